Source: an optimization exercise on an open RTL-to-GDS flow (aim: small area, a short achievable clock period and few clock cycles per item). Production flows keep margins and buffers that such runs may drop.
At most, simulation tests tie the RTL to the original design; equivalence was not proved.
The runs stand in the order in which they began. Some may have run side by side, so a run need not build on the results above it, and the first need not be the original design.
Not every run is shown, and edits may drop behaviour that the tests do not exercise.
No functional check of the RTL was part of runs 6 to 9 and 11 to 20.

<file path="design.v">
`timescale 1ns / 1ps
package bfdc_pkg;
  typedef enum logic [2:0] {
    FUNC_UPDATE = 3'd0,
    FUNC_PREDIM = 3'd1,
    FUNC_OFF    = 3'd2,
    FUNC_ON     = 3'd3,
    FUNC_RESET  = 3'd4
  } func_t;
  typedef enum logic [2:0] {
    CFG_BRIGHTNESS    = 3'd0,
    CFG_SLEEP_TIMEOUT = 3'd1,
    CFG_DIM_LEAD      = 3'd2,
    CFG_DIM_END_FRAC  = 3'd3,
    CFG_PREDIM_FRAC   = 3'd4,
    CFG_MIN_DIM_DUTY  = 3'd5
  } cfg_idx_t;
  typedef struct packed {
    logic load;
    logic prep;
    logic div_init;
    logic div_step;
    logic commit;
  } cmd_t;
  typedef struct packed {
    logic need_div;
    logic div_last;
  } status_t;
endpackage
`timescale 1ns / 1ps
module backlight_fade_dim_controller #(
  parameter int TIME_BITS = 32,
  parameter int DUTY_BITS = 8
) (
  input  logic                 clk,
  input  logic                 rst,
  input  logic                 cfg_valid,
  output logic                 cfg_ready,
  input  logic [2:0]           cfg_index,
  input  logic [TIME_BITS-1:0] cfg_data,
  input  logic                 in_valid,
  output logic                 in_ready,
  input  logic [2:0]           func,
  input  logic [TIME_BITS-1:0] now_ms,
  input  logic [TIME_BITS-1:0] last_activity_ms,
  input  logic                 in_dim_phase,
  output logic                 out_valid,
  input  logic                 out_ready,
  output logic [DUTY_BITS-1:0] duty,
  output logic                 duty_written,
  output logic                 pwm_running,
  output logic                 backlight_cut
);
  assign cfg_ready = 1'b1;
  logic [7:0]  cB, cFe, cFp, cM;
  logic [31:0] cT, cL;
  always_ff @(posedge clk) begin
    if (rst) begin
      cB  <= 8'd180;
      cT  <= 32'd30000;
      cL  <= 32'd5000;
      cFe <= 8'd31;
      cFp <= 8'd77;
      cM  <= 8'd4;
    end else if (cfg_valid) begin
      case (cfg_index)
        3'd0: cB  <= cfg_data[7:0];
        3'd1: cT  <= cfg_data;
        3'd2: cL  <= cfg_data;
        3'd3: cFe <= cfg_data[7:0];
        3'd4: cFp <= cfg_data[7:0];
        3'd5: cM  <= cfg_data[7:0];
        default: begin
        end
      endcase
    end
  end
  logic [7:0] dd;      
  logic [7:0] ec;      
  logic [7:0] plc;     
  logic       lbok;    
  logic [1:0] pc;      
  logic       tE2, tP2, tE3, tP3, tE4, tP4;
  logic sv;            
  logic adv;           
  logic acc;
  assign adv      = !sv;
  assign in_ready = !sv && !pc[1];
  assign acc      = in_valid && in_ready;
  logic [31:0] st_start;
  logic        st_started;
  logic        st_cut;
  logic m_tick, m_wrf, m_clrf, m_srcp, m_cut;
  always_comb begin
    m_tick = (func == 3'd0) && !st_cut;
    m_wrf  = (func == 3'd1) || ((func == 3'd3) && st_cut);
    m_clrf = ((func == 3'd2) && !st_cut) || (func == 3'd4);
    m_srcp = (func == 3'd1);
    m_cut  = (func == 3'd2) ? 1'b1 : (func == 3'd3) ? 1'b0 : st_cut;
  end
  always_ff @(posedge clk) begin
    if (rst) begin
      st_start   <= '0;
      st_started <= 1'b0;
      st_cut     <= 1'b0;
    end else if (acc) begin
      st_cut <= m_cut;
      if (m_tick && !st_started) begin
        st_start   <= now_ms;
        st_started <= 1'b1;
      end
      if (func == 3'd4) begin
        st_start   <= '0;
        st_started <= 1'b0;
      end
    end
  end
  logic        v1, tick1, dim1, wrf1, clrf1, srcp1, cut1;
  logic [31:0] now1, last1;
  always_ff @(posedge clk) begin
    if (rst) begin
      v1 <= 1'b0;
    end else if (adv) begin
      v1 <= acc;
    end
  end
  always_ff @(posedge clk) begin
    if (adv) begin
      tick1 <= m_tick;
      dim1  <= in_dim_phase;
      wrf1  <= m_wrf;
      clrf1 <= m_clrf;
      srcp1 <= m_srcp;
      cut1  <= m_cut;
      now1  <= now_ms;
      last1 <= last_activity_ms;
    end
  end
  logic [31:0] elapsed1, pos1;
  assign elapsed1 = now1 - st_start;
  assign pos1     = (now1 - last1) - (cT - cL);
  logic        v2, tick2, dim2, wrf2, clrf2, srcp2, cut2, ehz2;
  logic [7:0]  elo2;
  logic [31:0] pos2;
  always_ff @(posedge clk) begin
    if (rst) begin
      v2 <= 1'b0;
    end else if (adv) begin
      v2 <= v1;
    end
  end
  always_ff @(posedge clk) begin
    if (adv) begin
      tick2 <= tick1;
      dim2  <= dim1;
      wrf2  <= wrf1;
      clrf2 <= clrf1;
      srcp2 <= srcp1;
      cut2  <= cut1;
      elo2  <= elapsed1[7:0];
      ehz2  <= (elapsed1[31:8] == 24'd0);
      if (pc == 2'd3)      pos2 <= {24'd0, cFe};
      else if (pc == 2'd2) pos2 <= {24'd0, cFp};
      else                 pos2 <= pos1;
    end
  end
  logic       lt2, plt2, wt2, isdiv2, wr2, clr2;
  logic [7:0] lvq2;
  always_comb begin
    lt2    = ehz2 && (elo2 < cB);
    plt2   = pos2 < cL;
    wt2    = lt2 || dim2 || (cB != 8'hFF);
    isdiv2 = tick2 && !lt2 && dim2 && plt2 && lbok;
    wr2    = tick2 ? wt2 : wrf2;
    clr2   = tick2 ? !wt2 : clrf2;
    lvq2   = (tick2 && lt2) ? elo2 : (tick2 && dim2) ? ec : cB;
  end
  function automatic logic [79:0] csa(input logic [39:0] a, input logic [39:0] b,
                                      input logic [39:0] c);
    logic [39:0] s, k;
    s = a ^ b ^ c;
    k = (a & b) | (a & c) | (b & c);
    csa = {s, k[38:0], 1'b0};
  endfunction
  logic [7:0][39:0] pp;
  logic [5:0][39:0] l1;
  logic [3:0][39:0] l2;
  logic [2:0][39:0] l3;
  logic [39:0] ms2, mc2;
  always_comb begin
    for (int j = 0; j < 8; j++) begin
      pp[j] = dd[j] ? ({8'd0, pos2} << j) : 40'd0;
    end
    {l1[0], l1[1]} = csa(pp[0], pp[1], pp[2]);
    {l1[2], l1[3]} = csa(pp[3], pp[4], pp[5]);
    l1[4] = pp[6];
    l1[5] = pp[7];
    {l2[0], l2[1]} = csa(l1[0], l1[1], l1[2]);
    {l2[2], l2[3]} = csa(l1[3], l1[4], l1[5]);
    {l3[0], l3[1]} = csa(l2[0], l2[1], l2[2]);
    l3[2] = l2[3];
    {ms2, mc2} = csa(l3[0], l3[1], l3[2]);
  end
  logic [10:3][13:0] mt;
  logic [39:0] ms3, mc3;
  always_ff @(posedge clk) begin
    if (rst) begin
      mt[3][13] <= 1'b0;
    end else if (adv) begin
      mt[3][13] <= v2;
    end
  end
  always_ff @(posedge clk) begin
    if (adv) begin
      mt[3][12:0] <= {wr2, clr2, cut2, isdiv2, srcp2 && !tick2, lvq2};
      ms3         <= ms2;
      mc3         <= mc2;
    end
  end
  logic [39:0] x3;
  logic [40:0] ys3, yc3, y3;
  logic        q7;
  logic [38:0] r7n;
  always_comb begin
    x3  = ms3 + mc3;
    ys3 = {1'b0, ms3} ^ {1'b0, mc3} ^ ~{2'b0, cL, 7'd0};
    yc3 = ({1'b0, ms3} & {1'b0, mc3}) | (({1'b0, ms3} | {1'b0, mc3}) & ~{2'b0, cL, 7'd0});
    yc3 = {yc3[39:0], 1'b1};
    y3  = ys3 + yc3;
    q7  = !y3[40];
    r7n = q7 ? y3[38:0] : x3[38:0];
  end
  logic [7:1][38:0] rr;
  always_ff @(posedge clk) begin
    if (rst) begin
      mt[4][13] <= 1'b0;
    end else if (adv) begin
      mt[4][13] <= mt[3][13];
    end
  end
  always_ff @(posedge clk) begin
    if (adv) begin
      rr[7]       <= r7n;
      mt[4][12:0] <= {mt[3][12:8], mt[3][9] ? q7 : mt[3][7], mt[3][6:0]};
    end
  end
  for (genvar i = 1; i <= 6; i++) begin : g_step
    logic [33:0] d;
    logic        q;
    logic [38:0] rn;
    logic [13:0] mn;
    always_comb begin
      d  = {1'b0, rr[i+1][32+i:i]} - {2'b0, cL};
      q  = !d[33];
      rn = '0;
      rn[31+i:0] = rr[i+1][31+i:0];
      if (q) rn[31+i:i] = d[31:0];
      mn = mt[10-i];
      if (mt[10-i][9]) mn[i] = q;
    end
    always_ff @(posedge clk) begin
      if (rst) begin
        mt[11-i][13] <= 1'b0;
      end else if (adv) begin
        mt[11-i][13] <= mn[13];
      end
    end
    always_ff @(posedge clk) begin
      if (adv) begin
        rr[i]          <= rn;
        mt[11-i][12:0] <= mn[12:0];
      end
    end
  end
  logic        v10, wr10, clr10, cut10, isdiv10, srcp10;
  logic [7:0]  lvq10;
  assign {v10, wr10, clr10, cut10, isdiv10, srcp10, lvq10} = mt[10];
  logic        q0;
  logic [7:0]  a0, a1, c0, c1, level;
  logic [7:0]  r_duty;
  logic        r_pwm;
  logic        prod;
  always_comb begin
    q0     = rr[1][32:0] >= {1'b0, cL};
    a0     = cB - {lvq10[7:1], 1'b0};
    a1     = cB - {lvq10[7:1], 1'b1};
    c0     = (a0 < cM) ? cM : a0;
    c1     = (a1 < cM) ? cM : a1;
    level  = isdiv10 ? (q0 ? c1 : c0) : (srcp10 ? plc : lvq10);
    r_duty = wr10 ? level : duty;
    r_pwm  = wr10 || (!clr10 && pwm_running);
    prod   = v10 && adv;
  end
  logic [7:0] sd;
  logic       sw, sp, sc;
  logic       deliver;
  assign deliver = out_valid && out_ready;
  always_ff @(posedge clk) begin
    if (rst) begin
      out_valid     <= 1'b0;
      sv            <= 1'b0;
      duty          <= '0;
      duty_written  <= 1'b0;
      pwm_running   <= 1'b1;
      backlight_cut <= 1'b0;
    end else if (sv) begin
      if (deliver) begin
        sv            <= 1'b0;
        duty          <= sd;
        duty_written  <= sw;
        pwm_running   <= sp;
        backlight_cut <= sc;
      end
    end else if (prod) begin
      if (!out_valid || deliver) begin
        out_valid     <= 1'b1;
        duty          <= r_duty;
        duty_written  <= wr10;
        pwm_running   <= r_pwm;
        backlight_cut <= cut10;
      end else begin
        sv <= 1'b1;
        sd <= r_duty;
        sw <= wr10;
        sp <= r_pwm;
        sc <= cut10;
      end
    end else if (deliver) begin
      out_valid <= 1'b0;
    end
  end
  always_ff @(posedge clk) begin
    if (rst) begin
      pc   <= 2'd0;
      tE2  <= 1'b0;
      tP2  <= 1'b0;
      tE3  <= 1'b0;
      tP3  <= 1'b0;
      tE4  <= 1'b0;
      tP4  <= 1'b0;
      dd   <= 8'd159;
      ec   <= 8'd21;
      plc  <= 8'd54;
      lbok <= 1'b1;
    end else if (cfg_valid) begin
      pc  <= 2'd3;
      tE2 <= 1'b0;
      tP2 <= 1'b0;
      tE3 <= 1'b0;
      tP3 <= 1'b0;
      tE4 <= 1'b0;
      tP4 <= 1'b0;
    end else begin
      if (pc != 2'd0) pc <= pc - 2'd1;
      tE2 <= (pc == 2'd3);
      tP2 <= (pc == 2'd2);
      tE3 <= tE2;
      tP3 <= tP2;
      tE4 <= tE3;
      tP4 <= tP3;
      if (pc == 2'd3) dd <= cB;
      if (tE3) ec <= x3[15:8];
      if (tE4) begin
        dd   <= cB - ec;
        lbok <= (cL != 32'd0) && (cB > ec);
        ec   <= (ec < cM) ? cM : ec;
      end
      if (tP3) plc <= x3[15:8];
      if (tP4) plc <= (plc < cM) ? cM : plc;
    end
  end
endmodule
</file>
<file path="run.sh">
#!/bin/bash
# synth_recipe.tcl (not shown) runs the flow's synth.tcl, then flattens the netlist and writes it again
# the make line also repeats each setting of config.mk as NAME=value (left out here)
make -C /OpenROAD-flow-scripts/flow DESIGN_CONFIG=/design/flow/config.mk WORK_HOME=/design/flow/orfs CLKGATE_MAP_FILE= SYNTH_SCRIPT=/design/flow/synth_recipe.tcl finish
</file>
<file path="config.mk">
export PLATFORM = sky130hd
export DESIGN_NAME = backlight_fade_dim_controller
export DESIGN_NICKNAME = backlight_fade_dim_controller
export VERILOG_FILES = /design/flow/design.v
export SDC_FILE = /design/flow/constraint.sdc
export NUM_CORES = 4
export LEC_CHECK = 0
export CAP_MARGIN = 20
export CORE_MARGIN = 2
export CORE_UTILIZATION = 40
export SLEW_MARGIN = 20
</file>
<file path="constraint.sdc">
create_clock -name core_clock -period 9.0 [get_ports {clk}]
set_input_delay 1.8000 -clock core_clock [delete_from_list [all_inputs] [get_ports {clk}]]
set_output_delay 1.8000 -clock core_clock [all_outputs]
set_load 0.01 [all_outputs]
</file>
==> impl_results.md, run 1 <==
- Status: finished clean
- Detailed Routing Iterations Pass 1: 6
- Fin Setup TNS: 0 ps
- Standard-cell row count: 136
- Avg Cell Area, Syn: 9.91 um2
- Clock latency on the worst-skew pair: 730 ps
- Kind of launch point of the worst setup path: register
- Maximum number of pins on one net before global-route repair: around 170
- Area of the mapped netlist: 55600 um2
- DRT Wirelength: 138000 um
- Initial core utilization: 40.4%
- Sequential area share after synthesis: between 30% and 40%
- Post-route antenna net violation count: 0
- RSZ-0062 raised after global routing: false
- Count of buffers added by post-CTS timing repair for setup: 0
- Area grow syn2layout: 11.2%
- Slew at the pin closest to its max-slew limit: roughly 1200 ps
- Number of different library cells in the post-synthesis netlist: 83
- Port bufs: 120
- Die Wd: 377 um
- Final design area excluding fillers: between 60000 and 70000 um2
- Fin. Hold Viols: 0
- Worst-case clock skew: 51.2 ps
- Worst r2r dst: pos2[28]
- Die Ht: 377 um
- Worst setup slack before clock tree synthesis: 3720 ps
- Nets: 6604
- Detail-routed via count per cell: 5.34
- Post-CTS Resized: 0
- Period minus WS final: 5420 ps
- Most used flip-flop cell after synthesis: edfxtp_1
- Wire length of the first global-routing pass: 219000 um
- Cell count after synthesis: 5609
- Final Slew Violations: 0
- GPL Wtd Cong: 0.936
- Area of the core region: 138000 um2
- Number of hold buffers added after CTS: 0
- All-layer global routing usage: between 15 and 20%
- Final Worst Setup Slack: 3580 ps
- Total number of clock tree sinks: 744
- Number of synthesized flops with an enable pin: 558
- Leading cell types in the layout, fill and taps excluded: inv_1 (638), edfxtp_1 (558), ha_1 (493)
- Via count: 40481
- Worst hold-check path type: register to register
- Category of the critical setup timing path: register to register
- Req. time, crit path: 9430 ps
- Die area: between 100000 and 150000 um2
- Number of maximum-capacitance violations: 0
- Crit end category: register
- Post-route non-filler standard cell count: 7582
- CTS Buf Count: 86
- Total congestion overflow after global routing: 0
- Number of antenna violations at the first check in global routing: 1
- Post-DP Area: 58900 um2
- Final setup violating endpoints: 0
- Yosys Warn Count: 1
- Cell accounting for the most synthesized area: edfxtp_1
- Initial DRC count: around 2400
- Reg2Reg Depth: 15
- Wire per inst: 18.2 um
- Number of stages on the worst hold path: 0
- Internal reg-to-reg setup slack: 3580 ps
- Slew headroom: 17.5%
- Total of flip-flops plus latches after synthesis: roughly 740
- Share of the cycle needed by the critical path after routing: 60.2%
- Net count after synthesis: 6497
- I/O pin count: 122
- Antenna Diode Count: 0
- Most common library cell in the layout ignoring fill and taps: inv_1
- Post-route DRC: 0
- Start of the worst register-to-register path: cL[2]
- Proportion of register bits with asynchronous set or reset after synthesis: 0%
- Cell types with the largest area share after synthesis: edfxtp_1 (30%), ha_1 (11%), fa_1 (10%), dfxtp_1 (6.7%), inv_1 (4.3%)
- Arrival time of data at the critical path endpoint: around 6000 ps
- Clock tree from TritonCTS: built
- Deepest level of the CTS H-tree: 3
- Vias in the first global route: 40815
- Fraction of layout cells with a size suffix above 1: 6.17%
- Cell Count Post-Placement: 7422
- Clock-pin slew on the worst setup and hold paths: around 60 ps
- Critical path peak fanout: 9
- Post-DP HPWL: 106000 um
- Origin of the worst min-delay path: rr[195]
- Max clock buf depth: 3
- Share of Yosys cell area claimed by the top area cell type: between 30 and 40%
- End point of the worst hold path: rr[156]
- Cell at the root of the clock tree: clkbuf_16
- Highest Clock Rate: 185 MHz
through the flow:
step | utilization, % | hold WS (ps)
floorplan | - | 400
global placement | 42.8 | 400
detailed placement | 42.8 | 405
CTS | 44.9 | 414
global route | 44.9 | 420
finish | 44.9 | 413
per-layer routing:
metal  up-vias  part of all wire (%)  track usage [%]
li1      19833                     -                -
met1     19697                    46             25.6
met2       754                    47             32.9
met3       197                   3.9             2.20
met4         0                   3.1             6.84
met5         -                     0                0
cell families (layout without fill, tap and decap cells):
family / Yosys count / after routing / synth area share [%]
simple gates: 1516 / 1516 / 13.2
compound gates: 1322 / 1322 / 15.2
buf+inv: 791 / 970 / 5.42
fa+ha+maj: 780 / 780 / 21.4
flops: 744 / 744 / 36.8
xor+xnor: 271 / 271 / 4.27
mux: 184 / 184 / 3.67
other cells: 1 / 1 / 0.00675
worst max-delay path by stage:
stage | cells past startpoint | startpoint | endpoint
2_1_floorplan | 7 | sv | duty[0]
3_3_place_gp | 15 | cL[2] | pos2[28]
3_5_place_dp | 15 | cL[2] | pos2[28]
4_1_cts | 15 | cL[2] | pos2[28]
5_1_grt | 15 | cL[2] | pos2[28]
6_report | 15 | cL[2] | pos2[28]
area by class of cell:
| class | count | area (um2) |
|---|---|---|
| clock inverters | 52 | 624 |
| repair buffers | 170 | 1600 |
| multi-input cells | 4074 | 32100 |
| flip-flops and latches | 744 | 20500 |
| fillers | 12953 | 75900 |
| clock buffers | 108 | 2280 |
| inverters | 640 | 2420 |
| well taps | 1794 | 2240 |
registers in the layout, summed over array words and instances, names as in the netlist, 32 cells and up:
register,count
mc3,35
st_start,32
cL,32
mt,112
last1,32
pos2,32
cT,32
ms3,39
now1,32
rr,252
worst max-delay path, cell delays in order (launching register included):
cell and delay [ps]:
dfxtp_1 350, inv_1 490, fa_1 550, fa_1 510, inv_1 50, ha_1 310, a21oi_1 270, o221ai_1 270
a21oi_1 340, a211oi_1 250, a221oi_1 440, o21ai_0 320, or4_1 500, a41oi_1 260, xor2_1 160, nor2_1 50
synthesized netlist by cell type, drive strengths merged (60+ instances only):
master,count
a21o,162
a21oi,427
and2,219
clkbuf,124
dfxtp,186
edfxtp,558
fa,287
ha,493
inv,638
mux2,122
mux2i,62
nand2,459
nand2b,75
nand3,63
nor2,382
nor2b,60
nor3,63
o21ai,270
xnor2,163
xor2,108
Testbench counts, summed over its fixed seeds: cycles 13,575, items 13,015.
Power of run 1 is not shown: the default activity estimate is doubtful for this run.
==> run 2: changes to the inputs <==
--- a/config.mk
+++ b/config.mk
@@ -8,4 +8,5 @@
 export CAP_MARGIN = 20
 export CORE_MARGIN = 2
 export CORE_UTILIZATION = 40
+export SETUP_SLACK_MARGIN = 5
 export SLEW_MARGIN = 20
==> run 2 against run 1 <==
  * Synthesized cell count is the same
  * Routed wire length increased by 4.6%
  * First-iteration DRC count is 14% higher
  * Clock skew rose by 3.7 ps
  * Flip-flop and latch count is the same
  * Maximum frequency is 29% higher
  * Worst hold slack worse by 3.5 ps
  * Count of clock-buffer cells in the layout is 1 higher
  * Via count increased by 1.8%
  * Critical path depth shrank 1
  * Sequential share of layout area down 1.2 points
  * Critical endpoint unchanged
==> impl_results.md, run 2 <==
- Maximum number of pins on one net before global-route repair: about 180
- Internal reg-to-reg setup slack: 4800 ps
- Deepest level of the CTS H-tree: 3
- Yosys Warn Count: 1
- Max clock buf depth: 3
- Number of maximum-capacitance violations: 0
- Final Slew Violations: 0
- Status: finished clean
- Critical path's largest stage delay: 510 ps
- Cell with the most instances after synthesis: inv_1
- Number of stages on the worst hold path: 0
- Wire length of the first global-routing pass: 225000 um
- Post-route DRC: 0
- DRT Wirelength: 144000 um
- Flip-flop count of the largest register after layout: 252
- Worst-case clock skew: 54.9 ps
- Post-route antenna net violation count: 0
- Leading cell types in the layout, fill and taps excluded: inv_1 (614), edfxtp_1 (558), nand2_1 (456)
- Avg Cell Area, Syn: 9.91 um2
- Detailed Routing Iterations Pass 1: 6
- Crit end category: register
- Critical path peak fanout: 4
- Cell accounting for the most synthesized area: edfxtp_1
- Cell count after synthesis: 5609
- Die area: approximately 140000 um2
- Total of flip-flops plus latches after synthesis: 744
- Antenna Diode Count: 0
- Number of antenna violations at the first check in global routing: 4
- Standard-cell row count: 136
- Origin of the worst min-delay path: rr[117]
- Post-DP HPWL: 104000 um
- Largest regs: rr: 252 flops, mt: 112 flops, ms3: 39 flops
- Req. time, crit path: 9440 ps
- Via count: 41210
- Share of Yosys cell area claimed by the top area cell type: 30.1%
- Cell at the root of the clock tree: clkbuf_16
- CTS Buf Count: 85
- I/O pin count: 122
- Clock-pin slew on the worst setup and hold paths: 60 ps
- End point of the worst hold path: rr[78]
- Port bufs: 120
- Number of synthesized flops with an enable pin: 558
- Most used standard cells in the synthesized netlist: inv_1 (638), edfxtp_1 (558), ha_1 (493)
- Reg2Reg Depth: 14
- Start of the worst register-to-register path: cL[12]
- Arrival time of data at the critical path endpoint: between 4000 and 5000 ps
- Largest register by flop count: rr
- Worst r2r dst: pos2[28]
- Category of the critical setup timing path: register to register
- Kind of launch point of the worst setup path: register
- Net count after synthesis: 6497
- Worst hold-check path type: register to register
- Initial core utilization: between 40% and 50%
- All-layer global routing usage: 19.8%
- Total congestion overflow after global routing: 0
- Sequential area share after synthesis: 36.8%
- Worst Path Buf+Inv: 2
- Share of the cycle needed by the critical path after routing: 46.7%
- Proportion of register bits with asynchronous set or reset after synthesis: 0%
- Total number of clock tree sinks: 744
- Die Ht: approximately 380 um
- Initial DRC count: roughly 2700
- Area of the mapped netlist: 55600 um2
- Clock latency on the worst-skew pair: 720 ps
- Gate family responsible for the most delay along the worst path: adder cells
- Slew at the pin closest to its max-slew limit: 1100 ps
- Period minus WS final: ~4200 ps
- Nets: 6705
- Fin. Hold Viols: 0
- Cell-by-cell listing of the critical path: inv_1, fa_1, fa_1, inv_1, ha_1, a2111o_1, nor3b_4, a211oi_4, a221oi_4, o21ai_4, or4_4, a41oi_2, xor2_1, nor2_1
- Most common library cell in the layout ignoring fill and taps: inv_1
- Slowest library cell on the worst path: fa_1
- Highest Clock Rate: 238 MHz
- Vias in the first global route: roughly 42000
- Area of the core region: 138000 um2
- Wire per inst: 18.8 um
- Slew headroom: approximately a quarter
- Detail-routed via count per cell: around 5.4
- Number of different library cells in the post-synthesis netlist: 83
- Fin Setup TNS: 0 ps
- GPL Wtd Cong: 0.908
- Final setup violating endpoints: 0
- Most used flip-flop cell after synthesis: edfxtp_1
- Die Wd: 377 um
- Fraction of layout cells with a size suffix above 1: 11.1%
- RSZ-0062 raised after global routing: true
- Cell types with the largest area share after synthesis: edfxtp_1 (30%), ha_1 (11%), fa_1 (10%), dfxtp_1 (6.7%), inv_1 (4.3%)
- Clock tree from TritonCTS: built
- Area grow syn2layout: 15.7%
## run 2: cell counts after synthesis
No cell type changed its count.
## run 2: timing repair
action / CTS / global route
endpoints found under the setup margin: 268 / 241
gates cloned: 4 / 10
gates resized for setup: 133 / 181
setup buffers: 63 / 35
hold buffers: 0 / 0
pin swaps: 20 / 44
## run 2: worst max-delay path by stage
stage | start | to | slack [ps] | depth (start not counted)
floorplan | cT[0] | pos2[28] | 5010 | 17
global placement | cL[1] | rr[163] | 4090 | 13
detailed placement | cL[1] | rr[164] | 3940 | 13
CTS | cT[0] | pos2[28] | 4720 | 17
global route | cT[0] | pos2[28] | 4650 | 17
finish | cL[12] | pos2[28] | 4800 | 14
## run 2: through the flow
stage | worst slack (ps) | hold slack [ps] | instances | cell area (um2) | util, %
after global routing | 4650 | 419 | 7679 | 64300 | 46.7
after CTS | 4720 | 412 | 7634 | 62900 | 45.7
after global placement | 4090 | 400 | 7412 | 58900 | 42.8
after floorplan | 5010 | 400 | 5609 | 55600 | -
after detailed placement | 3940 | 405 | 7412 | 58900 | 42.8
final | 4800 | 409 | 7679 | 64300 | 46.7
## run 2: per-layer routing
metal	vias to the layer above	share of wire (%)	track usage (%)
li1	20075	-	-
met1	20071	45	26.2
met2	852	48	33.8
met3	208	3.9	2.43
met4	4	3.2	6.31
met5	-	0.018	0
## run 2: kinds of logic after synthesis
group	after synthesis	synth area share [%]
xor gates and xnor gates	271	4.27
and+or+nand+nor	1516	13.2
DFF	744	36.8
muxes	184	3.67
buffers and inverters	791	5.42
other	1	0.00675
AOI/OAI and AO/OA	1322	15.2
adders and majority gates	780	21.4
## run 2: area by class of cell
cell class,instances,area (um2)
Multi-Input combinational cell,4077,33300
Clock inverter,46,692
Sequential cell,744,20600
Timing Repair Buffer,269,2730
Clock buffer,109,2270
Tap cell,1794,2240
Fill cell,12556,73300
Inverter,640,2510
Power of run 2 is not shown: the default activity estimate is doubtful for this run.
==> run 3: changes to the inputs <==
--- a/config.mk
+++ b/config.mk
@@ -5,6 +5,7 @@
 export SDC_FILE = /design/flow/constraint.sdc
 export NUM_CORES = 4
 export LEC_CHECK = 0
+export ABC_CLOCK_PERIOD_IN_PS = 3000
 export CAP_MARGIN = 20
 export CORE_MARGIN = 2
 export CORE_UTILIZATION = 40
==> run 3 against run 2 <==
  * First-iteration DRC count did not move
  * Critical path depth stayed put
  * Non-clock buffer count is the same
  * Worst setup slack stayed put
  * Sequential share of layout area is the same
  * Synthesized cell count is the same
  * Routed wire length unchanged
  * Flip-flop and latch count is the same
  * Clock skew unchanged
  * Die area did not move
  * Critical path type unchanged
  * Critical endpoint unchanged
==> impl_results.md, run 3 <==
- Via count: ~41000
- Kind of launch point of the worst setup path: register
- GPL Wtd Cong: 0.908
- Die area: 142000 um2
- Worst hold-check path type: register to register
- Maximum number of pins on one net before global-route repair: 184
- Cell accounting for the most synthesized area: edfxtp_1
- Category of the critical setup timing path: register to register
- Final Slew Violations: 0
- DRT Wirelength: about 140000 um
- Yosys Warn Count: 1
- Wire per inst: 18.8 um
- Standard-cell row count: 136
- Sequential area share after synthesis: 36.8%
- Number of antenna violations at the first check in global routing: 4
- End point of the worst hold path: rr[78]
- Largest register by flop count: rr
- Critical path peak fanout: 4
- Port bufs: 120
- Worst-case clock skew: between 50 and 60 ps
- Internal reg-to-reg setup slack: 4800 ps
- Antenna Diode Count: 0
- Net count after synthesis: 6497
- Post-route DRC: 0
- Clock tree from TritonCTS: built
- Avg Cell Area, Syn: 9.91 um2
- Largest regs: rr: 252 flops, mt: 112 flops, ms3: 39 flops
- Cell with the most instances after synthesis: inv_1
- Initial DRC count: around 2700
- Cell types with the largest area share after synthesis: edfxtp_1 (30%), ha_1 (11%), fa_1 (10%), dfxtp_1 (6.7%), inv_1 (4.3%)
- Critical path's largest stage delay: 510 ps
- Slew headroom: 26.4%
- Arrival time of data at the critical path endpoint: around 4600 ps
- Share of the cycle needed by the critical path after routing: between 40 and 50%
- Area of the mapped netlist: 55600 um2
- Flip-flop count of the largest register after layout: 252
- Deepest level of the CTS H-tree: 3
- Reg2Reg Depth: 14
- Crit end category: register
- Area grow syn2layout: 15.7%
- Proportion of register bits with asynchronous set or reset after synthesis: 0%
- All-layer global routing usage: 19.8%
- Fin. Hold Viols: 0
- Post-DP HPWL: between 100000 and 150000 um
- Area of the core region: 138000 um2
- Highest Clock Rate: 238 MHz
- CTS Buf Count: 85
- Total number of clock tree sinks: 744
- Number of synthesized flops with an enable pin: 558
- Post-route antenna net violation count: 0
- Fraction of layout cells with a size suffix above 1: 11.1%
- Die Ht: 377 um
- Max clock buf depth: 3
- Vias in the first global route: 41569
- Detail-routed via count per cell: 5.37
- Detailed Routing Iterations Pass 1: 6
- Start of the worst register-to-register path: cL[12]
- I/O pin count: 122
- Most common library cell in the layout ignoring fill and taps: inv_1
- Number of different library cells in the post-synthesis netlist: 83
- Fin Setup TNS: 0 ps
- Origin of the worst min-delay path: rr[117]
- Clock latency on the worst-skew pair: 720 ps
- Slowest library cell on the worst path: fa_1
- Slew at the pin closest to its max-slew limit: 1100 ps
- Cell at the root of the clock tree: clkbuf_16
- Req. time, crit path: 9440 ps
- Clock-pin slew on the worst setup and hold paths: ~60 ps
- RSZ-0062 raised after global routing: true
- Period minus WS final: 4200 ps
- Total of flip-flops plus latches after synthesis: 744
- Most used standard cells in the synthesized netlist: inv_1 (638), edfxtp_1 (558), ha_1 (493)
- Worst r2r dst: pos2[28]
- Wire length of the first global-routing pass: 225000 um
- Total congestion overflow after global routing: 0
- Cell-by-cell listing of the critical path: inv_1, fa_1, fa_1, inv_1, ha_1, a2111o_1, nor3b_4, a211oi_4, a221oi_4, o21ai_4, or4_4, a41oi_2, xor2_1, nor2_1
- Nets: around 6700
- Leading cell types in the layout, fill and taps excluded: inv_1 (614), edfxtp_1 (558), nand2_1 (456)
- Initial core utilization: 40.4%
- Number of maximum-capacitance violations: 0
- Share of Yosys cell area claimed by the top area cell type: 30.1%
- Final setup violating endpoints: 0
- Cell count after synthesis: 5609
- Die Wd: 377 um
- Status: finished clean
- Number of stages on the worst hold path: 0
- Most used flip-flop cell after synthesis: edfxtp_1
run 3: critical path, delay by kind of cell (launching register included):
family | cells | cell delay (ps)
XOR/XNOR | 1 | 150
buffers and inverters | 2 | 180
adder cells (fa/ha/maj) | 3 | 1230
flip-flops | 1 | 450
AO/OA/AOI/OAI | 5 | 1190
AND/OR/NAND/NOR | 3 | 730
run 3: cells by family (layout without fill, tap and decap cells):
| logic type | Yosys count | after routing | synth area share [%] |
|---|---|---|---|
| AO/OA/AOI/OAI | 1322 | 1325 | 15.2 |
| adder cells (fa/ha/maj) | 780 | 780 | 21.4 |
| other | 1 | 1 | 0.00675 |
| AND/OR/NAND/NOR | 1516 | 1516 | 13.2 |
| flip-flops | 744 | 744 | 36.8 |
| buffers and inverters | 791 | 1064 | 5.42 |
| XOR/XNOR | 271 | 271 | 4.27 |
| multiplexers | 184 | 184 | 3.67 |
run 3: worst max path at each step:
stage               startpoint  endpoint  slack [ps]  depth (start not counted)
global placement         cL[1]   rr[163]        4090                         13
global route             cT[0]  pos2[28]        4650                         17
CTS                      cT[0]  pos2[28]        4720                         17
floorplan                cT[0]  pos2[28]        5010                         17
detailed placement       cL[1]   rr[164]        3940                         13
finish                  cL[12]  pos2[28]        4800                         14
run 3: area by class of cell:
type	instances	area, um2
multi-input combinational	4077	33300
tap	1794	2240
fill	12556	73300
clock inverter	46	692
timing repair buffer	269	2730
sequential	744	20600
clock buffer	109	2270
inverter	640	2510
run 3: what timing repair did:
action | 4_1_cts | 5_1_grt
pin swaps | 20 | 44
cloned | 4 | 10
gates resized for setup | 133 | 181
hold buffers | 0 | 0
setup buffers | 63 | 35
endpoints found under the setup margin | 268 | 241
run 3: stage by stage:
stage	cell area (um2)	instances	hold slack (ps)	util [%]	setup slack, ps
after detailed placement	58900	7412	405	42.8	3940
after global routing	64300	7679	419	46.7	4650
after global placement	58900	7412	400	42.8	4090
after floorplan	55600	5609	400	-	5010
after CTS	62900	7634	412	45.7	4720
final	64300	7679	409	46.7	4800
run 3: per-layer routing:
metal | GRT usage, % | up-vias | wire length [um]
li1 | - | 20075 | -
met1 | 26.2 | 20071 | 64700
met2 | 33.8 | 852 | 69100
met3 | 2.43 | 208 | 5690
met4 | 6.31 | 4 | 4550
met5 | 0 | - | 26
Power of run 3 is not shown: the default activity estimate is doubtful for this run.
==> run 4: changes to the inputs <==
--- a/design.v
+++ b/design.v
@@ -138,7 +138,15 @@
   end
   logic [31:0] elapsed1, pos1;
   assign elapsed1 = now1 - st_start;
-  assign pos1     = (now1 - last1) - (cT - cL);
+  logic [31:0] ps_a, pc_a, ps_b, pc_b;
+  always_comb begin
+    ps_a = now1 ^ ~last1 ^ ~cT;
+    pc_a = {(now1[30:0] & ~last1[30:0]) | (now1[30:0] & ~cT[30:0]) | (~last1[30:0] & ~cT[30:0]),
+            1'b1};
+    ps_b = ps_a ^ pc_a ^ cL;
+    pc_b = {(ps_a[30:0] & pc_a[30:0]) | (ps_a[30:0] & cL[30:0]) | (pc_a[30:0] & cL[30:0]), 1'b1};
+  end
+  assign pos1 = ps_b + pc_b;
   logic        v2, tick2, dim2, wrf2, clrf2, srcp2, cut2, ehz2;
   logic [7:0]  elo2;
   logic [31:0] pos2;
@@ -217,20 +225,15 @@
       mc3         <= mc2;
     end
   end
-  logic [39:0] x3;
-  logic [40:0] ys3, yc3, y3;
-  logic        q7;
-  logic [38:0] r7n;
+  logic [39:0] lsh3, ys3, yc3, y3;
   always_comb begin
-    x3  = ms3 + mc3;
-    ys3 = {1'b0, ms3} ^ {1'b0, mc3} ^ ~{2'b0, cL, 7'd0};
-    yc3 = ({1'b0, ms3} & {1'b0, mc3}) | (({1'b0, ms3} | {1'b0, mc3}) & ~{2'b0, cL, 7'd0});
-    yc3 = {yc3[39:0], 1'b1};
-    y3  = ys3 + yc3;
-    q7  = !y3[40];
-    r7n = q7 ? y3[38:0] : x3[38:0];
+    lsh3 = (tE3 || tP3) ? 40'd0 : {1'b0, cL, 7'd0};
+    ys3  = ms3 ^ mc3 ^ ~lsh3;
+    yc3  = (ms3 & mc3) | ((ms3 | mc3) & ~lsh3);
+    yc3  = {yc3[38:0], 1'b1};
+    y3   = ys3 + yc3;
   end
-  logic [7:1][38:0] rr;
+  logic [7:1][39:0] rr;
   always_ff @(posedge clk) begin
     if (rst) begin
       mt[4][13] <= 1'b0;
@@ -240,21 +243,25 @@
   end
   always_ff @(posedge clk) begin
     if (adv) begin
-      rr[7]       <= r7n;
-      mt[4][12:0] <= {mt[3][12:8], mt[3][9] ? q7 : mt[3][7], mt[3][6:0]};
+      rr[7]       <= y3;
+      mt[4][12:0] <= {mt[3][12:8], mt[3][9] ? !y3[39] : mt[3][7], mt[3][6:0]};
     end
   end
   for (genvar i = 1; i <= 6; i++) begin : g_step
-    logic [33:0] d;
+    logic        sg;
+    logic [33:0] u, lx;
+    logic [34:0] d;
     logic        q;
-    logic [38:0] rn;
+    logic [39:0] rn;
     logic [13:0] mn;
     always_comb begin
-      d  = {1'b0, rr[i+1][32+i:i]} - {2'b0, cL};
+      sg = rr[i+1][33+i];
+      u  = rr[i+1][33+i:i];
+      lx = sg ? {2'b0, cL} : ~{2'b0, cL};
+      d  = {u, 1'b1} + {lx, !sg};
       q  = !d[33];
       rn = '0;
-      rn[31+i:0] = rr[i+1][31+i:0];
-      if (q) rn[31+i:i] = d[31:0];
+      rn[32+i:0] = {d[33:1], rr[i+1][i-1:0]};
       mn = mt[10-i];
       if (mt[10-i][9]) mn[i] = q;
     end
@@ -276,12 +283,14 @@
   logic [7:0]  lvq10;
   assign {v10, wr10, clr10, cut10, isdiv10, srcp10, lvq10} = mt[10];
   logic        q0;
+  logic [34:0] d0;
   logic [7:0]  a0, a1, c0, c1, level;
   logic [7:0]  r_duty;
   logic        r_pwm;
   logic        prod;
   always_comb begin
-    q0     = rr[1][32:0] >= {1'b0, cL};
+    d0     = {rr[1][33:0], 1'b1} + {(rr[1][33] ? {2'b0, cL} : ~{2'b0, cL}), !rr[1][33]};
+    q0     = !d0[33];
     a0     = cB - {lvq10[7:1], 1'b0};
     a1     = cB - {lvq10[7:1], 1'b1};
     c0     = (a0 < cM) ? cM : a0;
@@ -359,13 +368,13 @@
       tE4 <= tE3;
       tP4 <= tP3;
       if (pc == 2'd3) dd <= cB;
-      if (tE3) ec <= x3[15:8];
+      if (tE3) ec <= y3[15:8];
       if (tE4) begin
         dd   <= cB - ec;
         lbok <= (cL != 32'd0) && (cB > ec);
         ec   <= (ec < cM) ? cM : ec;
       end
-      if (tP3) plc <= x3[15:8];
+      if (tP3) plc <= y3[15:8];
       if (tP4) plc <= (plc < cM) ? cM : plc;
     end
   end
==> flow/run.sh (new file) <==
#!/bin/bash
# Standard layout with a tighter setup repair target (SETUP_SLACK_MARGIN=6 ns).
set -euo pipefail
sed 's/"\${@:-finish}"/SETUP_SLACK_MARGIN=6 "\${@:-finish}"/' standard.sh > standard_margin.sh
grep -q "SETUP_SLACK_MARGIN=6" standard_margin.sh
bash standard_margin.sh finish > flow_make.log 2>&1
==> standard.sh (new file) <==
#!/bin/bash
# synth_recipe.tcl (not shown) runs the flow's synth.tcl, then flattens the netlist and writes it again
# the make line also repeats each setting of config.mk as NAME=value (left out here)
make -C /OpenROAD-flow-scripts/flow DESIGN_CONFIG=/design/flow/config.mk WORK_HOME=/design/flow/orfs CLKGATE_MAP_FILE= SYNTH_SCRIPT=/design/flow/synth_recipe.tcl "${@:-finish}"
--- a/config.mk
+++ b/config.mk
@@ -5,9 +5,7 @@
 export SDC_FILE = /design/flow/constraint.sdc
 export NUM_CORES = 4
 export LEC_CHECK = 0
-export ABC_CLOCK_PERIOD_IN_PS = 3000
 export CAP_MARGIN = 20
 export CORE_MARGIN = 2
 export CORE_UTILIZATION = 40
-export SETUP_SLACK_MARGIN = 5
 export SLEW_MARGIN = 20
removed: run.sh
==> run 4 against run 3 <==
  * Synthesized area shrank 4.2%
  * Clock skew is 15 ps higher
  * Sequential share of layout area is 2.2 points lower
  * Critical path depth shrank 1
  * Synthesized cell count fell by 7.1%
  * Global-route usage rose by 2.6 points
  * Via count did not move
  * Flip-flop and latch count rose by 7
  * First-iteration DRC count shrank 8.4%
  * Worst hold slack better by 4.7 ps
==> impl_results.md, run 4 <==
- Kind of launch point of the worst setup path: register
- Number of synthesized flops with an enable pin: between 500 and 600
- Detailed Routing Iterations Pass 1: 5
- Slew headroom: 28.8%
- Detail-routed via count per cell: between 5 and 6
- Cell accounting for the most synthesized area: edfxtp_1
- Cell at the root of the clock tree: clkbuf_16
- Die Ht: 369 um
- Wire per inst: 20.8 um
- Category of the critical setup timing path: register to register
- Storage element area: 20800 um2
- Number of antenna violations at the first check in global routing: 3
- Number of maximum-capacitance violations: 0
- Initial core utilization: approximately 40%
- Nets: 6659
- Leading cell types in the layout, fill and taps excluded: edfxtp_1 (565), inv_1 (433), nand2_1 (430)
- Worst-case clock skew: 69.9 ps
- Avg Cell Area, Syn: approximately 10 um2
- Post-route antenna net violation count: 0
- Maximum number of pins on one net before global-route repair: between 150 and 200
- Max clock buf depth: 3
- Initial DRC count: around 2500
- Die area: 136000 um2
- I/O pin count: 122
- Post-route DRC: 0
- Most common library cell in the layout ignoring fill and taps: edfxtp_1
- Clock-pin slew on the worst setup and hold paths: 70 ps
- Critical path peak fanout: 5
- DRT Wirelength: 160000 um
- Total congestion overflow after global routing: 0
- Most used standard cells in the synthesized netlist: edfxtp_1 (565), inv_1 (500), nand2_1 (471)
- Cell with the most instances after synthesis: edfxtp_1
- Number of different library cells in the post-synthesis netlist: 90
- Req. time, crit path: 9470 ps
- Clock tree from TritonCTS: built
- Total area of multi-input combinational cells: around 35000 um2
- Status: finished clean
- Final Worst Setup Slack: 5070 ps
- Proportion of register bits with asynchronous set or reset after synthesis: 0%
- Standard-cell row count: between 100 and 150
- Total of flip-flops plus latches after synthesis: 751
- Wire length of the first global-routing pass: 238000 um
- Arrival time of data at the critical path endpoint: 4400 ps
- Net count after synthesis: 6022
- Post-DP HPWL: 105000 um
- Share of Yosys cell area claimed by the top area cell type: 31.9%
- Port bufs: 120
- Highest Clock Rate: 254 MHz
- Die Wd: approximately 370 um
- Total number of clock tree sinks: 751
- Cell count after synthesis: 5208
- Vias in the first global route: ~41000
- Slew at the pin closest to its max-slew limit: 1070 ps
- Crit end category: register
- RSZ-0062 raised after global routing: true
- Via count: 41210
- Area of the mapped netlist: 53200 um2
- Most used flip-flop cell after synthesis: edfxtp_1
- Area grow syn2layout: 31.2%
- Fin. Hold Viols: 0
- Clock latency on the worst-skew pair: roughly 740 ps
- Number of inserted filler cells in the final layout: between 10000 and 15000
- Fin Setup TNS: 0 ps
- Period minus WS final: 3930 ps
- All-layer global routing usage: 22.5%
- Cell types with the largest area share after synthesis: edfxtp_1 (32%), fa_1 (11%), ha_1 (10%), dfxtp_1 (7.0%), xnor2_1 (6.8%)
- Largest regs: rr: 259 flops, mt: 112 flops, ms3: 39 flops
- Sequential area share after synthesis: 38.9%
- Yosys Warn Count: 1
- Final setup violating endpoints: 0
- Share of the cycle needed by the critical path after routing: 43.7%
- GPL Wtd Cong: 0.901
- Worst setup slack before clock tree synthesis: 4250 ps
- Final Slew Violations: 0
- Worst hold-check path type: register to register
- CTS Buf Count: 90
- Area of the core region: ~130000 um2
- Largest register by flop count: rr
- Flip-flop count of the largest register after layout: 259
- Deepest level of the CTS H-tree: 3
- Fraction of layout cells with a size suffix above 1: 27.4%
==> run 4: per-layer routing <==
layer	GRT usage (%)	share of wire, %	vias up
met4	10.3	5.2	2
met3	3.16	4.3	392
met2	39.0	50	1129
li1	-	-	19435
met5	0	0.0081	-
met1	27.6	41	20252
==> run 4: stage by stage <==
step	std cells	utilization (%)	hold slack, ps	area [um2]
floorplan	5208	-	400	54100
global placement	6971	43.3	401	57000
detailed placement	6971	43.3	405	57000
CTS	7532	50.4	413	66400
global route	7676	53.0	422	69800
finish	7677	53.0	414	69800
==> run 4: final timing paths <==
kind	from	to	slack [ps]	depth (start not counted)
max	now1[11]	pos2[25]	5070	13
min	mt[88]	mt[102]	410	0
max reg2reg	now1[11]	pos2[25]	5070	13
min reg2reg	mt[88]	mt[102]	410	0
==> run 4: timing repair <==
action | in CTS | in global routing
setup endpoints to repair | 468 | 427
setup buffers | 375 | 140
resized for setup | 808 | 506
hold endpoints to repair | 0 | 0
cloned | 18 | 4
pin swaps | 435 | 411
hold buffers | 0 | 0
==> run 4: cell families after synthesis <==
group	count (synthesis)	share of synthesized area, %
AOI/OAI and AO/OA	1141	14.1
xor gates and xnor gates	496	8.16
adders and majority gates	706	20.5
buffers and inverters	679	4.85
DFF	751	38.9
muxes	49	0.957
other	1	0.00704
and+or+nand+nor	1385	12.6
==> run 4: worst max-delay path, cell delays in order (launching register included) <==
cell      delay, ps
edfxtp_1        530
fa_1            610
fa_1            480
ha_4            210
a21o_1          180
a21o_1          170
a21oi_2         190
o21ai_2          90
or3_4           340
o211ai_1        250
nand2_1         150
a31oi_1         180
xor2_1          230
nor2_1           70
==> run 4: cell type report <==
cell class                 count  area share [%]
clock inverter                54           0.873
sequential                   751            29.7
timing repair buffer         720            10.4
clock buffer                 114            3.43
tap                         1755            3.14
inverter                     501            2.72
antenna                        1         0.00358
multi-input combinational   3781            49.7
Testbench counts for the RTL of run 4, summed over its fixed seeds: cycles 13,575, items 13,015.
Power of run 4 is not shown: the default activity estimate is doubtful for this run.
==> run 5: changes to the inputs <==
==> flow/run.sh (replaced) <==
#!/bin/bash
# Standard layout with a tighter setup repair target (SETUP_SLACK_MARGIN=6.5 ns).
set -euo pipefail
sed 's/"\${@:-finish}"/SETUP_SLACK_MARGIN=6.5 "\${@:-finish}"/' standard.sh > standard_margin.sh
grep -q "SETUP_SLACK_MARGIN=6.5" standard_margin.sh
bash standard_margin.sh finish > flow_make.log 2>&1
--- a/config.mk
+++ b/config.mk
@@ -7,5 +7,5 @@
 export LEC_CHECK = 0
 export CAP_MARGIN = 20
 export CORE_MARGIN = 2
-export CORE_UTILIZATION = 40
+export CORE_UTILIZATION = 55
 export SLEW_MARGIN = 20
==> run 5 against run 4 <==
  * Still clean on timing, DRC and antenna
  * Maximum frequency is 4.1% lower
  * Synthesized area stayed put
  * Critical path depth is 1 higher
  * Flip-flop and latch count stayed put
  * Clock skew is 43 ps lower
  * First-iteration DRC count is 23% higher
  * Largest cell class unchanged
  * Highest routed layer unchanged
==> impl_results.md, run 5 <==
- Die Ht: about 320 um
- Via count: 42757
- Flip-flop count of the largest register after layout: ~260
- Fin. Hold Viols: 0
- Cell types with the largest area share after synthesis: edfxtp_1 (32%), fa_1 (11%), ha_1 (10%), dfxtp_1 (7.0%), xnor2_1 (6.8%)
- Die Wd: 315 um
- Area of the core region: 96300 um2
- Maximum number of pins on one net before global-route repair: between 90 and 100
- Worst hold-check path type: register to register
- RSZ-0062 raised after global routing: true
- Post-DP Area: 56400 um2
- Number of hold buffers added after CTS: 0
- Share of Yosys cell area claimed by the top area cell type: 31.9%
- Fin Setup TNS: 0 ps
- Area of the mapped netlist: 53200 um2
- Slowest library cell on the worst path: fa_1
- Vias in the first global route: 42092
- Final setup violating endpoints: 0
- Number of inserted filler cells in the final layout: 6500
- Worst-case clock skew: 26.5 ps
- Period minus WS final: 4100 ps
- Cell with the most instances after synthesis: edfxtp_1
- Worst Path Buf+Inv: 1
- Critical path's largest stage delay: 560 ps
- Number of synthesized flops with an enable pin: 565
- Most used standard cells in the synthesized netlist: edfxtp_1 (565), inv_1 (500), nand2_1 (471)
- Clock latency on the worst-skew pair: approximately 700 ps
- Total area of multi-input combinational cells: 35900 um2
- Proportion of register bits with asynchronous set or reset after synthesis: 0%
- Total of flip-flops plus latches after synthesis: 751
- Cell-by-cell listing of the critical path: fa_1, fa_1, ha_4, a21o_1, a21o_1, a21oi_2, o21ai_2, or3_4, o211ai_1, buf_4, nand2_2, a31oi_2, xor2_1, nor2_1
- Cell accounting for the most synthesized area: edfxtp_1
- Final design area excluding fillers: between 70000 and 80000 um2
- Kind of launch point of the worst setup path: register
- Post-route non-filler standard cell count: 7305
- Slew at the pin closest to its max-slew limit: 1220 ps
- Wire per inst: about 23 um
- Sequential area share after synthesis: about two fifths
- Area grow syn2layout: 35.2%
- Leading cell types in the layout, fill and taps excluded: edfxtp_1 (565), nand2_1 (432), inv_1 (419)
- Detail-routed via count per cell: 5.85
- Util after Layout: 74.7%
- Share of the cycle needed by the critical path after routing: 45.5%
- Req. time, crit path: 9420 ps
- Number of antenna violations at the first check in global routing: 7
- Total number of clock tree sinks: 751
- Net count after synthesis: 6022
- Gate family responsible for the most delay along the worst path: adder cells
- Max clock buf depth: 3
- Total congestion overflow after global routing: 0
- Standard-cell row count: 114
- Largest regs: rr: 259 flops, mt: 112 flops, ms3: 39 flops
- Most common library cell in the layout ignoring fill and taps: edfxtp_1
- Port bufs: 120
- Die area: 99300 um2
- CTS Buf Count: 87
- Final Slew Violations: 0
- All-layer global routing usage: approximately a third
- Post-DP HPWL: 103000 um
- I/O pin count: roughly 120
- Crit end category: register
- Initial DRC count: 3040
- DRT Wirelength: 168000 um
- Post-route DRC: 0
- Cell count after synthesis: ~5200
- Fraction of layout cells with a size suffix above 1: 32.1%
- Clock-pin slew on the worst setup and hold paths: approximately 60 ps
- Status: finished clean
- Storage element area: 20800 um2
- Yosys Warn Count: 1
- Cell Count Post-Placement: 6485
- Critical path peak fanout: 3
- Detailed Routing Iterations Pass 1: 5
- Number of maximum-capacitance violations: 0
- Arrival time of data at the critical path endpoint: 4510 ps
- Highest Clock Rate: 244 MHz
- Cell at the root of the clock tree: clkbuf_16
- Largest register by flop count: rr
- Number of different library cells in the post-synthesis netlist: 90
- Wire length of the first global-routing pass: ~240000 um
- Most used flip-flop cell after synthesis: edfxtp_1
- Initial core utilization: around 55%
- GPL Wtd Cong: 0.907
- Deepest level of the CTS H-tree: 3
- Post-route antenna net violation count: 0
- Avg Cell Area, Syn: 10.2 um2
- Slew headroom: 18.3%
- Category of the critical setup timing path: register to register
- Nets: 6767
- Clock tree from TritonCTS: built
-- run 5: cell types whose count changed in the layout (fill, tap and decap cells not counted), moves of 18 or more --
| cell | delta |
|---|---|
| buf_6 | +68 |
| ha_1 | -29 |
| a21oi_1 | -32 |
| xnor2_1 | -27 |
| a21oi_2 | +21 |
| buf_4 | +23 |
| ha_4 | +18 |
| xnor2_2 | +23 |
-- run 5: worst paths after layout --
kind | to | slack (ps) | startpoint | depth (start not counted)
hold reg to reg | mt[109] | 410 | mt[95] | 0
setup / recovery | pos2[27] | 4900 | now1[12] | 14
hold / removal | mt[109] | 410 | mt[95] | 0
setup reg to reg | pos2[27] | 4900 | now1[12] | 14
-- run 5: cell families after synthesis --
kind of cell               Yosys count  share of synthesized area [%]
xor gates and xnor gates           496                           8.16
buffers and inverters              679                           4.85
AOI/OAI and AO/OA                 1141                           14.1
DFF                                751                           38.9
other                                1                        0.00704
adders and majority gates          706                           20.5
muxes                               49                          0.957
and+or+nand+nor                   1385                           12.6
-- run 5: metal layers --
metal / GRT usage (%) / routed length [um] / up-vias
met1: 39.0 / 66600 / 21257
met5: 0 / 81 / -
li1: - / - / 19733
met4: 13.8 / 8870 / 12
met3: 4.53 / 8870 / 451
met2: 55.4 / 83100 / 1304
-- run 5: timing repair --
| item | in CTS | in global routing |
|---|---|---|
| resized for setup | 1017 | 668 |
| gates cloned | 32 | 7 |
| pin swaps | 476 | 452 |
| setup buffers | 378 | 238 |
| endpoints found under the setup margin | 777 | 520 |
-- run 5: cell type report --
cell class | count | area share, %
Clock buffer | 111 | 3.26
Tap cell | 1276 | 2.22
Timing Repair Buffer | 830 | 12.1
Clock inverter | 53 | 0.890
Sequential cell | 751 | 28.9
Antenna cell | 1 | 0.00348
Multi-Input combinational cell | 3782 | 49.9
Inverter | 501 | 2.66
-- run 5: metrics by stage --
| step | hold slack [ps] | setup WS (ps) |
|---|---|---|
| after floorplan | 400 | 5380 |
| after global placement | 400 | 4650 |
| after detailed placement | 405 | 4650 |
| after CTS | 412 | 5060 |
| after global routing | 419 | 4860 |
| final | 414 | 4900 |
Power of run 5 is not shown: the default activity estimate is doubtful for this run.
==> run 6: changes to the inputs <==
--- a/design.v
+++ b/design.v
@@ -116,7 +116,13 @@
     end
   end
   logic        v1, tick1, dim1, wrf1, clrf1, srcp1, cut1;
-  logic [31:0] now1, last1;
+  logic [31:0] now1, ps1, pc1;
+  logic [31:0] ps0, pc0;
+  always_comb begin
+    ps0 = now_ms ^ ~last_activity_ms ^ ~cT;
+    pc0 = {(now_ms[30:0] & ~last_activity_ms[30:0]) | (now_ms[30:0] & ~cT[30:0]) |
+           (~last_activity_ms[30:0] & ~cT[30:0]), 1'b1};
+  end
   always_ff @(posedge clk) begin
     if (rst) begin
       v1 <= 1'b0;
@@ -133,18 +139,16 @@
       srcp1 <= m_srcp;
       cut1  <= m_cut;
       now1  <= now_ms;
-      last1 <= last_activity_ms;
+      ps1   <= ps0;
+      pc1   <= pc0;
     end
   end
   logic [31:0] elapsed1, pos1;
   assign elapsed1 = now1 - st_start;
-  logic [31:0] ps_a, pc_a, ps_b, pc_b;
+  logic [31:0] ps_b, pc_b;
   always_comb begin
-    ps_a = now1 ^ ~last1 ^ ~cT;
-    pc_a = {(now1[30:0] & ~last1[30:0]) | (now1[30:0] & ~cT[30:0]) | (~last1[30:0] & ~cT[30:0]),
-            1'b1};
-    ps_b = ps_a ^ pc_a ^ cL;
-    pc_b = {(ps_a[30:0] & pc_a[30:0]) | (ps_a[30:0] & cL[30:0]) | (pc_a[30:0] & cL[30:0]), 1'b1};
+    ps_b = ps1 ^ pc1 ^ cL;
+    pc_b = {(ps1[30:0] & pc1[30:0]) | (ps1[30:0] & cL[30:0]) | (pc1[30:0] & cL[30:0]), 1'b1};
   end
   assign pos1 = ps_b + pc_b;
   logic        v2, tick2, dim2, wrf2, clrf2, srcp2, cut2, ehz2;
@@ -167,9 +171,8 @@
       cut2  <= cut1;
       elo2  <= elapsed1[7:0];
       ehz2  <= (elapsed1[31:8] == 24'd0);
-      if (pc == 2'd3)      pos2 <= {24'd0, cFe};
-      else if (pc == 2'd2) pos2 <= {24'd0, cFp};
-      else                 pos2 <= pos1;
+      pos2[31:8] <= pos1[31:8] & {24{!pc[1]}};
+      pos2[7:0]  <= !pc[1] ? pos1[7:0] : pc[0] ? cFe : cFp;
     end
   end
   logic       lt2, plt2, wt2, isdiv2, wr2, clr2;
==> run.sh (new file) <==
#!/bin/bash
# synth_recipe.tcl (not shown) runs the flow's synth.tcl, then flattens the netlist and writes it again
# the make line also repeats each setting of config.mk as NAME=value (left out here)
make -C /OpenROAD-flow-scripts/flow DESIGN_CONFIG=/design/flow/config.mk WORK_HOME=/design/flow/orfs CLKGATE_MAP_FILE= SYNTH_SCRIPT=/design/flow/synth_recipe.tcl finish
--- a/config.mk
+++ b/config.mk
@@ -7,5 +7,6 @@
 export LEC_CHECK = 0
 export CAP_MARGIN = 20
 export CORE_MARGIN = 2
-export CORE_UTILIZATION = 55
+export CORE_UTILIZATION = 40
+export SETUP_SLACK_MARGIN = 4
 export SLEW_MARGIN = 20
removed: flow/run.sh
removed: standard.sh
==> run 6 against run 5 <==
  * Non-clock buffer count decreased by 653
  * Synthesized cell count rose by 0.67%
  * Sequential share of layout area grew 6.8 points
  * Highest routed layer unchanged
==> impl_results.md, run 6 <==
- Number of different library cells in the post-synthesis netlist: approximately 100
- Detail-routed via count per cell: approximately 5.2
- Initial DRC count: 2257
- Post-route DRC: 0
- Leading cell types in the layout, fill and taps excluded: edfxtp_1 (596), inv_1 (490), nand2_1 (463)
- Via count: approximately 38000
- Deepest level of the CTS H-tree: 3
- Period minus WS final: around 4600 ps
- Total of flip-flops plus latches after synthesis: 782
- DRT Wirelength: 136000 um
- Final Slew Violations: 0
- Area of the core region: 135000 um2
- Post-route antenna net violation count: 0
- Cell accounting for the most synthesized area: edfxtp_1
- Most used standard cells in the synthesized netlist: edfxtp_1 (596), inv_1 (491), nand2_1 (464)
- I/O pin count: between 100 and 150
- Vias in the first global route: roughly 38000
- Arrival time of data at the critical path endpoint: 5040 ps
- Net count after synthesis: 6057
- Port bufs: 120
- Number of maximum-capacitance violations: 0
- Total number of clock tree sinks: 782
- Count of buffers added by post-CTS timing repair for setup: 0
- CTS Buf Count: 92
- Worst hold-check path type: register to register
- Initial core utilization: 40.2%
- Kind of launch point of the worst setup path: register
- Share of the cycle needed by the critical path after routing: 51.3%
- Flip-flop count of the largest register after layout: 259
- Cell with the most instances after synthesis: edfxtp_1
- Slew headroom: 25.0%
- Number of synthesized flops with an enable pin: about 600
- Largest regs: rr: 259 flops, mt: 112 flops, ms3: 39 flops
- Cell types with the largest area share after synthesis: edfxtp_1 (33%), fa_1 (10%), ha_1 (9.8%), dfxtp_1 (6.9%), xnor2_1 (6.4%)
- Category of the critical setup timing path: register to register
- Post-DP HPWL: 102000 um
- Status: finished clean
- Slew at the pin closest to its max-slew limit: 1120 ps
- Clock-pin slew on the worst setup and hold paths: ~60 ps
- Most common library cell in the layout ignoring fill and taps: edfxtp_1
- Number of inserted filler cells in the final layout: between 10000 and 15000
- Fraction of layout cells with a size suffix above 1: 5.09%
- Req. time, crit path: around 9400 ps
- Highest Clock Rate: ~220 MHz
- Fin. Hold Viols: 0
- Clock tree from TritonCTS: built
- Maximum number of pins on one net before global-route repair: roughly 170
- Sequential area share after synthesis: 39.9%
- Yosys Warn Count: 1
- Area grow syn2layout: 11.6%
- Worst-case clock skew: 50.6 ps
- Critical path peak fanout: 8
- Wire per inst: around 19 um
- Cell at the root of the clock tree: clkbuf_16
- Fin Setup TNS: 0 ps
- Die Ht: about 370 um
- Crit end category: register
- Share of Yosys cell area claimed by the top area cell type: 33.0%
- RSZ-0062 raised after global routing: false
- Most used flip-flop cell after synthesis: edfxtp_1
- Avg Cell Area, Syn: between 10 and 15 um2
- Max clock buf depth: 3
- Antenna Diode Count: 0
- Standard-cell row count: 135
- Largest register by flop count: rr
- All-layer global routing usage: between 10% and 20%
- Detailed Routing Iterations Pass 1: 7
- Area of the mapped netlist: 54200 um2
- Die area: 138000 um2
- Total congestion overflow after global routing: 0
- Final setup violating endpoints: 0
- GPL Wtd Cong: 0.903
- Number of antenna violations at the first check in global routing: 5
- Proportion of register bits with asynchronous set or reset after synthesis: 0%
- Nets: 6158
- Die Wd: 372 um
- Clock latency on the worst-skew pair: 720 ps
- Cell count after synthesis: 5243
- Wire length of the first global-routing pass: 212000 um
[run 6: changes by cell type after synthesis, sizes merged, moves of 12 or more]
cell	change
xor2	+17
nor2	+23
xnor2	-20
mux2i	+12
edfxtp	+31
a21oi	+19
[run 6: final timing paths]
kind | slack, ps | endpoint | start | cells past startpoint
max | 4390 | mt[21] | cL[17] | 14
min | 410 | mt[33] | mt[19] | 0
max reg2reg | 4390 | mt[21] | cL[17] | 14
min reg2reg | 410 | mt[33] | mt[19] | 0
[run 6: repair_timing]
item                       CTS  global route
hold buffers                 0             0
gates resized for setup      0             1
setup endpoints to repair    0             1
[run 6: cell type report]
cell class                      instances  area, um2  area share, %
Clock buffer                          124       2500           4.14
Clock inverter                         47        536          0.885
Inverter                              495       1880           3.11
Multi-Input combinational cell       3796      30100           49.7
Sequential cell                       782      21600           35.7
Tap cell                             1781       2230           3.68
Timing Repair Buffer                  177       1650           2.73
[run 6: per-layer routing]
metal	global-route usage (%)	part of all wire, %	vias to the layer above
met2	33.6	48	713
li1	-	-	18534
met5	0	0.018	-
met3	2.30	3.6	201
met4	7.77	3.8	4
met1	25.1	44	18319
[run 6: kinds of logic (layout without fill, tap and decap cells)]
kind of cell	after synthesis	after routing	share of synthesized area, %
other cells	1	1	0.00692
simple gates	1380	1380	12.2
compound gates	1156	1156	14.0
mux	60	60	1.14
buf+inv	665	843	4.64
xor+xnor	493	493	7.97
fa+ha+maj	706	706	20.2
flops	782	782	39.9
[run 6: stage by stage]
stage	utilization (%)	setup slack (ps)	hold WS (ps)	area, um2	cells
after global routing	44.8	4010	421	60500	7202
after global placement	42.6	4270	400	57500	7031
after CTS	44.8	4260	416	60500	7202
final	44.8	4390	414	60500	7202
after floorplan	-	4700	400	54200	5243
after detailed placement	42.6	4270	405	57500	7031
[run 6: critical path, cell delays in order, from the launching register on]
cell	delay, ps
dfxtp_1	830
buf_4	330
nand2_1	110
fa_1	440
ha_1	410
a21oi_1	120
o21bai_1	140
a21o_1	130
a31oi_1	70
o21ai_0	300
nor3_1	120
a211oi_1	330
o221ai_1	210
xnor2_1	620
mux2i_1	170
Power of run 6 is not shown: the default activity estimate is doubtful for this run.
==> run 7: changes to the inputs <==
--- a/config.mk
+++ b/config.mk
@@ -8,5 +8,5 @@
 export CAP_MARGIN = 20
 export CORE_MARGIN = 2
 export CORE_UTILIZATION = 40
-export SETUP_SLACK_MARGIN = 4
+export SETUP_SLACK_MARGIN = 5
 export SLEW_MARGIN = 20
==> run 7 against run 6 <==
  * Maximum frequency up 13%
  * Design area up 1.7%
  * Sequential share of layout area down 0.54 points
  * Synthesized cell count unchanged
  * Utilization up 0.78 points
  * Worst setup slack better by 520 ps
  * Synthesized area unchanged
  * Flip-flop and latch count unchanged
  * Count of clock-buffer cells in the layout down 7
==> impl_results.md, run 7 <==
- Total number of clock tree sinks: 782
- Number of maximum-capacitance violations: 0
- Cell at the root of the clock tree: clkbuf_16
- Detail-routed via count per cell: 5.27
- Share of Yosys cell area claimed by the top area cell type: 33.0%
- Vias in the first global route: 38278
- Nets: 6205
- DRT Wirelength: around 140000 um
- Fin Setup TNS: 0 ps
- Crit end category: register
- Most common library cell in the layout ignoring fill and taps: edfxtp_1
- Fin. Hold Viols: 0
- Clock latency on the worst-skew pair: approximately 740 ps
- Reg2Reg Depth: 15
- Most used flip-flop cell after synthesis: edfxtp_1
- Internal reg-to-reg setup slack: just under 5000 ps
- Total congestion overflow after global routing: 0
- Slew headroom: 24.7%
- Util after Layout: between 40% and 50%
- Synthesized-area fraction occupied by and/or/nand/nor cells: 12.2%
- Launching element of the worst setup path: tP3
- Flip-flop count of the largest register after layout: 259
- Share of the cycle needed by the critical path after routing: 45.5%
- Number of hold buffers added after CTS: 0
- Detailed Routing Iterations Pass 1: 5
- Wire per inst: 19.3 um
- Leading cell types in the layout, fill and taps excluded: edfxtp_1 (596), inv_1 (488), nand2_1 (460)
- Cell accounting for the most synthesized area: edfxtp_1
- Sequential area share after synthesis: between 30% and 40%
- Status: finished clean
- Slew at the pin closest to its max-slew limit: 1130 ps
- Post-route antenna net violation count: 0
- Largest regs: rr: 259 flops, mt: 112 flops, ms3: 39 flops
- Final Slew Violations: 0
- Worst hold-check path type: register to register
- Initial DRC count: about 2300
- Port bufs: 120
- Standard-cell row count: between 100 and 150
- Area of the mapped netlist: 54200 um2
- Post-route DRC: 0
- Critical path peak fanout: 6
- Highest Clock Rate: 244 MHz
- Number of antenna violations at the first check in global routing: 6
- Number of synthesized flops with an enable pin: roughly 600
- End point of the critical path: rr[276]
- Fraction of layout cells with a size suffix above 1: 7.32%
- GPL Wtd Cong: 0.906
- Most used standard cells in the synthesized netlist: edfxtp_1 (596), inv_1 (491), nand2_1 (464)
- Total of flip-flops plus latches after synthesis: 782
- Area grow syn2layout: 13.6%
- Worst-case clock skew: approximately 54 ps
- Worst r2r dst: rr[276]
- Clock-pin slew on the worst setup and hold paths: approximately 60 ps
- Net count after synthesis: 6057
- Fraction of synthesized area in multiplexers: around 1.1%
- Worst setup slack before clock tree synthesis: 4140 ps
- Cell types with the largest area share after synthesis: edfxtp_1 (33%), fa_1 (10%), ha_1 (9.8%), dfxtp_1 (6.9%), xnor2_1 (6.4%)
- Die area: about 140000 um2
- Category of the critical setup timing path: register to register
- Deepest level of the CTS H-tree: 3
- Clock tree from TritonCTS: built
- Max clock buf depth: 3
- Compound-cell area share of the yosys netlist: 14.0%
- CTS Buf Count: 91
- Start of the worst register-to-register path: tP3
- Wire length of the first global-routing pass: 218000 um
- Cell with the most instances after synthesis: edfxtp_1
- Origin of the worst min-delay path: rr[163]
- All-layer global routing usage: about a fifth
- Number of stages on the worst hold path: 0
- Die Wd: 372 um
- Hold_ws: 412 ps
- Kind of launch point of the worst setup path: register
- Maximum number of pins on one net before global-route repair: around 160
- Yosys Warn Count: 1
- Largest register by flop count: rr
- Post-DP HPWL: a little over 100000 um
- Main combinational cell family by area after synthesis: adder cells
- Adder-cell share of the synthesized area: 20.2%
- I/O pin count: ~120
- RSZ-0062 raised after global routing: true
- Via count: 38203
- Arrival time of data at the critical path endpoint: between 4000 and 5000 ps
- Initial core utilization: 40.2%
- Period minus WS final: 4090 ps
- Req. time, crit path: about 9400 ps
- Final Worst Setup Slack: 4910 ps
- Final setup violating endpoints: 0
- Xor and xnor fraction of the mapped netlist area: 7.97%
- Die Ht: 372 um
- Proportion of register bits with asynchronous set or reset after synthesis: 0%
- Number of different library cells in the post-synthesis netlist: 103
- Avg Cell Area, Syn: 10.3 um2
- Cell count after synthesis: 5243
- Area of the core region: 135000 um2
==> run 7: kinds of logic after synthesis <==
family	Yosys count
fa+ha+maj	706
compound gates	1156
simple gates	1380
buf+inv	665
mux	60
other cells	1
flops	782
xor+xnor	493
==> run 7: routing by layer <==
layer  global-route usage, %  share of wire [%]
met1                    26.1                 44
met4                    8.10                4.4
met5                       0              0.027
met2                    34.2                 48
met3                    2.69                3.7
==> run 7: final cells by class <==
type / instances / area, um2
Antenna cell: 2 / 5.00
Clock buffer: 117 / 2500
Clock inverter: 52 / 606
Fill cell: 12605 / 73400
Inverter: 495 / 1890
Multi-Input combinational cell: 3797 / 30500
Sequential cell: 782 / 21700
Tap cell: 1781 / 2230
Timing Repair Buffer: 224 / 2200
==> run 7: metrics by stage <==
step	std cells	area (um2)
final	7250	61600
after global routing	7249	61600
after CTS	7223	61100
after detailed placement	7036	57500
after global placement	7036	57500
after floorplan	5243	54200
==> run 7: worst min path at each step <==
stage,to,slack [ps]
after floorplan,clrf2,400
after global placement,rr[201],400
after detailed placement,mt[108],400
after CTS,srcp2,410
after global routing,wrf2,420
final,rr[123],410
==> run 7: what timing repair did <==
action | in CTS | in global routing
pin swaps | 28 | 41
setup endpoints to repair | 67 | 59
gates resized for setup | 58 | 70
gates cloned | 3 | 1
hold endpoints to repair | 0 | 0
setup buffers | 15 | 24
==> run 7: worst max-delay path, stage by stage, from the launching register on <==
cell and delay, ps:
dfxtp_4 360, nor2_4 180, buf_12 150, nand2_4 50
fa_1 530, ha_4 220, a21o_1 200, o32ai_2 360
nand4bb_4 210, a21oi_4 50, o211a_1 260, a221o_2 410
a2111o_1 440, a21o_1 180, a21oi_2 120, xnor2_1 70
Power of run 7 is not shown: the default activity estimate is doubtful for this run.
==> run 8: changes to the inputs <==
--- a/design.v
+++ b/design.v
@@ -229,12 +229,14 @@
     end
   end
   logic [39:0] lsh3, ys3, yc3, y3;
+  logic [15:0] xr3;    
   always_comb begin
-    lsh3 = (tE3 || tP3) ? 40'd0 : {1'b0, cL, 7'd0};
+    lsh3 = {1'b0, cL, 7'd0};
     ys3  = ms3 ^ mc3 ^ ~lsh3;
     yc3  = (ms3 & mc3) | ((ms3 | mc3) & ~lsh3);
     yc3  = {yc3[38:0], 1'b1};
     y3   = ys3 + yc3;
+    xr3  = y3[15:0] + {cL[8:0], 7'd0};
   end
   logic [7:1][39:0] rr;
   always_ff @(posedge clk) begin
@@ -371,13 +373,13 @@
       tE4 <= tE3;
       tP4 <= tP3;
       if (pc == 2'd3) dd <= cB;
-      if (tE3) ec <= y3[15:8];
+      if (tE3) ec <= xr3[15:8];
       if (tE4) begin
         dd   <= cB - ec;
         lbok <= (cL != 32'd0) && (cB > ec);
         ec   <= (ec < cM) ? cM : ec;
       end
-      if (tP3) plc <= y3[15:8];
+      if (tP3) plc <= xr3[15:8];
       if (tP4) plc <= (plc < cM) ? cM : plc;
     end
   end
--- a/config.mk
+++ b/config.mk
@@ -7,6 +7,6 @@
 export LEC_CHECK = 0
 export CAP_MARGIN = 20
 export CORE_MARGIN = 2
-export CORE_UTILIZATION = 40
+export CORE_UTILIZATION = 60
 export SETUP_SLACK_MARGIN = 5
 export SLEW_MARGIN = 20
==> run 8 against run 7 <==
  * Count of clock-buffer cells in the layout increased by 6
  * Flip-flop and latch count is the same
  * Synthesized area increased by 0.31%
  * Highest routed layer is now met4
==> impl_results.md, run 8 <==
- Number of stages on the worst hold path: 0
- Fraction of synthesized area in multiplexers: 0.870%
- Largest regs: rr: 259 flops, mt: 112 flops, ms3: 39 flops
- Share of the cycle needed by the critical path after routing: between 40% and 50%
- Number of synthesized flops with an enable pin: 596
- Initial core utilization: about 61%
- Detailed Routing Iterations Pass 1: 5
- Total congestion overflow after global routing: 0
- Reg2Reg Depth: 20
- Xor and xnor fraction of the mapped netlist area: 8.25%
- Post-route DRC: 0
- Detail-routed via count per cell: 5.75
- Final Slew Violations: 0
- Nets: 6272
- Number of different library cells in the post-synthesis netlist: a little under 90
- Wire length of the first global-routing pass: 211000 um
- Internal reg-to-reg setup slack: 4930 ps
- Max clock buf depth: 3
- Slew headroom: roughly a quarter
- Die Wd: just over 300 um
- Fraction of layout cells with a size suffix above 1: 7.61%
- Worst r2r dst: ec[7]
- Util after Layout: 68.4%
- DRT Wirelength: 137000 um
- Post-DP HPWL: 101000 um
- Clock tree from TritonCTS: built
- Standard-cell row count: 110
- Share of Yosys cell area claimed by the top area cell type: roughly 33%
- Kind of launch point of the worst setup path: register
- Maximum number of pins on one net before global-route repair: between 150 and 200
- Crit end category: register
- Start of the worst register-to-register path: cL[2]
- Compound-cell area share of the yosys netlist: 13.6%
- Synthesized-area fraction occupied by and/or/nand/nor cells: 11.9%
- Most used flip-flop cell after synthesis: edfxtp_1
- Proportion of register bits with asynchronous set or reset after synthesis: 0%
- Deepest level of the CTS H-tree: 3
- Total of flip-flops plus latches after synthesis: between 700 and 800
- GPL Wtd Cong: 0.912
- Worst-case clock skew: 32.1 ps
- Status: finished clean
- Category of the critical setup timing path: register to register
- Cell at the root of the clock tree: clkbuf_16
- Fin. Hold Viols: 0
- Wire per inst: 20.4 um
- Initial DRC count: 2757
- Cell types with the largest area share after synthesis: edfxtp_1 (33%), fa_1 (10%), ha_1 (10%), xnor2_1 (7.1%), dfxtp_1 (6.8%)
- Total number of clock tree sinks: roughly 780
- Most common library cell in the layout ignoring fill and taps: edfxtp_1
- Clock-pin slew on the worst setup and hold paths: 60 ps
- End point of the worst hold path: mt[81]
- Req. time, crit path: 9610 ps
- Avg Cell Area, Syn: 10.3 um2
- Critical path peak fanout: 13
- Worst hold-check path type: register to register
- Arrival time of data at the critical path endpoint: ~4700 ps
- Period minus WS final: 4070 ps
- Sequential area share after synthesis: 39.8%
- Via count: roughly 38000
- Largest register by flop count: rr
- Cell count after synthesis: 5279
- Area of the mapped netlist: 54400 um2
- Clock latency on the worst-skew pair: 680 ps
- Leading cell types in the layout, fill and taps excluded: edfxtp_1 (596), inv_1 (584), xnor2_1 (430)
- All-layer global routing usage: 29.1%
- Area of the core region: ~90000 um2
- I/O pin count: 122
- Cell with the most instances after synthesis: edfxtp_1
- Cell accounting for the most synthesized area: edfxtp_1
- Antenna Diode Count: 0
- Area grow syn2layout: 13.0%
- Most used standard cells in the synthesized netlist: edfxtp_1 (596), inv_1 (589), xnor2_1 (438)
- Adder-cell share of the synthesized area: 20.3%
- Flip-flop count of the largest register after layout: 259
- Die area: 93100 um2
- Number of hold buffers added after CTS: 0
- CTS Buf Count: 90
- Final setup violating endpoints: 0
- Port bufs: between 100 and 150
- Main combinational cell family by area after synthesis: adder cells
- Die Ht: 305 um
- Number of antenna violations at the first check in global routing: 1
- Net count after synthesis: between 6000 and 7000
- Post-route antenna net violation count: 0
- Number of maximum-capacitance violations: 0
- Number of inserted filler cells in the final layout: 6985
- RSZ-0062 raised after global routing: true
- Origin of the worst min-delay path: mt[67]
- Yosys Warn Count: 1
- Launching element of the worst setup path: cL[2]
- Slew at the pin closest to its max-slew limit: 1110 ps
- Vias in the first global route: between 30000 and 40000
- Highest Clock Rate: 246 MHz
==> run 8: metal layers <==
layer	global-route usage [%]	routed length (um)	vias up
met3	3.20	5770	228
met2	50.1	67500	906
met1	38.5	58900	18792
met5	0	0	-
met4	9.48	4540	0
li1	-	-	18559
==> run 8: area by class of cell <==
type | instances | area, um2 | share of cell area (%)
Multi-Input combinational cell | 3736 | 30700 | 49.9
Timing Repair Buffer | 248 | 2380 | 3.87
Tap cell | 1176 | 1470 | 2.39
Inverter | 591 | 2230 | 3.62
Clock inverter | 41 | 444 | 0.723
Clock buffer | 123 | 2640 | 4.29
Sequential cell | 782 | 21600 | 35.2
==> run 8: logic make-up (layout without fill, tap and decap cells) <==
kind of cell	Yosys count	count (layout)
AND/OR/NAND/NOR	1316	1317
other	1	1
adder cells (fa/ha/maj)	715	715
multiplexers	46	46
AO/OA/AOI/OAI	1145	1145
buffers and inverters	762	1003
XOR/XNOR	512	512
flip-flops	782	782
==> run 8: repair_timing <==
action                                  4_1_cts  5_1_grt
gates cloned                                  1        1
endpoints found under the setup margin       93       65
pin swaps                                    31       46
hold endpoints to repair                      0        0
resized for setup                            86      117
setup buffers                                26       32
==> run 8: worst max-delay path, cell delays in order (launching register included) <==
cell	delay (ps)
dfxtp_1	300
buf_4	220
fa_1	550
inv_1	60
ha_4	300
nand2_2	100
nor2_1	120
nor2_1	50
a21oi_2	230
xor2_2	210
ha_1	290
inv_1	120
a21oi_2	60
o21ai_1	150
nand2b_1	100
a21o_1	180
a21oi_2	170
xnor2_2	90
xnor2_2	170
a2111oi_2	390
a31o_2	140
==> run 8: through the flow <==
stage	setup slack (ps)	cells	hold slack (ps)	TNS, ps	cell area (um2)
after global routing	4670	6697	420	0	61500
after detailed placement	4140	6473	405	0	57000
after global placement	4200	6473	400	0	57000
after floorplan	-687	5279	400	-412550	54400
final	4930	6697	413	0	61500
after CTS	4980	6664	415	0	60700
==> run 8: worst max path at each step <==
stage | cells past startpoint | end
5_1_grt | 17 | ec[7]
3_5_place_dp | 20 | plc[7]
3_3_place_gp | 20 | plc[7]
2_1_floorplan | 2 | clrf1
4_1_cts | 22 | plc[7]
6_report | 20 | ec[7]
Power of run 8 is not shown: the default activity estimate is doubtful for this run.
==> run 9: changes to the inputs <==
--- a/config.mk
+++ b/config.mk
@@ -7,6 +7,6 @@
 export LEC_CHECK = 0
 export CAP_MARGIN = 20
 export CORE_MARGIN = 2
-export CORE_UTILIZATION = 60
+export CORE_UTILIZATION = 40
 export SETUP_SLACK_MARGIN = 5
 export SLEW_MARGIN = 20
==> run 9 against run 8 <==
  * Still clean on timing, DRC and antenna
  * Die area rose by 49%
  * Worst hold slack got worse by 1.0 ps
  * Clock skew rose by 34 ps
  * Count of clock-buffer cells in the layout fell by 5
  * Register-to-register slack got worse by 40 ps
  * Maximum frequency fell by 0.92%
  * Synthesized area did not move
  * First-iteration DRC count fell by 21%
  * Critical path type unchanged
==> impl_results.md, run 9 <==
- Slew at the pin closest to its max-slew limit: 1100 ps
- Number of different library cells in the post-synthesis netlist: 89
- Total of flip-flops plus latches after synthesis: 782
- Reg2Reg Depth: 17
- Detail-routed via count per cell: approximately 5.3
- Period minus WS final: 4110 ps
- Yosys Warn Count: 1
- Vias in the first global route: between 30000 and 40000
- Cell at the root of the clock tree: clkbuf_16
- Area of the mapped netlist: 54400 um2
- Post-route DRC: 0
- Metal-1 WL: 63600 um
- Proportion of register bits with asynchronous set or reset after synthesis: 0%
- Number of maximum-capacitance violations: 0
- Req. time, crit path: 9660 ps
- Final Slew Violations: 0
- Most used standard cells in the synthesized netlist: edfxtp_1 (596), inv_1 (589), xnor2_1 (438)
- Leading cell types in the layout, fill and taps excluded: edfxtp_1 (596), inv_1 (584), xnor2_1 (432)
- Internal reg-to-reg setup slack: a little under 5000 ps
- Cell with the most instances after synthesis: edfxtp_1
- Util after Layout: between 40% and 50%
- Wire length of the first global-routing pass: 217000 um
- Hold_ws: around 410 ps
- GPL Wtd Cong: between 0.8 and 0.9
- Area of the core region: 135000 um2
- Cell accounting for the most synthesized area: edfxtp_1
- Clock tree from TritonCTS: built
- Clock-pin slew on the worst setup and hold paths: 60 ps
- I/O pin count: approximately 120
- Clock latency on the worst-skew pair: around 730 ps
- Launching element of the worst setup path: cL[3]
- Initial DRC count: about 2200
- Most used flip-flop cell after synthesis: edfxtp_1
- Total congestion overflow after global routing: 0
- Worst setup slack before clock tree synthesis: 4390 ps
- Final setup violating endpoints: 0
- Detailed Routing Iterations Pass 1: 5
- DRT Wirelength: 142000 um
- Slew headroom: 26.5%
- Nets: approximately 6300
- Die Wd: around 370 um
- Cell count after synthesis: 5279
- Fin Setup TNS: 0 ps
- Status: finished clean
- Highest Clock Rate: 243 MHz
- Max clock buf depth: 3
- Fraction of layout cells with a size suffix above 1: 7.35%
- Maximum number of pins on one net before global-route repair: between 150 and 200
- Die Ht: 373 um
- Start of the worst register-to-register path: cL[3]
- Fin. Hold Viols: 0
- Category of the critical setup timing path: register to register
- Flip-flop count of the largest register after layout: approximately 260
- Initial core utilization: 40.2%
- Worst hold-check path type: register to register
- Share of the cycle needed by the critical path after routing: between 40 and 50%
- Routed length on met3: 5920 um
- Highest layer used for signal routing: met5
- Via count: 38277
- Sequential area share after synthesis: approximately two fifths
- CTS Buf Count: 91
- Largest register by flop count: rr
- Share of Yosys cell area claimed by the top area cell type: 32.9%
- Avg Cell Area, Syn: 10.3 um2
- End point of the critical path: ec[7]
- Number of antenna violations at the first check in global routing: 6
- Antenna Diode Count: 0
- Total met2 wirelength after detailed routing: 67900 um
- Critical path peak fanout: 12
- Final Worst Setup Slack: 4890 ps
- Arrival time of data at the critical path endpoint: 4770 ps
- Standard-cell row count: 135
- Number of synthesized flops with an enable pin: approximately 600
- Post-DP HPWL: around 110000 um
- Total number of clock tree sinks: 782
- Die area: between 100000 and 150000 um2
- Post-route antenna net violation count: 0
- Net count after synthesis: just over 6000
- Port bufs: 120
- Area grow syn2layout: 14.1%
- Cell types with the largest area share after synthesis: edfxtp_1 (33%), fa_1 (10%), ha_1 (10%), xnor2_1 (7.1%), dfxtp_1 (6.8%)
- Deepest level of the CTS H-tree: 3
- Kind of launch point of the worst setup path: register
- RSZ-0062 raised after global routing: true
- All-layer global routing usage: roughly a fifth
- Number of hold buffers added after CTS: 0
- Wire per inst: 19.5 um
- Largest regs: rr: 259 flops, mt: 112 flops, ms3: 39 flops
- Crit end category: register
- Worst r2r dst: ec[7]
- Most common library cell in the layout ignoring fill and taps: edfxtp_1
- Worst-case clock skew: between 60 and 70 ps
## run 9: cell counts after synthesis
Identical to the previous run, type by type.
## run 9: what timing repair did
item	CTS	global route
gates resized for setup	77	121
cloned	0	4
pin swaps	27	32
setup endpoints to repair	92	72
setup buffers	19	24
endpoints found under the hold margin	0	0
## run 9: worst min-delay path by stage
stage / to / depth (start not counted) / startpoint / slack (ps)
final: mt[109] / 0 / mt[95] / 410
after global routing: mt[61] / 0 / mt[47] / 420
after CTS: mt[109] / 0 / mt[95] / 420
after detailed placement: mt[109] / 0 / mt[95] / 400
after global placement: mt[108] / 0 / mt[94] / 400
after floorplan: clrf2 / 0 / clrf1 / 400
## run 9: logic make-up after synthesis
logic type / Yosys count / share of synthesized area, %
fa+ha+maj: 715 / 20.3
compound gates: 1145 / 13.6
flops: 782 / 39.8
mux: 46 / 0.870
simple gates: 1316 / 11.9
buf+inv: 762 / 5.28
other cells: 1 / 0.00690
xor+xnor: 512 / 8.25
## run 9: per-layer routing
metal	vias to the layer above	global-route usage [%]
met5	-	0
met4	12	6.24
met3	221	2.71
met2	720	33.8
met1	18757	26.4
li1	18567	-
## run 9: worst max-delay path, stage by stage, from the launching register on
cell	delay, ps
dfxtp_4	430
fa_1	550
inv_1	40
ha_1	350
a21o_1	210
nor3_2	230
a21oi_2	120
a21o_1	190
a21oi_1	230
xnor2_2	180
ha_1	320
a21o_1	200
a21oi_2	170
xnor2_2	130
xnor2_1	80
buf_4	170
a2111oi_4	290
a31o_2	150
## run 9: through the flow
stage,cells,area [um2]
finish,7290,62100
global route,7290,62100
CTS,7261,61300
detailed placement,7075,57700
global placement,7075,57700
floorplan,5279,54400
## run 9: layout make-up
type	instances	area [um2]
inverters	591	2230
multi-input cells	3737	30600
flip-flops and latches	782	21600
clock buffers	118	2500
repair buffers	232	2240
clock inverters	49	617
well taps	1781	2230
fillers	12540	73100
Power of run 9 is not shown: the default activity estimate is doubtful for this run.
==> run 10: changes to the inputs <==
==> design.v: back to that of run 4 <==
==> run 10 against run 9 <==
  * Still clean on timing, DRC and antenna
  * Worst setup slack lost 25 ps
  * Flip-flop and latch count shrank 31
  * Clock skew shrank 25 ps
  * Non-clock buffer count shrank 23
  * Worst hold slack lost 7.6 ps
  * Sequential share of layout area shrank 0.58 points
  * Via count shrank 1.3%
  * Design area shrank 2.7%
  * Maximum frequency shrank 0.61%
  * Critical path depth shrank 4
  * Register-to-register slack lost 30 ps
  * Cell count shrank 1.8%
  * Critical path type unchanged
  * Largest cell class unchanged
  * Highest routed layer unchanged
==> impl_results.md, run 10 <==
- Status: finished clean
- Maximum number of pins on one net before global-route repair: 205
- Number of maximum-capacitance violations: 0
- Worst hold-check path type: register to register
- Port bufs: 120
- Max clock buf depth: 3
- Detail-routed via count per cell: roughly 5.3
- Crit end category: register
- Leading cell types in the layout, fill and taps excluded: edfxtp_1 (565), inv_1 (498), nand2_1 (470)
- Area of the core region: 132000 um2
- DRT Wirelength: about 140000 um
- Start of the worst register-to-register path: now1[12]
- RSZ-0062 raised after global routing: true
- Yosys Warn Count: 1
- Post-route DRC: 0
- Sequential area share after synthesis: around two fifths
- Total of flip-flops plus latches after synthesis: 751
- Initial DRC count: 2027
- Via count: 37771
- Proportion of register bits with asynchronous set or reset after synthesis: 0%
- Area of the mapped netlist: 53200 um2
- Die area: 136000 um2
- Avg Cell Area, Syn: 10.2 um2
- Fin Setup TNS: 0 ps
- Number of synthesized flops with an enable pin: 565
- Wire per inst: 19.0 um
- Clock tree from TritonCTS: built
- Clock latency on the worst-skew pair: a little over 700 ps
- Total congestion overflow after global routing: 0
- Req. time, crit path: ~9500 ps
- Cell types with the largest area share after synthesis: edfxtp_1 (32%), fa_1 (11%), ha_1 (10%), dfxtp_1 (7.0%), xnor2_1 (6.8%)
- Wire length of the first global-routing pass: 213000 um
- Largest register by flop count: rr
- Cell accounting for the most synthesized area: edfxtp_1
- Net count after synthesis: 6022
- Slew headroom: 25.5%
- CTS Buf Count: 88
- Total number of clock tree sinks: 751
- Launching element of the worst setup path: now1[12]
- Slew at the pin closest to its max-slew limit: approximately 1100 ps
- Highest Clock Rate: 242 MHz
- Cell with the most instances after synthesis: edfxtp_1
- Post-DP HPWL: between 100000 and 150000 um
- Post-route antenna net violation count: 0
- Most common library cell in the layout ignoring fill and taps: edfxtp_1
- Most used flip-flop cell after synthesis: edfxtp_1
- Initial core utilization: between 40% and 50%
- Fin. Hold Viols: 0
- Deepest level of the CTS H-tree: 3
- Most used standard cells in the synthesized netlist: edfxtp_1 (565), inv_1 (500), nand2_1 (471)
- Kind of launch point of the worst setup path: register
- Cell at the root of the clock tree: clkbuf_16
- Flip-flop count of the largest register after layout: 259
- Nets: 6144
- Share of the cycle needed by the critical path after routing: a little under half
- Share of Yosys cell area claimed by the top area cell type: roughly a third
- I/O pin count: 122
- Standard-cell row count: 133
- Critical path peak fanout: 4
- Origin of the worst min-delay path: rr[200]
- Fraction of layout cells with a size suffix above 1: 7.08%
- Vias in the first global route: 38007
- Internal reg-to-reg setup slack: 4870 ps
- Number of antenna violations at the first check in global routing: 4
- Area grow syn2layout: 13.4%
- Clock-pin slew on the worst setup and hold paths: 60 ps
- Die Ht: between 300 and 400 um
- Detailed Routing Iterations Pass 1: 5
- Storage element area: 20700 um2
- Worst-case clock skew: 41.5 ps
- Number of different library cells in the post-synthesis netlist: 90
- Number of inserted filler cells in the final layout: 12338
- Final setup violating endpoints: 0
- Period minus WS final: 4130 ps
- Largest regs: rr: 259 flops, mt: 112 flops, ms3: 39 flops
- Total area of multi-input combinational cells: approximately 31000 um2
- Die Wd: 369 um
- Final Slew Violations: 0
- Arrival time of data at the critical path endpoint: 4590 ps
- Cell count after synthesis: 5208
- All-layer global routing usage: between 10% and 20%
- GPL Wtd Cong: approximately 0.9
- Category of the critical setup timing path: register to register
- Number of hold buffers added after CTS: 0
## run 10: routing by layer
metal	vias to the layer above	GRT usage, %	routed length, um
li1	18423	-	-
met1	18311	24.7	58400
met2	758	34.5	65800
met3	273	3.07	5430
met4	6	8.18	6160
met5	-	0	42
## run 10: what timing repair did
item,in CTS,in global routing
endpoints found under the setup margin,95,69
cloned,1,0
pin swaps,30,45
setup buffers,12,11
resized for setup,52,101
## run 10: cell type report
class	count	area share, %
multi-input cells	3779	50.6
well taps	1755	3.64
clock buffers	119	3.99
flip-flops and latches	751	34.3
diodes	1	0.00414
repair buffers	209	3.31
inverters	501	3.13
clock inverters	47	1.04
## run 10: path summary, 6_finish.rpt
check / cells after the start / endpoint
setup reg to reg: 13 / pos2[23]
hold / removal: 0 / rr[160]
hold reg to reg: 0 / rr[160]
setup / recovery: 13 / pos2[23]
## run 10: kinds of logic (layout without fill, tap and decap cells)
logic type	after synthesis	after routing	share of synthesized area, %
buffers and inverters	679	876	4.85
AO/OA/AOI/OAI	1141	1141	14.1
XOR/XNOR	496	496	8.16
multiplexers	49	49	0.957
flip-flops	751	751	38.9
AND/OR/NAND/NOR	1385	1386	12.6
other	1	2	0.00704
adder cells (fa/ha/maj)	706	706	20.5
## run 10: metrics by stage
step | util (%) | instances | hold slack, ps | area, um2 | setup slack [ps]
6_report | 45.8 | 7162 | 404 | 60400 | 4870
3_3_place_gp | 42.8 | 6970 | 401 | 56500 | 3870
4_1_cts | 45.4 | 7149 | 402 | 59800 | 4890
2_1_floorplan | - | 5208 | 400 | 53200 | 5110
3_5_place_dp | 42.8 | 6970 | 405 | 56500 | 4210
5_1_grt | 45.8 | 7161 | 420 | 60400 | 4780
## run 10: worst max-delay path, cell delays in order, from the launching register on
cell	delay, ps
edfxtp_1	550
fa_1	620
fa_1	470
ha_4	270
a21o_1	150
a21o_1	160
a21oi_2	190
o21ai_2	80
or3_4	400
o211ai_1	350
nand2_1	150
buf_4	170
xnor2_1	230
nor2_1	80
Testbench counts for the RTL of run 10, summed over its fixed seeds: cycles 13,575, items 13,015.
Power of run 10 is not shown: the default activity estimate is doubtful for this run.
==> run 11: changes to the inputs <==
--- a/design.v
+++ b/design.v
@@ -28,6 +28,37 @@
   } status_t;
 endpackage
 `timescale 1ns / 1ps
+module bfdc_add #(
+  parameter int N = 32
+) (
+  input  logic [N-1:0] a,
+  input  logic [N-1:0] b,
+  input  logic         ci,
+  output logic [N-1:0] s,
+  output logic         co
+);
+  localparam int LV = $clog2(N);
+  logic [LV:0][N-1:0] g, p;
+  logic [N-1:0]       x;
+  assign x    = a ^ b;
+  assign p[0] = x;
+  assign g[0] = (a & b) | {{(N-1){1'b0}}, x[0] & ci};
+  for (genvar l = 0; l < LV; l++) begin : g_lv
+    for (genvar i = 0; i < N; i++) begin : g_bit
+      if (((i >> l) & 1) == 1) begin : g_op
+        localparam int J = ((i >> l) << l) - 1;
+        assign g[l+1][i] = g[l][i] | (p[l][i] & g[l][J]);
+        assign p[l+1][i] = p[l][i] & p[l][J];
+      end else begin : g_pass
+        assign g[l+1][i] = g[l][i];
+        assign p[l+1][i] = p[l][i];
+      end
+    end
+  end
+  assign s  = x ^ {g[LV][N-2:0], ci};
+  assign co = g[LV][N-1];
+endmodule
+`timescale 1ns / 1ps
 module backlight_fade_dim_controller #(
   parameter int TIME_BITS = 32,
   parameter int DUTY_BITS = 8
@@ -116,7 +147,13 @@
     end
   end
   logic        v1, tick1, dim1, wrf1, clrf1, srcp1, cut1;
-  logic [31:0] now1, last1;
+  logic [31:0] now1, ps1, pc1;
+  logic [31:0] ps0, pc0;
+  always_comb begin
+    ps0 = now_ms ^ ~last_activity_ms ^ ~cT;
+    pc0 = {(now_ms[30:0] & ~last_activity_ms[30:0]) | (now_ms[30:0] & ~cT[30:0]) |
+           (~last_activity_ms[30:0] & ~cT[30:0]), 1'b1};
+  end
   always_ff @(posedge clk) begin
     if (rst) begin
       v1 <= 1'b0;
@@ -133,20 +170,19 @@
       srcp1 <= m_srcp;
       cut1  <= m_cut;
       now1  <= now_ms;
-      last1 <= last_activity_ms;
+      ps1   <= ps0;
+      pc1   <= pc0;
     end
   end
   logic [31:0] elapsed1, pos1;
-  assign elapsed1 = now1 - st_start;
-  logic [31:0] ps_a, pc_a, ps_b, pc_b;
+  bfdc_add #(.N(32)) u_elapsed (
+    .a(now1), .b(~st_start), .ci(1'b1), .s(elapsed1), .co());
+  logic [31:0] ps_b, pc_b;
   always_comb begin
-    ps_a = now1 ^ ~last1 ^ ~cT;
-    pc_a = {(now1[30:0] & ~last1[30:0]) | (now1[30:0] & ~cT[30:0]) | (~last1[30:0] & ~cT[30:0]),
-            1'b1};
-    ps_b = ps_a ^ pc_a ^ cL;
-    pc_b = {(ps_a[30:0] & pc_a[30:0]) | (ps_a[30:0] & cL[30:0]) | (pc_a[30:0] & cL[30:0]), 1'b1};
+    ps_b = ps1 ^ pc1 ^ cL;
+    pc_b = {(ps1[30:0] & pc1[30:0]) | (ps1[30:0] & cL[30:0]) | (pc1[30:0] & cL[30:0]), 1'b1};
   end
-  assign pos1 = ps_b + pc_b;
+  bfdc_add #(.N(32)) u_pos (.a(ps_b), .b(pc_b), .ci(1'b0), .s(pos1), .co());
   logic        v2, tick2, dim2, wrf2, clrf2, srcp2, cut2, ehz2;
   logic [7:0]  elo2;
   logic [31:0] pos2;
@@ -167,16 +203,18 @@
       cut2  <= cut1;
       elo2  <= elapsed1[7:0];
       ehz2  <= (elapsed1[31:8] == 24'd0);
-      if (pc == 2'd3)      pos2 <= {24'd0, cFe};
-      else if (pc == 2'd2) pos2 <= {24'd0, cFp};
-      else                 pos2 <= pos1;
+      pos2[31:8] <= pos1[31:8] & {24{!pc[1]}};
+      pos2[7:0]  <= !pc[1] ? pos1[7:0] : pc[0] ? cFe : cFp;
     end
   end
   logic       lt2, plt2, wt2, isdiv2, wr2, clr2;
+  logic       pos_ge_l;
+  logic [31:0] pos_m_l;
+  bfdc_add #(.N(32)) u_plt (.a(pos2), .b(~cL), .ci(1'b1), .s(pos_m_l), .co(pos_ge_l));
   logic [7:0] lvq2;
   always_comb begin
     lt2    = ehz2 && (elo2 < cB);
-    plt2   = pos2 < cL;
+    plt2   = !pos_ge_l;
     wt2    = lt2 || dim2 || (cB != 8'hFF);
     isdiv2 = tick2 && !lt2 && dim2 && plt2 && lbok;
     wr2    = tick2 ? wt2 : wrf2;
@@ -226,12 +264,14 @@
     end
   end
   logic [39:0] lsh3, ys3, yc3, y3;
+  logic [15:0] xr3;    
+  bfdc_add #(.N(40)) u_y3 (.a(ys3), .b(yc3), .ci(1'b0), .s(y3), .co());
   always_comb begin
-    lsh3 = (tE3 || tP3) ? 40'd0 : {1'b0, cL, 7'd0};
+    lsh3 = {1'b0, cL, 7'd0};
     ys3  = ms3 ^ mc3 ^ ~lsh3;
     yc3  = (ms3 & mc3) | ((ms3 | mc3) & ~lsh3);
     yc3  = {yc3[38:0], 1'b1};
-    y3   = ys3 + yc3;
+    xr3  = y3[15:0] + {cL[8:0], 7'd0};
   end
   logic [7:1][39:0] rr;
   always_ff @(posedge clk) begin
@@ -250,18 +290,18 @@
   for (genvar i = 1; i <= 6; i++) begin : g_step
     logic        sg;
     logic [33:0] u, lx;
-    logic [34:0] d;
+    logic [33:0] d;
     logic        q;
     logic [39:0] rn;
     logic [13:0] mn;
+    bfdc_add #(.N(34)) u_step (.a(u), .b(lx), .ci(!sg), .s(d), .co());
     always_comb begin
       sg = rr[i+1][33+i];
       u  = rr[i+1][33+i:i];
       lx = sg ? {2'b0, cL} : ~{2'b0, cL};
-      d  = {u, 1'b1} + {lx, !sg};
-      q  = !d[33];
+      q  = !d[32];
       rn = '0;
-      rn[32+i:0] = {d[33:1], rr[i+1][i-1:0]};
+      rn[32+i:0] = {d[32:0], rr[i+1][i-1:0]};
       mn = mt[10-i];
       if (mt[10-i][9]) mn[i] = q;
     end
@@ -283,14 +323,15 @@
   logic [7:0]  lvq10;
   assign {v10, wr10, clr10, cut10, isdiv10, srcp10, lvq10} = mt[10];
   logic        q0;
-  logic [34:0] d0;
+  logic [33:0] d0;
+  bfdc_add #(.N(34)) u_last (
+    .a(rr[1][33:0]), .b(rr[1][33] ? {2'b0, cL} : ~{2'b0, cL}), .ci(!rr[1][33]), .s(d0), .co());
   logic [7:0]  a0, a1, c0, c1, level;
   logic [7:0]  r_duty;
   logic        r_pwm;
   logic        prod;
   always_comb begin
-    d0     = {rr[1][33:0], 1'b1} + {(rr[1][33] ? {2'b0, cL} : ~{2'b0, cL}), !rr[1][33]};
-    q0     = !d0[33];
+    q0     = !d0[32];
     a0     = cB - {lvq10[7:1], 1'b0};
     a1     = cB - {lvq10[7:1], 1'b1};
     c0     = (a0 < cM) ? cM : a0;
@@ -368,13 +409,13 @@
       tE4 <= tE3;
       tP4 <= tP3;
       if (pc == 2'd3) dd <= cB;
-      if (tE3) ec <= y3[15:8];
+      if (tE3) ec <= xr3[15:8];
       if (tE4) begin
         dd   <= cB - ec;
         lbok <= (cL != 32'd0) && (cB > ec);
         ec   <= (ec < cM) ? cM : ec;
       end
-      if (tP3) plc <= y3[15:8];
+      if (tP3) plc <= xr3[15:8];
       if (tP4) plc <= (plc < cM) ? cM : plc;
     end
   end
==> run 11 against run 10 <==
  * Non-clock buffer count is 16 higher
  * Clock skew is 4.2 ps lower
  * Die area is 2.0% lower
  * Highest routed layer is now met4
==> impl_results.md, run 11 <==
- Most used standard cells in the synthesized netlist: inv_1 (640), edfxtp_1 (596), ha_1 (422)
- Post-route DRC: 0
- Clock latency on the worst-skew pair: 700 ps
- Total area of multi-input combinational cells: 28100 um2
- Die Wd: 365 um
- Number of maximum-capacitance violations: 0
- Share of the cycle needed by the critical path after routing: 45.7%
- Period minus WS final: approximately 4000 ps
- Area grow syn2layout: 13.9%
- Port bufs: 120
- Largest register by flop count: rr
- Initial DRC count: 1747
- Internal reg-to-reg setup slack: 4890 ps
- Clock tree from TritonCTS: built
- Origin of the worst min-delay path: mt[63]
- Number of synthesized flops with an enable pin: between 500 and 600
- RSZ-0062 raised after global routing: true
- Antenna Diode Count: 0
- Leading cell types in the layout, fill and taps excluded: inv_1 (637), edfxtp_1 (596), ha_1 (412)
- Number of antenna violations at the first check in global routing: 1
- Cell accounting for the most synthesized area: edfxtp_1
- Number of stages on the worst hold path: 0
- Post-DP HPWL: about 90000 um
- End point of the worst hold path: mt[77]
- Slew at the pin closest to its max-slew limit: 1120 ps
- Max clock buf depth: 3
- Vias in the first global route: 34733
- Worst hold-check path type: register to register
- Kind of launch point of the worst setup path: register
- GPL Wtd Cong: a little under 0.9
- Total number of clock tree sinks: roughly 780
- Critical path peak fanout: 3
- Area of the core region: 129000 um2
- All-layer global routing usage: 18.0%
- Worst-case clock skew: approximately 37 ps
- Highest Clock Rate: 243 MHz
- Via count: between 30000 and 40000
- Standard-cell row count: 132
- Flip-flop count of the largest register after layout: 259
- Cell count after synthesis: 4835
- Fin Setup TNS: 0 ps
- I/O pin count: 122
- Category of the critical setup timing path: register to register
- Initial core utilization: 40.3%
- Share of Yosys cell area claimed by the top area cell type: around 34%
- Fin. Hold Viols: 0
- Die area: 133000 um2
- Crit end category: register
- Clock-pin slew on the worst setup and hold paths: 60 ps
- Most used flip-flop cell after synthesis: edfxtp_1
- Most common library cell in the layout ignoring fill and taps: inv_1
- Wire length of the first global-routing pass: 189000 um
- Area of the mapped netlist: 52200 um2
- Cell types with the largest area share after synthesis: edfxtp_1 (34%), fa_1 (12%), ha_1 (10%), dfxtp_1 (7.1%), xnor2_1 (6.2%)
- Status: finished clean
- Detailed Routing Iterations Pass 1: 6
- CTS Buf Count: 88
- Number of different library cells in the post-synthesis netlist: 97
- Final Slew Violations: 0
- Avg Cell Area, Syn: 10.8 um2
- Cell with the most instances after synthesis: inv_1
- Proportion of register bits with asynchronous set or reset after synthesis: 0%
- Deepest level of the CTS H-tree: 3
- Number of inserted filler cells in the final layout: roughly 12000
- Nets: 5849
- Sequential area share after synthesis: 41.5%
- Worst r2r dst: ec[7]
- Final setup violating endpoints: 0
- Largest regs: rr: 259 flops, mt: 112 flops, ms3: 39 flops
- Yosys Warn Count: 1
- Total congestion overflow after global routing: 0
- Detail-routed via count per cell: 5.00
- Req. time, crit path: 9540 ps
- Start of the worst register-to-register path: mc3[7]
- Reg2Reg Depth: 20
- Wire per inst: 17.4 um
- Cell at the root of the clock tree: clkbuf_16
- Arrival time of data at the critical path endpoint: 4650 ps
- Number of hold buffers added after CTS: 0
- Net count after synthesis: 5687
- DRT Wirelength: ~120000 um
- Storage element area: 21600 um2
- Post-route antenna net violation count: 0
- Slew headroom: 25.6%
- Total of flip-flops plus latches after synthesis: just under 800
- Maximum number of pins on one net before global-route repair: 172
- Die Ht: 365 um
- Fraction of layout cells with a size suffix above 1: 8.03%
## run 11: cell types whose count changed in the layout (fill, tap and decap cells not counted), moves of 22 or more
cell / change
o21ai_0: -82
o21bai_1: -22
a21oi_1: -110
xnor2_1: -56
fa_1: +41
edfxtp_1: +31
nand3_1: -33
nand2_1: -106
a21o_1: -40
inv_1: +139
nand2b_1: -26
## run 11: layer usage
metal / vias to the layer above / global-route usage [%] / routed length (um)
met5: - / 0 / 0
met4: 0 / 6.20 / 3410
met3: 155 / 2.38 / 4940
met2: 577 / 30.6 / 56400
met1: 16569 / 23.7 / 53600
li1: 16759 / - / -
## run 11: area by class of cell
cell class / instances / area share [%]
multi-input combinational: 3257 / 47.3
sequential: 782 / 36.4
inverter: 643 / 4.11
clock buffer: 110 / 3.97
tap: 1742 / 3.67
timing repair buffer: 225 / 3.51
clock inverter: 54 / 1.04
## run 11: worst max-delay path: stages (launching register included)
cell      delay (ps)
edfxtp_1         350
inv_2             40
fa_1             510
inv_2             50
ha_4             280
nand2_4           60
a211oi_4         220
nor3_2           100
fa_2             440
xnor2_4          200
ha_4             240
nor2b_1          120
o21ai_1          200
a21oi_2          100
o21ai_2          140
a21oi_1           90
xnor2_1          230
xnor2_2          130
mux2_4           290
mux2i_1          120
nor2_1            50
## run 11: timing repair
item                       in CTS  in global routing
setup buffers                  23                 23
gates cloned                    0                  1
gates resized for setup        61                 63
setup endpoints to repair      69                 55
pin swaps                      29                 53
## run 11: worst max-delay path by stage
stage	to	slack (ps)	startpoint	depth (start not counted)
5_1_grt	ec[7]	4710	mc3[7]	21
3_5_place_dp	ehz2	4280	now1[0]	17
6_report	ec[7]	4890	mc3[7]	20
2_1_floorplan	ec[7]	5040	ms3[7]	19
3_3_place_gp	ehz2	4360	now1[0]	17
4_1_cts	ehz2	4730	now1[0]	17
## run 11: logic make-up (layout without fill, tap and decap cells)
kind of cell | count (synthesis) | count (layout) | share of synthesized area (%)
and+or+nand+nor | 1207 | 1207 | 11.3
AOI/OAI and AO/OA | 802 | 803 | 10.4
buffers and inverters | 797 | 1032 | 5.75
DFF | 782 | 782 | 41.5
adders and majority gates | 744 | 744 | 22.5
xor gates and xnor gates | 442 | 442 | 7.44
muxes | 60 | 60 | 1.19
other | 1 | 1 | 0.00719
## run 11: through the flow
stage	std cells	cell area [um2]	hold WS [ps]	util [%]	setup WS, ps
floorplan	4835	52200	400	-	5040
detailed placement	6602	55500	405	42.8	4280
global placement	6602	55500	401	42.8	4360
finish	6813	59400	403	45.9	4890
CTS	6789	58900	403	45.5	4730
global route	6813	59400	422	45.9	4710
Power of run 11 is not shown: the default activity estimate is doubtful for this run.
==> run 12: changes to the inputs <==
--- a/design.v
+++ b/design.v
@@ -264,14 +264,12 @@
     end
   end
   logic [39:0] lsh3, ys3, yc3, y3;
-  logic [15:0] xr3;    
   bfdc_add #(.N(40)) u_y3 (.a(ys3), .b(yc3), .ci(1'b0), .s(y3), .co());
   always_comb begin
     lsh3 = {1'b0, cL, 7'd0};
     ys3  = ms3 ^ mc3 ^ ~lsh3;
     yc3  = (ms3 & mc3) | ((ms3 | mc3) & ~lsh3);
     yc3  = {yc3[38:0], 1'b1};
-    xr3  = y3[15:0] + {cL[8:0], 7'd0};
   end
   logic [7:1][39:0] rr;
   always_ff @(posedge clk) begin
@@ -379,6 +377,14 @@
       out_valid <= 1'b0;
     end
   end
+  logic [15:0] xr;
+  logic [7:0]  xe, xec, xpc;
+  always_comb begin
+    xr  = rr[7][15:0] + {cL[8:0], 7'd0};
+    xe  = xr[15:8];
+    xec = (xe < cM) ? cM : xe;
+    xpc = xec;
+  end
   always_ff @(posedge clk) begin
     if (rst) begin
       pc   <= 2'd0;
@@ -409,14 +415,12 @@
       tE4 <= tE3;
       tP4 <= tP3;
       if (pc == 2'd3) dd <= cB;
-      if (tE3) ec <= xr3[15:8];
       if (tE4) begin
-        dd   <= cB - ec;
-        lbok <= (cL != 32'd0) && (cB > ec);
-        ec   <= (ec < cM) ? cM : ec;
+        dd   <= cB - xe;
+        lbok <= (cL != 32'd0) && (cB > xe);
+        ec   <= xec;
       end
-      if (tP3) plc <= xr3[15:8];
-      if (tP4) plc <= (plc < cM) ? cM : plc;
+      if (tP4) plc <= xpc;
     end
   end
 endmodule
==> run 12 against run 11 <==
  * Still clean on timing, DRC and antenna
  * Sequential share of layout area up 0.96 points
  * Maximum frequency up 4.6%
  * Utilization down 0.44 points
==> impl_results.md, run 12 <==
- Status: finished clean
- Area of the mapped netlist: 51200 um2
- Final Slew Violations: 0
- Maximum number of pins on one net before global-route repair: 139
- Most used standard cells in the synthesized netlist: inv_1 (638), edfxtp_1 (596), ha_1 (414)
- Avg Cell Area, Syn: approximately 11 um2
- Total number of clock tree sinks: 782
- Die area: around 130000 um2
- Number of different library cells in the post-synthesis netlist: 81
- Antenna Diode Count: 0
- Sequential area share after synthesis: between 40% and 50%
- Cell count after synthesis: between 4000 and 5000
- Number of antenna violations at the first check in global routing: 3
- Total of flip-flops plus latches after synthesis: 782
- Cell types with the largest area share after synthesis: edfxtp_1 (35%), fa_1 (13%), ha_1 (10%), dfxtp_1 (7.3%), xnor2_1 (6.2%)
- Area grow syn2layout: 12.9%
- Worst hold-check path type: register to register
- Slew at the pin closest to its max-slew limit: 1030 ps
- Arrival time of data at the critical path endpoint: 4390 ps
- Fin Setup TNS: 0 ps
- Highest Clock Rate: between 200 and 300 MHz
- Wire per inst: between 15 and 20 um
- Number of synthesized flops with an enable pin: 596
- Cell with the most instances after synthesis: inv_1
- Hold_ws: 410 ps
- Number of hold buffers added after CTS: 0
- Fraction of layout cells with a size suffix above 1: between 6 and 7%
- Detail-routed via count per cell: between 5 and 6
- Share of the cycle needed by the critical path after routing: a little over two fifths
- Max clock buf depth: 3
- Critical path peak fanout: 37
- Initial core utilization: 40.2%
- Worst-case clock skew: 48.3 ps
- Req. time, crit path: 9460 ps
- Via count: between 30000 and 40000
- Category of the critical setup timing path: input pin to register
- Clock-pin slew on the worst setup and hold paths: 60 ps
- Proportion of register bits with asynchronous set or reset after synthesis: 0%
- Post-DP HPWL: 93400 um
- All-layer global routing usage: ~20%
- Cell Count Post-Placement: 6412
- Total congestion overflow after global routing: 0
- Clock tree from TritonCTS: built
- Final setup violating endpoints: 0
- Number of maximum-capacitance violations: 0
- Deepest level of the CTS H-tree: 3
- RSZ-0062 raised after global routing: true
- Fin. Hold Viols: 0
- Detailed Routing Iterations Pass 1: 5
- Post-route antenna net violation count: 0
- Standard-cell row count: 131
- Vias in the first global route: 33703
- CTS Buf Count: 92
- Nets: roughly 5700
- Most used flip-flop cell after synthesis: edfxtp_1
- Slew headroom: 31.2%
- Leading cell types in the layout, fill and taps excluded: inv_1 (638), edfxtp_1 (596), ha_1 (413)
- Cell at the root of the clock tree: clkbuf_16
- Period minus WS final: slightly below 4000 ps
- I/O pin count: between 100 and 150
- Post-route DRC: 0
- Wire length of the first global-routing pass: 197000 um
- Port bufs: 120
- Largest register by flop count: rr
- Largest regs: rr: 259 flops, mt: 112 flops, ms3: 39 flops
- Util after Layout: approximately 45%
- Initial DRC count: 2068
- Cell accounting for the most synthesized area: edfxtp_1
- DRT Wirelength: 128000 um
- Clock latency on the worst-skew pair: 690 ps
- Share of Yosys cell area claimed by the top area cell type: approximately a third
- Yosys Warn Count: 1
- Area of the core region: 127000 um2
- Die Wd: 362 um
- GPL Wtd Cong: ~0.85
- Post-route non-filler standard cell count: 6593
- Kind of launch point of the worst setup path: input pin
- Die Ht: 362 um
- Most common library cell in the layout ignoring fill and taps: inv_1
- Crit end category: register
- Net count after synthesis: between 5000 and 6000
- Flip-flop count of the largest register after layout: 259
run 12: cell count changes after synthesis, sizes merged, moves of 13 or more:
| cell | before | now |
|---|---|---|
| nand2 | 366 | 331 |
| a21boi | 8 | 21 |
| o21a | 69 | 44 |
| a211oi | 41 | 22 |
| nor2b | 40 | 61 |
| nor3 | 80 | 56 |
| nor2 | 284 | 257 |
| xor2 | 74 | 89 |
| a21o | 98 | 79 |
| and2 | 210 | 228 |
| a21oi | 253 | 280 |
run 12: per-stage QoR:
stage,cell area [um2],setup WS (ps)
finish,57900,5070
global route,57900,4810
CTS,57500,4980
detailed placement,54400,4450
global placement,54400,4480
floorplan,51200,5210
run 12: cell type report:
cell class / count / area (um2)
well taps: 1662 / 2080
clock buffers: 114 / 2430
multi-input cells: 3146 / 26900
inverters: 641 / 2430
flip-flops and latches: 782 / 21600
fillers: 11732 / 69500
repair buffers: 192 / 1890
clock inverters: 56 / 514
run 12: cell families (layout without fill, tap and decap cells):
logic type	count (synthesis)	count (layout)	synth area share (%)
adders and majority gates	736	736	22.7
and+or+nand+nor	1137	1137	10.9
AOI/OAI and AO/OA	762	762	9.43
other	1	1	0.00732
DFF	782	782	42.2
muxes	59	59	1.20
buffers and inverters	790	1003	5.82
xor gates and xnor gates	451	451	7.71
run 12: path summary, 6_finish.rpt:
path / slack, ps / endpoint / cells past startpoint / startpoint
max: 5070 / cL[24] / 6 / cfg_valid
min: 410 / mt[89] / 0 / mt[75]
max reg2reg: 5080 / rr[279] / 14 / cL[21]
min reg2reg: 410 / mt[89] / 0 / mt[75]
run 12: routing by layer:
| metal | track usage (%) | routed length [um] | up-vias |
|---|---|---|---|
| met2 | 33.1 | 61600 | 728 |
| met3 | 2.57 | 5410 | 198 |
| met5 | 0 | 24 | - |
| met4 | 5.79 | 4070 | 4 |
| met1 | 26.1 | 56700 | 16711 |
| li1 | - | - | 16189 |
run 12: repair_timing:
item	CTS	global route
setup buffers	3	8
gates resized for setup	28	74
endpoints found under the setup margin	81	65
pin swaps	7	24
run 12: worst max-delay path: stages:
cell	delay, ps
clkdlybuf4s50_1	870
nand2b_1	220
nor2_2	140
buf_4	450
nand2_1	120
a21oi_1	760
Power of run 12 is not shown: the default activity estimate is doubtful for this run.
==> run 13: changes to the inputs <==
==> flow/run.sh (new file) <==
#!/bin/bash
# Standard layout with a tighter setup repair target (SETUP_SLACK_MARGIN=5.5 ns).
set -euo pipefail
sed 's/"\${@:-finish}"/SETUP_SLACK_MARGIN=5.5 "\${@:-finish}"/' standard.sh > standard_margin.sh
grep -q "SETUP_SLACK_MARGIN=5.5" standard_margin.sh
bash standard_margin.sh finish > flow_make.log 2>&1
==> standard.sh (new file) <==
#!/bin/bash
# synth_recipe.tcl (not shown) runs the flow's synth.tcl, then flattens the netlist and writes it again
# the make line also repeats each setting of config.mk as NAME=value (left out here)
make -C /OpenROAD-flow-scripts/flow DESIGN_CONFIG=/design/flow/config.mk WORK_HOME=/design/flow/orfs CLKGATE_MAP_FILE= SYNTH_SCRIPT=/design/flow/synth_recipe.tcl "${@:-finish}"
--- a/config.mk
+++ b/config.mk
@@ -8,5 +8,4 @@
 export CAP_MARGIN = 20
 export CORE_MARGIN = 2
 export CORE_UTILIZATION = 40
-export SETUP_SLACK_MARGIN = 5
 export SLEW_MARGIN = 20
removed: run.sh
==> run 13 against run 12 <==
  * Flip-flop and latch count unchanged
  * Synthesized cell count unchanged
  * Critical path type is now register to register
  * Count of clock-buffer cells in the layout up 11
  * Design area up 6.9%
  * Routed wire length up 7.9%
  * Non-clock buffer count up 193
  * Critical endpoint is now ehz2
==> impl_results.md, run 13 <==
- Status: finished clean
- Via count: 35290
- Share of the cycle needed by the critical path after routing: between 40% and 50%
- Wire per inst: slightly above 20 um
- Cell at the root of the clock tree: clkbuf_16
- Max clock buf depth: 3
- Critical path's largest stage delay: approximately 530 ps
- Cell with the most instances after synthesis: inv_1
- Req. time, crit path: 9500 ps
- Total of flip-flops plus latches after synthesis: 782
- I/O pin count: 122
- Area of the mapped netlist: 51200 um2
- Share of Yosys cell area claimed by the top area cell type: 34.9%
- Number of synthesized flops with an enable pin: 596
- Initial DRC count: about 2500
- Detailed Routing Iterations Pass 1: 5
- Highest Clock Rate: 255 MHz
- Vias in the first global route: 35168
- Die Ht: 362 um
- Fin Setup TNS: 0 ps
- Maximum number of pins on one net before global-route repair: 178
- Slowest library cell on the worst path: fa_1
- Area of the core region: around 130000 um2
- Most common library cell in the layout ignoring fill and taps: inv_1
- GPL Wtd Cong: 0.855
- Worst hold-check path type: register to register
- Slew headroom: just under 30%
- Slew at the pin closest to its max-slew limit: approximately 1100 ps
- Cell accounting for the most synthesized area: edfxtp_1
- Post-route non-filler standard cell count: 6784
- Xor and xnor fraction of the mapped netlist area: 7.71%
- Post-route antenna net violation count: 0
- Arrival time of data at the critical path endpoint: 4430 ps
- Post-route DRC: 0
- Critical path peak fanout: 2
- Adder-cell share of the synthesized area: 22.7%
- Clock tree from TritonCTS: built
- Avg Cell Area, Syn: 10.9 um2
- Total area of multi-input combinational cells: 28600 um2
- Deepest level of the CTS H-tree: 3
- Nets: 5892
- All-layer global routing usage: about a fifth
- Detail-routed via count per cell: 5.20
- Sequential area share after synthesis: 42.2%
- Cell count after synthesis: around 4700
- Post-DP Area: 54500 um2
- Fraction of layout cells with a size suffix above 1: between 10% and 20%
- Cell Count Post-Placement: 6412
- Number of inserted filler cells in the final layout: 11318
- Cell types with the largest area share after synthesis: edfxtp_1 (35%), fa_1 (13%), ha_1 (10%), dfxtp_1 (7.3%), xnor2_1 (6.2%)
- Die Wd: 362 um
- Worst-case clock skew: 58.5 ps
- Largest regs: rr: 259 flops, mt: 112 flops, ms3: 39 flops
- Clock-pin slew on the worst setup and hold paths: 60 ps
- Period minus WS final: 3930 ps
- Proportion of register bits with asynchronous set or reset after synthesis: 0%
- Kind of launch point of the worst setup path: register
- Wire length of the first global-routing pass: between 200000 and 250000 um
- Yosys Warn Count: 1
- Fin. Hold Viols: 0
- Clock latency on the worst-skew pair: 690 ps
- Number of maximum-capacitance violations: 0
- Flip-flop count of the largest register after layout: about 260
- Leading cell types in the layout, fill and taps excluded: inv_1 (630), edfxtp_1 (596), ha_1 (380)
- Final setup violating endpoints: 0
- Hold_ws: 406 ps
- Standard-cell row count: 131
- Synthesized-area fraction occupied by and/or/nand/nor cells: 10.9%
- Most used flip-flop cell after synthesis: edfxtp_1
- DRT Wirelength: around 140000 um
- Die area: 131000 um2
- Fraction of synthesized area in multiplexers: 1.20%
- Total number of clock tree sinks: 782
- Final design area excluding fillers: 61900 um2
- Port bufs: 120
- Final Slew Violations: 0
- Number of different library cells in the post-synthesis netlist: 81
- Antenna Diode Count: 0
- Most used standard cells in the synthesized netlist: inv_1 (638), edfxtp_1 (596), ha_1 (414)
- Net count after synthesis: 5562
- Main combinational cell family by area after synthesis: adder cells
- Storage element area: 21700 um2
- Largest register by flop count: rr
- Initial core utilization: 40.2%
- Number of hold buffers added after CTS: 0
- Category of the critical setup timing path: register to register
- CTS Buf Count: 91
- Number of antenna violations at the first check in global routing: 7
- Cell-by-cell listing of the critical path: inv_1, ha_2, fa_2, nor2b_2, o2111ai_2, and3_1, nor2b_1, o21a_1, nor2_1, fa_1, nand4_1, nor3_2, o311ai_1, nor3_1, o21ai_1, nor3_1, o311ai_1, a211o_1, nor4_4
- Total congestion overflow after global routing: 0
- Crit end category: register
- Post-DP HPWL: 95300 um
- Compound-cell area share of the yosys netlist: 9.43%
- RSZ-0062 raised after global routing: true
- Area grow syn2layout: 20.8%
run 13: cell count changes in the layout (fill, tap and decap cells not counted), moves of 18 or more:
cell | previous run | this run
buf_4 | 47 | 177
a21oi_1 | 272 | 217
a21oi_2 | 6 | 54
ha_1 | 413 | 380
o21ai_0 | 109 | 76
xnor2_1 | 362 | 333
buf_12 | 4 | 30
ha_4 | 1 | 26
xnor2_2 | 0 | 23
buf_6 | 16 | 38
o21ai_1 | 8 | 26
run 13: area by class of cell:
type | instances | area share [%]
timing repair buffer | 385 | 6.54
clock inverter | 42 | 0.787
multi-input combinational | 3147 | 46.2
inverter | 641 | 3.94
sequential | 782 | 35.0
tap | 1662 | 3.36
clock buffer | 125 | 4.12
run 13: worst max-delay path, delay by kind of cell, from the launching register on:
kind | cells | cell delay, ps
adders and majority gates | 3 | 1060
DFF | 1 | 320
buffers and inverters | 1 | 40
AOI/OAI and AO/OA | 6 | 970
and+or+nand+nor | 9 | 1370
run 13: kinds of logic (layout without fill, tap and decap cells):
group                    count (synthesis)  in the layout
AND/OR/NAND/NOR                       1137           1137
buffers and inverters                  790           1193
flip-flops                             782            782
AO/OA/AOI/OAI                          762            763
adder cells (fa/ha/maj)                736            736
XOR/XNOR                               451            451
multiplexers                            59             59
other                                    1              1
run 13: timing repair:
item	4_1_cts	5_1_grt
setup endpoints to repair	191	115
setup buffers	92	98
gates cloned	11	3
gates resized for setup	306	244
pin swaps	101	149
run 13: final timing paths:
check                              from      to  slack, ps  cells after the start
worst min-delay path             mt[42]  mt[56]        410                      0
worst min register to register   mt[42]  mt[56]        410                      0
worst max register to register  now1[0]    ehz2       5070                     19
worst max-delay path            now1[0]    ehz2       5070                     19
run 13: layer usage:
layer | vias to the layer above | GRT usage (%) | wire [um]
li1 | 16587 | - | -
met1 | 17616 | 27.5 | 60000
met2 | 818 | 34.7 | 66800
met3 | 263 | 2.71 | 5940
met4 | 6 | 7.51 | 5220
met5 | - | 0 | 46
run 13: per-stage QoR:
step	utilization, %	setup WS, ps
floorplan	-	5500
global placement	42.8	4330
detailed placement	42.8	4340
CTS	47.0	5080
global route	48.6	4780
finish	48.6	5070
Power of run 13 is not shown: the default activity estimate is doubtful for this run.
==> run 14: changes to the inputs <==
--- a/design.v
+++ b/design.v
@@ -147,13 +147,7 @@
     end
   end
   logic        v1, tick1, dim1, wrf1, clrf1, srcp1, cut1;
-  logic [31:0] now1, ps1, pc1;
-  logic [31:0] ps0, pc0;
-  always_comb begin
-    ps0 = now_ms ^ ~last_activity_ms ^ ~cT;
-    pc0 = {(now_ms[30:0] & ~last_activity_ms[30:0]) | (now_ms[30:0] & ~cT[30:0]) |
-           (~last_activity_ms[30:0] & ~cT[30:0]), 1'b1};
-  end
+  logic [31:0] now1, last1;
   always_ff @(posedge clk) begin
     if (rst) begin
       v1 <= 1'b0;
@@ -170,15 +164,17 @@
       srcp1 <= m_srcp;
       cut1  <= m_cut;
       now1  <= now_ms;
-      ps1   <= ps0;
-      pc1   <= pc0;
+      last1 <= last_activity_ms;
     end
   end
   logic [31:0] elapsed1, pos1;
   bfdc_add #(.N(32)) u_elapsed (
     .a(now1), .b(~st_start), .ci(1'b1), .s(elapsed1), .co());
-  logic [31:0] ps_b, pc_b;
+  logic [31:0] ps1, pc1, ps_b, pc_b;
   always_comb begin
+    ps1 = now1 ^ ~last1 ^ ~cT;
+    pc1 = {(now1[30:0] & ~last1[30:0]) | (now1[30:0] & ~cT[30:0]) | (~last1[30:0] & ~cT[30:0]),
+           1'b1};
     ps_b = ps1 ^ pc1 ^ cL;
     pc_b = {(ps1[30:0] & pc1[30:0]) | (ps1[30:0] & cL[30:0]) | (pc1[30:0] & cL[30:0]), 1'b1};
   end
@@ -228,24 +224,34 @@
     k = (a & b) | (a & c) | (b & c);
     csa = {s, k[38:0], 1'b0};
   endfunction
-  logic [7:0][39:0] pp;
-  logic [5:0][39:0] l1;
-  logic [3:0][39:0] l2;
-  logic [2:0][39:0] l3;
-  logic [39:0] ms2, mc2;
+  logic [3:0]       bneg, bone, btwo;
+  logic [5:0][39:0] br;
+  logic [3:0][39:0] l1;
+  logic [2:0][39:0] l2;
+  logic [39:0]      ms2, mc2;
   always_comb begin
-    for (int j = 0; j < 8; j++) begin
-      pp[j] = dd[j] ? ({8'd0, pos2} << j) : 40'd0;
-    end
-    {l1[0], l1[1]} = csa(pp[0], pp[1], pp[2]);
-    {l1[2], l1[3]} = csa(pp[3], pp[4], pp[5]);
-    l1[4] = pp[6];
-    l1[5] = pp[7];
+    for (int k = 0; k < 4; k++) begin
+      logic       b2, b1, b0;
+      logic [32:0] mag;
+      logic [33:0] pat;
+      b2 = dd[2*k+1];
+      b1 = dd[2*k];
+      b0 = (k == 0) ? 1'b0 : dd[2*k-1];
+      bneg[k] = b2 && !(b1 && b0);
+      bone[k] = b1 ^ b0;
+      btwo[k] = (b2 && !b1 && !b0) || (!b2 && b1 && b0);
+      mag = bone[k] ? {1'b0, pos2} : btwo[k] ? {pos2, 1'b0} : 33'd0;
+      pat = bneg[k] ? ~{1'b0, mag} : {1'b0, mag};
+      br[k] = {6'd0, ~pat[33], pat[32:0]} << (2 * k);
+    end
+    br[4] = dd[7] ? {pos2, 8'd0} : 40'd0;
+    br[5] = {1'b0, 1'b1, 1'b0, 1'b1, 1'b0, 1'b1, 1'b1, 26'd0, bneg[3], 1'b0, bneg[2], 1'b0,
+             bneg[1], 1'b0, bneg[0]};
+    {l1[0], l1[1]} = csa(br[0], br[1], br[2]);
+    {l1[2], l1[3]} = csa(br[3], br[4], br[5]);
     {l2[0], l2[1]} = csa(l1[0], l1[1], l1[2]);
-    {l2[2], l2[3]} = csa(l1[3], l1[4], l1[5]);
-    {l3[0], l3[1]} = csa(l2[0], l2[1], l2[2]);
-    l3[2] = l2[3];
-    {ms2, mc2} = csa(l3[0], l3[1], l3[2]);
+    l2[2] = l1[3];
+    {ms2, mc2} = csa(l2[0], l2[1], l2[2]);
   end
   logic [10:3][13:0] mt;
   logic [39:0] ms3, mc3;
==> run.sh (new file) <==
#!/bin/bash
# synth_recipe.tcl (not shown) runs the flow's synth.tcl, then flattens the netlist and writes it again
# the make line also repeats each setting of config.mk as NAME=value (left out here)
make -C /OpenROAD-flow-scripts/flow DESIGN_CONFIG=/design/flow/config.mk WORK_HOME=/design/flow/orfs CLKGATE_MAP_FILE= SYNTH_SCRIPT=/design/flow/synth_recipe.tcl finish
--- a/config.mk
+++ b/config.mk
@@ -8,4 +8,5 @@
 export CAP_MARGIN = 20
 export CORE_MARGIN = 2
 export CORE_UTILIZATION = 40
+export SETUP_SLACK_MARGIN = 5
 export SLEW_MARGIN = 20
removed: flow/run.sh
removed: standard.sh
==> run 14 against run 13 <==
  * Flip-flop and latch count down 28
  * Clock skew increased by 8.9 ps
  * Utilization shrank 2.4 points
  * Worst hold slack lost 9.8 ps
  * Sequential share of layout area rose by 1.4 points
  * First-iteration DRC count fell by 0.37%
  * Via count is 2.4% lower
  * Cell count is 3.9% lower
  * Still clean on timing, DRC and antenna
  * Global-route usage shrank 0.37 points
  * Maximum frequency is 2.0% lower
  * Routed wire length shrank 5.0%
==> impl_results.md, run 14 <==
- Slowest library cell on the worst path: fa_1
- Via count: 34439
- Area grow syn2layout: 14.4%
- Req. time, crit path: 9410 ps
- Period minus WS final: 4010 ps
- Number of maximum-capacitance violations: 0
- Vias in the first global route: 34058
- Die Ht: 357 um
- Post-DP HPWL: 93500 um
- Clock-pin slew on the worst setup and hold paths: about 60 ps
- Fin Setup TNS: 0 ps
- Worst Path Buf+Inv: 2
- Largest register by flop count: rr
- Standard-cell row count: 129
- Max clock buf depth: 3
- Fraction of layout cells with a size suffix above 1: 8.58%
- Number of hold buffers added after CTS: 0
- Post-route antenna net violation count: 0
- Wire per inst: roughly 20 um
- Detail-routed via count per cell: 5.28
- Slew headroom: approximately 30%
- Gate family responsible for the most delay along the worst path: compound AO/OA/AOI/OAI gates
- All-layer global routing usage: 20.3%
- Avg Cell Area, Syn: 10.6 um2
- Wire length of the first global-routing pass: between 200000 and 250000 um
- Port bufs: 120
- Cell types with the largest area share after synthesis: edfxtp_1 (34%), ha_1 (11%), fa_1 (9.4%), xnor2_1 (7.6%), dfxtp_1 (7.5%)
- CP most frequent cell: a21oi_2
- Most used standard cells in the synthesized netlist: edfxtp_1 (568), inv_1 (480), ha_1 (447)
- Critical path's largest stage delay: around 530 ps
- Category of the critical setup timing path: register to register
- Post-route DRC: 0
- Final Slew Violations: 0
- Number of antenna violations at the first check in global routing: 10
- I/O pin count: 122
- Total congestion overflow after global routing: 0
- Nets: 5602
- Maximum number of pins on one net before global-route repair: 175
- Initial core utilization: 40.4%
- Total number of clock tree sinks: 754
- Kind of launch point of the worst setup path: register
- Fin. Hold Viols: 0
- Number of different library cells in the post-synthesis netlist: 70
- Initial DRC count: 2450
- Total of flip-flops plus latches after synthesis: ~750
- Worst setup slack before clock tree synthesis: 4060 ps
- Clock tree from TritonCTS: built
- Die area: 128000 um2
- Cell at the root of the clock tree: clkbuf_16
- GPL Wtd Cong: 0.874
- Number of synthesized flops with an enable pin: 568
- Cell-by-cell listing of the critical path: buf_12, fa_1, inv_1, ha_4, a21o_1, a31o_2, o21ai_2, a21oi_2, nor3_4, a21oi_2, o21bai_2, a21oi_2, o31a_1, or2_2, fa_2, xor2_1
- Final setup violating endpoints: 0
- Highest Clock Rate: around 250 MHz
- Cell accounting for the most synthesized area: edfxtp_1
- Final Worst Setup Slack: approximately 5000 ps
- Sequential area share after synthesis: 41.6%
- CTS Buf Count: 86
- Flip-flop count of the largest register after layout: about 260
- RSZ-0062 raised after global routing: true
- Slew at the pin closest to its max-slew limit: 1050 ps
- Proportion of register bits with asynchronous set or reset after synthesis: 0%
- Most common library cell in the layout ignoring fill and taps: edfxtp_1
- Worst-case clock skew: 67.4 ps
- Die Wd: between 300 and 400 um
- Largest regs: rr: 259 flops, mt: 112 flops, ms3: 40 flops
- Util after Layout: 46.2%
- Clock latency on the worst-skew pair: 710 ps
- Critical path peak fanout: 7
- Detailed Routing Iterations Pass 1: 6
- Most used flip-flop cell after synthesis: edfxtp_1
- Yosys Warn Count: 1
- Number of inserted filler cells in the final layout: 11464
- Arrival time of data at the critical path endpoint: between 4000 and 5000 ps
- Area of the core region: 124000 um2
- Worst hold-check path type: register to register
- Crit end category: register
- Area of the mapped netlist: 50000 um2
- DRT Wirelength: 131000 um
- Deepest level of the CTS H-tree: 3
- Leading cell types in the layout, fill and taps excluded: edfxtp_1 (568), inv_1 (476), ha_1 (438)
- Share of Yosys cell area claimed by the top area cell type: 34.1%
- Status: finished clean
- Cell count after synthesis: roughly 4700
- Share of the cycle needed by the critical path after routing: 44.6%
- Net count after synthesis: 5487
- Cell with the most instances after synthesis: edfxtp_1
## run 14: changes by cell type after synthesis, moves of 52 or more
cell and change:
and2_1 -185, inv_1 -158, a22oi_1 +91, fa_1 -87, xnor2_1 +72, clkbuf_1 +52
## run 14: cell families (layout without fill, tap and decap cells)
group,Yosys count,after routing,share of synthesized area [%]
AO/OA/AOI/OAI,930,932,12.2
XOR/XNOR,545,545,9.55
adder cells (fa/ha/maj),682,682,20.6
buffers and inverters,699,883,5.27
flip-flops,754,754,41.6
multiplexers,62,62,1.30
other,1,2,0.00751
AND/OR/NAND/NOR,1024,1025,9.43
## run 14: path summary, 6_finish.rpt
path / start / to / slack (ps) / depth (start not counted)
setup / recovery: cL[10] / rr[273] / 4990 / 16
hold / removal: rr[163] / rr[123] / 400 / 0
setup reg to reg: cL[10] / rr[273] / 4990 / 16
hold reg to reg: rr[163] / rr[123] / 400 / 0
## run 14: final cells by class
class / count / area, um2 / area share [%]
Clock buffer: 108 / 2260 / 3.96
Sequential cell: 754 / 20800 / 36.4
Multi-Input combinational cell: 3247 / 27200 / 47.6
Timing Repair Buffer: 239 / 2330 / 4.08
Tap cell: 1637 / 2050 / 3.58
Clock inverter: 52 / 654 / 1.14
Antenna cell: 1 / 2.50 / 0.00438
Inverter: 484 / 1850 / 3.24
## run 14: stage by stage
step	std cells	hold slack [ps]	area [um2]
2_1_floorplan	4697	400	50000
3_3_place_gp	6304	400	53000
3_5_place_dp	6304	405	53000
4_1_cts	6484	392	56400
5_1_grt	6521	398	57200
6_report	6522	397	57200
## run 14: what timing repair did
item / in CTS / in global routing
resized for setup: 73 / 110
hold endpoints to repair: 0 / 0
pin swaps: 36 / 58
setup buffers: 19 / 33
gates cloned: 1 / 3
setup endpoints to repair: 144 / 96
## run 14: per-layer routing
layer  track usage (%)  vias up  part of all wire, %  wire length [um]
li1                  -    16556                    -                 -
met1              26.3    16798                   43             56100
met2              34.5      846                   48             63500
met3              3.35      225                  5.3              6950
met4              6.99       14                  3.5              4530
met5                 0        -                0.069                91
Power of run 14 is not shown: the default activity estimate is doubtful for this run.
==> run 15: changes to the inputs <==
--- a/design.v
+++ b/design.v
@@ -224,34 +224,24 @@
     k = (a & b) | (a & c) | (b & c);
     csa = {s, k[38:0], 1'b0};
   endfunction
-  logic [3:0]       bneg, bone, btwo;
-  logic [5:0][39:0] br;
-  logic [3:0][39:0] l1;
-  logic [2:0][39:0] l2;
-  logic [39:0]      ms2, mc2;
+  logic [7:0][39:0] pp;
+  logic [5:0][39:0] l1;
+  logic [3:0][39:0] l2;
+  logic [2:0][39:0] l3;
+  logic [39:0] ms2, mc2;
   always_comb begin
-    for (int k = 0; k < 4; k++) begin
-      logic       b2, b1, b0;
-      logic [32:0] mag;
-      logic [33:0] pat;
-      b2 = dd[2*k+1];
-      b1 = dd[2*k];
-      b0 = (k == 0) ? 1'b0 : dd[2*k-1];
-      bneg[k] = b2 && !(b1 && b0);
-      bone[k] = b1 ^ b0;
-      btwo[k] = (b2 && !b1 && !b0) || (!b2 && b1 && b0);
-      mag = bone[k] ? {1'b0, pos2} : btwo[k] ? {pos2, 1'b0} : 33'd0;
-      pat = bneg[k] ? ~{1'b0, mag} : {1'b0, mag};
-      br[k] = {6'd0, ~pat[33], pat[32:0]} << (2 * k);
+    for (int j = 0; j < 8; j++) begin
+      pp[j] = dd[j] ? ({8'd0, pos2} << j) : 40'd0;
     end
-    br[4] = dd[7] ? {pos2, 8'd0} : 40'd0;
-    br[5] = {1'b0, 1'b1, 1'b0, 1'b1, 1'b0, 1'b1, 1'b1, 26'd0, bneg[3], 1'b0, bneg[2], 1'b0,
-             bneg[1], 1'b0, bneg[0]};
-    {l1[0], l1[1]} = csa(br[0], br[1], br[2]);
-    {l1[2], l1[3]} = csa(br[3], br[4], br[5]);
+    {l1[0], l1[1]} = csa(pp[0], pp[1], pp[2]);
+    {l1[2], l1[3]} = csa(pp[3], pp[4], pp[5]);
+    l1[4] = pp[6];
+    l1[5] = pp[7];
     {l2[0], l2[1]} = csa(l1[0], l1[1], l1[2]);
-    l2[2] = l1[3];
-    {ms2, mc2} = csa(l2[0], l2[1], l2[2]);
+    {l2[2], l2[3]} = csa(l1[3], l1[4], l1[5]);
+    {l3[0], l3[1]} = csa(l2[0], l2[1], l2[2]);
+    l3[2] = l2[3];
+    {ms2, mc2} = csa(l3[0], l3[1], l3[2]);
   end
   logic [10:3][13:0] mt;
   logic [39:0] ms3, mc3;
==> run 15 against run 14 <==
  * Still clean on timing, DRC and antenna
  * Worst hold slack better by 19 ps
  * First-iteration DRC count fell by 28%
  * Design area grew 0.75%
  * Global-route usage decreased by 1.7 points
  * Routed wire length shrank 7.8%
==> impl_results.md, run 15 <==
- Initial core utilization: 40.3%
- CTS Buf Count: 87
- Largest register by flop count: rr
- Number of different library cells in the post-synthesis netlist: 80
- Area grow syn2layout: 13.9%
- Area of the core region: between 100000 and 150000 um2
- Yosys Warn Count: 1
- Cell-by-cell listing of the critical path: inv_2, ha_2, fa_2, nor2b_2, o31a_1, o211a_1, a21o_1, a21boi_2, fa_2, o2111ai_2, nor4_2, o2111ai_1, a211oi_2, nand3_1, or3_4, a2111oi_4
- Slew at the pin closest to its max-slew limit: 1060 ps
- RSZ-0062 raised after global routing: true
- Number of hold buffers added after CTS: 0
- Highest Clock Rate: 244 MHz
- Cell count after synthesis: 4714
- Reg2Reg Depth: 16
- Critical path's largest stage delay: 540 ps
- Via count: around 33000
- Total congestion overflow after global routing: 0
- Number of antenna violations at the first check in global routing: 7
- Post-DP HPWL: 90600 um
- Worst hold-check path type: register to register
- Cell accounting for the most synthesized area: edfxtp_1
- Slowest library cell on the worst path: fa_2
- Detailed Routing Iterations Pass 1: 5
- Share of Yosys cell area claimed by the top area cell type: 33.6%
- Initial DRC count: between 1500 and 2000
- Req. time, crit path: 9520 ps
- Die Wd: 359 um
- Post-route antenna net violation count: 0
- Worst-case clock skew: 69.3 ps
- CP most frequent cell: fa_2
- Slew headroom: 29.2%
- Wire per inst: about 18 um
- Total number of clock tree sinks: between 700 and 800
- DRT Wirelength: 121000 um
- Clock-pin slew on the worst setup and hold paths: 60 ps
- Fraction of layout cells with a size suffix above 1: 7.56%
- Leading cell types in the layout, fill and taps excluded: inv_1 (662), edfxtp_1 (565), ha_1 (411)
- Port bufs: between 100 and 150
- Deepest level of the CTS H-tree: 3
- Fin Setup TNS: 0 ps
- Critical path depth in cells: 16
- Detail-routed via count per cell: around 5.1
- Cell types with the largest area share after synthesis: edfxtp_1 (34%), fa_1 (13%), ha_1 (10%), dfxtp_1 (7.4%), xnor2_1 (6.5%)
- Kind of launch point of the worst setup path: register
- Worst setup slack before clock tree synthesis: 4420 ps
- Sequential area share after synthesis: 40.9%
- Category of the critical setup timing path: register to register
- Proportion of register bits with asynchronous set or reset after synthesis: 0%
- Most used flip-flop cell after synthesis: edfxtp_1
- Number of synthesized flops with an enable pin: 565
- I/O pin count: roughly 120
- Most used standard cells in the synthesized netlist: inv_1 (667), edfxtp_1 (565), ha_1 (414)
- Final Slew Violations: 0
- Hold_ws: 415 ps
- All-layer global routing usage: 18.7%
- Clock latency on the worst-skew pair: 700 ps
- Net count after synthesis: 5558
- Final setup violating endpoints: 0
- Flip-flop count of the largest register after layout: 259
- GPL Wtd Cong: about 0.86
- Final Worst Setup Slack: 4900 ps
- Critical path peak fanout: 4
- Maximum number of pins on one net before global-route repair: 186
- Most common library cell in the layout ignoring fill and taps: inv_1
- Arrival time of data at the critical path endpoint: ~4600 ps
- Avg Cell Area, Syn: 10.7 um2
- Area of the mapped netlist: 50600 um2
- Standard-cell row count: 130
- Crit end category: register
- Worst r2r dst: ehz2
- Post-route DRC: 0
- End point of the critical path: ehz2
- Period minus WS final: 4100 ps
- Fin. Hold Viols: 0
- Largest regs: rr: 259 flops, mt: 112 flops, ms3: 39 flops
- Start of the worst register-to-register path: now1[0]
- Launching element of the worst setup path: now1[0]
- Cell with the most instances after synthesis: inv_1
- Die Ht: 359 um
- Vias in the first global route: 33535
- Internal reg-to-reg setup slack: 4900 ps
- Clock tree from TritonCTS: built
- Number of maximum-capacitance violations: 0
- Cell at the root of the clock tree: clkbuf_16
- Total of flip-flops plus latches after synthesis: 751
- Max clock buf depth: 3
- Worst Path Buf+Inv: 1
- Gate family responsible for the most delay along the worst path: compound AO/OA/AOI/OAI gates
- Die area: between 100000 and 150000 um2
- Share of the cycle needed by the critical path after routing: 45.6%
- Status: finished clean
- Nets: 5707
- Wire length of the first global-routing pass: 190000 um
## run 15: changes by cell type after synthesis, sizes merged, moves of 44 or more
cell    before  now
a22oi      126   32
and2        43  219
clkbuf     192  136
fa         235  322
inv        480  667
nor2       290  246
o21ai      158  110
xnor2      434  373
## run 15: routing by layer
metal,global-route usage (%),part of all wire [%],vias up
met3,2.73,4.4,194
met2,32.3,49,670
met4,6.00,3.3,10
met1,24.0,44,16417
li1,-,-,16201
met5,0,0.059,-
## run 15: cell families after synthesis
family | synth area share (%)
simple gates | 10.4
compound gates | 10.2
other cells | 0.00742
flops | 40.9
fa+ha+maj | 23.0
buf+inv | 6.08
xor+xnor | 8.02
mux | 1.28
## run 15: worst min path at each step
| stage | start | end | slack [ps] | depth (start not counted) |
|---|---|---|---|---|
| floorplan | clrf1 | clrf2 | 400 | 0 |
| global placement | mt[8] | mt[22] | 400 | 0 |
| detailed placement | mt[24] | mt[38] | 400 | 0 |
| CTS | mt[25] | mt[39] | 420 | 0 |
| global route | mt[95] | mt[109] | 420 | 0 |
| finish | mt[54] | mt[68] | 420 | 0 |
## run 15: final cells by class
class | count | area, um2
clock buffer | 98 | 2280
antenna | 2 | 5.00
timing repair buffer | 206 | 1960
fill | 11620 | 68000
tap | 1650 | 2060
clock inverter | 64 | 728
sequential | 751 | 20700
inverter | 667 | 2510
multi-input combinational | 3150 | 27300
## run 15: through the flow
stage                     instances  utilization (%)  instance area, um2
after floorplan                4714                -               50600
after global placement         6394             42.8               53700
after detailed placement       6394             42.8               53700
after CTS                      6562             45.4               57000
after global routing           6586             45.9               57600
final                          6588             45.9               57600
## run 15: timing repair
item                       in CTS  in global routing
pin swaps                       6                 38
setup buffers                   6                 22
cloned                          0                  2
setup endpoints to repair      88                 74
resized for setup              42                 91
Power of run 15 is not shown: the default activity estimate is doubtful for this run.
==> run 16: changes to the inputs <==
--- a/design.v
+++ b/design.v
@@ -224,21 +224,37 @@
     k = (a & b) | (a & c) | (b & c);
     csa = {s, k[38:0], 1'b0};
   endfunction
-  logic [7:0][39:0] pp;
-  logic [5:0][39:0] l1;
+  logic [3:0]       bneg, bone, btwo;
+  logic [6:0][39:0] br;
+  logic [4:0][39:0] l1;
   logic [3:0][39:0] l2;
   logic [2:0][39:0] l3;
-  logic [39:0] ms2, mc2;
+  logic [39:0]      ms2, mc2;
   always_comb begin
-    for (int j = 0; j < 8; j++) begin
-      pp[j] = dd[j] ? ({8'd0, pos2} << j) : 40'd0;
-    end
-    {l1[0], l1[1]} = csa(pp[0], pp[1], pp[2]);
-    {l1[2], l1[3]} = csa(pp[3], pp[4], pp[5]);
-    l1[4] = pp[6];
-    l1[5] = pp[7];
+    for (int k = 0; k < 4; k++) begin
+      logic       b2, b1, b0;
+      logic [32:0] mag;
+      logic [33:0] pat;
+      b2 = dd[2*k+1];
+      b1 = dd[2*k];
+      b0 = (k == 0) ? 1'b0 : dd[2*k-1];
+      bneg[k] = b2 && !(b1 && b0);
+      bone[k] = b1 ^ b0;
+      btwo[k] = (b2 && !b1 && !b0) || (!b2 && b1 && b0);
+      mag = bone[k] ? {1'b0, pos2} : btwo[k] ? {pos2, 1'b0} : 33'd0;
+      pat = bneg[k] ? ~{1'b0, mag} : {1'b0, mag};
+      br[k] = {6'd0, ~pat[33], pat[32:0]} << (2 * k);
+    end
+    br[4] = dd[7] ? {pos2, 8'd0} : 40'd0;
+    br[5] = {1'b0, 1'b1, 1'b0, 1'b1, 1'b0, 1'b1, 1'b1, 25'd0, !(tE2 || tP2), bneg[3], 1'b0, bneg[2],
+             1'b0, bneg[1], 1'b0, bneg[0]};
+    br[6] = (tE2 || tP2) ? 40'd0 : {~{1'b0, cL}, 7'd0};
+    {l1[0], l1[1]} = csa(br[0], br[1], br[2]);
+    {l1[2], l1[3]} = csa(br[3], br[4], br[5]);
+    l1[4] = br[6];
     {l2[0], l2[1]} = csa(l1[0], l1[1], l1[2]);
-    {l2[2], l2[3]} = csa(l1[3], l1[4], l1[5]);
+    l2[2] = l1[3];
+    l2[3] = l1[4];
     {l3[0], l3[1]} = csa(l2[0], l2[1], l2[2]);
     l3[2] = l2[3];
     {ms2, mc2} = csa(l3[0], l3[1], l3[2]);
@@ -259,14 +275,8 @@
       mc3         <= mc2;
     end
   end
-  logic [39:0] lsh3, ys3, yc3, y3;
-  bfdc_add #(.N(40)) u_y3 (.a(ys3), .b(yc3), .ci(1'b0), .s(y3), .co());
-  always_comb begin
-    lsh3 = {1'b0, cL, 7'd0};
-    ys3  = ms3 ^ mc3 ^ ~lsh3;
-    yc3  = (ms3 & mc3) | ((ms3 | mc3) & ~lsh3);
-    yc3  = {yc3[38:0], 1'b1};
-  end
+  logic [39:0] y3;    
+  bfdc_add #(.N(40)) u_y3 (.a(ms3), .b(mc3), .ci(1'b0), .s(y3), .co());
   logic [7:1][39:0] rr;
   always_ff @(posedge clk) begin
     if (rst) begin
@@ -373,11 +383,9 @@
       out_valid <= 1'b0;
     end
   end
-  logic [15:0] xr;
   logic [7:0]  xe, xec, xpc;
   always_comb begin
-    xr  = rr[7][15:0] + {cL[8:0], 7'd0};
-    xe  = xr[15:8];
+    xe  = rr[7][15:8];
     xec = (xe < cM) ? cM : xe;
     xpc = xec;
   end
--- a/config.mk
+++ b/config.mk
@@ -8,5 +8,5 @@
 export CAP_MARGIN = 20
 export CORE_MARGIN = 2
 export CORE_UTILIZATION = 40
-export SETUP_SLACK_MARGIN = 5
+export SETUP_SLACK_MARGIN = 4.5
 export SLEW_MARGIN = 20
==> run 16 against run 15 <==
  * Still clean on timing, DRC and antenna
  * Utilization decreased by 0.60 points
  * First-iteration DRC count grew 20%
  * Non-clock buffer count shrank 13
  * Via count down 0.30%
  * Synthesized area down 1.6%
  * Critical path depth fell by 3
  * Cell count is 1.7% lower
  * Die area decreased by 1.5%
  * Clock skew shrank 18 ps
  * Maximum frequency is 6.2% lower
  * Sequential share of layout area increased by 1.1 points
  * Flip-flop and latch count up 2
  * Largest cell class unchanged
==> impl_results.md, run 16 <==
- Worst hold-check path type: register to register
- Total of flip-flops plus latches after synthesis: 753
- Initial DRC count: 2122
- Post-route DRC: 0
- Largest regs: rr: 259 flops, mt: 112 flops, ms3: 40 flops
- Cell count after synthesis: 4700
- Fin Setup TNS: 0 ps
- Critical path peak fanout: 5
- Number of maximum-capacitance violations: 0
- Vias in the first global route: between 30000 and 40000
- Category of the critical setup timing path: register to register
- Wire length of the first global-routing pass: 185000 um
- Leading cell types in the layout, fill and taps excluded: edfxtp_1 (567), inv_1 (480), ha_1 (436)
- Slew at the pin closest to its max-slew limit: 1150 ps
- Cell types with the largest area share after synthesis: edfxtp_1 (34%), ha_1 (11%), fa_1 (9.4%), dfxtp_1 (7.5%), xnor2_1 (7.1%)
- Final setup violating endpoints: 0
- Reg2Reg Depth: 13
- Flip-flop count of the largest register after layout: between 200 and 300
- End point of the worst hold path: mt[28]
- Start of the worst register-to-register path: now1[6]
- Sequential area share after synthesis: a little over two fifths
- Number of stages on the worst hold path: 0
- DRT Wirelength: 116000 um
- Proportion of register bits with asynchronous set or reset after synthesis: 0%
- Cell accounting for the most synthesized area: edfxtp_1
- Number of different library cells in the post-synthesis netlist: 85
- Share of Yosys cell area claimed by the top area cell type: between 30 and 40%
- Number of synthesized flops with an enable pin: 567
- Worst-case clock skew: 51.6 ps
- Number of inserted filler cells in the final layout: around 12000
- Cell at the root of the clock tree: clkbuf_16
- Nets: about 5500
- Post-DP HPWL: 85700 um
- Share of the cycle needed by the critical path after routing: 48.6%
- Most common library cell in the layout ignoring fill and taps: edfxtp_1
- Area of the mapped netlist: 49800 um2
- Cell Count Post-Placement: 6304
- Area of the core region: 124000 um2
- Die Ht: 357 um
- Total congestion overflow after global routing: 0
- Initial core utilization: 40.3%
- Number of hold buffers added after CTS: 0
- All-layer global routing usage: a little under a fifth
- GPL Wtd Cong: 0.865
- Max clock buf depth: 3
- Largest register by flop count: rr
- Fraction of synthesized area in multiplexers: 1.23%
- RSZ-0062 raised after global routing: true
- Synthesized-area fraction occupied by and/or/nand/nor cells: between 10% and 20%
- Adder-cell share of the synthesized area: between 20 and 25%
- Internal reg-to-reg setup slack: 4620 ps
- Status: finished clean
- Arrival time of data at the critical path endpoint: 4780 ps
- Kind of launch point of the worst setup path: register
- Req. time, crit path: 9400 ps
- Post-route non-filler standard cell count: 6474
- Wire per inst: 18.0 um
- Via count: 33392
- Detail-routed via count per cell: 5.16
- Standard-cell row count: 129
- Worst r2r dst: pos2[28]
- Highest Clock Rate: ~230 MHz
- Crit end category: register
- Clock tree from TritonCTS: built
- Area grow syn2layout: 12.4%
- Origin of the worst min-delay path: mt[14]
- Avg Cell Area, Syn: between 10 and 15 um2
- Clock latency on the worst-skew pair: about 700 ps
- Detailed Routing Iterations Pass 1: 6
- Final Slew Violations: 0
- Most used flip-flop cell after synthesis: edfxtp_1
- Port bufs: between 100 and 150
- Fraction of layout cells with a size suffix above 1: 5.93%
- Fin. Hold Viols: 0
- Total number of clock tree sinks: 753
- CTS Buf Count: 87
- Maximum number of pins on one net before global-route repair: 194
- Main combinational cell family by area after synthesis: adder cells
- I/O pin count: around 120
- Die area: 127000 um2
- Post-route antenna net violation count: 0
- Yosys Warn Count: 1
- Most used standard cells in the synthesized netlist: edfxtp_1 (567), inv_1 (481), ha_1 (437)
- Xor and xnor fraction of the mapped netlist area: 9.38%
- Slew headroom: about 23%
- Net count after synthesis: 5478
- Deepest level of the CTS H-tree: 3
- Clock-pin slew on the worst setup and hold paths: 60 ps
- Cell with the most instances after synthesis: edfxtp_1
- Period minus WS final: 4380 ps
- Compound-cell area share of the yosys netlist: 11.8%
- Number of antenna violations at the first check in global routing: 0
- Die Wd: 357 um
==> run 16: changes by cell type after synthesis, moves of 37 or more <==
cell	before	now
and2_1	218	48
nor2_1	246	293
inv_1	667	481
xor2_1	90	127
fa_1	322	233
a22oi_1	32	129
clkbuf_1	136	193
==> run 16: worst max-delay path: stages (launching register included) <==
cell and delay (ps):
edfxtp_1 420, fa_1 500, fa_1 540, ha_1 210
or3_1 370, o31a_1 370, inv_2 120, o21ai_4 100
a2111oi_4 490, o21bai_4 120, o31ai_4 280, nor2_1 60
or3_1 300, and3_1 190
==> run 16: worst max-delay path by stage <==
stage	end	slack, ps	from	cells after the start
floorplan	ms3[7]	4700	dd[1]	15
global placement	ms3[33]	3850	dd[1]	13
detailed placement	ms3[21]	3730	dd[1]	13
CTS	ms3[21]	4470	dd[1]	13
global route	ehz2	4320	now1[0]	19
finish	pos2[28]	4620	now1[6]	13
==> run 16: kinds of logic after synthesis <==
group | after synthesis
AND/OR/NAND/NOR | 1098
XOR/XNOR | 533
flip-flops | 753
AO/OA/AOI/OAI | 883
other | 1
multiplexers | 59
adder cells (fa/ha/maj) | 670
buffers and inverters | 703
==> run 16: timing repair <==
| action | 4_1_cts | 5_1_grt |
|---|---|---|
| setup buffers | 0 | 8 |
| gates resized for setup | 17 | 17 |
| pin swaps | 1 | 7 |
| cloned | 1 | 1 |
| setup endpoints to repair | 84 | 73 |
==> run 16: layout make-up <==
type                    instances  area, um2  share of cell area, %
multi-input cells            3245      26500                   47.4
flip-flops and latches        753      20800                   37.1
clock buffers                 109       2300                   4.11
well taps                    1637       2050                   3.66
inverters                     486       1860                   3.32
repair buffers                193       1850                   3.30
clock inverters                50        622                   1.11
diodes                          1       2.50                0.00447
==> run 16: per-stage QoR <==
stage	utilization [%]	hold WS, ps	area, um2	worst slack [ps]
finish	45.3	399	56000	4620
global route	45.3	392	56000	4320
floorplan	-	400	49800	4700
CTS	45.1	387	55800	4470
detailed placement	42.7	405	52800	3730
global placement	42.7	401	52800	3850
==> run 16: metal layers <==
layer | wire length [um] | share of wire [%] | vias up | GRT usage, %
met5 | 0 | 0 | - | 0
met4 | 3560 | 3.1 | 0 | 6.03
met3 | 5070 | 4.4 | 165 | 2.41
met2 | 55200 | 47 | 683 | 31.0
met1 | 52500 | 45 | 16130 | 24.3
li1 | - | - | 16414 | -
Power of run 16 is not shown: the default activity estimate is doubtful for this run.
==> run 17: changes to the inputs <==
--- a/config.mk
+++ b/config.mk
@@ -8,5 +8,5 @@
 export CAP_MARGIN = 20
 export CORE_MARGIN = 2
 export CORE_UTILIZATION = 40
-export SETUP_SLACK_MARGIN = 4.5
+export SETUP_SLACK_MARGIN = 5
 export SLEW_MARGIN = 20
==> run 17 against run 16 <==
  * Flip-flop and latch count unchanged
  * Routed wire length increased by 1.6%
  * Non-clock buffer count increased by 53
  * Design area increased by 1.8%
  * Count of clock-buffer cells in the layout decreased by 2
  * Via count increased by 1.3%
  * Cell count increased by 0.79%
  * Clock skew increased by 13 ps
  * Critical path depth increased by 1
  * Sequential share of layout area decreased by 0.63 points
==> impl_results.md, run 17 <==
- Maximum number of pins on one net before global-route repair: 169
- Worst Path Buf+Inv: 1
- GPL Wtd Cong: 0.856
- Initial DRC count: 2198
- Origin of the worst min-delay path: rr[241]
- Category of the critical setup timing path: register to register
- CTS Buf Count: 87
- Yosys Warn Count: 1
- Clock latency on the worst-skew pair: 700 ps
- Req. time, crit path: ~9400 ps
- Avg Cell Area, Syn: 10.6 um2
- Worst hold-check path type: register to register
- Critical path peak fanout: 5
- Via count: 33829
- Final setup violating endpoints: 0
- Largest regs: rr: 259 flops, mt: 112 flops, ms3: 40 flops
- Critical path's largest stage delay: approximately 560 ps
- GR Util met3: 2.32%
- Fraction of synthesized area in multiplexers: 1.23%
- Xor and xnor fraction of the mapped netlist area: a little under a tenth
- Cell with the most instances after synthesis: edfxtp_1
- Leading cell types in the layout, fill and taps excluded: edfxtp_1 (567), inv_1 (478), ha_1 (433)
- Met1 routing resource usage after global routing: 24.0%
- Launching element of the worst setup path: now1[1]
- I/O pin count: 122
- Share of the cycle needed by the critical path after routing: between 40% and 50%
- Synthesized-area fraction occupied by and/or/nand/nor cells: 10.2%
- Die Wd: roughly 360 um
- Standard-cell row count: 129
- Post-route antenna net violation count: 0
- Proportion of register bits with asynchronous set or reset after synthesis: 0%
- Arrival time of data at the critical path endpoint: about 4600 ps
- Die area: 127000 um2
- Clock tree from TritonCTS: built
- Number of antenna violations at the first check in global routing: 0
- Gate family responsible for the most delay along the worst path: adder cells
- All-layer global routing usage: 18.5%
- Flip-flop count of the largest register after layout: roughly 260
- RSZ-0062 raised after global routing: true
- Total congestion overflow after global routing: 0
- Port bufs: 120
- Max clock buf depth: 3
- Routing usage on met2: 31.8%
- Total of flip-flops plus latches after synthesis: 753
- Cell accounting for the most synthesized area: edfxtp_1
- Number of synthesized flops with an enable pin: 567
- Deepest level of the CTS H-tree: 3
- Cell count after synthesis: 4700
- Most used flip-flop cell after synthesis: edfxtp_1
- Sequential area share after synthesis: 41.7%
- Number of stages on the worst hold path: 0
- Most used standard cells in the synthesized netlist: edfxtp_1 (567), inv_1 (481), ha_1 (437)
- Fin Setup TNS: 0 ps
- Crit end category: register
- Largest register by flop count: rr
- Most common library cell in the layout ignoring fill and taps: edfxtp_1
- Period minus WS final: 4120 ps
- Antenna Diode Count: 0
- Detail-routed via count per cell: 5.18
- Slew at the pin closest to its max-slew limit: between 900 and 1000 ps
- Die Ht: 357 um
- Area grow syn2layout: 14.5%
- Slowest library cell on the worst path: fa_1
- Vias in the first global route: approximately 34000
- Detailed Routing Iterations Pass 1: 5
- Net count after synthesis: 5478
- Highest Clock Rate: 243 MHz
- Number of maximum-capacitance violations: 0
- CP most frequent cell: fa_1
- Initial core utilization: around 40%
- Share of Yosys cell area claimed by the top area cell type: roughly a third
- Cell-by-cell listing of the critical path: fa_1, fa_1, fa_2, a21oi_4, nor2_2, o31a_1, inv_2, o21ai_4, a2111oi_4, o21bai_4, o31ai_4, nor2_1, or3_1, and3_1
- Compound-cell area share of the yosys netlist: about an eighth
- Cell at the root of the clock tree: clkbuf_16
- Fin. Hold Viols: 0
- Worst r2r dst: pos2[28]
- Nets: 5597
- Internal reg-to-reg setup slack: 4880 ps
- Adder-cell share of the synthesized area: around 20%
- Final Slew Violations: 0
- Most used routing layer: met2
- Slew headroom: 38.0%
- Util after Layout: a little under half
- Status: finished clean
- Wire length of the first global-routing pass: 186000 um
- Fraction of layout cells with a size suffix above 1: 7.90%
- End point of the worst hold path: rr[201]
- Post-route DRC: 0
- Total number of clock tree sinks: 753
- Area of the core region: around 120000 um2
- Kind of launch point of the worst setup path: register
- Number of different library cells in the post-synthesis netlist: 85
- Clock-pin slew on the worst setup and hold paths: 60 ps
- Area of the mapped netlist: 49800 um2
- Start of the worst register-to-register path: now1[1]
- Post-DP HPWL: 85200 um
- Worst-case clock skew: ~65 ps
- Cell types with the largest area share after synthesis: edfxtp_1 (34%), ha_1 (11%), fa_1 (9.4%), dfxtp_1 (7.5%), xnor2_1 (7.1%)
- Reg2Reg Depth: 14
- DRT Wirelength: roughly 120000 um
- Main combinational cell family by area after synthesis: adder cells
- Wire per inst: 18.1 um
==> run 17: cell type report <==
class,instances,area [um2]
clock inverters,51,576
well taps,1637,2050
clock buffers,107,2250
repair buffers,246,2550
flip-flops and latches,753,20800
fillers,11438,66700
inverters,486,1870
multi-input cells,3245,26900
==> run 17: worst max path at each step <==
stage	cells past startpoint	slack (ps)	end
6_report	14	4880	pos2[28]
5_1_grt	16	4690	pos2[31]
4_1_cts	13	4700	pos2[28]
3_5_place_dp	14	4120	ms3[7]
3_3_place_gp	14	4100	ms3[7]
2_1_floorplan	15	5020	ms3[7]
==> run 17: cells by family after synthesis <==
group                    Yosys count
AO/OA/AOI/OAI                    883
other                              1
AND/OR/NAND/NOR                 1098
multiplexers                      59
buffers and inverters            703
XOR/XNOR                         533
flip-flops                       753
adder cells (fa/ha/maj)          670
==> run 17: stage by stage <==
| stage | worst slack (ps) | instance area [um2] | cells | hold slack (ps) |
|---|---|---|---|---|
| 2_1_floorplan | 5020 | 49800 | 4700 | 400 |
| 3_3_place_gp | 4100 | 52800 | 6308 | 401 |
| 3_5_place_dp | 4120 | 52800 | 6308 | 405 |
| 4_1_cts | 4700 | 56500 | 6503 | 417 |
| 5_1_grt | 4690 | 57000 | 6525 | 417 |
| 6_report | 4880 | 57000 | 6525 | 415 |
==> run 17: metal layers <==
layer | up-vias | wire [um]
met4 | 0 | 3640
met2 | 764 | 57200
li1 | 16538 | -
met1 | 16348 | 52200
met5 | - | 0
met3 | 179 | 5090
==> run 17: what timing repair did <==
| action | 4_1_cts | 5_1_grt |
|---|---|---|
| endpoints found under the hold margin | 0 | 0 |
| pin swaps | 38 | 34 |
| gates resized for setup | 81 | 73 |
| endpoints found under the setup margin | 108 | 78 |
| hold buffers | 0 | 0 |
| setup buffers | 31 | 19 |
| cloned | 6 | 3 |
==> run 17: worst reg2reg max path, stage by stage, from the launching register on <==
cell	delay [ps]
edfxtp_1	410
fa_1	560
fa_1	440
fa_2	390
a21oi_4	180
nor2_2	70
o31a_1	300
inv_2	110
o21ai_4	90
a2111oi_4	390
o21bai_4	110
o31ai_4	220
nor2_1	70
or3_1	350
and3_1	180
Power of run 17 is not shown: the default activity estimate is doubtful for this run.
==> run 18: changes to the inputs <==
--- a/design.v
+++ b/design.v
@@ -225,10 +225,9 @@
     csa = {s, k[38:0], 1'b0};
   endfunction
   logic [3:0]       bneg, bone, btwo;
-  logic [6:0][39:0] br;
-  logic [4:0][39:0] l1;
-  logic [3:0][39:0] l2;
-  logic [2:0][39:0] l3;
+  logic [5:0][39:0] br;
+  logic [3:0][39:0] l1;
+  logic [2:0][39:0] l2;
   logic [39:0]      ms2, mc2;
   always_comb begin
     for (int k = 0; k < 4; k++) begin
@@ -246,18 +245,13 @@
       br[k] = {6'd0, ~pat[33], pat[32:0]} << (2 * k);
     end
     br[4] = dd[7] ? {pos2, 8'd0} : 40'd0;
-    br[5] = {1'b0, 1'b1, 1'b0, 1'b1, 1'b0, 1'b1, 1'b1, 25'd0, !(tE2 || tP2), bneg[3], 1'b0, bneg[2],
-             1'b0, bneg[1], 1'b0, bneg[0]};
-    br[6] = (tE2 || tP2) ? 40'd0 : {~{1'b0, cL}, 7'd0};
+    br[5] = {1'b0, 1'b1, 1'b0, 1'b1, 1'b0, 1'b1, 1'b1, 26'd0, bneg[3], 1'b0, bneg[2], 1'b0,
+             bneg[1], 1'b0, bneg[0]};
     {l1[0], l1[1]} = csa(br[0], br[1], br[2]);
     {l1[2], l1[3]} = csa(br[3], br[4], br[5]);
-    l1[4] = br[6];
     {l2[0], l2[1]} = csa(l1[0], l1[1], l1[2]);
     l2[2] = l1[3];
-    l2[3] = l1[4];
-    {l3[0], l3[1]} = csa(l2[0], l2[1], l2[2]);
-    l3[2] = l2[3];
-    {ms2, mc2} = csa(l3[0], l3[1], l3[2]);
+    {ms2, mc2} = csa(l2[0], l2[1], l2[2]);
   end
   logic [10:3][13:0] mt;
   logic [39:0] ms3, mc3;
@@ -275,8 +269,14 @@
       mc3         <= mc2;
     end
   end
-  logic [39:0] y3;    
-  bfdc_add #(.N(40)) u_y3 (.a(ms3), .b(mc3), .ci(1'b0), .s(y3), .co());
+  logic [39:0] lsh3, ys3, yc3, y3;
+  bfdc_add #(.N(40)) u_y3 (.a(ys3), .b(yc3), .ci(1'b0), .s(y3), .co());
+  always_comb begin
+    lsh3 = {1'b0, cL, 7'd0};
+    ys3  = ms3 ^ mc3 ^ ~lsh3;
+    yc3  = (ms3 & mc3) | ((ms3 | mc3) & ~lsh3);
+    yc3  = {yc3[38:0], 1'b1};
+  end
   logic [7:1][39:0] rr;
   always_ff @(posedge clk) begin
     if (rst) begin
@@ -383,9 +383,11 @@
       out_valid <= 1'b0;
     end
   end
+  logic [15:0] xr;
   logic [7:0]  xe, xec, xpc;
   always_comb begin
-    xe  = rr[7][15:8];
+    xr  = rr[7][15:0] + {cL[8:0], 7'd0};
+    xe  = xr[15:8];
     xec = (xe < cM) ? cM : xe;
     xpc = xec;
   end
--- a/config.mk
+++ b/config.mk
@@ -7,6 +7,7 @@
 export LEC_CHECK = 0
 export CAP_MARGIN = 20
 export CORE_MARGIN = 2
-export CORE_UTILIZATION = 40
+export CORE_UTILIZATION = 70
+export CTS_BUF_LIST = sky130_fd_sc_hd__clkbuf_8
 export SETUP_SLACK_MARGIN = 5
 export SLEW_MARGIN = 20
==> run 18 against run 17 <==
  * Synthesized cell count is essentially flat
  * Worst setup slack worse by 18 ps
  * Synthesized area grew 0.40%
  * Via count up 5.0%
  * Clock skew decreased by 18 ps
  * First-iteration DRC count is 39% higher
  * Highest routed layer is now met5
  * Cell count shrank 9.6%
  * Count of clock-buffer cells in the layout increased by 41
  * Flip-flop and latch count increased by 1
  * Register-to-register slack got worse by 20 ps
  * Non-clock buffer count down 12
  * Sequential share of layout area increased by 0.85 points
  * Still clean on timing, DRC and antenna
  * Critical endpoint is now pos2[22]
==> impl_results.md, run 18 <==
- RSZ-0062 raised after global routing: true
- Clock latency on the worst-skew pair: 810 ps
- Fraction of layout cells with a size suffix above 1: under 10%
- Area grow syn2layout: 11.6%
- Total of flip-flops plus latches after synthesis: 754
- Category of the critical setup timing path: register to register
- Total area of multi-input combinational cells: 27100 um2
- Number of synthesized flops with an enable pin: 568
- Number of different library cells in the post-synthesis netlist: 70
- Port bufs: 120
- Number of hold buffers added after CTS: 0
- Number of inserted filler cells in the final layout: between 4000 and 5000
- Slew at the pin closest to its max-slew limit: approximately 1100 ps
- Storage element area: 20800 um2
- Area of the mapped netlist: 50000 um2
- Post-route DRC: 0
- Cell accounting for the most synthesized area: edfxtp_1
- Share of the cycle needed by the critical path after routing: 46.0%
- Die area: 73500 um2
- Slowest library cell on the worst path: fa_1
- CTS Buf Count: between 100 and 150
- DRT Wirelength: between 100000 and 150000 um
- Die Ht: 271 um
- Total congestion overflow after global routing: 0
- Wire per inst: approximately 21 um
- Number of antenna violations at the first check in global routing: 4
- Fin. Hold Viols: 0
- Final Slew Violations: 0
- CP most frequent cell: fa_1
- Largest regs: rr: 259 flops, mt: 112 flops, ms3: 40 flops
- Fin Setup TNS: 0 ps
- Initial DRC count: 3058
- Post-route antenna net violation count: 0
- Kind of launch point of the worst setup path: register
- Largest register by flop count: rr
- Highest Clock Rate: approximately 240 MHz
- I/O pin count: between 100 and 150
- Maximum number of pins on one net before global-route repair: roughly 160
- Proportion of register bits with asynchronous set or reset after synthesis: 0%
- Avg Cell Area, Syn: 10.6 um2
- Number of stages on the worst hold path: 0
- Most common library cell in the layout ignoring fill and taps: edfxtp_1
- Leading cell types in the layout, fill and taps excluded: edfxtp_1 (568), inv_1 (502), ha_1 (439)
- Sequential area share after synthesis: 41.6%
- Cell-by-cell listing of the critical path: fa_1, fa_1, fa_2, a211oi_4, o21ai_2, a311oi_2, o21a_1, o31a_1, buf_4, o21ai_4, a31o_2, xnor2_2, nor2_1
- Detail-routed via count per cell: 6.02
- Standard-cell row count: slightly below 100
- Arrival time of data at the critical path endpoint: 4650 ps
- Area of the core region: slightly above 70000 um2
- Net count after synthesis: 5487
- Number of maximum-capacitance violations: 0
- Cell with the most instances after synthesis: edfxtp_1
- Crit end category: register
- Die Wd: 271 um
- Most used flip-flop cell after synthesis: edfxtp_1
- Worst hold-check path type: register to register
- Wire length of the first global-routing pass: slightly below 200000 um
- Vias in the first global route: 35574
- Cell types with the largest area share after synthesis: edfxtp_1 (34%), ha_1 (11%), fa_1 (9.4%), xnor2_1 (7.6%), dfxtp_1 (7.5%)
- Nets: 5640
- Via count: 35516
- All-layer global routing usage: 33.9%
- Post-DP HPWL: between 80000 and 90000 um
- Detailed Routing Iterations Pass 1: 5
- Yosys Warn Count: 1
- Clock-pin slew on the worst setup and hold paths: 70 ps
- Reg2Reg Depth: 13
- Critical path peak fanout: 3
- Period minus WS final: between 4000 and 5000 ps
- Initial core utilization: a little under three quarters
- Cell count after synthesis: 4697
- Req. time, crit path: 9510 ps
- Total number of clock tree sinks: around 750
- Max clock buf depth: 3
- GPL Wtd Cong: 0.911
- Clock tree from TritonCTS: built
- Cell at the root of the clock tree: clkbuf_8
- Critical path's largest stage delay: 530 ps
- Most used standard cells in the synthesized netlist: edfxtp_1 (568), inv_1 (480), ha_1 (447)
- Final setup violating endpoints: 0
- Flip-flop count of the largest register after layout: 259
- Slew headroom: 23.4%
- Deepest level of the CTS H-tree: 4
- Worst-case clock skew: 46.9 ps
- Status: finished clean
- Share of Yosys cell area claimed by the top area cell type: 34.1%
-- run 18: changes by cell type after synthesis, moves of 16 or more --
cell / previous run / this run
a21boi_0: 3 / 21
a21o_1: 92 / 119
nand2_1: 370 / 333
nor3_1: 78 / 56
o21ai_0: 130 / 156
xnor2_1: 406 / 434
xor2_1: 127 / 111
-- run 18: worst max-delay path: cells and delay by family, from the launching register on --
family | cells | cell delay [ps]
AOI/OAI and AO/OA | 7 | 1500
adders and majority gates | 3 | 1440
DFF | 1 | 430
xor gates and xnor gates | 1 | 220
buffers and inverters | 1 | 190
and+or+nand+nor | 1 | 60
-- run 18: kinds of logic after synthesis --
group,synth area share [%]
flops,41.6
fa+ha+maj,20.6
xor+xnor,9.55
other cells,0.00751
compound gates,12.2
mux,1.30
simple gates,9.43
buf+inv,5.27
-- run 18: through the flow --
step	util, %	worst slack [ps]	hold WS (ps)	std cells	area (um2)
global route	79.2	4770	426	5894	55800
global placement	74.0	3980	401	5606	52100
floorplan	-	5010	400	4697	50000
finish	79.3	4860	410	5897	55800
detailed placement	74.0	3870	405	5606	52100
CTS	78.6	4890	415	5871	55300
-- run 18: path summary, 6_finish.rpt --
kind                               from  endpoint  slack (ps)
worst min register to register   mt[61]    mt[75]         410
worst max-delay path            now1[1]  pos2[22]        4860
worst min-delay path             mt[61]    mt[75]         410
worst max register to register  now1[1]  pos2[22]        4860
-- run 18: cell type report --
cell class	instances	area share, %
Inverter	484	3.34
Antenna cell	4	0.0179
Timing Repair Buffer	234	4.07
Sequential cell	754	37.3
Tap cell	940	2.11
Clock inverter	87	0.904
Clock buffer	148	3.65
Multi-Input combinational cell	3246	48.6
-- run 18: repair_timing --
action                     4_1_cts  5_1_grt
resized for setup              104       63
cloned                           3        0
setup endpoints to repair      150       88
pin swaps                       47       37
setup buffers                   27       22
-- run 18: layer usage --
| metal | track usage [%] | up-vias | routed length [um] |
|---|---|---|---|
| li1 | - | 16640 | - |
| met1 | 44.0 | 17096 | 49600 |
| met2 | 55.9 | 1446 | 58800 |
| met3 | 6.40 | 332 | 9850 |
| met4 | 14.6 | 2 | 5030 |
| met5 | 0 | - | 10 |
Power of run 18 is not shown: the default activity estimate is doubtful for this run.
==> run 19: changes to the inputs <==
==> flow/run.sh (new file) <==
#!/bin/bash
# Standard layout, with plain buf_1 cells (instead of the default pick) as the port buffers.
set -euo pipefail
sed "s/\"\${@:-finish}\"/'BUFFER_PORTS_ARGS=-buffer_cell sky130_fd_sc_hd__buf_1' \"\${@:-finish}\"/" standard.sh > standard_ports.sh
grep -q "BUFFER_PORTS_ARGS" standard_ports.sh
bash standard_ports.sh finish > flow_make.log 2>&1
==> standard.sh (new file) <==
#!/bin/bash
# synth_recipe.tcl (not shown) runs the flow's synth.tcl, then flattens the netlist and writes it again
# the make line also repeats each setting of config.mk as NAME=value (left out here)
make -C /OpenROAD-flow-scripts/flow DESIGN_CONFIG=/design/flow/config.mk WORK_HOME=/design/flow/orfs CLKGATE_MAP_FILE= SYNTH_SCRIPT=/design/flow/synth_recipe.tcl "${@:-finish}"
removed: run.sh
==> run 19 against run 18 <==
  * Largest cell class unchanged
  * Design area fell by 1.2%
  * Count of clock-buffer cells in the layout fell by 3
  * Still clean on timing, DRC and antenna
  * Utilization fell by 0.94 points
  * Critical endpoint is now pos2[31]
  * Sequential share of layout area rose by 0.43 points
  * Flip-flop and latch count did not move
==> impl_results.md, run 19 <==
- Status: finished clean
- Reg2Reg Depth: 16
- Share of the cycle needed by the critical path after routing: 44.3%
- Critical path peak fanout: 4
- Number of different library cells in the post-synthesis netlist: 70
- I/O pin count: 122
- Leading cell types in the layout, fill and taps excluded: edfxtp_1 (568), inv_1 (511), ha_1 (434)
- Largest regs: rr: 259 flops, mt: 112 flops, ms3: 40 flops
- Worst-case clock skew: 44.2 ps
- Die area: 73500 um2
- Crit end category: register
- Slew at the pin closest to its max-slew limit: 1090 ps
- Final setup violating endpoints: 0
- Share of Yosys cell area claimed by the top area cell type: 34.1%
- Port bufs: 120
- Via count: 35344
- Number of hold buffers added after CTS: 0
- Standard-cell row count: 97
- Proportion of register bits with asynchronous set or reset after synthesis: 0%
- Cell accounting for the most synthesized area: edfxtp_1
- Wire length of the first global-routing pass: 189000 um
- Largest register by flop count: rr
- GPL Wtd Cong: 0.901
- Deepest level of the CTS H-tree: 4
- Xor and xnor fraction of the mapped netlist area: 9.55%
- Detail-routed via count per cell: 5.99
- Synthesized-area fraction occupied by and/or/nand/nor cells: 9.43%
- Total of flip-flops plus latches after synthesis: 754
- Max clock buf depth: 3
- RSZ-0062 raised after global routing: true
- DRT Wirelength: ~120000 um
- Number of inserted filler cells in the final layout: 4695
- Sequential area share after synthesis: between 40% and 50%
- Avg Cell Area, Syn: 10.6 um2
- Post-DP HPWL: 87200 um
- Number of synthesized flops with an enable pin: 568
- Area grow syn2layout: 10.3%
- Cell types with the largest area share after synthesis: edfxtp_1 (34%), ha_1 (11%), fa_1 (9.4%), xnor2_1 (7.6%), dfxtp_1 (7.5%)
- Most common library cell in the layout ignoring fill and taps: edfxtp_1
- Clock tree from TritonCTS: built
- Req. time, crit path: 9530 ps
- Maximum number of pins on one net before global-route repair: 173
- Total number of clock tree sinks: between 700 and 800
- Fraction of layout cells with a size suffix above 1: 9.22%
- Post-route DRC: 0
- Number of maximum-capacitance violations: 0
- Worst r2r dst: pos2[31]
- Cell count after synthesis: 4697
- End point of the critical path: pos2[31]
- Initial core utilization: 71.0%
- Vias in the first global route: 34886
- Category of the critical setup timing path: register to register
- Internal reg-to-reg setup slack: around 5000 ps
- Kind of launch point of the worst setup path: register
- Arrival time of data at the critical path endpoint: 4510 ps
- Adder-cell share of the synthesized area: roughly a fifth
- Worst hold-check path type: register to register
- Util after Layout: around four fifths
- Nets: 5640
- Wire per inst: between 20 and 25 um
- Clock latency on the worst-skew pair: about 800 ps
- Initial DRC count: 2996
- Most used flip-flop cell after synthesis: edfxtp_1
- Highest Clock Rate: 251 MHz
- Critical path's largest stage delay: 490 ps
- Detailed Routing Iterations Pass 1: 6
- Post-route antenna net violation count: 0
- Slew headroom: 27.2%
- Total area of multi-input combinational cells: 27200 um2
- All-layer global routing usage: about a third
- Die Wd: roughly 270 um
- Period minus WS final: 3990 ps
- Number of antenna violations at the first check in global routing: 4
- Die Ht: 271 um
- Fraction of synthesized area in multiplexers: 1.30%
- Compound-cell area share of the yosys netlist: 12.2%
- Area of the core region: 70400 um2
- Cell with the most instances after synthesis: edfxtp_1
- Main combinational cell family by area after synthesis: adder cells
- Total congestion overflow after global routing: 0
- Clock-pin slew on the worst setup and hold paths: 70 ps
- Yosys Warn Count: 1
- Flip-flop count of the largest register after layout: 259
- Area of the mapped netlist: 50000 um2
- Launching element of the worst setup path: now1[0]
- Final Slew Violations: 0
- Cell at the root of the clock tree: clkbuf_8
- Net count after synthesis: ~5500
- Origin of the worst min-delay path: mt[73]
- Most used standard cells in the synthesized netlist: edfxtp_1 (568), inv_1 (480), ha_1 (447)
- Storage element area: about 21000 um2
- CTS Buf Count: 131
- Slowest library cell on the worst path: fa_1
- Fin Setup TNS: 0 ps
- Cell-by-cell listing of the critical path: buf_4, fa_1, inv_2, ha_4, inv_1, fa_2, a211oi_4, o21ai_2, a311oi_4, o21a_1, o31a_1, o22ai_4, a311o_1, a21oi_2, xnor2_1, nor2_1
- Fin. Hold Viols: 0
- Start of the worst register-to-register path: now1[0]
run 19: layout make-up:
class / count / area share, %
Antenna cell: 2 / 0.00908
Clock buffer: 145 / 3.62
Clock inverter: 94 / 0.933
Inverter: 484 / 3.35
Multi-Input combinational cell: 3247 / 49.4
Sequential cell: 754 / 37.7
Tap cell: 940 / 2.13
Timing Repair Buffer: 232 / 2.85
run 19: what timing repair did:
item | 4_1_cts | 5_1_grt
setup buffers | 18 | 26
cloned | 2 | 3
endpoints found under the hold margin | 0 | 0
endpoints found under the setup margin | 111 | 98
pin swaps | 26 | 62
resized for setup | 65 | 111
run 19: critical path, delay by kind of cell (launching register included):
kind / cells / cell delay, ps
compound gates: 8 / 1740
xor+xnor: 1 / 130
fa+ha+maj: 3 / 1170
buf+inv: 3 / 250
flops: 1 / 390
simple gates: 1 / 50
run 19: logic make-up (layout without fill, tap and decap cells):
kind of cell	after synthesis	after routing
mux	62	62
other cells	1	3
compound gates	930	931
xor+xnor	545	545
fa+ha+maj	682	682
simple gates	1024	1026
flops	754	754
buf+inv	699	955
run 19: routing by layer:
metal / vias up / track usage [%] / wire (um) / part of all wire [%]
met5: - / 0 / 21 / 0.017
met2: 1385 / 54.3 / 58300 / 47
met1: 16977 / 43.3 / 49900 / 41
met4: 4 / 14.3 / 5720 / 4.6
met3: 330 / 6.88 / 9250 / 7.5
li1: 16648 / - / - / -
run 19: through the flow:
stage / setup slack [ps] / hold slack [ps] / instances / area (um2)
floorplan: 5010 / 400 / 4697 / 50000
global placement: 4430 / 401 / 5606 / 51300
detailed placement: 4370 / 405 / 5608 / 51400
CTS: 4880 / 382 / 5867 / 54400
global route: 4840 / 406 / 5898 / 55100
finish: 5010 / 382 / 5898 / 55100
run 19: how the worst min path moves through the flow:
stage | end | depth (start not counted) | slack [ps]
after floorplan | clrf2 | 0 | 400
after global placement | mt[81] | 0 | 400
after detailed placement | mt[14] | 0 | 400
after CTS | mt[87] | 0 | 380
after global routing | mt[87] | 0 | 410
final | mt[87] | 0 | 380
Power of run 19 is not shown: the default activity estimate is doubtful for this run.
==> run 20: changes to the inputs <==
--- a/config.mk
+++ b/config.mk
@@ -7,7 +7,6 @@
 export LEC_CHECK = 0
 export CAP_MARGIN = 20
 export CORE_MARGIN = 2
-export CORE_UTILIZATION = 70
-export CTS_BUF_LIST = sky130_fd_sc_hd__clkbuf_8
+export CORE_UTILIZATION = 40
 export SETUP_SLACK_MARGIN = 5
 export SLEW_MARGIN = 20
==> run 20 against run 19 <==
  * Flip-flop and latch count stayed put
  * Die area is 74% higher
  * Count of clock-buffer cells in the layout is 33 lower
  * Non-clock buffer count is 5 lower
  * Sequential share of layout area is 0.76 points lower
  * Utilization is 33 points lower
  * Maximum frequency is 2.2% lower
  * Synthesized cell count stayed put
  * Worst setup slack worse by 89 ps
  * Routed wire length is 4.5% higher
  * Via count is 3.1% lower
  * Critical path type unchanged
==> impl_results.md, run 20 <==
- Status: finished clean
- Total number of clock tree sinks: between 700 and 800
- Leading cell types in the layout, fill and taps excluded: edfxtp_1 (568), inv_1 (477), ha_1 (438)
- Cell-by-cell listing of the critical path: inv_1, fa_1, fa_1, fa_2, a211oi_4, o21ai_2, a311oi_2, o21a_1, o31a_1, buf_6, o22ai_4, a311o_1, buf_4, xnor2_2, nor2_1
- Worst r2r dst: pos2[30]
- Nets: 5590
- Cell with the most instances after synthesis: edfxtp_1
- End point of the critical path: pos2[30]
- Worst setup slack before clock tree synthesis: 3820 ps
- Most used flip-flop cell after synthesis: edfxtp_1
- Gate family responsible for the most delay along the worst path: compound AO/OA/AOI/OAI gates
- Worst Path Buf+Inv: 3
- Detail-routed via count per cell: 5.26
- Cell types with the largest area share after synthesis: edfxtp_1 (34%), ha_1 (11%), fa_1 (9.4%), xnor2_1 (7.6%), dfxtp_1 (7.5%)
- Total area of multi-input combinational cells: 27200 um2
- Worst-case clock skew: 62.3 ps
- Number of synthesized flops with an enable pin: 568
- DRT Wirelength: between 100000 and 150000 um
- Fraction of layout cells with a size suffix above 1: 8.29%
- Post-route DRC: 0
- Most used standard cells in the synthesized netlist: edfxtp_1 (568), inv_1 (480), ha_1 (447)
- Clock latency on the worst-skew pair: 700 ps
- Final setup violating endpoints: 0
- Arrival time of data at the critical path endpoint: 4500 ps
- Detailed Routing Iterations Pass 1: 5
- Start of the worst register-to-register path: cT[1]
- Worst hold-check path type: register to register
- Reg2Reg Depth: 15
- Wire length of the first global-routing pass: 197000 um
- Die Wd: 357 um
- Clock-pin slew on the worst setup and hold paths: around 60 ps
- Critical path's largest stage delay: 550 ps
- Total of flip-flops plus latches after synthesis: between 700 and 800
- Req. time, crit path: between 9000 and 10000 ps
- Sequential area share after synthesis: 41.6%
- Cell accounting for the most synthesized area: edfxtp_1
- Post-route antenna net violation count: 0
- Initial DRC count: around 2200
- Cell count after synthesis: 4697
- Flip-flop count of the largest register after layout: 259
- Slew headroom: between 30 and 40%
- CTS Buf Count: 86
- Internal reg-to-reg setup slack: 4930 ps
- GPL Wtd Cong: approximately 0.88
- Share of the cycle needed by the critical path after routing: 45.3%
- Final Slew Violations: 0
- Number of maximum-capacitance violations: 0
- Deepest level of the CTS H-tree: 3
- Largest regs: rr: 259 flops, mt: 112 flops, ms3: 40 flops
- Vias in the first global route: 33905
- Share of Yosys cell area claimed by the top area cell type: 34.1%
- Number of inserted filler cells in the final layout: 11480
- Port bufs: between 100 and 150
- I/O pin count: 122
- Kind of launch point of the worst setup path: register
- Crit end category: register
- Critical path peak fanout: 5
- Storage element area: 20800 um2
- Proportion of register bits with asynchronous set or reset after synthesis: 0%
- Critical path depth in cells: 15
- Highest Clock Rate: roughly 250 MHz
- Die Ht: roughly 360 um
- Number of different library cells in the post-synthesis netlist: 70
- Largest register by flop count: rr
- Period minus WS final: 4070 ps
- Wire per inst: just under 20 um
- Final Worst Setup Slack: 4930 ps
- Via count: 34261
- Die area: 128000 um2
- Maximum number of pins on one net before global-route repair: 176
- All-layer global routing usage: 20.0%
- Avg Cell Area, Syn: 10.6 um2
- Post-DP HPWL: between 90000 and 100000 um
- Area grow syn2layout: 12.7%
- Cell at the root of the clock tree: clkbuf_16
- Initial core utilization: 40.4%
- Fin Setup TNS: 0 ps
- Number of antenna violations at the first check in global routing: 10
- CP most frequent cell: fa_1
- Slew at the pin closest to its max-slew limit: 1020 ps
- Max clock buf depth: 3
- Yosys Warn Count: 1
- Area of the core region: 124000 um2
- Category of the critical setup timing path: register to register
- Most common library cell in the layout ignoring fill and taps: edfxtp_1
- Area of the mapped netlist: between 40000 and 50000 um2
- Slowest library cell on the worst path: fa_1
- Total congestion overflow after global routing: 0
- Fin. Hold Viols: 0
- Clock tree from TritonCTS: built
- Standard-cell row count: 129
- Net count after synthesis: 5487
- Launching element of the worst setup path: cT[1]
- Number of hold buffers added after CTS: 0
- RSZ-0062 raised after global routing: true
[run 20: per-layer routing]
| metal | GRT usage (%) | part of all wire [%] | wire, um |
|---|---|---|---|
| met5 | 0 | 0.094 | 121 |
| met3 | 3.00 | 5.0 | 6380 |
| met4 | 6.93 | 3.5 | 4570 |
| met2 | 34.1 | 49 | 62500 |
| met1 | 25.7 | 43 | 55100 |
[run 20: cell families (layout without fill, tap and decap cells)]
kind of cell / Yosys count / count (layout) / synth area share (%)
and+or+nand+nor: 1024 / 1026 / 9.43
AOI/OAI and AO/OA: 930 / 931 / 12.2
DFF: 754 / 754 / 41.6
buffers and inverters: 699 / 871 / 5.27
adders and majority gates: 682 / 682 / 20.6
xor gates and xnor gates: 545 / 545 / 9.55
muxes: 62 / 62 / 1.30
other: 1 / 2 / 0.00751
[run 20: final cells by class]
cell class              count  share of cell area, %
multi-input cells        3247                   48.3
flip-flops and latches    754                   37.0
clock buffers             112                   4.10
well taps                1637                   3.64
inverters                 484                   3.28
repair buffers            227                   2.58
clock inverters            48                   1.12
diodes                      1                0.00444
[run 20: per-stage QoR]
| step | cells | instance area [um2] | util [%] | hold WS (ps) |
|---|---|---|---|---|
| 2_1_floorplan | 4697 | 50000 | - | 400 |
| 3_3_place_gp | 6303 | 52200 | 42.2 | 400 |
| 3_5_place_dp | 6303 | 52200 | 42.2 | 405 |
| 4_1_cts | 6482 | 55700 | 45.0 | 413 |
| 5_1_grt | 6509 | 56300 | 45.5 | 413 |
| 6_report | 6510 | 56300 | 45.5 | 412 |
[run 20: worst min path at each step]
stage / depth (start not counted) / from / to / slack (ps)
2_1_floorplan: 0 / clrf1 / clrf2 / 400
3_3_place_gp: 0 / rr[163] / rr[123] / 400
3_5_place_dp: 0 / mt[14] / mt[28] / 400
4_1_cts: 0 / rr[204] / rr[164] / 410
5_1_grt: 0 / mt[30] / mt[44] / 410
6_report: 0 / rr[204] / rr[164] / 410
[run 20: repair_timing]
item                                    4_1_cts  5_1_grt
resized for setup                            85       83
pin swaps                                    37       47
setup buffers                                17       24
cloned                                        2        3
endpoints found under the setup margin      153       99
Power of run 20 is not shown: the default activity estimate is doubtful for this run.
==> run 21: changes to the inputs <==
--- a/design.v
+++ b/design.v
@@ -37,7 +37,7 @@
   output logic [N-1:0] s,
   output logic         co
 );
-  localparam int LV = $clog2(N);
+  localparam int LV = (N > 32) ? 6 : (N > 16) ? 5 : (N > 8) ? 4 : (N > 4) ? 3 : (N > 2) ? 2 : 1;
   logic [LV:0][N-1:0] g, p;
   logic [N-1:0]       x;
   assign x    = a ^ b;
--- a/config.mk
+++ b/config.mk
@@ -7,6 +7,7 @@
 export LEC_CHECK = 0
 export CAP_MARGIN = 20
 export CORE_MARGIN = 2
-export CORE_UTILIZATION = 40
+export CORE_UTILIZATION = 70
+export CTS_BUF_LIST = sky130_fd_sc_hd__clkbuf_8
 export SETUP_SLACK_MARGIN = 5
 export SLEW_MARGIN = 20
==> run 21 against run 20 <==
  * Via count increased by 3.2%
  * Critical path type unchanged
  * Worst hold slack got worse by 30 ps
  * First-iteration DRC count rose by 34%
  * Critical endpoint is now pos2[31]
  * Clock skew shrank 18 ps
  * Highest routed layer unchanged
  * Cell count down 9.4%
  * Worst setup slack improved by 89 ps
  * Flip-flop and latch count is the same
  * Still clean
  * Utilization is 33 points higher
  * Routed wire length decreased by 4.3%
==> impl_results.md, run 21 <==
- Status: finished clean
- Xor and xnor fraction of the mapped netlist area: 9.55%
- Deepest level of the CTS H-tree: 4
- Number of different library cells in the post-synthesis netlist: 70
- Share of the cycle needed by the critical path after routing: 44.3%
- Worst hold-check path type: register to register
- Slew at the pin closest to its max-slew limit: 1090 ps
- Largest register by flop count: rr
- Crit end category: register
- Final Worst Setup Slack: roughly 5000 ps
- DRT Wirelength: between 100000 and 150000 um
- Flip-flop count of the largest register after layout: 259
- Die area: about 74000 um2
- Post-route antenna net violation count: 0
- Area of the mapped netlist: roughly 50000 um2
- Initial core utilization: 71.0%
- Cell accounting for the most synthesized area: edfxtp_1
- Adder-cell share of the synthesized area: about a fifth
- Main combinational cell family by area after synthesis: adder cells
- Cell count after synthesis: roughly 4700
- Largest regs: rr: 259 flops, mt: 112 flops, ms3: 40 flops
- Wire length of the first global-routing pass: roughly 190000 um
- Synthesized-area fraction occupied by and/or/nand/nor cells: 9.43%
- Fin Setup TNS: 0 ps
- Initial DRC count: 2996
- Compound-cell area share of the yosys netlist: 12.2%
- Leading cell types in the layout, fill and taps excluded: edfxtp_1 (568), inv_1 (511), ha_1 (434)
- Number of maximum-capacitance violations: 0
- Cell types with the largest area share after synthesis: edfxtp_1 (34%), ha_1 (11%), fa_1 (9.4%), xnor2_1 (7.6%), dfxtp_1 (7.5%)
- Detailed Routing Iterations Pass 1: 6
- Share of Yosys cell area claimed by the top area cell type: 34.1%
- Category of the critical setup timing path: register to register
- GPL Wtd Cong: 0.901
- Vias in the first global route: 34886
- Die Ht: 271 um
- Total number of clock tree sinks: between 700 and 800
- Hold_ws: about 380 ps
- Critical path peak fanout: 4
- Most common library cell in the layout ignoring fill and taps: edfxtp_1
- Req. time, crit path: between 9000 and 10000 ps
- Clock latency on the worst-skew pair: 810 ps
- Number of antenna violations at the first check in global routing: 4
- Cell at the root of the clock tree: clkbuf_8
- Most used flip-flop cell after synthesis: edfxtp_1
- Area grow syn2layout: 10.3%
- Arrival time of data at the critical path endpoint: 4510 ps
- Fraction of layout cells with a size suffix above 1: 9.22%
- Kind of launch point of the worst setup path: register
- Proportion of register bits with asynchronous set or reset after synthesis: 0%
- Port bufs: 120
- Fin. Hold Viols: 0
- Worst-case clock skew: about 44 ps
- RSZ-0062 raised after global routing: true
- Most used standard cells in the synthesized netlist: edfxtp_1 (568), inv_1 (480), ha_1 (447)
- Util after Layout: 78.3%
- Wire per inst: 20.9 um
- Post-route DRC: 0
- Post-DP HPWL: ~87000 um
- I/O pin count: between 100 and 150
- Die Wd: 271 um
- Via count: 35344
- Number of synthesized flops with an enable pin: 568
- Detail-routed via count per cell: 5.99
- Area of the core region: 70400 um2
- Clock-pin slew on the worst setup and hold paths: 70 ps
- Sequential area share after synthesis: between 40% and 50%
- Slew headroom: 27.2%
- Fraction of synthesized area in multiplexers: 1.30%
- Max clock buf depth: 3
- Final Slew Violations: 0
- Clock tree from TritonCTS: built
- Avg Cell Area, Syn: 10.6 um2
- Cell with the most instances after synthesis: edfxtp_1
- Period minus WS final: ~4000 ps
- Highest Clock Rate: 251 MHz
- All-layer global routing usage: 33.2%
- Nets: 5640
- Yosys Warn Count: 1
- Number of hold buffers added after CTS: 0
- Maximum number of pins on one net before global-route repair: 173
- Total of flip-flops plus latches after synthesis: between 700 and 800
- Standard-cell row count: 97
- CTS Buf Count: 131
- Final setup violating endpoints: 0
- Worst setup slack before clock tree synthesis: 4370 ps
- Total congestion overflow after global routing: 0
- Net count after synthesis: between 5000 and 6000
-- run 21: repair_timing --
action,in CTS,in global routing
cloned,2,3
setup buffers,18,26
setup endpoints to repair,111,98
resized for setup,65,111
pin swaps,26,62
-- run 21: final cells by class --
type | count | area, um2
antenna | 2 | 5.00
clock buffer | 145 | 2000
clock inverter | 94 | 514
fill | 4695 | 15300
inverter | 484 | 1850
multi-input combinational | 3247 | 27200
sequential | 754 | 20800
tap | 940 | 1180
timing repair buffer | 232 | 1570
-- run 21: worst max-delay path: stages (launching register included) --
cell and delay [ps]:
edfxtp_1 390, buf_4 150, fa_1 490, inv_2 50, ha_4 260, inv_1 50
fa_2 420, a211oi_4 260, o21ai_2 140, a311oi_4 280, o21a_1 200, o31a_1 240
o22ai_4 130, a311o_1 330, a21oi_2 160, xnor2_1 130, nor2_1 50
-- run 21: path summary, 6_finish.rpt --
kind | from | endpoint | slack, ps | depth (start not counted)
worst max-delay path | now1[0] | pos2[31] | 5010 | 16
worst min-delay path | mt[73] | mt[87] | 380 | 0
worst max register to register | now1[0] | pos2[31] | 5010 | 16
worst min register to register | mt[73] | mt[87] | 380 | 0
-- run 21: per-stage QoR --
step / cell area [um2] / std cells
after global placement: 51300 / 5606
after global routing: 55100 / 5898
after CTS: 54400 / 5867
after floorplan: 50000 / 4697
after detailed placement: 51400 / 5608
final: 55100 / 5898
-- run 21: cells by family after synthesis --
kind of cell               count (synthesis)
and+or+nand+nor                         1024
AOI/OAI and AO/OA                        930
DFF                                      754
buffers and inverters                    699
adders and majority gates                682
xor gates and xnor gates                 545
muxes                                     62
other                                      1
-- run 21: layer usage --
layer	global-route usage, %	vias up	wire length [um]
met2	54.3	1385	58300
met4	14.3	4	5720
met3	6.88	330	9250
li1	-	16648	-
met1	43.3	16977	49900
met5	0	-	21
Testbench counts for the RTL of run 21, summed over its fixed seeds: cycles 13,575, items 13,015.
Power of run 21 is not shown: the default activity estimate is doubtful for this run.
==> run 22: changes to the inputs <==
--- a/config.mk
+++ b/config.mk
@@ -5,9 +5,9 @@
 export SDC_FILE = /design/flow/constraint.sdc
 export NUM_CORES = 4
 export LEC_CHECK = 0
-export CAP_MARGIN = 20
+export CAP_MARGIN = 5
 export CORE_MARGIN = 2
 export CORE_UTILIZATION = 70
 export CTS_BUF_LIST = sky130_fd_sc_hd__clkbuf_8
 export SETUP_SLACK_MARGIN = 5
-export SLEW_MARGIN = 20
+export SLEW_MARGIN = 5
==> run 22 against run 21 <==
  * Worst hold slack better by 9.4 ps
  * Synthesized area stayed put
  * Die area stayed put
  * Synthesized cell count stayed put
  * Largest cell class unchanged
  * Critical endpoint unchanged
  * Flip-flop and latch count stayed put
  * Routed wire length is 0.46% lower
  * Critical path depth stayed put
  * Worst setup slack worse by 170 ps
==> impl_results.md, run 22 <==
- Status: finished clean
- Maximum number of pins on one net before global-route repair: 173
- Fin Setup TNS: 0 ps
- Most common library cell in the layout ignoring fill and taps: edfxtp_1
- Net count after synthesis: 5487
- Deepest level of the CTS H-tree: 3
- Worst-case clock skew: 49.1 ps
- Most used standard cells in the synthesized netlist: edfxtp_1 (568), inv_1 (480), ha_1 (447)
- Die Ht: 271 um
- Yosys Warn Count: 1
- Launching element of the worst setup path: now1[0]
- Area grow syn2layout: 10.0%
- Post-route DRC: 0
- Synthesized-area fraction occupied by and/or/nand/nor cells: a little under a tenth
- Wire length of the first global-routing pass: 189000 um
- Max clock buf depth: 3
- Number of hold buffers added after CTS: 0
- Standard-cell row count: 97
- GR Util met3: under 10%
- Met1 routing resource usage after global routing: roughly 43%
- Via count: 35333
- Most used routing layer: met2
- Total congestion overflow after global routing: 0
- Final Worst Setup Slack: 4850 ps
- Post-DP Area: ~51000 um2
- Xor and xnor fraction of the mapped netlist area: a little under a tenth
- Main combinational cell family by area after synthesis: adder cells
- Die Wd: about 270 um
- CTS Buf Count: 120
- Detail-routed via count per cell: roughly 6
- Number of different library cells in the post-synthesis netlist: 70
- End point of the critical path: pos2[31]
- Leading cell types in the layout, fill and taps excluded: edfxtp_1 (568), inv_1 (509), ha_1 (433)
- Slew headroom: 15.0%
- Util after Layout: 78.1%
- Detailed Routing Iterations Pass 1: 6
- Kind of launch point of the worst setup path: register
- I/O pin count: 122
- Period minus WS final: slightly above 4000 ps
- GPL Wtd Cong: 0.901
- Number of synthesized flops with an enable pin: 568
- Clock latency on the worst-skew pair: 760 ps
- Origin of the worst min-delay path: mt[73]
- All-layer global routing usage: 32.9%
- Clock tree from TritonCTS: built
- Internal reg-to-reg setup slack: 4850 ps
- Clock-pin slew on the worst setup and hold paths: approximately 70 ps
- Critical path peak fanout: 4
- Cell accounting for the most synthesized area: edfxtp_1
- Largest register by flop count: rr
- Final Slew Violations: 0
- Port bufs: 120
- Nets: 5621
- Initial DRC count: 3007
- Die area: 73500 um2
- Cell types with the largest area share after synthesis: edfxtp_1 (34%), ha_1 (11%), fa_1 (9.4%), xnor2_1 (7.6%), dfxtp_1 (7.5%)
- Fin. Hold Viols: 0
- Req. time, crit path: 9500 ps
- Cell with the most instances after synthesis: edfxtp_1
- Largest regs: rr: 259 flops, mt: 112 flops, ms3: 40 flops
- Share of Yosys cell area claimed by the top area cell type: roughly a third
- Start of the worst register-to-register path: now1[0]
- Post-DP HPWL: about 87000 um
- Vias in the first global route: between 30000 and 40000
- DRT Wirelength: 123000 um
- Cell count after synthesis: approximately 4700
- Highest Clock Rate: about 240 MHz
- Worst hold-check path type: register to register
- Routing usage on met2: between 50% and 60%
- Compound-cell area share of the yosys netlist: 12.2%
- Number of inserted filler cells in the final layout: between 4000 and 5000
- Sequential area share after synthesis: between 40% and 50%
- Wire per inst: between 20 and 25 um
- Slew at the pin closest to its max-slew limit: 1270 ps
- Number of antenna violations at the first check in global routing: 3
- Area of the mapped netlist: 50000 um2
- Reg2Reg Depth: 16
- Worst setup slack before clock tree synthesis: 4360 ps
- Area of the core region: 70400 um2
- Proportion of register bits with asynchronous set or reset after synthesis: 0%
- Total of flip-flops plus latches after synthesis: between 700 and 800
- Total number of clock tree sinks: approximately 750
- Final design area excluding fillers: ~55000 um2
- Crit end category: register
- Fraction of synthesized area in multiplexers: 1.30%
- Avg Cell Area, Syn: approximately 11 um2
- Adder-cell share of the synthesized area: between 20% and 30%
- Category of the critical setup timing path: register to register
- Flip-flop count of the largest register after layout: 259
- Cell at the root of the clock tree: clkbuf_8
- Share of the cycle needed by the critical path after routing: 46.1%
- Worst r2r dst: pos2[31]
- Most used flip-flop cell after synthesis: edfxtp_1
- Final setup violating endpoints: 0
- Post-route antenna net violation count: 0
- Fraction of layout cells with a size suffix above 1: between 9 and 10%
- RSZ-0062 raised after global routing: true
- Initial core utilization: a little under three quarters
- Number of maximum-capacitance violations: 0
- Arrival time of data at the critical path endpoint: 4650 ps
run 22: cell types whose count changed in the layout (fill, tap and decap cells not counted), sizes merged, moves of 2 or more:
cell | before | now
clkbuf | 148 | 134
buf | 228 | 221
bufinv | 2 | 9
inv | 526 | 519
clkinv | 45 | 47
clkinvlp | 5 | 3
run 22: worst min-delay path by stage:
stage,end,slack (ps),depth (start not counted)
4_1_cts,mt[87],390,0
2_1_floorplan,clrf2,400,0
3_5_place_dp,mt[70],400,0
6_report,mt[87],390,0
5_1_grt,rr[80],410,0
3_3_place_gp,mt[81],400,0
run 22: per-stage QoR:
step	instances	hold WS, ps
after global routing	5877	414
final	5877	392
after detailed placement	5606	405
after floorplan	4697	400
after CTS	5854	386
after global placement	5606	401
run 22: per-layer routing:
metal	up-vias	share of wire, %	wire length (um)
met4	2	5.0	6100
met3	342	7.7	9390
met2	1418	47	57400
li1	16588	-	-
met5	-	0.0065	8
met1	16983	41	49700
run 22: timing repair:
item / CTS / global route
cloned: 2 / 3
setup buffers: 19 / 19
pin swaps: 27 / 61
hold endpoints to repair: 0 / 0
setup endpoints to repair: 110 / 100
resized for setup: 71 / 105
run 22: cells by family after synthesis:
logic type | count (synthesis)
and+or+nand+nor | 1024
buffers and inverters | 699
adders and majority gates | 682
DFF | 754
xor gates and xnor gates | 545
other | 1
AOI/OAI and AO/OA | 930
muxes | 62
run 22: final cells by class:
class	instances	area (um2)	area share, %
Antenna cell	1	2.50	0.00455
Clock buffer	133	1830	3.33
Clock inverter	94	672	1.22
Inverter	484	1850	3.36
Multi-Input combinational cell	3248	27200	49.5
Sequential cell	754	20800	37.8
Tap cell	940	1180	2.14
Timing Repair Buffer	223	1410	2.56
run 22: critical path, cell delays in order, from the launching register on:
cell      delay (ps)
edfxtp_1         420
buf_6            140
fa_2             520
inv_2             50
ha_4             260
inv_2             40
fa_2             410
a211oi_4         260
o21ai_2          120
a311oi_2         390
o21a_1           240
o31a_1           270
o22ai_4          140
a311o_1          330
a21oi_2          150
xnor2_1          130
nor2_1            50
Power of run 22 is not shown: the default activity estimate is doubtful for this run.
==> run 23: changes to the inputs <==
--- a/design.v
+++ b/design.v
@@ -203,7 +203,7 @@
       pos2[7:0]  <= !pc[1] ? pos1[7:0] : pc[0] ? cFe : cFp;
     end
   end
-  logic       lt2, plt2, wt2, isdiv2, wr2, clr2;
+  logic       lt2, plt2, wt2, isdiv2, clr2, wl2;
   logic       pos_ge_l;
   logic [31:0] pos_m_l;
   bfdc_add #(.N(32)) u_plt (.a(pos2), .b(~cL), .ci(1'b1), .s(pos_m_l), .co(pos_ge_l));
@@ -213,8 +213,8 @@
     plt2   = !pos_ge_l;
     wt2    = lt2 || dim2 || (cB != 8'hFF);
     isdiv2 = tick2 && !lt2 && dim2 && plt2 && lbok;
-    wr2    = tick2 ? wt2 : wrf2;
     clr2   = tick2 ? !wt2 : clrf2;
+    wl2    = tick2 ? (wt2 && !isdiv2) : (wrf2 && !srcp2);
     lvq2   = (tick2 && lt2) ? elo2 : (tick2 && dim2) ? ec : cB;
   end
   function automatic logic [79:0] csa(input logic [39:0] a, input logic [39:0] b,
@@ -253,18 +253,18 @@
     l2[2] = l1[3];
     {ms2, mc2} = csa(l2[0], l2[1], l2[2]);
   end
-  logic [10:3][13:0] mt;
+  logic [10:3][11:0] mt;
   logic [39:0] ms3, mc3;
   always_ff @(posedge clk) begin
     if (rst) begin
-      mt[3][13] <= 1'b0;
+      mt[3][11] <= 1'b0;
     end else if (adv) begin
-      mt[3][13] <= v2;
+      mt[3][11] <= v2;
     end
   end
   always_ff @(posedge clk) begin
     if (adv) begin
-      mt[3][12:0] <= {wr2, clr2, cut2, isdiv2, srcp2 && !tick2, lvq2};
+      mt[3][10:0] <= {cut2, isdiv2, wl2, wl2 ? lvq2 : {6'd0, clr2, srcp2 && !tick2}};
       ms3         <= ms2;
       mc3         <= mc2;
     end
@@ -280,15 +280,15 @@
   logic [7:1][39:0] rr;
   always_ff @(posedge clk) begin
     if (rst) begin
-      mt[4][13] <= 1'b0;
+      mt[4][11] <= 1'b0;
     end else if (adv) begin
-      mt[4][13] <= mt[3][13];
+      mt[4][11] <= mt[3][11];
     end
   end
   always_ff @(posedge clk) begin
     if (adv) begin
       rr[7]       <= y3;
-      mt[4][12:0] <= {mt[3][12:8], mt[3][9] ? !y3[39] : mt[3][7], mt[3][6:0]};
+      mt[4][10:0] <= {mt[3][10:8], mt[3][9] ? !y3[39] : mt[3][7], mt[3][6:0]};
     end
   end
   for (genvar i = 1; i <= 6; i++) begin : g_step
@@ -297,7 +297,7 @@
     logic [33:0] d;
     logic        q;
     logic [39:0] rn;
-    logic [13:0] mn;
+    logic [11:0] mn;
     bfdc_add #(.N(34)) u_step (.a(u), .b(lx), .ci(!sg), .s(d), .co());
     always_comb begin
       sg = rr[i+1][33+i];
@@ -311,21 +311,25 @@
     end
     always_ff @(posedge clk) begin
       if (rst) begin
-        mt[11-i][13] <= 1'b0;
+        mt[11-i][11] <= 1'b0;
       end else if (adv) begin
-        mt[11-i][13] <= mn[13];
+        mt[11-i][11] <= mn[11];
       end
     end
     always_ff @(posedge clk) begin
       if (adv) begin
         rr[i]          <= rn;
-        mt[11-i][12:0] <= mn[12:0];
+        mt[11-i][10:0] <= mn[10:0];
       end
     end
   end
   logic        v10, wr10, clr10, cut10, isdiv10, srcp10;
   logic [7:0]  lvq10;
-  assign {v10, wr10, clr10, cut10, isdiv10, srcp10, lvq10} = mt[10];
+  logic        wl10;
+  assign {v10, cut10, isdiv10, wl10, lvq10} = mt[10];
+  assign srcp10 = !isdiv10 && !wl10 && lvq10[0];
+  assign wr10   = isdiv10 || wl10 || lvq10[0];
+  assign clr10  = !isdiv10 && !wl10 && lvq10[1];
   logic        q0;
   logic [33:0] d0;
   bfdc_add #(.N(34)) u_last (
@@ -340,7 +344,7 @@
     a1     = cB - {lvq10[7:1], 1'b1};
     c0     = (a0 < cM) ? cM : a0;
     c1     = (a1 < cM) ? cM : a1;
-    level  = isdiv10 ? (q0 ? c1 : c0) : (srcp10 ? plc : lvq10);
+    level  = isdiv10 ? (q0 ? c1 : c0) : (wl10 ? lvq10 : plc);
     r_duty = wr10 ? level : duty;
     r_pwm  = wr10 || (!clr10 && pwm_running);
     prod   = v10 && adv;
--- a/config.mk
+++ b/config.mk
@@ -5,9 +5,9 @@
 export SDC_FILE = /design/flow/constraint.sdc
 export NUM_CORES = 4
 export LEC_CHECK = 0
-export CAP_MARGIN = 5
+export CAP_MARGIN = 20
 export CORE_MARGIN = 2
 export CORE_UTILIZATION = 70
 export CTS_BUF_LIST = sky130_fd_sc_hd__clkbuf_8
 export SETUP_SLACK_MARGIN = 5
-export SLEW_MARGIN = 5
+export SLEW_MARGIN = 20
==> run 23 against run 22 <==
  * Routed wire length rose by 1.6%
  * Count of clock-buffer cells in the layout rose by 7
  * Clock skew fell by 5.6 ps
  * Die area fell by 0.97%
  * First-iteration DRC count rose by 7.5%
  * Cell count fell by 0.71%
  * Critical path depth fell by 2
==> impl_results.md, run 23 <==
- Category of the critical setup timing path: register to register
- Metal-1 WL: 49300 um
- Synthesized-area fraction occupied by and/or/nand/nor cells: 10.1%
- I/O pin count: 122
- Final setup violating endpoints: 0
- Flip-flop count of the largest register after layout: around 260
- Kind of launch point of the worst setup path: register
- Area of the mapped netlist: 49500 um2
- Status: finished clean
- Post-route antenna net violation count: 0
- Launching element of the worst setup path: now1[5]
- GPL Wtd Cong: 0.929
- Share of the cycle needed by the critical path after routing: 45.1%
- Share of Yosys cell area claimed by the top area cell type: 33.5%
- Most common library cell in the layout ignoring fill and taps: edfxtp_1
- Area grow syn2layout: 8.81%
- Detailed Routing Iterations Pass 1: 6
- Clock tree from TritonCTS: built
- Yosys Warn Count: 1
- Crit end category: register
- Largest register by flop count: rr
- Wire length of the first global-routing pass: 193000 um
- Die Ht: around 270 um
- Main combinational cell family by area after synthesis: adder cells
- Req. time, crit path: ~9500 ps
- Via count: 35301
- Cell types with the largest area share after synthesis: edfxtp_1 (34%), ha_1 (11%), fa_1 (9.5%), xnor2_1 (7.7%), dfxtp_1 (7.5%)
- Most used flip-flop cell after synthesis: edfxtp_1
- Avg Cell Area, Syn: approximately 11 um2
- Internal reg-to-reg setup slack: 4940 ps
- Max clock buf depth: 3
- Number of maximum-capacitance violations: 0
- Number of different library cells in the post-synthesis netlist: 79
- Initial DRC count: roughly 3200
- Slew headroom: 27.8%
- Fraction of synthesized area in multiplexers: 0.943%
- Critical path's largest stage delay: 550 ps
- CTS Buf Count: 130
- Worst hold-check path type: register to register
- Cell accounting for the most synthesized area: edfxtp_1
- Adder-cell share of the synthesized area: 20.8%
- RSZ-0062 raised after global routing: true
- Total of flip-flops plus latches after synthesis: around 740
- DRT Wirelength: 125000 um
- Fin Setup TNS: 0 ps
- Leading cell types in the layout, fill and taps excluded: edfxtp_1 (552), inv_1 (508), ha_1 (444)
- Post-DP HPWL: between 80000 and 90000 um
- Maximum number of pins on one net before global-route repair: between 150 and 200
- All-layer global routing usage: 34.4%
- Deepest level of the CTS H-tree: 4
- Routed length on met3: 9320 um
- Arrival time of data at the critical path endpoint: 4570 ps
- Highest Clock Rate: approximately 250 MHz
- Fin. Hold Viols: 0
- Total met2 wirelength after detailed routing: 59100 um
- Compound-cell area share of the yosys netlist: about an eighth
- Total congestion overflow after global routing: 0
- Worst-case clock skew: 43.4 ps
- Worst r2r dst: pos2[30]
- Slowest library cell on the worst path: fa_1
- Final Slew Violations: 0
- Start of the worst register-to-register path: now1[5]
- Area of the core region: 70000 um2
- Die area: 72800 um2
- Post-route DRC: 0
- Sequential area share after synthesis: 41.0%
- Period minus WS final: 4060 ps
- Most used standard cells in the synthesized netlist: edfxtp_1 (552), inv_1 (463), ha_1 (447)
- Critical path peak fanout: 3
- Highest layer used for signal routing: met5
- Detail-routed via count per cell: slightly above 6
- Number of antenna violations at the first check in global routing: 8
- Wire per inst: 21.4 um
- Cell at the root of the clock tree: clkbuf_8
- Number of synthesized flops with an enable pin: 552
- Die Wd: 270 um
- Net count after synthesis: 5459
- Clock-pin slew on the worst setup and hold paths: ~60 ps
- Cell-by-cell listing of the critical path: fa_1, fa_1, ha_2, or3_1, a221o_1, nand4_1, a2111oi_1, a211o_1, o211ai_1, buf_4, a21oi_2, a21oi_2, xor2_1, nor2_1
- Reg2Reg Depth: 14
- Nets: 5583
- Total number of clock tree sinks: 738
- Standard-cell row count: 97
- End point of the critical path: pos2[30]
- Largest regs: rr: 259 flops, mt: 96 flops, ms3: 40 flops
- Proportion of register bits with asynchronous set or reset after synthesis: 0%
- Cell with the most instances after synthesis: edfxtp_1
- Port bufs: 120
- Vias in the first global route: 34957
- Initial core utilization: around 71%
- Xor and xnor fraction of the mapped netlist area: 9.77%
- Cell count after synthesis: ~4700
- Clock latency on the worst-skew pair: 790 ps
- Slew at the pin closest to its max-slew limit: 1080 ps
- Fraction of layout cells with a size suffix above 1: 6.99%
==> run 23: cell count changes after synthesis, moves of 12 or more <==
cell      previous run  this run
nand2_1            333       358
mux2_2              24         1
nor2_1             290       267
o21ai_0            156       134
and2_1              43        61
inv_1              480       463
edfxtp_1           568       552
nand4_1             36        20
or3_1                5        21
and4_1               9        21
nor2b_1             37        49
nor3_1              56        68
==> run 23: worst min-delay path by stage <==
stage,startpoint,endpoint,slack (ps),cells after the start
final,tick1,tick2,410,0
after global routing,mt[28],mt[40],400,0
after CTS,mt[28],mt[40],410,0
after detailed placement,cut1,cut2,400,0
after global placement,rr[200],rr[160],400,0
after floorplan,clrf1,clrf2,400,0
==> run 23: stage by stage <==
stage	hold WS [ps]	utilization (%)	setup WS, ps	cell area [um2]	cells
finish	413	76.9	4940	53800	5835
global route	405	76.9	4780	53800	5835
CTS	410	76.3	5010	53400	5817
detailed placement	405	72.6	4220	50900	5581
global placement	401	72.6	4360	50900	5581
floorplan	400	-	-10.7	49500	4669
==> run 23: cell type report <==
type / instances / area, um2
antenna: 2 / 5.00
clock buffer: 140 / 1930
tap: 940 / 1180
multi-input combinational: 3252 / 26900
sequential: 738 / 20300
clock inverter: 92 / 509
timing repair buffer: 205 / 1220
fill: 4957 / 16200
inverter: 466 / 1760
==> run 23: per-layer routing <==
layer	global-route usage (%)	vias to the layer above
li1	-	16453
met2	56.5	1387
met5	0	-
met4	17.4	8
met1	43.8	17091
met3	6.44	362
==> run 23: critical path, delay by kind of cell (launching register included) <==
family          cells  cell delay (ps)
simple gates        3              560
flops               1              470
compound gates      6             1200
buf+inv             1              170
fa+ha+maj           3             1220
xor+xnor            1              160
==> run 23: cells by family (layout without fill, tap and decap cells) <==
kind of cell | Yosys count | count (layout)
other cells | 1 | 3
simple gates | 1062 | 1062
buf+inv | 681 | 903
fa+ha+maj | 682 | 682
mux | 46 | 46
compound gates | 907 | 909
xor+xnor | 552 | 552
flops | 738 | 738
==> run 23: timing repair <==
action,in CTS,in global routing
endpoints found under the setup margin,130,96
setup buffers,3,15
resized for setup,27,55
pin swaps,10,16
gates cloned,1,1
hold buffers,0,0
Testbench counts for the RTL of run 23, summed over its fixed seeds: cycles 13,575, items 13,015.
Power of run 23 is not shown: the default activity estimate is doubtful for this run.
==> run 24: changes to the inputs <==
--- a/config.mk
+++ b/config.mk
@@ -9,5 +9,7 @@
 export CORE_MARGIN = 2
 export CORE_UTILIZATION = 70
 export CTS_BUF_LIST = sky130_fd_sc_hd__clkbuf_8
+export CTS_CLUSTER_DIAMETER = 60
+export CTS_CLUSTER_SIZE = 16
 export SETUP_SLACK_MARGIN = 5
 export SLEW_MARGIN = 20
==> run 24 against run 23 <==
  * Worst hold slack improved by 2.1 ps
  * Register-to-register slack got worse by 30 ps
  * Synthesized area unchanged
  * Global-route usage decreased by 0.53 points
  * Cell count fell by 2.0%
  * First-iteration DRC count is essentially flat
  * Utilization is 1.4 points lower
  * Routed wire length shrank 1.3%
  * Worst setup slack worse by 33 ps
  * Maximum frequency fell by 0.81%
  * Synthesized cell count is the same
  * Non-clock buffer count up 2
  * Critical path type unchanged
==> impl_results.md, run 24 <==
- Status: finished clean
- Reg2Reg Depth: 14
- Most common library cell in the layout ignoring fill and taps: edfxtp_1
- Launching element of the worst setup path: now1[5]
- Total number of clock tree sinks: 738
- Proportion of register bits with asynchronous set or reset after synthesis: 0%
- All-layer global routing usage: 33.8%
- Area of the mapped netlist: 49500 um2
- Via count: 34762
- Slew headroom: 20.1%
- Maximum number of pins on one net before global-route repair: 199
- Clock latency on the worst-skew pair: 700 ps
- Post-DP HPWL: 88400 um
- Cell-by-cell listing of the critical path: fa_1, fa_1, ha_2, or3_1, a221o_1, nand4_1, a2111oi_1, a211o_1, o211ai_1, buf_4, a21oi_2, a21oi_2, xor2_1, nor2_1
- Critical path peak fanout: 3
- Cell with the most instances after synthesis: edfxtp_1
- Net count after synthesis: 5459
- Category of the critical setup timing path: register to register
- Highest Clock Rate: 244 MHz
- Port bufs: 120
- Sequential area share after synthesis: 41.0%
- Number of different library cells in the post-synthesis netlist: 79
- Total of flip-flops plus latches after synthesis: 738
- Worst-case clock skew: 44.5 ps
- Share of Yosys cell area claimed by the top area cell type: 33.5%
- Slew at the pin closest to its max-slew limit: 1200 ps
- Flip-flop count of the largest register after layout: 259
- Internal reg-to-reg setup slack: 4910 ps
- Vias in the first global route: 34205
- Routing usage on met2: a little under three fifths
- Initial DRC count: 3230
- Worst r2r dst: pos2[30]
- Cell at the root of the clock tree: clkbuf_8
- Cell count after synthesis: 4669
- Area grow syn2layout: 6.78%
- Max clock buf depth: 3
- Number of antenna violations at the first check in global routing: 7
- Most used routing layer: met2
- Nets: 5520
- Die Ht: around 270 um
- Number of maximum-capacitance violations: 0
- Largest register by flop count: rr
- Clock tree from TritonCTS: built
- Total congestion overflow after global routing: 0
- Final setup violating endpoints: 0
- End point of the critical path: pos2[30]
- Worst Path Buf+Inv: 1
- Initial core utilization: a little over two thirds
- Crit end category: register
- Most used standard cells in the synthesized netlist: edfxtp_1 (552), inv_1 (463), ha_1 (447)
- Worst hold-check path type: register to register
- Start of the worst register-to-register path: now1[5]
- Util after Layout: 75.4%
- Fraction of layout cells with a size suffix above 1: 5.73%
- GR Util met3: ~6.4%
- Wire per inst: between 20 and 25 um
- RSZ-0062 raised after global routing: true
- CTS Buf Count: between 60 and 70
- I/O pin count: 122
- Kind of launch point of the worst setup path: register
- Post-route DRC: 0
- Wire length of the first global-routing pass: 190000 um
- Detail-routed via count per cell: 6.08
- Final Slew Violations: 0
- Arrival time of data at the critical path endpoint: about 4500 ps
- Met1 routing resource usage after global routing: 43.5%
- Number of synthesized flops with an enable pin: 552
- Fin Setup TNS: 0 ps
- Most used flip-flop cell after synthesis: edfxtp_1
- Fin. Hold Viols: 0
- Period minus WS final: just over 4000 ps
- Origin of the worst min-delay path: rr[240]
- Post-route antenna net violation count: 0
- Avg Cell Area, Syn: 10.6 um2
- Die Wd: 270 um
- Standard-cell row count: 97
- Critical path depth in cells: 14
- Largest regs: rr: 259 flops, mt: 96 flops, ms3: 40 flops
- Clock-pin slew on the worst setup and hold paths: 100 ps
- Share of the cycle needed by the critical path after routing: 45.4%
- Die area: about 73000 um2
- Detailed Routing Iterations Pass 1: 9
- Number of inserted filler cells in the final layout: 5055
- Leading cell types in the layout, fill and taps excluded: edfxtp_1 (552), inv_1 (481), ha_1 (445)
- Cell accounting for the most synthesized area: edfxtp_1
- Critical path's largest stage delay: 580 ps
- Deepest level of the CTS H-tree: 3
- Slowest library cell on the worst path: fa_1
- Area of the core region: approximately 70000 um2
- Req. time, crit path: roughly 9500 ps
- Cell types with the largest area share after synthesis: edfxtp_1 (34%), ha_1 (11%), fa_1 (9.5%), xnor2_1 (7.7%), dfxtp_1 (7.5%)
- DRT Wirelength: 123000 um
- GPL Wtd Cong: 0.929
- Gate family responsible for the most delay along the worst path: adder cells
- Yosys Warn Count: 1
==> run 24: cell counts after synthesis <==
Identical to the previous run, type by type.
==> run 24: how the worst min path moves through the flow <==
stage / to / slack, ps / cells after the start
after detailed placement: cut2 / 400 / 0
after floorplan: clrf2 / 400 / 0
after global routing: rr[200] / 410 / 0
final: rr[200] / 420 / 0
after CTS: rr[200] / 410 / 0
after global placement: rr[160] / 400 / 0
==> run 24: per-stage QoR <==
stage               hold slack, ps  instances  setup slack [ps]  area, um2
floorplan                      400       4669             -10.7      49500
global placement               401       5581              4360      50900
detailed placement             405       5581              4220      50900
CTS                            415       5704              5000      52400
global route                   415       5721              4750      52800
finish                         415       5721              4910      52800
==> run 24: what timing repair did <==
item,4_1_cts,5_1_grt
setup buffers,4,16
pin swaps,9,19
hold buffers,0,0
cloned,1,0
resized for setup,28,61
setup endpoints to repair,129,89
==> run 24: area by class of cell <==
cell class	instances	area, um2	area share, %
multi-input combinational	3251	26900	51.0
sequential	738	20300	38.4
inverter	466	1760	3.33
timing repair buffer	207	1250	2.37
tap	940	1180	2.23
clock buffer	72	991	1.88
clock inverter	46	414	0.784
antenna	1	2.50	0.00474
==> run 24: cells by family (layout without fill, tap and decap cells) <==
group,after synthesis,after routing,synth area share (%)
AO/OA/AOI/OAI,907,908,12.2
other,1,2,0.00758
AND/OR/NAND/NOR,1062,1062,10.1
multiplexers,46,46,0.943
buffers and inverters,681,791,5.19
XOR/XNOR,552,552,9.77
adder cells (fa/ha/maj),682,682,20.8
flip-flops,738,738,41.0
==> run 24: metal layers <==
metal | wire, um | up-vias
met4 | 6580 | 6
met1 | 48700 | 16792
li1 | - | 16266
met3 | 9590 | 351
met2 | 58100 | 1347
met5 | 41 | -
Power of run 24 is not shown: the default activity estimate is doubtful for this run.
==> run 25: changes to the inputs <==
--- a/config.mk
+++ b/config.mk
@@ -8,8 +8,8 @@
 export CAP_MARGIN = 20
 export CORE_MARGIN = 2
 export CORE_UTILIZATION = 70
-export CTS_BUF_LIST = sky130_fd_sc_hd__clkbuf_8
+export CTS_BUF_LIST = sky130_fd_sc_hd__clkbuf_16
 export CTS_CLUSTER_DIAMETER = 60
-export CTS_CLUSTER_SIZE = 16
+export CTS_CLUSTER_SIZE = 22
 export SETUP_SLACK_MARGIN = 5
 export SLEW_MARGIN = 20
==> run 25 against run 24 <==
  * Routed wire length up 0.45%
  * Sequential share of layout area down 0.42 points
  * Global-route usage up 0.20 points
  * Worst setup slack better by 42 ps
  * Synthesized cell count unchanged
  * Design area up 1.1%
  * Utilization up 0.82 points
  * Die area unchanged
  * Non-clock buffer count down 3
  * Maximum frequency up 1.0%
  * Worst hold slack worse by 2.8 ps
==> impl_results.md, run 25 <==
- Status: finished clean
- Standard-cell row count: 97
- Port bufs: 120
- Number of antenna violations at the first check in global routing: 8
- All-layer global routing usage: 34.0%
- Worst hold-check path type: register to register
- Post-DP HPWL: just under 90000 um
- Slew at the pin closest to its max-slew limit: 1080 ps
- Area of the core region: 70000 um2
- Max clock buf depth: 3
- Flip-flop count of the largest register after layout: 259
- Req. time, crit path: 9510 ps
- Final setup violating endpoints: 0
- Deepest level of the CTS H-tree: 2
- Clock-pin slew on the worst setup and hold paths: 80 ps
- Post-route DRC: 0
- Start of the worst register-to-register path: now1[0]
- Area of the mapped netlist: just under 50000 um2
- Area grow syn2layout: 7.94%
- Final Slew Violations: 0
- Wire length of the first global-routing pass: slightly below 200000 um
- End point of the worst hold path: mt[31]
- Category of the critical setup timing path: register to register
- Clock latency on the worst-skew pair: roughly 670 ps
- Most common library cell in the layout ignoring fill and taps: edfxtp_1
- Die Ht: 270 um
- Critical path peak fanout: 3
- Reg2Reg Depth: 16
- Cell at the root of the clock tree: clkbuf_16
- Initial DRC count: 3208
- Origin of the worst min-delay path: mt[19]
- Wire per inst: between 20 and 25 um
- Launching element of the worst setup path: now1[0]
- Cell types with the largest area share after synthesis: edfxtp_1 (34%), ha_1 (11%), fa_1 (9.5%), xnor2_1 (7.7%), dfxtp_1 (7.5%)
- Cell accounting for the most synthesized area: edfxtp_1
- Largest register by flop count: rr
- Initial core utilization: 70.6%
- Vias in the first global route: 34509
- Number of different library cells in the post-synthesis netlist: 79
- I/O pin count: 122
- Cell with the most instances after synthesis: edfxtp_1
- Kind of launch point of the worst setup path: register
- Cell count after synthesis: about 4700
- Most used flip-flop cell after synthesis: edfxtp_1
- Highest Clock Rate: 247 MHz
- Share of Yosys cell area claimed by the top area cell type: 33.5%
- Most used standard cells in the synthesized netlist: edfxtp_1 (552), inv_1 (463), ha_1 (447)
- Detail-routed via count per cell: 6.08
- Yosys Warn Count: 1
- Leading cell types in the layout, fill and taps excluded: edfxtp_1 (552), inv_1 (464), ha_1 (446)
- Share of the cycle needed by the critical path after routing: 45.0%
- Cell Count Post-Placement: 5581
- Total of flip-flops plus latches after synthesis: 738
- Avg Cell Area, Syn: 10.6 um2
- Proportion of register bits with asynchronous set or reset after synthesis: 0%
- Post-route non-filler standard cell count: around 5700
- Total congestion overflow after global routing: 0
- Crit end category: register
- RSZ-0062 raised after global routing: true
- Largest regs: rr: 259 flops, mt: 96 flops, ms3: 40 flops
- Number of synthesized flops with an enable pin: 552
- Sequential area share after synthesis: 41.0%
- Maximum number of pins on one net before global-route repair: 199
- Nets: between 5000 and 6000
- Post-route antenna net violation count: 0
- GPL Wtd Cong: 0.929
- Arrival time of data at the critical path endpoint: 4560 ps
- Slew headroom: between 20 and 30%
- Fin. Hold Viols: 0
- Net count after synthesis: 5459
- Die area: 72800 um2
- Number of maximum-capacitance violations: 0
- Detailed Routing Iterations Pass 1: 8
- CTS Buf Count: 58
- Via count: 34689
- Hold_ws: 413 ps
- Fraction of layout cells with a size suffix above 1: 5.79%
- Period minus WS final: 4050 ps
- Total number of clock tree sinks: 738
- Clock tree from TritonCTS: built
- Internal reg-to-reg setup slack: 4950 ps
- DRT Wirelength: approximately 120000 um
- Number of stages on the worst hold path: 0
- Die Wd: ~270 um
- Worst-case clock skew: 23.3 ps
- Worst r2r dst: ehz2
-- run 25: cell counts after synthesis --
No cell type changed its count.
-- run 25: worst max path at each step --
stage / cells past startpoint / slack [ps] / to
2_1_floorplan: 2 / -10 / clrf1
3_3_place_gp: 14 / 4360 / plc[6]
3_5_place_dp: 14 / 4220 / plc[6]
4_1_cts: 13 / 5000 / pos2[31]
5_1_grt: 16 / 4730 / ehz2
6_report: 16 / 4950 / ehz2
-- run 25: area by class of cell --
type / instances / area [um2]
Sequential cell: 738 / 20300
Antenna cell: 1 / 2.50
Clock inverter: 52 / 546
Timing Repair Buffer: 204 / 1240
Clock buffer: 58 / 1450
Tap cell: 940 / 1180
Multi-Input combinational cell: 3251 / 26900
Inverter: 466 / 1760
Fill cell: 4972 / 16600
-- run 25: per-layer routing --
layer  vias up  global-route usage [%]  wire, um
met3       345                    5.73      9640
met2      1349                    56.7     58600
met5         -                       0        50
met4         8                    15.7      6860
met1     16709                    43.8     48400
li1      16278                       -         -
-- run 25: kinds of logic (layout without fill, tap and decap cells) --
logic type / Yosys count / in the layout / synth area share (%)
buf+inv: 681 / 780 / 5.19
simple gates: 1062 / 1062 / 10.1
mux: 46 / 46 / 0.943
compound gates: 907 / 908 / 12.2
other cells: 1 / 2 / 0.00758
fa+ha+maj: 682 / 682 / 20.8
xor+xnor: 552 / 552 / 9.77
flops: 738 / 738 / 41.0
-- run 25: what timing repair did --
item,CTS,global route
pin swaps,10,18
gates resized for setup,28,59
endpoints found under the setup margin,131,56
setup buffers,4,13
cloned,1,0
hold endpoints to repair,0,0
hold buffers,0,0
-- run 25: worst max-delay path: stages, from the launching register on --
cell and delay (ps):
edfxtp_1 420, inv_1 60, ha_1 190, fa_1 380
nor2b_1 120, o21ai_1 80, a21oi_1 180, o41a_1 270
a31oi_2 170, fa_1 520, nand2_1 50, a221o_1 270
a2111oi_2 330, nand3_1 160, nor4b_2 280, o2111ai_1 200
a211oi_2 200
-- run 25: per-stage QoR --
stage               util (%)  area (um2)  TNS [ps]  setup slack, ps
global placement        72.6       50900         0             4360
global route            76.3       53400         0             4730
CTS                     75.7       53000         0             5000
floorplan                  -       49500     -5770            -10.7
finish                  76.3       53400         0             4950
detailed placement      72.6       50900         0             4220
Power of run 25 is not shown: the default activity estimate is doubtful for this run.
==> run 26: changes to the inputs <==
--- a/config.mk
+++ b/config.mk
@@ -7,7 +7,7 @@
 export LEC_CHECK = 0
 export CAP_MARGIN = 20
 export CORE_MARGIN = 2
-export CORE_UTILIZATION = 70
+export CORE_UTILIZATION = 55
 export CTS_BUF_LIST = sky130_fd_sc_hd__clkbuf_16
 export CTS_CLUSTER_DIAMETER = 60
 export CTS_CLUSTER_SIZE = 22
==> run 26 against run 25 <==
  * Still clean on timing, DRC and antenna
  * Routed wire length grew 2.7%
  * Utilization down 16 points
  * Design area grew 1.9%
  * Cell count is 4.8% higher
  * Register-to-register slack got worse by 20 ps
  * Flip-flop and latch count stayed put
==> impl_results.md, run 26 <==
- Proportion of register bits with asynchronous set or reset after synthesis: 0%
- Slew at the pin closest to its max-slew limit: between 1000 and 1500 ps
- Most common library cell in the layout ignoring fill and taps: edfxtp_1
- Total number of clock tree sinks: approximately 740
- Fin. Hold Viols: 0
- Cell with the most instances after synthesis: edfxtp_1
- Area grow syn2layout: 9.96%
- I/O pin count: roughly 120
- Clock-pin slew on the worst setup and hold paths: 80 ps
- Cell accounting for the most synthesized area: edfxtp_1
- Total of flip-flops plus latches after synthesis: around 740
- Worst hold-check path type: register to register
- Hold_ws: 414 ps
- Post-route antenna net violation count: 0
- Arrival time of data at the critical path endpoint: 4460 ps
- Number of antenna violations at the first check in global routing: 8
- Cell at the root of the clock tree: clkbuf_16
- Maximum number of pins on one net before global-route repair: 178
- Worst r2r dst: pos2[31]
- Post-DP Area: 51100 um2
- Post-DP HPWL: 91400 um
- Most used routing layer: met2
- Wire per inst: approximately 21 um
- Die area: 92400 um2
- Status: finished clean
- Cell Count Post-Placement: 5816
- GPL Wtd Cong: 0.883
- Req. time, crit path: 9390 ps
- Routing usage on met2: 46.7%
- Initial DRC count: 2639
- Worst-case clock skew: 36.6 ps
- Origin of the worst min-delay path: rr[242]
- Area of the core region: 89600 um2
- DRT Wirelength: roughly 130000 um
- Area of the mapped netlist: 49500 um2
- Final setup violating endpoints: 0
- Internal reg-to-reg setup slack: 4930 ps
- Util after Layout: between 60% and 70%
- Post-route DRC: 0
- Crit end category: register
- Max clock buf depth: 3
- Net count after synthesis: 5459
- Nets: 5533
- Standard-cell row count: 110
- Sequential area share after synthesis: 41.0%
- Detailed Routing Iterations Pass 1: 5
- Largest register by flop count: rr
- Flip-flop count of the largest register after layout: about 260
- Deepest level of the CTS H-tree: 3
- Number of hold buffers added after CTS: 0
- Clock latency on the worst-skew pair: 670 ps
- Critical path peak fanout: 3
- Clock tree from TritonCTS: built
- Slew headroom: between 20% and 30%
- Highest Clock Rate: approximately 250 MHz
- Detail-routed via count per cell: between 5 and 6
- Initial core utilization: 55.2%
- Reg2Reg Depth: 14
- Total congestion overflow after global routing: 0
- Via count: 33728
- Fraction of layout cells with a size suffix above 1: 6.74%
- Leading cell types in the layout, fill and taps excluded: edfxtp_1 (552), inv_1 (462), ha_1 (444)
- GR Util met3: 3.75%
- Yosys Warn Count: 1
- Avg Cell Area, Syn: 10.6 um2
- RSZ-0062 raised after global routing: true
- Share of Yosys cell area claimed by the top area cell type: 33.5%
- Number of maximum-capacitance violations: 0
- Cell types with the largest area share after synthesis: edfxtp_1 (34%), ha_1 (11%), fa_1 (9.5%), xnor2_1 (7.7%), dfxtp_1 (7.5%)
- Largest regs: rr: 259 flops, mt: 96 flops, ms3: 40 flops
- Final Slew Violations: 0
- Period minus WS final: 4070 ps
- Die Ht: 304 um
- CTS Buf Count: 77
- Most used standard cells in the synthesized netlist: edfxtp_1 (552), inv_1 (463), ha_1 (447)
- Category of the critical setup timing path: register to register
- Met1 routing resource usage after global routing: 36.6%
- Share of the cycle needed by the critical path after routing: 45.2%
- Wire length of the first global-routing pass: 197000 um
- All-layer global routing usage: between 20 and 30%
- Number of synthesized flops with an enable pin: 552
- Cell count after synthesis: 4669
- Port bufs: 120
- Vias in the first global route: 33677
- Final design area excluding fillers: 54400 um2
- Number of different library cells in the post-synthesis netlist: 79
- End point of the worst hold path: rr[202]
- Launching element of the worst setup path: last1[6]
- Most used flip-flop cell after synthesis: edfxtp_1
- Start of the worst register-to-register path: last1[6]
- Number of inserted filler cells in the final layout: ~7500
- Post-route non-filler standard cell count: 5984
- Number of stages on the worst hold path: 0
- Die Wd: approximately 300 um
- Kind of launch point of the worst setup path: register
-- run 26: cell counts after synthesis --
Identical to the previous run, type by type.
-- run 26: worst max-delay path by stage --
stage                     to  slack, ps  cells past startpoint
floorplan              clrf1        -10                      2
global placement      plc[3]       4330                     14
detailed placement     ec[6]       4270                     14
CTS                 pos2[31]       4950                     14
global route        pos2[23]       4760                     14
finish              pos2[31]       4930                     14
-- run 26: routing by layer --
metal	share of wire [%]	wire length [um]	vias up
li1	-	-	16334
met4	3.3	4220	8
met2	48	61000	828
met5	0.027	34	-
met3	5.3	6660	195
met1	43	55000	16363
-- run 26: kinds of logic after synthesis --
family          count (synthesis)  synth area share, %
compound gates                907                 12.2
simple gates                 1062                 10.1
mux                            46                0.943
fa+ha+maj                     682                 20.8
flops                         738                 41.0
other cells                     1              0.00758
buf+inv                       681                 5.19
xor+xnor                      552                 9.77
-- run 26: critical path: stages (launching register included) --
cell	delay, ps
edfxtp_1	450
inv_1	100
fa_1	460
fa_1	460
ha_1	200
or3_1	370
a221o_1	310
nand4_1	220
a2111oi_2	120
a211o_1	290
o211ai_1	300
nand2b_1	150
nor4_2	160
or3_1	140
a21oi_1	50
-- run 26: through the flow --
step | TNS [ps] | worst slack [ps]
floorplan | -5770 | -10.7
global placement | 0 | 4330
detailed placement | 0 | 4270
CTS | 0 | 4950
global route | 0 | 4760
finish | 0 | 4930
-- run 26: final cells by class --
| class | count | area, um2 | area share, % |
|---|---|---|---|
| Clock buffer | 79 | 1980 | 3.63 |
| Sequential cell | 738 | 20300 | 37.4 |
| Clock inverter | 64 | 701 | 1.29 |
| Timing Repair Buffer | 208 | 1210 | 2.23 |
| Multi-Input combinational cell | 3252 | 27000 | 49.6 |
| Antenna cell | 1 | 2.50 | 0.00460 |
| Tap cell | 1176 | 1470 | 2.70 |
| Inverter | 466 | 1760 | 3.23 |
-- run 26: repair_timing --
item	CTS	global route
setup buffers	10	11
gates resized for setup	37	51
pin swaps	15	21
setup endpoints to repair	132	188
cloned	1	1
endpoints found under the hold margin	0	0
Power of run 26 is not shown: the default activity estimate is doubtful for this run.

==> separate check: timing with driven ports <==
The flow's constraints put no driver on any port. The routed layouts listed below were extracted and timed again, unchanged, in two steps. Step 1 sets driving cells, clkbuf_16 on the clock port and buf_2 on the other inputs (assumed; they add their load-dependent delay and slew). Step 2 times the ports against the registers' clock, not the clock port: input delays grow and output delays shrink by t, the midpoint of the rising clock arrivals with the driver on. Three values: ideal ports, drivers, drivers and shift; two values: the first two.
run | t (ns) | slack for setup (ns) | hold WS [ns]
run 1 | 0.774 | 3.582 / 3.582 / 3.582 | 0.413 / 0.413 / 0.413
run 2 | 0.762 | 4.796 / 4.796 / 4.731 | 0.409 / 0.409 / 0.409
run 3 | 0.762 | 4.796 / 4.796 / 4.731 | 0.409 / 0.409 / 0.409
run 4 | 0.783 | 5.070 / 5.070 / 5.070 | 0.414 / 0.414 / 0.414
run 5 | 0.758 | 4.902 / 4.902 / 4.902 | 0.414 / 0.414 / 0.414
run 6 | 0.770 | 4.387 / 4.387 / 4.279 | 0.414 / 0.414 / 0.414
run 7 | 0.789 | 4.906 / 4.906 / 4.445 | 0.412 / 0.412 / 0.412
run 8 | 0.731 | 4.928 / 4.928 / 4.928 | 0.413 / 0.413 / 0.413
run 9 | 0.775 | 4.891 / 4.891 / 4.557 | 0.412 / 0.412 / 0.412
run 10 | 0.772 | 4.865 / 4.865 / 4.449 | 0.404 / 0.404 / 0.404
run 11 | 0.754 | 4.890 / 4.890 / 4.719 | 0.403 / 0.403 / 0.403
run 12 | 0.748 | 5.072 / 5.079 / 4.343 | 0.410 / 0.410 / 0.410
run 13 | 0.737 | 5.071 / 5.071 / 4.821 | 0.406 / 0.406 / 0.406
run 14 | 0.758 | 4.990 / 4.990 / 4.698 | 0.397 / 0.397 / 0.397
run 15 | 0.745 | 4.896 / 4.896 / 4.580 | 0.415 / 0.415 / 0.415
run 16 | 0.744 | 4.624 / 4.624 / 4.624 | 0.399 / 0.399 / 0.399
run 17 | 0.741 | 4.878 / 4.878 / 4.610 | 0.415 / 0.415 / 0.415
run 18 | 0.849 | 4.860 / 4.860 / 4.672 | 0.410 / 0.410 / 0.410
run 19 | 0.853 | 5.014 / 5.014 / 4.960 | 0.382 / 0.382 / 0.382
run 20 | 0.743 | 4.926 / 4.926 / 4.926 | 0.412 / 0.412 / 0.412
run 21 | 0.853 | 5.014 / 5.014 / 4.960 | 0.382 / 0.382 / 0.382
run 22 | 0.802 | 4.848 / 4.848 / 4.848 | 0.392 / 0.392 / 0.392
run 23 | 0.842 | 4.942 / 4.942 / 4.588 | 0.413 / 0.413 / 0.413
run 24 | 0.742 | 4.910 / 4.910 / 4.647 | 0.415 / 0.415 / 0.415
run 25 | 0.724 | 4.951 / 4.951 / 4.661 | 0.413 / 0.413 / 0.413
run 26 | 0.724 | 4.933 / 4.933 / 4.871 | 0.414 / 0.414 / 0.414
After both steps every run listed still meets setup and hold. The setup slack of run 12, which loses most, moves by +0.007 ns with the drivers and by -0.729 ns with both steps.
